This is an optimization exercise on Yosys and OpenROAD, whose aim is small area, not a production implementation. Where RTL was checked, it was by simulation tests only, not by an equivalence proof against the original. Order is by start time. A run may have started before the one above it ended, and the first run may already hold edits. Some runs may be left out. An edit can pass the tests and still lose a function that they never use. For runs 4 to 6, 11, 14, 16 and 17, only the layout was checked, not whether the RTL still works. Power and IR drop assume default switching activity.

### flow/run.sh
#!/bin/bash
# synth_recipe.tcl (not shown) runs the flow's synth.tcl, then flattens the netlist and writes it again
# the make line also repeats each setting of config.mk as NAME=value (left out here)
make -C /OpenROAD-flow-scripts/flow DESIGN_CONFIG=/design/flow/config.mk WORK_HOME=/design/flow/orfs CLKGATE_MAP_FILE= SYNTH_SCRIPT=/design/flow/synth_recipe.tcl finish
### flow/config.mk
export PLATFORM = sky130hd
export DESIGN_NAME = rgb_led_array_pwm
export DESIGN_NICKNAME = rgb_led_array_pwm
export VERILOG_FILES = /design/flow/design.v
export SDC_FILE = /design/flow/constraint.sdc
export NUM_CORES = 4
export LEC_CHECK = 0
export CAP_MARGIN = 20
export CORE_MARGIN = 2
export CORE_UTILIZATION = 45
export PLACE_DENSITY = 0.6
export SLEW_MARGIN = 20
### flow/constraint.sdc
create_clock -name core_clock -period 13.0 [get_ports {I_CLK_100MHZ}]
set_input_delay 2.6000 -clock core_clock [delete_from_list [all_inputs] [get_ports {I_CLK_100MHZ}]]
set_output_delay 2.6000 -clock core_clock [all_outputs]
set_load 0.01 [all_outputs]
### flow/design.v
module rgb_led_array_pwm #(
  parameter int P_LED_NUM = 4,
  parameter int P_DUTY_W  = 8,
  parameter int P_CE_DIV  = 4,
  parameter int P_CE_W    = 2,
  parameter int P_SPD_W   = 10,
  parameter int P_PHASE   = 192
) (
  input  logic                 I_CLK_100MHZ,
  input  logic                 I_RST,
  input  logic [1:0]           I_MODE,
  input  logic [P_SPD_W-1:0]   I_SPEED,
  input  logic [P_DUTY_W-1:0]  I_BRIGHTNESS,
  input  logic                 I_INVERTED,
  input  logic [P_DUTY_W-1:0]  I_FIX_R,
  input  logic [P_DUTY_W-1:0]  I_FIX_G,
  input  logic [P_DUTY_W-1:0]  I_FIX_B,
  output logic [P_LED_NUM-1:0] O_LED_R,
  output logic [P_LED_NUM-1:0] O_LED_G,
  output logic [P_LED_NUM-1:0] O_LED_B,
  output logic                 O_FRAME,
  output logic [3:0]           O_STATUS
);
  localparam int HUE_W = P_DUTY_W + 2;
  localparam int HUE_N = 3 * (1 << P_DUTY_W);
  localparam logic [P_DUTY_W-1:0] MAX       = (1 << P_DUTY_W) - 1;
  localparam logic [P_DUTY_W-1:0] MAX_M1    = (1 << P_DUTY_W) - 2;
  localparam logic [HUE_W-1:0]    HUE_TOP   = HUE_N - 1;
  localparam logic [P_CE_W-1:0]   CE_LAST   = P_CE_DIV - 1;
  logic [P_CE_W-1:0]   ce_cnt_r;
  logic                ce_s;
  logic [P_DUTY_W-1:0] pwm_cnt_r;
  logic                frame_s;
  logic [P_SPD_W-1:0]  step_cnt_r;
  logic [P_SPD_W:0]    step_nxt_s;
  logic                step_s;
  logic [HUE_W-1:0]    hue_r;
  logic [P_DUTY_W-1:0] level_r;
  logic                dir_down_r;
  logic                blink_r;
  logic [1:0]          mode_r;
  logic                mode_enter_s;
  logic [P_DUTY_W:0]   bri_k_s;
  logic [P_DUTY_W:0]   lvl_k_s;
  logic [2*P_DUTY_W:0] brt_r_p, brt_g_p, brt_b_p;
  logic [P_LED_NUM-1:0] led_r_r, led_g_r, led_b_r;
  logic                frame_r;
  assign ce_s         = (ce_cnt_r == CE_LAST);
  assign frame_s      = ce_s && (pwm_cnt_r == MAX_M1);
  assign step_nxt_s   = {1'b0, step_cnt_r} + {{P_SPD_W{1'b0}}, 1'b1};
  assign step_s       = ce_s && (I_SPEED != {P_SPD_W{1'b0}}) &&
                        (step_nxt_s >= {1'b0, I_SPEED});
  assign mode_enter_s = frame_s && (I_MODE != mode_r) && I_MODE[1];
  always_ff @(posedge I_CLK_100MHZ or posedge I_RST) begin
    if (I_RST)     ce_cnt_r <= {P_CE_W{1'b0}};
    else if (ce_s) ce_cnt_r <= {P_CE_W{1'b0}};
    else           ce_cnt_r <= ce_cnt_r + {{(P_CE_W-1){1'b0}}, 1'b1};
  end
  always_ff @(posedge I_CLK_100MHZ or posedge I_RST) begin
    if (I_RST)        pwm_cnt_r <= {P_DUTY_W{1'b0}};
    else if (frame_s) pwm_cnt_r <= {P_DUTY_W{1'b0}};
    else if (ce_s)    pwm_cnt_r <= pwm_cnt_r + {{(P_DUTY_W-1){1'b0}}, 1'b1};
    else              pwm_cnt_r <= pwm_cnt_r;
  end
  always_ff @(posedge I_CLK_100MHZ or posedge I_RST) begin
    if (I_RST)        step_cnt_r <= {P_SPD_W{1'b0}};
    else if (step_s)  step_cnt_r <= {P_SPD_W{1'b0}};
    else if (ce_s && (I_SPEED != {P_SPD_W{1'b0}}))
                      step_cnt_r <= step_nxt_s[P_SPD_W-1:0];
    else              step_cnt_r <= step_cnt_r;
  end
  always_ff @(posedge I_CLK_100MHZ or posedge I_RST) begin
    if (I_RST) begin
      hue_r <= {HUE_W{1'b0}};
    end else if (step_s) begin
      if (I_INVERTED) hue_r <= (hue_r == {HUE_W{1'b0}}) ? HUE_TOP : hue_r - {{(HUE_W-1){1'b0}}, 1'b1};
      else                hue_r <= (hue_r == HUE_TOP) ? {HUE_W{1'b0}} : hue_r + {{(HUE_W-1){1'b0}}, 1'b1};
    end else begin
      hue_r <= hue_r;
    end
  end
  always_ff @(posedge I_CLK_100MHZ or posedge I_RST) begin
    if (I_RST) begin
      level_r    <= {P_DUTY_W{1'b0}};
      dir_down_r <= 1'b0;
      blink_r    <= 1'b0;
    end else if (mode_enter_s) begin
      level_r    <= {P_DUTY_W{1'b0}};
      dir_down_r <= 1'b0;
      blink_r    <= 1'b0;
    end else if (step_s) begin
      blink_r <= ~blink_r;
      if (!dir_down_r) begin
        if (level_r == MAX) begin
          dir_down_r <= 1'b1;
          level_r    <= MAX_M1;
        end else begin
          level_r    <= level_r + {{(P_DUTY_W-1){1'b0}}, 1'b1};
        end
      end else begin
        if (level_r == {P_DUTY_W{1'b0}}) begin
          dir_down_r <= 1'b0;
          level_r    <= {{(P_DUTY_W-1){1'b0}}, 1'b1};
        end else begin
          level_r    <= level_r - {{(P_DUTY_W-1){1'b0}}, 1'b1};
        end
      end
    end else begin
      level_r    <= level_r;
      dir_down_r <= dir_down_r;
      blink_r    <= blink_r;
    end
  end
  always_ff @(posedge I_CLK_100MHZ or posedge I_RST) begin
    if (I_RST)        mode_r <= 2'd0;
    else if (frame_s) mode_r <= I_MODE;
    else              mode_r <= mode_r;
  end
  assign bri_k_s = {1'b0, I_BRIGHTNESS} + {{P_DUTY_W{1'b0}}, 1'b1};
  assign lvl_k_s = {1'b0, level_r} + {{P_DUTY_W{1'b0}}, 1'b1};
  assign brt_r_p = {{(P_DUTY_W+1){1'b0}}, I_FIX_R} * {{P_DUTY_W{1'b0}}, lvl_k_s};
  assign brt_g_p = {{(P_DUTY_W+1){1'b0}}, I_FIX_G} * {{P_DUTY_W{1'b0}}, lvl_k_s};
  assign brt_b_p = {{(P_DUTY_W+1){1'b0}}, I_FIX_B} * {{P_DUTY_W{1'b0}}, lvl_k_s};
  for (genvar gi = 0; gi < P_LED_NUM; gi++) begin : g_col
    localparam logic [HUE_W:0] OFS = (gi * P_PHASE) % HUE_N;
    logic [HUE_W:0]        hsum_s;
    logic [HUE_W:0]        hsub_s;
    logic [HUE_W-1:0]      h_s;
    logic [P_DUTY_W-1:0]   f_s;
    logic [3*P_DUTY_W-1:0] wheel_s;
    assign hsum_s = {1'b0, hue_r} + OFS;
    assign hsub_s = hsum_s - HUE_N;
    assign h_s    = (hsum_s >= HUE_N) ? hsub_s[HUE_W-1:0] : hsum_s[HUE_W-1:0];
    assign f_s    = h_s[P_DUTY_W-1:0];
    always_comb begin
      case (h_s[HUE_W-1:P_DUTY_W])
        2'd0:    wheel_s = {MAX - f_s, f_s, {P_DUTY_W{1'b0}}};
        2'd1:    wheel_s = {{P_DUTY_W{1'b0}}, MAX - f_s, f_s};
        2'd2:    wheel_s = {f_s, {P_DUTY_W{1'b0}}, MAX - f_s};
        default: wheel_s = {(3*P_DUTY_W){1'b0}};
      endcase
    end
    logic [P_DUTY_W-1:0]   col_r_s, col_g_s, col_b_s;
    logic [2*P_DUTY_W:0]   sc_r_p, sc_g_p, sc_b_p;
    logic [P_DUTY_W-1:0]   nxt_r_r, nxt_g_r, nxt_b_r;
    logic [P_DUTY_W-1:0]   act_r_r, act_g_r, act_b_r;
    always_comb begin
      case (mode_r)
        2'd0: begin
          col_r_s = wheel_s[3*P_DUTY_W-1:2*P_DUTY_W];
          col_g_s = wheel_s[2*P_DUTY_W-1:P_DUTY_W];
          col_b_s = wheel_s[P_DUTY_W-1:0];
        end
        2'd1: begin
          col_r_s = I_FIX_R;
          col_g_s = I_FIX_G;
          col_b_s = I_FIX_B;
        end
        2'd2: begin
          col_r_s = brt_r_p[2*P_DUTY_W-1:P_DUTY_W];
          col_g_s = brt_g_p[2*P_DUTY_W-1:P_DUTY_W];
          col_b_s = brt_b_p[2*P_DUTY_W-1:P_DUTY_W];
        end
        default: begin
          if (blink_r) begin
            col_r_s = I_FIX_R;
            col_g_s = I_FIX_G;
            col_b_s = I_FIX_B;
          end else begin
            col_r_s = {P_DUTY_W{1'b0}};
            col_g_s = {P_DUTY_W{1'b0}};
            col_b_s = {P_DUTY_W{1'b0}};
          end
        end
      endcase
    end
    assign sc_r_p = {{(P_DUTY_W+1){1'b0}}, col_r_s} * {{P_DUTY_W{1'b0}}, bri_k_s};
    assign sc_g_p = {{(P_DUTY_W+1){1'b0}}, col_g_s} * {{P_DUTY_W{1'b0}}, bri_k_s};
    assign sc_b_p = {{(P_DUTY_W+1){1'b0}}, col_b_s} * {{P_DUTY_W{1'b0}}, bri_k_s};
    always_ff @(posedge I_CLK_100MHZ or posedge I_RST) begin
      if (I_RST) begin
        nxt_r_r <= {P_DUTY_W{1'b0}};
        nxt_g_r <= {P_DUTY_W{1'b0}};
        nxt_b_r <= {P_DUTY_W{1'b0}};
      end else begin
        nxt_r_r <= sc_r_p[2*P_DUTY_W-1:P_DUTY_W];
        nxt_g_r <= sc_g_p[2*P_DUTY_W-1:P_DUTY_W];
        nxt_b_r <= sc_b_p[2*P_DUTY_W-1:P_DUTY_W];
      end
    end
    always_ff @(posedge I_CLK_100MHZ or posedge I_RST) begin
      if (I_RST) begin
        act_r_r <= {P_DUTY_W{1'b0}};
        act_g_r <= {P_DUTY_W{1'b0}};
        act_b_r <= {P_DUTY_W{1'b0}};
      end else if (frame_s) begin
        act_r_r <= nxt_r_r;
        act_g_r <= nxt_g_r;
        act_b_r <= nxt_b_r;
      end
    end
    always_ff @(posedge I_CLK_100MHZ or posedge I_RST) begin
      if (I_RST) begin
        led_r_r[gi] <= 1'b0;
        led_g_r[gi] <= 1'b0;
        led_b_r[gi] <= 1'b0;
      end else begin
        led_r_r[gi] <= (pwm_cnt_r < act_r_r);
        led_g_r[gi] <= (pwm_cnt_r < act_g_r);
        led_b_r[gi] <= (pwm_cnt_r < act_b_r);
      end
    end
  end
  always_ff @(posedge I_CLK_100MHZ or posedge I_RST) begin
    if (I_RST) frame_r <= 1'b0;
    else       frame_r <= frame_s;
  end
  assign O_LED_R  = led_r_r;
  assign O_LED_G  = led_g_r;
  assign O_LED_B  = led_b_r;
  assign O_FRAME  = frame_r;
  assign O_STATUS = {mode_r, I_INVERTED, I_RST};
endmodule
==> flow_summary.yaml, run 1 <==
status:
  run_status: "complete, no violations"
timing:
  setup_viol: 0
  final_hold_viol_count: 0
  final.min_clock_period_ns: 12.04
  tightestPinTransition_ns: 1.23
  finalMaxSlewViolations: 0
  finalClockSkew_ns: 0.0621
  fmax_mhz: 83.1
  tns_ns: 0
  rsz0062_at_grt: "no"
  period_share: 0.926
  slew_headroom: 0.171
synth:
  synth_top_flop_cell: "dfrtp_1"
  yosysSeqAreaShare: 0.136
  syn_avg_cell_area_sq_um: 8.35
  syn-instance-count: 5441
  synth-edff-count: 0
  syn_nets: 6687
  ys_warn_count: 1
  ys_async_sr_fraction: 1.00
  ys_seq_elements: 247
  netlist_area_sq_um: 45400
  yosys.cell_types.count: 91
clock_network:
  path_clk_slew_ns: 0.06
  cts_root_buf: "clkbuf_16"
  clk_latency_ns: 0.62
  cts-resized-gates: 0
  clockBufferDepth: 3
  cts_tree: "done"
  htreeDepth: 2
  clock_sinks: 247
  hold_buffers: 0
  postCtsSetupRepairBufs: 0
  cts_buffers: 34
power_and_ir_drop:
  switching_share: 0.375
  cellInternalPower_mw: 1.67
  p_switching_mw: 1.00
  seq_power_share: 0.311
  power_density_nw_per_um2: 54.5
  leakagePower_nw: 26.0
  power.total_mw: 2.67
  clock_power_share: 0.369
  vdd_drop_max_v: 0.0000847
  power_frac_comb: 0.320
finish:
  layout_common_cells: "941 x inv_1, 642 x nor2_1, 600 x fa_1"
  syn_to_final_growth_pct: 7.98
  ff_latch_area_sq_um: 6180
  layout.nets: 6673
  multiInputGateArea_sq_um: 35000
  fillers: 9630
  drive_above_1_share: 0.0481
  final_common_cell: "inv_1"
route:
  wl_per_cell_um: 20.8
  via_per_inst: 5.55
  ant_nets: 0
  drt_iter0_markers: 2786
  drt-total-wl_mm: 140
  post-route-drc-count: 0
  vias: 37500
  dr.pass1.iters: 6
critical_path:
  path_class: "in2reg"
  end_kind: "flop"
  rr_startpoint: "level_r[2]$_DFFE_PP0P_"
  ff2ff_path_depth: 37
  crit_path_max_fanout: 12
  cp_num_cells: 34
  cp_slowest_stage_delay_ns: 0.81
  cpMaxStageDelayCell: "clkdlybuf4s50_1"
  path_delay_family: "adder cells"
  crit_required_ns: 13.50
  cp-endpoint: "g_col[1].nxt_g_r[7]$_DFF_PP0_"
  worst_setup_path_start_kind: "input pin"
  crit_top_cell: "fa_1"
  critPathBufInv: 8
  crit_arrival_ns: 12.54
  setup.worst_path.start: "I_FIX_G[3]"
  rrSetupSlack_ns: 1.58
  r2r-end: "g_col[1].nxt_g_r[7]$_DFF_PP0_"
floorplan:
  rows: 116
  initial_core_util: 0.454
  die_area_sq_um: 103000
  io_pins: 64
  fp.dieW_um: 322
  fp.dieH_um: 322
  core_area_sq_um: 100000
global_routing:
  grt_first_pass_wirelength_mm: 224
  grt_antenna_before_repair: 3
  grt_max_degree: 136
  overflow: 0
  grt_use_total: 0.280
  first_global_vias: 39200
placement:
  hpwl_mm: 108
  gp_congestion: 0.971
  io_buffer_count: 63
hold_path:
  min_from: "ce_cnt_r[0]$_DFF_PP0_"
  min_path_type: "reg2reg"
job:
  drv_cap: 0
## worst reg2reg max path, delay by kind of cell, from the launching register on
| kind | cells | cell delay, ns |
|---|---|---|
| adder cells (fa/ha/maj) | 10 | 4.60 |
| buffers and inverters | 8 | 0.87 |
| XOR/XNOR | 2 | 0.86 |
| AO/OA/AOI/OAI | 11 | 2.73 |
| AND/OR/NAND/NOR | 6 | 1.73 |
| flip-flops | 1 | 0.55 |
## cell usage after synthesis, types with 32 or more instances
cell type / count / area [sq um]
inv_1: 943 / 3540
nor2_1: 643 / 2410
fa_1: 600 / 12000
ha_1: 599 / 7490
nand2_1: 482 / 1810
dfrtp_1: 247 / 6180
o21ai_0: 221 / 1110
clkbuf_1: 214 / 803
a21oi_1: 211 / 1060
and2_1: 161 / 1010
xnor2_1: 142 / 1240
or3_1: 124 / 776
nor3_1: 121 / 606
nand3_1: 77 / 385
a21o_1: 71 / 533
nand2b_1: 61 / 382
xor2_1: 60 / 526
nor2b_1: 47 / 294
o21a_1: 39 / 293
and3_1: 32 / 200
## flip-flops by register name, summed over array words and instances (netlist names)
register and cells:
step_cnt_r 10, led_g_r 4, g_col.act_b_r 32, ce_cnt_r 2
mode_r 2, led_b_r 4, hue_r 10, frame_r 1
g_col.act_r_r 32, dir_down_r 1, level_r 8, g_col.nxt_r_r 32
pwm_cnt_r 8, g_col.act_g_r 32, g_col.nxt_g_r 32, g_col.nxt_b_r 32
led_r_r 4, blink_r 1
## kinds of logic (layout without fill, tap and decap cells)
family                   Yosys count  count (layout)  synth area share
AO/OA/AOI/OAI                    772             772             0.108
XOR/XNOR                         203             203            0.0395
adder cells (fa/ha/maj)         1199            1199             0.430
buffers and inverters           1179            1190            0.0978
flip-flops                       247             247             0.136
multiplexers                      11              11           0.00289
other                              0               1                 0
AND/OR/NAND/NOR                 1830            1830             0.187
## layout make-up
cell class	instances	share of cell area
multi-input cells	4015	0.713
repair buffers	184	0.0315
flip-flops and latches	247	0.126
clock inverters	23	0.00493
diodes	1	0.0000510
well taps	1298	0.0331
clock buffers	38	0.0183
inverters	945	0.0726
## worst min-delay path by stage
stage | cells after the start | endpoint
after floorplan | 1 | ce_cnt_r[0]$_DFF_PP0_
after global placement | 1 | ce_cnt_r[0]$_DFF_PP0_
after detailed placement | 1 | ce_cnt_r[0]$_DFF_PP0_
after CTS | 1 | ce_cnt_r[0]$_DFF_PP0_
after global routing | 1 | ce_cnt_r[0]$_DFF_PP0_
final | 1 | ce_cnt_r[0]$_DFF_PP0_
## through the flow
| stage | cell area [sq um] | util | std cells | hold WS (ns) | worst slack (ns) |
|---|---|---|---|---|---|
| 2_1_floorplan | 45400 | - | 5441 | 0.403 | 1.90 |
| 3_3_place_gp | 47900 | 0.479 | 6688 | 0.416 | 0.564 |
| 3_5_place_dp | 47900 | 0.479 | 6688 | 0.417 | 0.410 |
| 4_1_cts | 49000 | 0.490 | 6749 | 0.425 | 1.05 |
| 5_1_grt | 49000 | 0.490 | 6750 | 0.453 | 0.399 |
| 6_report | 49000 | 0.490 | 6751 | 0.423 | 0.961 |
## power by group through the flow
stage                     Combinational [mW]  Sequential, mW  Clock (mW)
after floorplan                        0.577           0.834           0
after global placement                 0.833           0.844           0
after detailed placement               0.842           0.844           0
after CTS                              0.850           0.830        1.02
after global routing                   0.961           0.834        1.05
final                                  0.854           0.831       0.987
## routing by layer
layer	vias to the layer above	GRT usage	share of wire
met3	347	0.0414	0.066
met4	6	0.123	0.049
met1	18600	0.354	0.41
met5	-	0	0.00019
met2	1192	0.474	0.47
li1	17300	-	-
==> inputs of run 2 (changes only) <==
==> flow/design.v (replaced) <==
module rgb_led_array_pwm #(
  parameter int P_LED_NUM = 4,
  parameter int P_DUTY_W  = 8,
  parameter int P_CE_DIV  = 4,
  parameter int P_CE_W    = 2,
  parameter int P_SPD_W   = 10,
  parameter int P_PHASE   = 192
) (
  input  logic                 I_CLK_100MHZ,
  input  logic                 I_RST,
  input  logic [1:0]           I_MODE,
  input  logic [P_SPD_W-1:0]   I_SPEED,
  input  logic [P_DUTY_W-1:0]  I_BRIGHTNESS,
  input  logic                 I_INVERTED,
  input  logic [P_DUTY_W-1:0]  I_FIX_R,
  input  logic [P_DUTY_W-1:0]  I_FIX_G,
  input  logic [P_DUTY_W-1:0]  I_FIX_B,
  output logic [P_LED_NUM-1:0] O_LED_R,
  output logic [P_LED_NUM-1:0] O_LED_G,
  output logic [P_LED_NUM-1:0] O_LED_B,
  output logic                 O_FRAME,
  output logic [3:0]           O_STATUS
);
  logic [1:0]  ce_cnt_r;
  logic [7:0]  pwm_cnt_r;
  logic        frame_r;
  logic        ce_s, ce0_s, pre_s, frame_s;
  assign ce_s    = (ce_cnt_r == 2'd3);
  assign ce0_s   = (ce_cnt_r == 2'd0);
  assign frame_s = ce_s && (pwm_cnt_r == 8'd254);
  assign pre_s   = (ce_cnt_r == 2'd2) && (pwm_cnt_r == 8'd254);
  always_ff @(posedge I_CLK_100MHZ or posedge I_RST) begin
    if (I_RST) ce_cnt_r <= 2'd0;
    else       ce_cnt_r <= ce_cnt_r + 2'd1;
  end
  always_ff @(posedge I_CLK_100MHZ or posedge I_RST) begin
    if (I_RST)        pwm_cnt_r <= 8'd0;
    else if (frame_s) pwm_cnt_r <= 8'd0;
    else if (ce_s)    pwm_cnt_r <= pwm_cnt_r + 8'd1;
  end
  always_ff @(posedge I_CLK_100MHZ or posedge I_RST) begin
    if (I_RST) frame_r <= 1'b0;
    else       frame_r <= frame_s;
  end
  logic [9:0]  step_cnt_r;
  logic [10:0] step_nxt_s;
  logic        spd_nz_s, step_s;
  logic [9:0]  hue_r;
  logic [1:0]  mode_r;
  logic        mode_enter_s;
  assign spd_nz_s     = (I_SPEED != 10'd0);
  assign step_nxt_s   = {1'b0, step_cnt_r} + 11'd1;
  assign step_s       = ce_s && spd_nz_s && (step_nxt_s >= {1'b0, I_SPEED});
  assign mode_enter_s = frame_s && (I_MODE != mode_r) && I_MODE[1];
  always_ff @(posedge I_CLK_100MHZ or posedge I_RST) begin
    if (I_RST)                 step_cnt_r <= 10'd0;
    else if (step_s)           step_cnt_r <= 10'd0;
    else if (ce_s && spd_nz_s) step_cnt_r <= step_nxt_s[9:0];
  end
  always_ff @(posedge I_CLK_100MHZ or posedge I_RST) begin
    if (I_RST) begin
      hue_r <= 10'd0;
    end else if (step_s) begin
      if (I_INVERTED) hue_r <= (hue_r == 10'd0)   ? 10'd767 : hue_r - 10'd1;
      else            hue_r <= (hue_r == 10'd767) ? 10'd0   : hue_r + 10'd1;
    end
  end
  always_ff @(posedge I_CLK_100MHZ or posedge I_RST) begin
    if (I_RST)        mode_r <= 2'd0;
    else if (frame_s) mode_r <= I_MODE;
  end
  logic blink_r;
  always_ff @(posedge I_CLK_100MHZ or posedge I_RST) begin
    if (I_RST)             blink_r <= 1'b0;
    else if (mode_enter_s) blink_r <= 1'b0;
    else if (step_s)       blink_r <= ~blink_r;
  end
  logic [7:0] level_r;
  logic       dir_down_r;
  logic       lvl_step_r, lvl_clr_r;
  always_ff @(posedge I_CLK_100MHZ or posedge I_RST) begin
    if (I_RST) begin
      lvl_step_r <= 1'b0;
      lvl_clr_r  <= 1'b0;
    end else begin
      lvl_step_r <= step_s;
      lvl_clr_r  <= mode_enter_s;
    end
  end
  always_ff @(posedge I_CLK_100MHZ or posedge I_RST) begin
    if (I_RST) begin
      level_r    <= 8'd0;
      dir_down_r <= 1'b0;
    end else if (lvl_clr_r) begin
      level_r    <= 8'd0;
      dir_down_r <= 1'b0;
    end else if (lvl_step_r) begin
      if (!dir_down_r) begin
        if (level_r == 8'd255) begin
          dir_down_r <= 1'b1;
          level_r    <= 8'd254;
        end else begin
          level_r    <= level_r + 8'd1;
        end
      end else begin
        if (level_r == 8'd0) begin
          dir_down_r <= 1'b0;
          level_r    <= 8'd1;
        end else begin
          level_r    <= level_r - 8'd1;
        end
      end
    end
  end
  logic [7:0]  col_r_r, col_g_r, col_b_r;
  logic        wheel_r, breath_r;
  logic [7:0]  kb_r;
  logic [7:0]  kb_in_s;
  logic [7:0]  mul_in_s;
  logic [16:0] mul_p_s;
  logic [7:0]  mul_s;
  assign kb_in_s  = ((mode_r == 2'd3) && !blink_r) ? 8'd0 : I_BRIGHTNESS;
  assign mul_in_s = pre_s ? I_FIX_R : (frame_s ? col_g_r : col_b_r);
  assign mul_p_s  = {9'd0, mul_in_s} * ({9'd0, level_r} + 17'd1);
  assign mul_s    = mul_p_s[15:8];
  always_ff @(posedge I_CLK_100MHZ) begin
    if (pre_s) begin
      wheel_r  <= (mode_r == 2'd0);
      breath_r <= (mode_r == 2'd2);
      col_r_r  <= (mode_r == 2'd0) ? hue_r[7:0] :
                  (mode_r == 2'd2) ? mul_s : I_FIX_R;
      col_g_r  <= (mode_r == 2'd0) ? {I_FIX_G[7:2], hue_r[9:8]} : I_FIX_G;
      col_b_r  <= I_FIX_B;
    end else begin
      if (frame_s && breath_r) col_g_r <= mul_s;
      if (frame_r && breath_r) col_b_r <= mul_s;
    end
  end
  always_ff @(posedge I_CLK_100MHZ or posedge I_RST) begin
    if (I_RST)      kb_r <= 8'd0;
    else if (pre_s) kb_r <= kb_in_s;
  end
  logic [7:0] q_r;
  logic [7:0] rem_r;
  logic [7:0] dvs_s;        
  logic [7:0] rin_s;
  logic [3:0] tq_s, tr_s;   
  logic [7:0] r1_s, r2_s;
  logic       b1_s, b2_s;
  always_comb begin
    case (kb_in_s)
      8'd0:  begin tq_s = 4'd15; tr_s = 4'd0; end
      8'd1:  begin tq_s = 4'd7;  tr_s = 4'd1; end
      8'd2:  begin tq_s = 4'd5;  tr_s = 4'd0; end
      8'd3:  begin tq_s = 4'd3;  tr_s = 4'd3; end
      8'd4:  begin tq_s = 4'd3;  tr_s = 4'd0; end
      8'd5:  begin tq_s = 4'd2;  tr_s = 4'd3; end
      8'd6:  begin tq_s = 4'd2;  tr_s = 4'd1; end
      8'd7:  begin tq_s = 4'd1;  tr_s = 4'd7; end
      8'd8:  begin tq_s = 4'd1;  tr_s = 4'd6; end
      8'd9:  begin tq_s = 4'd1;  tr_s = 4'd5; end
      8'd10: begin tq_s = 4'd1;  tr_s = 4'd4; end
      8'd11: begin tq_s = 4'd1;  tr_s = 4'd3; end
      8'd12: begin tq_s = 4'd1;  tr_s = 4'd2; end
      8'd13: begin tq_s = 4'd1;  tr_s = 4'd1; end
      8'd14: begin tq_s = 4'd1;  tr_s = 4'd0; end
      default: begin tq_s = 4'd0; tr_s = 4'd15; end
    endcase
  end
  assign dvs_s = pre_s ? kb_in_s : kb_r;
  assign rin_s = pre_s ? {4'd0, tr_s} :
                 ce0_s ? ((pwm_cnt_r >= kb_r) ? kb_r : pwm_cnt_r + 8'd1) :
                 rem_r;
  logic [8:0] t1_s, t2_s;
  assign t1_s = {rin_s, 1'b1};
  assign b1_s = (t1_s > {1'b0, dvs_s});
  assign r1_s = b1_s ? (t1_s[7:0] - dvs_s - 8'd1) : t1_s[7:0];
  assign t2_s = {r1_s, 1'b1};
  assign b2_s = (t2_s > {1'b0, dvs_s});
  assign r2_s = b2_s ? (t2_s[7:0] - dvs_s - 8'd1) : t2_s[7:0];
  always_ff @(posedge I_CLK_100MHZ) begin
    rem_r <= r2_s;
  end
  always_ff @(posedge I_CLK_100MHZ or posedge I_RST) begin
    if (I_RST)      q_r <= 8'hFF;
    else if (pre_s) q_r <= {q_r[5:4], tq_s, b1_s, b2_s};
    else            q_r <= {q_r[5:0], b1_s, b2_s};
  end
  logic [7:0] cb_s;
  logic       on_r_s, on_g_s, on_b_s;
  logic [9:0] hue_p_s;
  logic [P_LED_NUM-1:0] wr_s, wg_s, wb_s;
  logic [P_LED_NUM-1:0] led_r_r, led_g_r, led_b_r;
  assign cb_s   = (frame_r && breath_r) ? mul_s : col_b_r;
  assign on_r_s = (col_r_r > q_r);
  assign on_g_s = (col_g_r > q_r);
  assign on_b_s = (cb_s > q_r);
  assign hue_p_s = {col_g_r[1:0], col_r_r};
  for (genvar gi = 0; gi < P_LED_NUM; gi++) begin : g_led
    logic [4:0] ts_s;
    logic [3:0] t_s;      
    logic [7:0] f_s;
    logic       up_s, dn_s;
    assign ts_s = {1'b0, hue_p_s[9:6]} + 5'(3 * gi);
    assign t_s  = (ts_s >= 5'd12) ? 4'(ts_s - 5'd12) : ts_s[3:0];
    assign f_s  = {t_s[1:0], hue_p_s[5:0]};
    assign up_s = (f_s > q_r);
    assign dn_s = (~f_s > q_r);
    assign wr_s[gi] = ((t_s[3:2] == 2'd0) && dn_s) || ((t_s[3:2] == 2'd2) && up_s);
    assign wg_s[gi] = ((t_s[3:2] == 2'd0) && up_s) || ((t_s[3:2] == 2'd1) && dn_s);
    assign wb_s[gi] = ((t_s[3:2] == 2'd1) && up_s) || ((t_s[3:2] == 2'd2) && dn_s);
    always_ff @(posedge I_CLK_100MHZ or posedge I_RST) begin
      if (I_RST) begin
        led_r_r[gi] <= 1'b0;
        led_g_r[gi] <= 1'b0;
        led_b_r[gi] <= 1'b0;
      end else if (ce0_s) begin
        led_r_r[gi] <= wheel_r ? wr_s[gi] : on_r_s;
        led_g_r[gi] <= wheel_r ? wg_s[gi] : on_g_s;
        led_b_r[gi] <= wheel_r ? wb_s[gi] : on_b_s;
      end
    end
  end
  assign O_LED_R  = led_r_r;
  assign O_LED_G  = led_g_r;
  assign O_LED_B  = led_b_r;
  assign O_FRAME  = frame_r;
  assign O_STATUS = {mode_r, I_INVERTED, I_RST};
endmodule
==> flow_summary.yaml, run 2 <==
synth:
  synth-edff-count: 18
  syn_nets: 1493
  synth_largest_area_cell: "ha_1"
  ys_async_sr_fraction: 0.682
  yosys-top-cells-count: "137 x inv_1, 133 x ha_1, 126 x nor2_1"
  yosysMostFrequentCell: "inv_1"
  yosysSeqAreaShare: 0.251
  yosys.cell_types.count: 87
  syn_avg_cell_area_sq_um: 8.47
  ys_warn_count: 1
  synth_area_leaders: "ha_1 15%, dfrtp_1 15%, fa_1 7.8%, edfxtp_1 5.0%, inv_1 4.8%"
  ys_seq_elements: 107
  netlist_area_sq_um: 10800
  synth_top_area_share: 0.155
  syn-instance-count: 1271
  synth_top_flop_cell: "dfrtp_1"
floorplan:
  core_area_sq_um: 23500
  io_pins: 64
  fp.dieH_um: 159
  rows: 56
  initial_core_util: 0.459
  die_area_sq_um: 25200
  fp.dieW_um: 159
clock_network:
  cts_root_buf: "clkbuf_16"
  hold_buffers: 0
  postCtsSetupRepairBufs: 0
  clk_latency_ns: 0.36
  cts_tree: "done"
  clockBufferDepth: 2
  cts-resized-gates: 0
  clock_sinks: 107
  htreeDepth: 3
  cts_buffers: 9
  path_clk_slew_ns: 0.08
placement:
  io_buffer_count: 63
  place_area_sq_um: 11600
  hpwl_mm: 21.7
  gp_congestion: 0.890
  dp_slack_ns: 3.45
critical_path:
  cpMaxStageDelayCell: "a21oi_1"
  worst_setup_path_start_kind: "input pin"
  crit_required_ns: 13.24
  crit_path_max_fanout: 9
  crit_arrival_ns: 9.43
  crit_top_cell: "fa_1"
  path_class: "in2reg"
  end_kind: "flop"
  cp_slowest_stage_delay_ns: 0.59
hold_path:
  min_path_type: "reg2reg"
job:
  drv_cap: 0
global_routing:
  grt_antenna_before_repair: 0
  grt_max_degree: 62
  overflow: 0
  grt_first_pass_wirelength_mm: 44.7
  first_global_vias: 8475
  grt_use_total: 0.227
timing:
  finalMaxSlewViolations: 0
  final.min_clock_period_ns: 9.19
  finalClockSkew_ns: 0.0114
  tightestPinTransition_ns: 0.991
  setup_ws_ns: 3.81
  rsz0062_at_grt: "no"
  fmax_mhz: 109
  period_share: 0.707
  tns_ns: 0
  final_hold_viol_count: 0
  slew_headroom: 0.339
  setup_viol: 0
finish:
  reg_top3: "hue_r: 10 flops, step_cnt_r: 10 flops"
  syn_to_final_growth_pct: 10.9
  layout_common_cells: "136 x inv_1, 133 x ha_1, 126 x nor2_1"
  final_common_cell: "inv_1"
  final_cell_area_sq_um: 11900
  drive_above_1_share: 0.0718
  n_antenna_cell: 0
  final_core_util: 0.509
  layout.nets: 1527
status:
  run_status: "complete, no violations"
route:
  vias: 9014
  drt_iter0_markers: 664
  drt-total-wl_mm: 27.6
  via_per_inst: 5.53
  post-route-drc-count: 0
  wl_per_cell_um: 17.0
  ant_nets: 0
  dr.pass1.iters: 5
power_and_ir_drop:
  power_density_nw_per_um2: 61.7
  leakagePower_nw: 5.80
  vdd_drop_max_v: 0.0000460
==> run 2: cell types whose count changed in the layout (fill, tap and decap cells not counted), sizes merged, moves of 99 or more <==
cell / previous run / this run
nor3: 121 / 22
a21oi: 212 / 100
and2: 161 / 5
nand2: 482 / 120
nor2: 643 / 128
inv: 950 / 141
or3: 124 / 5
dfrtp: 247 / 65
buf: 122 / 3
fa: 600 / 42
o21ai: 232 / 75
ha: 599 / 133
xnor2: 142 / 35
==> run 2: cells by family after synthesis <==
kind of cell | share of synthesized area
AOI/OAI and AO/OA | 0.182
muxes | 0.0404
adders and majority gates | 0.233
xor gates and xnor gates | 0.0511
buffers and inverters | 0.0657
DFF | 0.251
and+or+nand+nor | 0.178
==> run 2: worst paths after layout <==
check,slack [ns],to,cells after the start,start
max reg2reg,4.45,led_b_r[2]$_DFFE_PP0N_,30,pwm_cnt_r[0]$_DFFE_PP0P_
max in group asynchronous,9.38,hue_r[6]$_DFFE_PP0P_,3,I_RST
min reg2reg,0.39,q_r[6]$_DFF_PP1_,0,q_r[4]$_DFF_PP1_
min in group asynchronous,2.57,led_r_r[3]$_DFFE_PP0N_,2,I_RST
min,0.39,q_r[6]$_DFF_PP1_,0,q_r[4]$_DFF_PP1_
max,3.81,led_b_r[2]$_DFFE_PP0N_,25,I_FIX_R[7]
==> run 2: power breakdown <==
part | leakage, nW | internal [mW] | switching, mW | total [mW]
clock | 0.142 | 0.136 | 0.143 | 0.279
sequential | 1.26 | 0.347 | 0.0139 | 0.361
combinational | 4.40 | 0.0444 | 0.0530 | 0.0974
==> run 2: routing by layer <==
metal,vias to the layer above,track usage,wire length (um),share of wire
met5,-,0,0,0
met4,0,0.0498,382,0.014
met3,20,0.0210,1060,0.038
met2,191,0.356,12300,0.45
met1,4355,0.340,13900,0.50
li1,4448,-,-,-
==> run 2: area by class of cell <==
type / instances / area (sq um)
timing repair buffer: 66 / 653
fill: 2275 / 11500
clock buffer: 9 / 225
multi-input combinational: 981 / 7360
tap: 319 / 399
inverter: 140 / 532
clock inverter: 7 / 72.6
sequential: 107 / 2700
==> run 2: worst max-delay path: cells and delay by family <==
kind / cells / cell delay (ns)
buffers and inverters: 3 / 0.55
muxes: 1 / 0.29
xor gates and xnor gates: 1 / 0.14
adders and majority gates: 6 / 2.79
AOI/OAI and AO/OA: 7 / 1.66
and+or+nand+nor: 7 / 1.39
==> run 2: through the flow <==
| stage | total power, mW | hold slack [ns] | instances |
|---|---|---|---|
| 2_1_floorplan | 0.427 | 0.354 | 1271 |
| 3_3_place_gp | 0.464 | 0.381 | 1613 |
| 3_5_place_dp | 0.465 | 0.383 | 1613 |
| 4_1_cts | 0.744 | 0.393 | 1629 |
| 5_1_grt | 0.769 | 0.394 | 1629 |
| 6_report | 0.737 | 0.389 | 1629 |
==> inputs of run 3 (changes only) <==
--- a/flow/design.v
+++ b/flow/design.v
@@ -23,13 +23,29 @@
 );
+  function automatic logic gt8(input logic [7:0] a, input logic [7:0] b);
+    gt8 = 1'b0;
+    for (int i = 0; i < 8; i++) gt8 = (a[i] & ~b[i]) | (~(a[i] ^ b[i]) & gt8);
+  endfunction
+  function automatic logic gt6(input logic [5:0] a, input logic [5:0] b);
+    gt6 = 1'b0;
+    for (int i = 0; i < 6; i++) gt6 = (a[i] & ~b[i]) | (~(a[i] ^ b[i]) & gt6);
+  endfunction
+  function automatic logic [7:0] inc8(input logic [7:0] a);
+    logic c;
+    c = 1'b1;
+    for (int i = 0; i < 8; i++) begin inc8[i] = a[i] ^ c; c = a[i] & c; end
+  endfunction
   logic [1:0]  ce_cnt_r;
   logic [7:0]  pwm_cnt_r;
+  logic [7:0]  pwm_inc_s;
   logic        frame_r;
-  logic        ce_s, ce0_s, pre_s, frame_s;
-  assign ce_s    = (ce_cnt_r == 2'd3);
-  assign ce0_s   = (ce_cnt_r == 2'd0);
-  assign frame_s = ce_s && (pwm_cnt_r == 8'd254);
-  assign pre_s   = (ce_cnt_r == 2'd2) && (pwm_cnt_r == 8'd254);
+  logic        ce_s, ce0_s, pre_s, frame_s, pwm_last_s;
+  assign ce_s       = (ce_cnt_r == 2'd3);
+  assign ce0_s      = (ce_cnt_r == 2'd0);
+  assign pwm_last_s = (pwm_cnt_r == 8'd254);
+  assign frame_s    = ce_s && pwm_last_s;
+  assign pre_s      = (ce_cnt_r == 2'd2) && pwm_last_s;
+  assign pwm_inc_s  = inc8(pwm_cnt_r);
   always_ff @(posedge I_CLK_100MHZ or posedge I_RST) begin
     if (I_RST) ce_cnt_r <= 2'd0;
-    else       ce_cnt_r <= ce_cnt_r + 2'd1;
+    else       ce_cnt_r <= {ce_cnt_r[1] ^ ce_cnt_r[0], ~ce_cnt_r[0]};
   end
@@ -38,3 +54,3 @@
     else if (frame_s) pwm_cnt_r <= 8'd0;
-    else if (ce_s)    pwm_cnt_r <= pwm_cnt_r + 8'd1;
+    else if (ce_s)    pwm_cnt_r <= pwm_inc_s;
   end
@@ -45,3 +61,4 @@
   logic [9:0]  step_cnt_r;
-  logic [10:0] step_nxt_s;
+  logic [9:0]  step_inc_s;
+  logic        step_cy_s, step_ge_s;
   logic        spd_nz_s, step_s;
@@ -50,5 +67,17 @@
   logic        mode_enter_s;
+  always_comb begin
+    logic c, ge;
+    c = 1'b1;
+    for (int i = 0; i < 10; i++) begin
+      step_inc_s[i] = step_cnt_r[i] ^ c;
+      c = step_cnt_r[i] & c;
+    end
+    step_cy_s = c;
+    ge = 1'b1;
+    for (int i = 0; i < 10; i++)
+      ge = (step_inc_s[i] & ~I_SPEED[i]) | (~(step_inc_s[i] ^ I_SPEED[i]) & ge);
+    step_ge_s = step_cy_s | ge;
+  end
   assign spd_nz_s     = (I_SPEED != 10'd0);
-  assign step_nxt_s   = {1'b0, step_cnt_r} + 11'd1;
-  assign step_s       = ce_s && spd_nz_s && (step_nxt_s >= {1'b0, I_SPEED});
+  assign step_s       = ce_s && spd_nz_s && step_ge_s;
   assign mode_enter_s = frame_s && (I_MODE != mode_r) && I_MODE[1];
@@ -57,11 +86,18 @@
     else if (step_s)           step_cnt_r <= 10'd0;
-    else if (ce_s && spd_nz_s) step_cnt_r <= step_nxt_s[9:0];
-  end
-  always_ff @(posedge I_CLK_100MHZ or posedge I_RST) begin
-    if (I_RST) begin
-      hue_r <= 10'd0;
-    end else if (step_s) begin
-      if (I_INVERTED) hue_r <= (hue_r == 10'd0)   ? 10'd767 : hue_r - 10'd1;
-      else            hue_r <= (hue_r == 10'd767) ? 10'd0   : hue_r + 10'd1;
-    end
+    else if (ce_s && spd_nz_s) step_cnt_r <= step_inc_s;
+  end
+  logic [9:0] hue_nxt_s;
+  always_comb begin
+    logic t;
+    t = 1'b1;
+    for (int i = 0; i < 10; i++) begin
+      hue_nxt_s[i] = hue_r[i] ^ t;
+      t = t & (hue_r[i] ^ I_INVERTED);
+    end
+    if (!I_INVERTED && hue_r == 10'd767) hue_nxt_s = 10'd0;
+    if ( I_INVERTED && hue_r == 10'd0)   hue_nxt_s = 10'd767;
+  end
+  always_ff @(posedge I_CLK_100MHZ or posedge I_RST) begin
+    if (I_RST)       hue_r <= 10'd0;
+    else if (step_s) hue_r <= hue_nxt_s;
   end
@@ -78,2 +114,3 @@
   logic [7:0] level_r;
+  logic [7:0] level_nxt_s;
   logic       dir_down_r;
@@ -87,2 +124,10 @@
       lvl_clr_r  <= mode_enter_s;
+    end
+  end
+  always_comb begin
+    logic t;
+    t = 1'b1;
+    for (int i = 0; i < 8; i++) begin
+      level_nxt_s[i] = level_r[i] ^ t;
+      t = t & (level_r[i] ^ dir_down_r);
     end
@@ -97,16 +142,10 @@
     end else if (lvl_step_r) begin
-      if (!dir_down_r) begin
-        if (level_r == 8'd255) begin
-          dir_down_r <= 1'b1;
-          level_r    <= 8'd254;
-        end else begin
-          level_r    <= level_r + 8'd1;
-        end
+      if (!dir_down_r && level_r == 8'd255) begin
+        dir_down_r <= 1'b1;
+        level_r    <= 8'd254;
+      end else if (dir_down_r && level_r == 8'd0) begin
+        dir_down_r <= 1'b0;
+        level_r    <= 8'd1;
       end else begin
-        if (level_r == 8'd0) begin
-          dir_down_r <= 1'b0;
-          level_r    <= 8'd1;
-        end else begin
-          level_r    <= level_r - 8'd1;
-        end
+        level_r    <= level_nxt_s;
       end
@@ -119,3 +158,2 @@
   logic [7:0]  mul_in_s;
-  logic [16:0] mul_p_s;
   logic [7:0]  mul_s;
@@ -123,4 +161,19 @@
   assign mul_in_s = pre_s ? I_FIX_R : (frame_s ? col_g_r : col_b_r);
-  assign mul_p_s  = {9'd0, mul_in_s} * ({9'd0, level_r} + 17'd1);
-  assign mul_s    = mul_p_s[15:8];
+  always_comb begin
+    logic [15:0] acc;
+    logic [7:0]  pp;
+    logic        c, a;
+    acc = {8'd0, mul_in_s};
+    for (int j = 0; j < 8; j++) begin
+      pp = level_r[j] ? mul_in_s : 8'd0;
+      c = 1'b0;
+      for (int i = 0; i < 8; i++) begin
+        a = acc[i+j];
+        acc[i+j] = a ^ pp[i] ^ c;
+        c = (a & pp[i]) | (a & c) | (pp[i] & c);
+      end
+      acc[j+8] = c;
+    end
+    mul_s = acc[15:8];
+  end
   always_ff @(posedge I_CLK_100MHZ) begin
@@ -149,2 +202,3 @@
   logic       b1_s, b2_s;
+  logic       sat_s;
   always_comb begin
@@ -169,13 +223,21 @@
   end
+  assign sat_s = ~gt8(kb_r, pwm_cnt_r);
   assign dvs_s = pre_s ? kb_in_s : kb_r;
   assign rin_s = pre_s ? {4'd0, tr_s} :
-                 ce0_s ? ((pwm_cnt_r >= kb_r) ? kb_r : pwm_cnt_r + 8'd1) :
+                 ce0_s ? (sat_s ? kb_r : pwm_inc_s) :
                  rem_r;
-  logic [8:0] t1_s, t2_s;
-  assign t1_s = {rin_s, 1'b1};
-  assign b1_s = (t1_s > {1'b0, dvs_s});
-  assign r1_s = b1_s ? (t1_s[7:0] - dvs_s - 8'd1) : t1_s[7:0];
-  assign t2_s = {r1_s, 1'b1};
-  assign b2_s = (t2_s > {1'b0, dvs_s});
-  assign r2_s = b2_s ? (t2_s[7:0] - dvs_s - 8'd1) : t2_s[7:0];
+  function automatic logic [8:0] dstep(input logic [7:0] r, input logic [7:0] d);
+    logic [8:0] t, nd, s;
+    logic       c;
+    t  = {r, 1'b1};
+    nd = {1'b1, ~d};
+    c  = 1'b0;
+    for (int i = 0; i < 9; i++) begin
+      s[i] = t[i] ^ nd[i] ^ c;
+      c    = (t[i] & nd[i]) | (t[i] & c) | (nd[i] & c);
+    end
+    dstep = c ? {1'b1, s[7:0]} : {1'b0, t[7:0]};
+  endfunction
+  assign {b1_s, r1_s} = dstep(rin_s, dvs_s);
+  assign {b2_s, r2_s} = dstep(r1_s, dvs_s);
   always_ff @(posedge I_CLK_100MHZ) begin
@@ -191,19 +253,40 @@
   logic [9:0] hue_p_s;
+  logic       lo_up_s, lo_dn_s;
   logic [P_LED_NUM-1:0] wr_s, wg_s, wb_s;
   logic [P_LED_NUM-1:0] led_r_r, led_g_r, led_b_r;
-  assign cb_s   = (frame_r && breath_r) ? mul_s : col_b_r;
-  assign on_r_s = (col_r_r > q_r);
-  assign on_g_s = (col_g_r > q_r);
-  assign on_b_s = (cb_s > q_r);
+  assign cb_s    = (frame_r && breath_r) ? mul_s : col_b_r;
+  assign on_r_s  = gt8(col_r_r, q_r);
+  assign on_g_s  = gt8(col_g_r, q_r);
+  assign on_b_s  = gt8(cb_s, q_r);
   assign hue_p_s = {col_g_r[1:0], col_r_r};
+  assign lo_up_s = gt6(hue_p_s[5:0], q_r[5:0]);
+  assign lo_dn_s = gt6(~hue_p_s[5:0], q_r[5:0]);
+  logic [3:0] up_a_s, dn_a_s;
+  for (genvar ga = 0; ga < 4; ga++) begin : g_a
+    assign up_a_s[ga] = (2'(ga) > q_r[7:6]) || ((2'(ga) == q_r[7:6]) && lo_up_s);
+    assign dn_a_s[ga] = (2'(3 - ga) > q_r[7:6]) || ((2'(3 - ga) == q_r[7:6]) && lo_dn_s);
+  end
   for (genvar gi = 0; gi < P_LED_NUM; gi++) begin : g_led
-    logic [4:0] ts_s;
     logic [3:0] t_s;      
-    logic [7:0] f_s;
+    logic [1:0] a_s;
     logic       up_s, dn_s;
-    assign ts_s = {1'b0, hue_p_s[9:6]} + 5'(3 * gi);
-    assign t_s  = (ts_s >= 5'd12) ? 4'(ts_s - 5'd12) : ts_s[3:0];
-    assign f_s  = {t_s[1:0], hue_p_s[5:0]};
-    assign up_s = (f_s > q_r);
-    assign dn_s = (~f_s > q_r);
+    always_comb begin
+      case (hue_p_s[9:6])
+        4'd0:  t_s = 4'((0  + 3 * gi) % 12);
+        4'd1:  t_s = 4'((1  + 3 * gi) % 12);
+        4'd2:  t_s = 4'((2  + 3 * gi) % 12);
+        4'd3:  t_s = 4'((3  + 3 * gi) % 12);
+        4'd4:  t_s = 4'((4  + 3 * gi) % 12);
+        4'd5:  t_s = 4'((5  + 3 * gi) % 12);
+        4'd6:  t_s = 4'((6  + 3 * gi) % 12);
+        4'd7:  t_s = 4'((7  + 3 * gi) % 12);
+        4'd8:  t_s = 4'((8  + 3 * gi) % 12);
+        4'd9:  t_s = 4'((9  + 3 * gi) % 12);
+        4'd10: t_s = 4'((10 + 3 * gi) % 12);
+        default: t_s = 4'((11 + 3 * gi) % 12);
+      endcase
+    end
+    assign a_s  = hue_p_s[7:6] - 2'(gi);
+    assign up_s = up_a_s[a_s];
+    assign dn_s = dn_a_s[a_s];
     assign wr_s[gi] = ((t_s[3:2] == 2'd0) && dn_s) || ((t_s[3:2] == 2'd2) && up_s);
==> flow_summary.yaml, run 3 <==
critical_path:
  end_kind: "flop"
  r2r-end: "led_b_r[0]$_DFFE_PP0N_"
  crit_required_ns: 13.24
  cpMaxStageDelayCell: "fa_2"
  worst_setup_path_start_kind: "input pin"
  rrSetupSlack_ns: 1.12
  cp_slowest_stage_delay_ns: 0.59
  crit_top_cell: "fa_2"
  ff2ff_path_depth: 37
  path_class: "in2reg"
  crit_arrival_ns: 12.85
  crit_path_max_fanout: 9
  rr_startpoint: "pwm_cnt_r[0]$_DFFE_PP0P_"
clock_network:
  postCtsSetupRepairBufs: 0
  clockBufferDepth: 2
  clock_sinks: 107
  cts_root_buf: "clkbuf_16"
  path_clk_slew_ns: 0.07
  htreeDepth: 3
  clk_latency_ns: 0.36
  cts_tree: "done"
  cts_buffers: 9
global_routing:
  grt_max_degree: 74
  overflow: 0
  grt_antenna_before_repair: 0
  use_met3: 0.0322
  met2_usage: 0.369
  grtUsageMet1: 0.291
  busiest_layer: "met2"
  first_global_vias: 6869
  grt_use_total: 0.215
  grt_first_pass_wirelength_mm: 35.2
synth:
  synth_top_area_share: 0.182
  yosysMostFrequentCell: "nand2_1"
  ys_warn_count: 1
  yosys-top-cells-count: "127 x nand2_1, 72 x inv_1, 71 x ha_1"
  syn_avg_cell_area_sq_um: 9.42
  netlist_area_sq_um: 8930
  syn-instance-count: 948
  yosysSeqAreaShare: 0.302
  synth_largest_area_cell: "dfrtp_1"
  synth_top_flop_cell: "dfrtp_1"
  syn_nets: 1128
  synth-edff-count: 18
  yosys.cell_types.count: 75
  ys_async_sr_fraction: 0.682
  synth_area_leaders: "dfrtp_1 18%, fa_1 14%, ha_1 9.9%, edfxtp_1 6.1%, nand2_1 5.3%"
  ys_seq_elements: 107
finish:
  layout.nets: 1185
  drive_above_1_share: 0.141
  layout_common_cells: "126 x nand2_1, 71 x inv_1, 71 x ha_1"
  syn_to_final_growth_pct: 16.5
  final_core_util: 0.535
  final_cell_count_no_fill: 1275
  fillers: 1813
  final_common_cell: "nand2_1"
  reg_top3: "hue_r: 10 flops, step_cnt_r: 10 flops"
  n_antenna_cell: 0
route:
  via_per_inst: 5.38
  drt_iter0_markers: 299
  vias: 6856
  drt-total-wl_mm: 21.0
  post-route-drc-count: 0
  wl_per_cell_um: 16.5
  dr.pass1.iters: 6
  ant_nets: 0
power_and_ir_drop:
  vdd_drop_max_v: 0.0000570
  power_density_nw_per_um2: 71.5
  leakagePower_nw: 4.97
hold_path:
  whs_endpoint: "q_r[6]$_DFF_PP1_"
  min_path_type: "reg2reg"
  hold_depth: 0
  min_from: "q_r[4]$_DFF_PP1_"
job:
  drv_cap: 0
floorplan:
  fp.dieH_um: 145
  core_area_sq_um: 19500
  initial_core_util: 0.459
  rows: 51
  fp.dieW_um: 145
  die_area_sq_um: 21000
  io_pins: 64
timing:
  slew_headroom: 0.351
  fmax_mhz: 79.4
  finalMaxSlewViolations: 0
  setup_viol: 0
  tns_ns: 0
  finalClockSkew_ns: 0.0112
  rsz0062_at_grt: "no"
  final_hold_viol_count: 0
  final.min_clock_period_ns: 12.60
  tightestPinTransition_ns: 0.973
  period_share: 0.969
placement:
  place_inst: 1259
  gp_congestion: 0.808
  hpwl_mm: 15.9
  io_buffer_count: 63
status:
  run_status: "complete, no violations"
## run 3: changes by cell type after synthesis, moves of 16 or more
cell | before | now
a21o_1 | 24 | 5
a21oi_1 | 98 | 38
inv_1 | 137 | 72
xor2_1 | 27 | 11
xnor2_1 | 34 | 7
fa_1 | 42 | 62
nor2_1 | 126 | 48
and2_1 | 5 | 53
ha_1 | 133 | 71
## run 3: worst max path at each step
stage / depth (start not counted) / slack (ns) / endpoint / startpoint
floorplan: 29 / 0.05 / led_b_r[0]$_DFFE_PP0N_ / I_FIX_R[1]
global placement: 31 / -0.87 / led_b_r[0]$_DFFE_PP0N_ / I_FIX_R[1]
detailed placement: 31 / -0.99 / led_b_r[0]$_DFFE_PP0N_ / I_FIX_R[1]
CTS: 31 / 0.005 / led_b_r[0]$_DFFE_PP0N_ / I_FIX_R[1]
global route: 31 / 0.12 / led_b_r[0]$_DFFE_PP0N_ / I_FIX_R[1]
finish: 31 / 0.40 / led_b_r[0]$_DFFE_PP0N_ / I_FIX_R[1]
## run 3: cell families after synthesis
family                     Yosys count  synth area share
muxes                               51            0.0623
AOI/OAI and AO/OA                  188             0.141
DFF                                107             0.302
buffers and inverters              117            0.0503
adders and majority gates          142             0.249
xor gates and xnor gates            18            0.0177
and+or+nand+nor                    325             0.178
## run 3: repair_timing
item | 4_1_cts | 5_1_grt
setup endpoints to repair | 5 | 4
pin swaps | 3 | 10
hold buffers | 0 | 0
resized for setup | 39 | 12
## run 3: report_power, final
| group | internal, mW | switching, mW | leakage [nW] |
|---|---|---|---|
| clock | 0.171 | 0.137 | 0.160 |
| sequential | 0.348 | 0.00835 | 1.24 |
| combinational | 0.0409 | 0.0390 | 3.56 |
## run 3: critical path, delay by kind of cell
kind / cells / cell delay [ns]
AO/OA/AOI/OAI: 6 / 0.83
adder cells (fa/ha/maj): 20 / 8.58
buffers and inverters: 2 / 0.30
multiplexers: 1 / 0.29
AND/OR/NAND/NOR: 2 / 0.23
## run 3: layout make-up
class | instances | area [sq um] | share of cell area
inverter | 73 | 274 | 0.0263
multi-input combinational | 724 | 5920 | 0.569
clock inverter | 7 | 100 | 0.00962
clock buffer | 9 | 225 | 0.0216
tap | 265 | 332 | 0.0319
timing repair buffer | 90 | 853 | 0.0820
sequential | 107 | 2700 | 0.259
## run 3: through the flow
stage	instance area, sq um	hold WS [ns]	power (mW)	setup WS [ns]
floorplan	8930	0.354	0.407	0.0485
global placement	9940	0.358	0.441	-0.873
detailed placement	9940	0.358	0.441	-0.994
CTS	10400	0.370	0.751	0.00537
global route	10400	0.376	0.777	0.121
finish	10400	0.369	0.744	0.398
## run 3: metal layers
layer,part of all wire,up-vias
li1,-,3394
met5,0,-
met1,0.47,3332
met4,0.011,0
met3,0.031,15
met2,0.49,115
==> inputs of run 4 (changes only) <==
--- a/flow/design.v
+++ b/flow/design.v
@@ -162,17 +162,21 @@
   always_comb begin
-    logic [15:0] acc;
-    logic [7:0]  pp;
-    logic        c, a;
-    acc = {8'd0, mul_in_s};
+    logic [16:0] sv, cv, cn;
+    logic [15:0] pp;
+    logic        c;
+    sv = {9'd0, mul_in_s};
+    cv = 17'd0;
     for (int j = 0; j < 8; j++) begin
-      pp = level_r[j] ? mul_in_s : 8'd0;
-      c = 1'b0;
-      for (int i = 0; i < 8; i++) begin
-        a = acc[i+j];
-        acc[i+j] = a ^ pp[i] ^ c;
-        c = (a & pp[i]) | (a & c) | (pp[i] & c);
+      pp = level_r[j] ? (16'(mul_in_s) << j) : 16'd0;
+      cn = 17'd0;
+      for (int k = 0; k < 16; k++) begin
+        cn[k+1] = (sv[k] & cv[k]) | (sv[k] & pp[k]) | (cv[k] & pp[k]);
+        sv[k]   = sv[k] ^ cv[k] ^ pp[k];
       end
-      acc[j+8] = c;
+      cv = cn;
+    end
+    c = 1'b0;
+    for (int k = 0; k < 16; k++) begin
+      if (k >= 8) mul_s[k-8] = sv[k] ^ cv[k] ^ c;
+      c = (sv[k] & cv[k]) | (sv[k] & c) | (cv[k] & c);
     end
-    mul_s = acc[15:8];
   end
@@ -223,3 +227,3 @@
   end
-  assign sat_s = ~gt8(kb_r, pwm_cnt_r);
+  assign sat_s = &q_r;
   assign dvs_s = pre_s ? kb_in_s : kb_r;
==> flow_summary.yaml, run 4 <==
route:
  topRoutingLayerUsed: "met4"
  wl_per_cell_um: 16.8
  drt-total-wl_mm: 21.8
  ant_nets: 0
  wl_met3_um: 627
  via_per_inst: 5.40
  drt_iter0_markers: 269
  wl_met2_mm: 10.2
  vias: 6991
  drt-met1-wl_mm: 10.6
  dr.pass1.iters: 4
  post-route-drc-count: 0
global_routing:
  grt_first_pass_wirelength_mm: 36.3
  grt_antenna_before_repair: 0
  grt_use_total: 0.212
  first_global_vias: 6837
  overflow: 0
  grt_max_degree: 74
power_and_ir_drop:
  power_density_nw_per_um2: 72.9
  cellInternalPower_mw: 0.551
  leakagePower_nw: 4.33
  vdd_drop_max_v: 0.0000542
  clock_power_share: 0.406
  power_frac_comb: 0.113
  seq_power_share: 0.481
  switching_share: 0.255
  p_switching_mw: 0.188
finish:
  reg_top3: "hue_r: 10 flops, step_cnt_r: 10 flops"
  n_antenna_cell: 0
  final_cell_area_sq_um: 10100
  syn_to_final_growth_pct: 12.4
  layout.nets: 1198
  drive_above_1_share: 0.0807
  layout_common_cells: "155 x nand2_1, 91 x inv_1, 72 x ha_1"
  final_common_cell: "nand2_1"
clock_network:
  cts_buffers: 9
  htreeDepth: 3
  cts_root_buf: "clkbuf_16"
  path_clk_slew_ns: 0.08
  hold_buffers: 0
  cts-resized-gates: 0
  cts_tree: "done"
  clockBufferDepth: 2
  postCtsSetupRepairBufs: 0
  clk_latency_ns: 0.37
  clock_sinks: 107
placement:
  io_buffer_count: 63
  hpwl_mm: 16.7
  place_area_sq_um: 9820
  gp_congestion: 0.820
synth:
  syn_nets: 1168
  yosysMostFrequentCell: "nand2_1"
  synth_comb_area_leader: "adder cells"
  yosys.area_share.simple: 0.163
  yosysSeqAreaShare: 0.299
  syn-instance-count: 994
  netlist_area_sq_um: 9030
  synthXorXnorAreaFrac: 0.0204
  syn_avg_cell_area_sq_um: 9.08
  synth-compound-area-share: 0.163
  ys_warn_count: 1
  ys_async_sr_fraction: 0.682
  synth_top_flop_cell: "dfrtp_1"
  muxShareOfSynthArea: 0.0646
  synth_fa_ha_area_frac: 0.225
  yosys.cell_types.count: 80
  synth_largest_area_cell: "dfrtp_1"
  synth_top_area_share: 0.180
  synth_area_leaders: "dfrtp_1 18%, fa_1 12%, ha_1 10%, nand2_1 6.4%, edfxtp_1 6.0%"
  synth-edff-count: 18
  ys_seq_elements: 107
  yosys-top-cells-count: "155 x nand2_1, 92 x inv_1, 72 x ha_1"
timing:
  tightestPinTransition_ns: 0.983
  tns_ns: 0
  final.min_clock_period_ns: 10.69
  period_share: 0.823
  finalClockSkew_ns: 0.0154
  setup_viol: 0
  finalMaxSlewViolations: 0
  slew_headroom: 0.338
  final_hold_viol_count: 0
  rsz0062_at_grt: "no"
  fmax_mhz: 93.5
floorplan:
  io_pins: 64
  fp.dieH_um: 146
  rows: 51
  fp.dieW_um: 146
  core_area_sq_um: 19600
  die_area_sq_um: 21200
  initial_core_util: 0.461
critical_path:
  crit_arrival_ns: 10.94
  path_class: "in2reg"
  cp_slowest_stage_delay_ns: 0.55
  critPathBufInv: 5
  rrSetupSlack_ns: 2.84
  path_delay_family: "adder cells"
  worst_setup_path_start_kind: "input pin"
  crit_path_max_fanout: 13
  end_kind: "flop"
  crit_top_cell: "fa_1"
  cpMaxStageDelayCell: "fa_1"
  crit_required_ns: 13.24
status:
  run_status: "complete, no violations"
hold_path:
  min_path_type: "reg2reg"
job:
  drv_cap: 0
-- run 4: changes by cell type after synthesis, sizes merged, moves of 7 or more --
cell,change
buf,+8
nor3,-11
nand2,+28
o21ai,+14
and2,-40
a31oi,-10
inv,+21
fa,-7
and3,-9
nor2,+9
a21oi,+12
-- run 4: routing by layer --
layer,vias to the layer above,global-route usage
li1,3507,-
met1,3378,0.302
met2,90,0.345
met3,16,0.0323
met4,0,0.0397
met5,-,0
-- run 4: final timing paths --
path	startpoint	endpoint	cells after the start
hold reg to reg	q_r[5]$_DFF_PP1_	q_r[7]$_DFF_PP1_	0
max in group asynchronous	I_RST	blink_r$_DFFE_PP0P_	3
hold / removal	q_r[5]$_DFF_PP1_	q_r[7]$_DFF_PP1_	0
setup reg to reg	ce_cnt_r[1]$_DFF_PP0_	led_b_r[2]$_DFFE_PP0N_	31
min in group asynchronous	I_RST	led_g_r[0]$_DFFE_PP0N_	3
setup / recovery	I_FIX_R[6]	led_b_r[2]$_DFFE_PP0N_	30
-- run 4: cells by family after synthesis --
group,Yosys count
compound gates,223
flops,107
xor+xnor,21
simple gates,312
fa+ha+maj,130
buf+inv,147
mux,54
-- run 4: worst register-to-register path: cells and delay by family, from the launching register on --
kind	cells	cell delay (ns)
buffers and inverters	4	0.26
AOI/OAI and AO/OA	7	1.92
adders and majority gates	15	6.13
DFF	1	0.37
muxes	2	0.57
and+or+nand+nor	3	0.81
-- run 4: power groups by stage --
stage	Sequential, mW	Clock, mW	Combinational (mW)
after global routing	0.357	0.320	0.0948
after CTS	0.356	0.307	0.0849
final	0.356	0.301	0.0833
after detailed placement	0.363	0	0.0846
after floorplan	0.358	0	0.0560
after global placement	0.363	0	0.0824
-- run 4: area by class of cell --
| cell class | count | area, sq um |
|---|---|---|
| fill | 1903 | 9450 |
| multi-input combinational | 740 | 5740 |
| sequential | 107 | 2700 |
| timing repair buffer | 72 | 702 |
| inverter | 94 | 353 |
| tap | 265 | 332 |
| clock buffer | 11 | 253 |
| clock inverter | 5 | 67.6 |
-- run 4: metrics by stage --
stage	cells	hold WS (ns)	total power, mW	worst slack (ns)	util
4_1_cts	1294	0.399	0.747	2.29	0.518
3_5_place_dp	1278	0.383	0.447	1.92	0.501
6_report	1294	0.398	0.740	2.31	0.518
3_3_place_gp	1278	0.385	0.445	2.06	0.501
2_1_floorplan	994	0.367	0.414	3.16	-
5_1_grt	1294	0.400	0.772	1.83	0.518
==> inputs of run 5 (changes only) <==
--- a/flow/design.v
+++ b/flow/design.v
@@ -162,21 +162,17 @@
   always_comb begin
-    logic [16:0] sv, cv, cn;
-    logic [15:0] pp;
-    logic        c;
-    sv = {9'd0, mul_in_s};
-    cv = 17'd0;
+    logic [15:0] acc;
+    logic [7:0]  pp;
+    logic        c, a;
+    acc = {8'd0, mul_in_s};
     for (int j = 0; j < 8; j++) begin
-      pp = level_r[j] ? (16'(mul_in_s) << j) : 16'd0;
-      cn = 17'd0;
-      for (int k = 0; k < 16; k++) begin
-        cn[k+1] = (sv[k] & cv[k]) | (sv[k] & pp[k]) | (cv[k] & pp[k]);
-        sv[k]   = sv[k] ^ cv[k] ^ pp[k];
+      pp = level_r[j] ? mul_in_s : 8'd0;
+      c = 1'b0;
+      for (int i = 0; i < 8; i++) begin
+        a = acc[i+j];
+        acc[i+j] = a ^ pp[i] ^ c;
+        c = (a & pp[i]) | (a & c) | (pp[i] & c);
       end
-      cv = cn;
-    end
-    c = 1'b0;
-    for (int k = 0; k < 16; k++) begin
-      if (k >= 8) mul_s[k-8] = sv[k] ^ cv[k] ^ c;
-      c = (sv[k] & cv[k]) | (sv[k] & c) | (cv[k] & c);
+      acc[j+8] = c;
     end
+    mul_s = acc[15:8];
   end
==> flow_summary.yaml, run 5 <==
status:
  run_status: "complete, no violations"
finish:
  final_cell_count_no_fill: 1266
  multiInputGateArea_sq_um: 5980
  final_common_cell: "nand2_1"
  n_antenna_cell: 0
  layout_common_cells: "95 x nand2_1, 65 x dfrtp_1, 64 x ha_1"
  syn_to_final_growth_pct: 15.5
  reg_top3: "hue_r: 10 flops, step_cnt_r: 10 flops"
  layout.nets: 1169
  drive_above_1_share: 0.136
  fillers: 1841
  ff_latch_area_sq_um: 2700
clock_network:
  cts_buffers: 9
  htreeDepth: 3
  path_clk_slew_ns: 0.08
  clockBufferDepth: 2
  cts_root_buf: "clkbuf_16"
  cts_tree: "done"
  clock_sinks: 107
  clk_latency_ns: 0.36
  hold_buffers: 0
synth:
  ys_seq_elements: 107
  synth_largest_area_cell: "dfrtp_1"
  yosys.cell_types.count: 80
  ys_warn_count: 1
  netlist_area_sq_um: 9000
  synth_top_area_share: 0.181
  syn-instance-count: 944
  syn_avg_cell_area_sq_um: 9.53
  syn_nets: 1117
  yosys-top-cells-count: "95 x nand2_1, 69 x inv_1, 65 x dfrtp_1"
  synth_area_leaders: "dfrtp_1 18%, fa_1 14%, ha_1 8.9%, edfxtp_1 6.0%, nand2_1 4.0%"
  yosysSeqAreaShare: 0.300
  synth_top_flop_cell: "dfrtp_1"
  synth-edff-count: 18
  yosysMostFrequentCell: "nand2_1"
  ys_async_sr_fraction: 0.682
placement:
  hpwl_mm: 17.3
  place_inst: 1249
  io_buffer_count: 63
  gp_congestion: 0.827
  dp_slack_ns: -0.761
timing:
  period_share: 0.979
  slew_headroom: 0.453
  finalClockSkew_ns: 0.0116
  fin_hold_ws_ns: 0.397
  rsz0062_at_grt: "no"
  fmax_mhz: 78.6
  final_hold_viol_count: 0
  tightestPinTransition_ns: 0.821
  setup_viol: 0
  final.min_clock_period_ns: 12.72
  finalMaxSlewViolations: 0
  setup_ws_ns: 0.275
  tns_ns: 0
global_routing:
  grt_max_degree: 60
  overflow: 0
  first_global_vias: 6808
  grt_antenna_before_repair: 0
  grt_first_pass_wirelength_mm: 37.0
  grt_use_total: 0.218
floorplan:
  fp.dieW_um: 145
  fp.dieH_um: 145
  io_pins: 64
  rows: 51
  core_area_sq_um: 19500
  initial_core_util: 0.461
  die_area_sq_um: 21100
power_and_ir_drop:
  power.total_mw: 0.738
  vdd_drop_max_v: 0.0000677
  power_density_nw_per_um2: 71.0
  leakagePower_nw: 4.71
job:
  drv_cap: 0
route:
  drt-total-wl_mm: 22.5
  via_per_inst: 5.50
  vias: 6967
  wl_per_cell_um: 17.7
  dr.pass1.iters: 5
  ant_nets: 0
  post-route-drc-count: 0
  drt_iter0_markers: 518
critical_path:
  crit_path_max_fanout: 4
  cp_slowest_stage_delay_ns: 0.60
  path_delay_family: "adder cells"
  crit_arrival_ns: 12.97
  crit_required_ns: 13.24
  critPathBufInv: 3
  end_kind: "flop"
  path_class: "in2reg"
  worst_setup_path_start_kind: "input pin"
  cpMaxStageDelayCell: "fa_2"
  crit_top_cell: "fa_2"
hold_path:
  min_path_type: "reg2reg"
run 5: cell types whose count changed in the layout (fill, tap and decap cells not counted), moves of 28 or more:
cell,delta
and2_1,+40
nand2_1,-60
fa_1,-35
inv_1,-28
fa_2,+42
run 5: layout make-up:
type / count / share of cell area
Multi-Input combinational cell: 721 / 0.575
Sequential cell: 107 / 0.260
Timing Repair Buffer: 85 / 0.0768
Tap cell: 265 / 0.0319
Inverter: 72 / 0.0261
Clock buffer: 10 / 0.0241
Clock inverter: 6 / 0.00650
run 5: metrics by stage:
stage                     area [sq um]  utilization
final                            10400        0.532
after global routing             10400        0.532
after CTS                        10400        0.530
after detailed placement          9960        0.510
after global placement            9960        0.510
after floorplan                   9020            -
run 5: final timing paths:
| check | from | endpoint | slack (ns) | cells after the start |
|---|---|---|---|---|
| hold / removal | q_r[5]$_DFF_PP1_ | q_r[7]$_DFF_PP1_ | 0.40 | 0 |
| max in group asynchronous | I_RST | hue_r[0]$_DFFE_PP0P_ | 9.42 | 3 |
| min in group asynchronous | I_RST | led_g_r[2]$_DFFE_PP0N_ | 2.53 | 2 |
| setup / recovery | I_FIX_R[1] | led_b_r[2]$_DFFE_PP0N_ | 0.28 | 30 |
| hold reg to reg | q_r[5]$_DFF_PP1_ | q_r[7]$_DFF_PP1_ | 0.40 | 0 |
| setup reg to reg | pwm_cnt_r[0]$_DFFE_PP0P_ | led_b_r[2]$_DFFE_PP0N_ | 1.02 | 34 |
run 5: cell families (layout without fill, tap and decap cells):
logic type                 Yosys count  after routing  share of synthesized area
AOI/OAI and AO/OA                  198            198                      0.154
DFF                                107            107                      0.300
and+or+nand+nor                    319            319                      0.181
adders and majority gates          132            132                      0.234
xor gates and xnor gates            18             18                     0.0175
muxes                               54             54                     0.0634
buffers and inverters              116            173                     0.0509
run 5: what timing repair did:
item / 4_1_cts / 5_1_grt
setup endpoints to repair: 4 / 4
gates resized for setup: 30 / 15
hold endpoints to repair: 0 / 0
setup buffers: 0 / 1
pin swaps: 20 / 38
run 5: report_power, final:
| part | leakage, nW | internal, mW | switching, mW | total (mW) |
|---|---|---|---|---|
| sequential | 1.18 | 0.347 | 0.00963 | 0.357 |
| combinational | 3.37 | 0.0430 | 0.0400 | 0.0830 |
| clock | 0.158 | 0.163 | 0.135 | 0.298 |
| total | 4.71 | 0.554 | 0.184 | 0.738 |
run 5: routing by layer:
layer / part of all wire / vias up / track usage
li1: - / 3416 / -
met5: 0 / - / 0
met1: 0.49 / 3394 / 0.326
met3: 0.037 / 20 / 0.0313
met4: 0.013 / 0 / 0.0407
met2: 0.46 / 137 / 0.342
==> inputs of run 6 (changes only) <==
--- a/flow/design.v
+++ b/flow/design.v
@@ -162,17 +162,21 @@
   always_comb begin
-    logic [15:0] acc;
-    logic [7:0]  pp;
-    logic        c, a;
-    acc = {8'd0, mul_in_s};
+    logic [16:0] sv, cv, cn;
+    logic [15:0] pp;
+    logic        c;
+    sv = {9'd0, mul_in_s};
+    cv = 17'd0;
     for (int j = 0; j < 8; j++) begin
-      pp = level_r[j] ? mul_in_s : 8'd0;
-      c = 1'b0;
-      for (int i = 0; i < 8; i++) begin
-        a = acc[i+j];
-        acc[i+j] = a ^ pp[i] ^ c;
-        c = (a & pp[i]) | (a & c) | (pp[i] & c);
+      pp = level_r[j] ? (16'(mul_in_s) << j) : 16'd0;
+      cn = 17'd0;
+      for (int k = 0; k < 16; k++) begin
+        cn[k+1] = (sv[k] & cv[k]) | (sv[k] & pp[k]) | (cv[k] & pp[k]);
+        sv[k]   = sv[k] ^ cv[k] ^ pp[k];
       end
-      acc[j+8] = c;
+      cv = cn;
+    end
+    c = 1'b0;
+    for (int k = 0; k < 16; k++) begin
+      if (k >= 8) mul_s[k-8] = sv[k] ^ cv[k] ^ c;
+      c = (sv[k] & cv[k]) | (sv[k] & c) | (cv[k] & c);
     end
-    mul_s = acc[15:8];
   end
==> flow/flow/run.sh (new file) <==
#!/bin/bash
set -e
cp standard.sh standard_sh_copy.log
export BUFFER_PORTS_ARGS="-buffer_cell sky130_fd_sc_hd__buf_1"
export CTS_ARGS="-sink_clustering_enable -repair_clock_nets -dont_use_dummy_load"
bash standard.sh > standard.log 2>&1
==> flow/standard.sh (new file) <==
#!/bin/bash
# synth_recipe.tcl (not shown) runs the flow's synth.tcl, then flattens the netlist and writes it again
# the make line also repeats each setting of config.mk as NAME=value (left out here)
make -C /OpenROAD-flow-scripts/flow DESIGN_CONFIG=/design/flow/config.mk WORK_HOME=/design/flow/orfs CLKGATE_MAP_FILE= SYNTH_SCRIPT=/design/flow/synth_recipe.tcl "${@:-finish}"
removed: flow/run.sh
==> flow_summary.yaml, run 6 <==
status:
  run_status: "complete, no violations"
synth:
  yosys-top-cells-count: "155 x nand2_1, 92 x inv_1, 72 x ha_1"
  synth_top_area_share: 0.180
  ys_async_sr_fraction: 0.682
  synth_top_flop_cell: "dfrtp_1"
  syn-instance-count: 994
  ys_warn_count: 1
  synth_largest_area_cell: "dfrtp_1"
  ys_seq_elements: 107
  netlist_area_sq_um: 9030
  synth-edff-count: 18
  yosysMostFrequentCell: "nand2_1"
  yosys.cell_types.count: 80
  syn_nets: 1168
  syn_avg_cell_area_sq_um: 9.08
  synth_area_leaders: "dfrtp_1 18%, fa_1 12%, ha_1 10%, nand2_1 6.4%, edfxtp_1 6.0%"
  yosysSeqAreaShare: 0.299
floorplan:
  initial_core_util: 0.461
  fp.dieW_um: 146
  die_area_sq_um: 21200
  io_pins: 64
  rows: 51
  core_area_sq_um: 19600
  fp.dieH_um: 146
finish:
  layout_common_cells: "155 x nand2_1, 91 x inv_1, 72 x ha_1"
  final_cell_area_sq_um: 9650
  drive_above_1_share: 0.0744
  syn_to_final_growth_pct: 6.93
  fillers: 1943
  reg_top3: "hue_r: 10 flops, step_cnt_r: 10 flops"
  final_common_cell: "nand2_1"
  layout.nets: 1198
  n_antenna_cell: 0
  multiInputGateArea_sq_um: 5740
  ff_latch_area_sq_um: 2700
global_routing:
  grt_max_degree: 57
  grt_first_pass_wirelength_mm: 35.7
  first_global_vias: 6941
  grt_use_total: 0.208
  grt_antenna_before_repair: 0
  overflow: 0
route:
  via_per_inst: 5.46
  drt-total-wl_mm: 21.5
  ant_nets: 0
  vias: 7032
  post-route-drc-count: 0
  drt_iter0_markers: 300
  dr.pass1.iters: 5
  wl_per_cell_um: 16.7
power_and_ir_drop:
  vdd_drop_max_v: 0.0000534
  power_density_nw_per_um2: 69.6
  leakagePower_nw: 4.11
critical_path:
  crit_top_cell: "fa_1"
  ff2ff_path_depth: 35
  r2r-end: "led_b_r[2]$_DFFE_PP0N_"
  crit_path_max_fanout: 13
  rr_startpoint: "pwm_cnt_r[0]$_DFFE_PP0P_"
  crit_required_ns: 13.23
  setup.worst_path.start: "I_FIX_R[6]"
  cp_slowest_stage_delay_ns: 0.55
  path_class: "in2reg"
  cpMaxStageDelayCell: "fa_1"
  crit_arrival_ns: 10.60
  cp-endpoint: "led_b_r[2]$_DFFE_PP0N_"
  worst_setup_path_start_kind: "input pin"
  rrSetupSlack_ns: 2.66
  end_kind: "flop"
clock_network:
  cts-resized-gates: 0
  cts_root_buf: "clkbuf_16"
  clk_latency_ns: 0.36
  path_clk_slew_ns: 0.08
  htreeDepth: 3
  cts_buffers: 9
  cts_tree: "done"
  clock_sinks: 107
  clockBufferDepth: 2
  hold_buffers: 0
  postCtsSetupRepairBufs: 0
timing:
  period_share: 0.798
  slew_headroom: 0.333
  final.min_clock_period_ns: 10.38
  tightestPinTransition_ns: 0.990
  finalMaxSlewViolations: 0
  final_hold_viol_count: 0
  rsz0062_at_grt: "no"
  tns_ns: 0
  setup_viol: 0
  finalClockSkew_ns: 0.0265
  fin_hold_ws_ns: 0.398
  fmax_mhz: 96.4
placement:
  io_buffer_count: 63
  place_area_sq_um: 9430
  gp_congestion: 0.814
  hpwl_mm: 16.5
hold_path:
  min_path_type: "reg2reg"
job:
  drv_cap: 0
==> run 6: cell types whose count changed after synthesis, sizes merged, moves of 8 or more <==
cell	delta
inv	+24
nand3	+13
o21ai	+12
a22o	-18
buf	+8
and2	-40
nor3	-13
ha	+8
a21oi	+18
nand2	+60
o211ai	+8
==> run 6: metal layers <==
layer  global-route usage  wire length (um)
met1                0.287             10200
met2                0.353             10300
met3               0.0270               708
met4               0.0456               242
met5                    0                 0
==> run 6: worst min path at each step <==
| stage | startpoint | endpoint | slack [ns] | depth (start not counted) |
|---|---|---|---|---|
| floorplan | q_r[5]$_DFF_PP1_ | q_r[7]$_DFF_PP1_ | 0.37 | 0 |
| global placement | q_r[4]$_DFF_PP1_ | q_r[6]$_DFF_PP1_ | 0.39 | 0 |
| detailed placement | q_r[5]$_DFF_PP1_ | q_r[7]$_DFF_PP1_ | 0.38 | 0 |
| CTS | q_r[5]$_DFF_PP1_ | q_r[7]$_DFF_PP1_ | 0.40 | 0 |
| global route | q_r[5]$_DFF_PP1_ | q_r[7]$_DFF_PP1_ | 0.40 | 0 |
| finish | q_r[5]$_DFF_PP1_ | q_r[7]$_DFF_PP1_ | 0.40 | 0 |
==> run 6: cell type report <==
cell class	count	area share
clock buffer	9	0.0233
inverter	94	0.0367
tap	265	0.0344
sequential	107	0.279
multi-input combinational	740	0.595
timing repair buffer	72	0.0315
==> run 6: cell families (layout without fill, tap and decap cells) <==
family                   Yosys count  after routing  share of synthesized area
flip-flops                       107            107                      0.299
AND/OR/NAND/NOR                  312            312                      0.163
buffers and inverters            147            175                     0.0653
AO/OA/AOI/OAI                    223            223                      0.163
multiplexers                      54             54                     0.0646
adder cells (fa/ha/maj)          130            130                      0.225
XOR/XNOR                          21             21                     0.0204
==> run 6: per-stage QoR <==
step | utilization | power (mW) | std cells | setup slack, ns
finish | 0.493 | 0.672 | 1287 | 2.62
global route | 0.493 | 0.702 | 1287 | 1.96
CTS | 0.493 | 0.683 | 1287 | 2.63
detailed placement | 0.481 | 0.439 | 1278 | 2.25
global placement | 0.481 | 0.436 | 1278 | 2.42
floorplan | - | 0.414 | 994 | 3.16
==> run 6: where the power goes <==
group	switching [mW]	internal [mW]	total, mW	leakage [nW]
Combinational	0.0437	0.0319	0.0756	2.77
Clock	0.118	0.123	0.241	0.111
Sequential	0.00781	0.347	0.355	1.23
==> run 6: critical path, delay by kind of cell <==
family / cells / cell delay (ns)
fa+ha+maj: 14 / 5.42
compound gates: 7 / 1.64
buf+inv: 5 / 0.38
mux: 1 / 0.28
simple gates: 3 / 0.25
==> inputs of run 7 (changes only) <==
--- a/flow/design.v
+++ b/flow/design.v
@@ -156,2 +156,3 @@
   logic [7:0]  kb_r;
+  logic [7:0]  dvs_s;        
   logic [7:0]  kb_in_s;
@@ -195,5 +196,4 @@
   end
-  always_ff @(posedge I_CLK_100MHZ or posedge I_RST) begin
-    if (I_RST)      kb_r <= 8'd0;
-    else if (pre_s) kb_r <= kb_in_s;
+  always_ff @(posedge I_CLK_100MHZ) begin
+    kb_r <= dvs_s;
   end
@@ -201,3 +201,2 @@
   logic [7:0] rem_r;
-  logic [7:0] dvs_s;        
   logic [7:0] rin_s;
==> flow/flow/run.sh (replaced) <==
#!/bin/bash
set -e
export BUFFER_PORTS_ARGS="-buffer_cell sky130_fd_sc_hd__buf_1"
export CTS_ARGS="-sink_clustering_enable -repair_clock_nets -dont_use_dummy_load -buf_list sky130_fd_sc_hd__clkbuf_8 -root_buf sky130_fd_sc_hd__clkbuf_8"
bash standard.sh > standard.log 2>&1
--- a/flow/config.mk
+++ b/flow/config.mk
@@ -7,2 +7,3 @@
 export LEC_CHECK = 0
+export ABC_AREA = 1
 export CAP_MARGIN = 20
==> flow_summary.yaml, run 7 <==
power_and_ir_drop:
  vdd_drop_max_v: 0.0000383
  power_density_nw_per_um2: 61.9
  leakagePower_nw: 4.68
clock_network:
  postCtsSetupRepairBufs: 0
  cts_tree: "done"
  cts_root_buf: "clkbuf_8"
  cts-resized-gates: 0
  clock_sinks: 107
  clk_latency_ns: 0.40
  htreeDepth: 3
  path_clk_slew_ns: 0.09
  clockBufferDepth: 2
  hold_buffers: 0
  cts_buffers: 9
floorplan:
  fp.dieH_um: 145
  rows: 51
  initial_core_util: 0.458
  die_area_sq_um: 20900
  io_pins: 64
  core_area_sq_um: 19500
  fp.dieW_um: 145
timing:
  fmax_mhz: 99.7
  setup_viol: 0
  period_share: 0.772
  rsz0062_at_grt: "no"
  tns_ns: 0
  final.min_clock_period_ns: 10.03
  finalClockSkew_ns: 0.0391
  setup_ws_ns: 2.97
  final_hold_viol_count: 0
  slew_headroom: 0.351
  tightestPinTransition_ns: 0.969
  finalMaxSlewViolations: 0
synth:
  ys_async_sr_fraction: 0.607
  syn_nets: 1361
  yosys.cell_types.count: 54
  ys_seq_elements: 107
  synth_area_leaders: "dfrtp_1 16%, nand2_1 16%, fa_1 12%, ha_1 10%, inv_1 7.5%"
  netlist_area_sq_um: 8910
  synth_top_flop_cell: "dfrtp_1"
  syn_avg_cell_area_sq_um: 7.51
  yosysMostFrequentCell: "nand2_1"
  syn-instance-count: 1187
  yosys-top-cells-count: "371 x nand2_1, 177 x inv_1, 88 x nand3_1"
  synth_largest_area_cell: "dfrtp_1"
  ys_warn_count: 1
  yosysSeqAreaShare: 0.298
  synth-edff-count: 18
  synth_top_area_share: 0.160
finish:
  fillers: 2005
  final_cell_area_sq_um: 9500
  final_common_cell: "nand2_1"
  final_core_util: 0.488
  layout_common_cells: "371 x nand2_1, 176 x inv_1, 88 x nand3_1"
  syn_to_final_growth_pct: 6.53
  n_antenna_cell: 0
  reg_top3: "hue_r: 10 flops, step_cnt_r: 10 flops"
  drive_above_1_share: 0.0431
  final_cell_count_no_fill: 1495
  layout.nets: 1406
global_routing:
  overflow: 0
  grt_first_pass_wirelength_mm: 36.3
  first_global_vias: 7282
  grt_use_total: 0.221
  grt_antenna_before_repair: 0
  grt_max_degree: 66
placement:
  gp_congestion: 0.881
  place_inst: 1486
  dp_slack_ns: 2.66
  hpwl_mm: 17.2
  place_area_sq_um: 9370
  io_buffer_count: 63
critical_path:
  cp_slowest_stage_delay_ns: 0.54
  end_kind: "flop"
  setup.worst_path.start: "I_FIX_R[6]"
  critPathBufInv: 6
  cpMaxStageDelayCell: "fa_1"
  rrSetupSlack_ns: 3.53
  crit_path_max_fanout: 6
  crit_top_cell: "fa_1"
  worst_setup_path_start_kind: "input pin"
  crit_required_ns: 13.26
  path_class: "in2reg"
  rr_startpoint: "ce_cnt_r[1]$_DFF_PP0_"
  path_delay_family: "adder cells"
  crit_arrival_ns: 10.29
route:
  dr.pass1.iters: 5
  drt_iter0_markers: 490
  wl_per_cell_um: 14.6
  post-route-drc-count: 0
  drt-total-wl_mm: 21.8
  ant_nets: 0
  via_per_inst: 5.06
  vias: 7572
hold_path:
  min_from: "q_r[4]$_DFF_PP1_"
  min_path_type: "reg2reg"
status:
  run_status: "complete, no violations"
job:
  drv_cap: 0
## run 7: cell types whose count changed in the layout (fill, tap and decap cells not counted), sizes merged, moves of 15 or more
cell and change:
inv +91, mux2 -25, nand3 +63, mux2i -28, o21ai +15, a21oi -21, nand2 +219
## run 7: metrics by stage
step | hold slack [ns] | power, mW
2_1_floorplan | 0.354 | 0.403
3_3_place_gp | 0.360 | 0.420
3_5_place_dp | 0.360 | 0.421
4_1_cts | 0.373 | 0.596
5_1_grt | 0.379 | 0.619
6_report | 0.371 | 0.588
## run 7: final cells by class
type	instances	area, sq um	share of cell area
inverters	187	708	0.0746
flip-flops and latches	107	2660	0.280
repair buffers	68	274	0.0289
clock buffers	9	124	0.0130
multi-input cells	859	5400	0.569
well taps	265	332	0.0349
## run 7: metal layers
metal / vias to the layer above / track usage / part of all wire
li1: 3862 / - / -
met1: 3512 / 0.308 / 0.48
met2: 162 / 0.359 / 0.45
met3: 36 / 0.0286 / 0.038
met4: 0 / 0.0690 / 0.026
met5: - / 0 / 0
## run 7: report_power, final
group	internal [mW]	switching [mW]
Sequential	0.346	0.00515
Clock	0.0627	0.112
Combinational	0.0244	0.0383
Total	0.433	0.155
## run 7: cell families (layout without fill, tap and decap cells)
logic type | count (synthesis) | in the layout | synth area share
and+or+nand+nor | 559 | 559 | 0.262
adders and majority gates | 127 | 127 | 0.225
buffers and inverters | 221 | 264 | 0.0960
muxes | 1 | 1 | 0.00112
DFF | 107 | 107 | 0.298
xor gates and xnor gates | 12 | 12 | 0.0118
AOI/OAI and AO/OA | 160 | 160 | 0.106
## run 7: worst paths after layout
kind,endpoint,cells after the start
max in group asynchronous,level_r[5]$_DFFE_PP0P_,3
min,q_r[6]$_DFF_PP1_,0
min reg2reg,q_r[6]$_DFF_PP1_,0
max reg2reg,led_b_r[3]$_DFFE_PP0N_,36
max,led_b_r[3]$_DFFE_PP0N_,31
min in group asynchronous,step_cnt_r[6]$_DFFE_PP0P_,3
## run 7: worst register-to-register path: cells and delay by family, from the launching register on
family,cells,cell delay (ns)
fa+ha+maj,15,5.80
simple gates,8,1.05
buf+inv,7,0.89
flops,1,0.38
compound gates,6,1.23
==> inputs of run 8 (changes only) <==
--- a/flow/config.mk
+++ b/flow/config.mk
@@ -7,3 +7,2 @@
 export LEC_CHECK = 0
-export ABC_AREA = 1
 export CAP_MARGIN = 20
==> flow_summary.yaml, run 8 <==
clock_network:
  cts_tree: "done"
  clockBufferDepth: 2
  postCtsSetupRepairBufs: 0
  cts-resized-gates: 0
  hold_buffers: 0
  cts_root_buf: "clkbuf_8"
  path_clk_slew_ns: 0.09
  clk_latency_ns: 0.40
  clock_sinks: 107
  cts_buffers: 9
  htreeDepth: 3
critical_path:
  crit_required_ns: 13.28
  crit_path_max_fanout: 13
  end_kind: "flop"
  cp_slowest_stage_delay_ns: 0.54
  path_class: "in2reg"
  crit_arrival_ns: 11.12
  worst_setup_path_start_kind: "input pin"
  crit_top_cell: "fa_1"
  cpMaxStageDelayCell: "fa_1"
synth:
  ys_async_sr_fraction: 0.607
  yosys-top-cells-count: "144 x nand2_1, 85 x inv_1, 72 x ha_1"
  syn-instance-count: 1009
  netlist_area_sq_um: 9150
  yosysMostFrequentCell: "nand2_1"
  syn_avg_cell_area_sq_um: 9.06
  ys_warn_count: 1
  synth_top_area_share: 0.156
  syn_nets: 1183
  synth_top_flop_cell: "dfrtp_1"
  synth-edff-count: 18
  yosys.cell_types.count: 84
  ys_seq_elements: 107
  yosysSeqAreaShare: 0.291
  synth_largest_area_cell: "dfrtp_1"
  synth_area_leaders: "dfrtp_1 16%, fa_1 12%, ha_1 9.8%, edfxtp_1 5.9%, nand2_1 5.9%"
global_routing:
  grt_max_degree: 66
  grt_use_total: 0.206
  first_global_vias: 6886
  busiest_layer: "met2"
  grtUsageMet1: 0.306
  grt_first_pass_wirelength_mm: 35.5
  met2_usage: 0.325
  grt_antenna_before_repair: 0
  use_met3: 0.0231
  overflow: 0
hold_path:
  min_path_type: "reg2reg"
timing:
  finalMaxSlewViolations: 0
  final.min_clock_period_ns: 10.85
  period_share: 0.834
  fin_hold_ws_ns: 0.391
  tightestPinTransition_ns: 0.935
  slew_headroom: 0.377
  finalClockSkew_ns: 0.0403
  tns_ns: 0
  fmax_mhz: 92.2
  setup_ws_ns: 2.15
  final_hold_viol_count: 0
  rsz0062_at_grt: "no"
  setup_viol: 0
route:
  vias: 7149
  ant_nets: 0
  wl_per_cell_um: 16.3
  post-route-drc-count: 0
  dr.pass1.iters: 5
  drt-total-wl_mm: 21.2
  via_per_inst: 5.47
  drt_iter0_markers: 354
finish:
  syn_to_final_growth_pct: 5.66
  multiInputGateArea_sq_um: 5930
  drive_above_1_share: 0.0714
  layout.nets: 1212
  layout_common_cells: "144 x nand2_1, 84 x inv_1, 72 x ha_1"
  ff_latch_area_sq_um: 2660
  fillers: 1965
  reg_top3: "hue_r: 10 flops, step_cnt_r: 10 flops"
  final_cell_count_no_fill: 1306
  final_common_cell: "nand2_1"
  n_antenna_cell: 0
power_and_ir_drop:
  leakagePower_nw: 4.08
  clock_power_share: 0.290
  power_density_nw_per_um2: 62.2
  power.total_mw: 0.601
  switching_share: 0.267
  vdd_drop_max_v: 0.0000483
  seq_power_share: 0.592
  cellInternalPower_mw: 0.440
  p_switching_mw: 0.161
  power_frac_comb: 0.118
status:
  run_status: "complete, no violations"
placement:
  place_inst: 1297
  io_buffer_count: 63
  dp_slack_ns: 1.76
  gp_congestion: 0.884
  hpwl_mm: 16.6
job:
  drv_cap: 0
floorplan:
  die_area_sq_um: 21500
  initial_core_util: 0.455
  rows: 52
  fp.dieH_um: 147
  fp.dieW_um: 147
  io_pins: 64
  core_area_sq_um: 20100
run 8: changes by cell type after synthesis, moves of 11 or more:
cell and delta:
nand2_1 -227, inv_1 -92, nand3_1 -62, mux2i_1 +26, mux2_2 +23, a21oi_1 +16, and2_1 +16, nor2b_1 +16
clkbuf_1 +13, nand2b_1 +13, nor3_1 +11
run 8: logic make-up after synthesis:
| family | Yosys count | share of synthesized area |
|---|---|---|
| mux | 55 | 0.0661 |
| buf+inv | 139 | 0.0611 |
| flops | 107 | 0.291 |
| compound gates | 233 | 0.171 |
| xor+xnor | 19 | 0.0182 |
| fa+ha+maj | 130 | 0.222 |
| simple gates | 326 | 0.171 |
run 8: power by group through the flow:
stage                     registers (mW)  clock network (mW)  logic [mW]
after global placement             0.362                   0      0.0707
final                              0.356               0.174      0.0710
after floorplan                    0.358                   0      0.0561
after detailed placement           0.363                   0      0.0722
after CTS                          0.356               0.178      0.0724
after global routing               0.357               0.189      0.0838
run 8: cell type report:
type,instances,area share
Multi-Input combinational cell,763,0.614
Timing Repair Buffer,69,0.0291
Inverter,88,0.0346
Sequential cell,107,0.275
Tap cell,270,0.0350
Clock buffer,9,0.0128
run 8: worst max-delay path: cells and delay by family:
family          cells  cell delay (ns)
fa+ha+maj          13             5.21
compound gates      8             2.14
mux                 2             0.56
buf+inv             5             0.33
simple gates        3             0.24
run 8: path summary, 6_finish.rpt:
path | slack, ns | depth (start not counted) | endpoint | start
min | 0.39 | 0 | q_r[7]$_DFF_PP1_ | q_r[5]$_DFF_PP1_
min reg2reg | 0.39 | 0 | q_r[7]$_DFF_PP1_ | q_r[5]$_DFF_PP1_
max in group asynchronous | 9.99 | 3 | lvl_step_r$_DFF_PP0_ | I_RST
min in group asynchronous | 2.43 | 3 | pwm_cnt_r[6]$_DFFE_PP0P_ | I_RST
max | 2.15 | 31 | led_b_r[1]$_DFFE_PP0N_ | I_FIX_R[6]
max reg2reg | 2.39 | 33 | led_b_r[1]$_DFFE_PP0N_ | ce_cnt_r[1]$_DFF_PP0_
run 8: per-layer routing:
| layer | vias up | part of all wire |
|---|---|---|
| met3 | 12 | 0.038 |
| met2 | 127 | 0.45 |
| met5 | - | 0 |
| met4 | 0 | 0.0093 |
| met1 | 3445 | 0.50 |
| li1 | 3565 | - |
run 8: per-stage QoR:
stage,area (sq um),util
after detailed placement,9540,0.475
after global placement,9540,0.475
after global routing,9660,0.481
final,9660,0.481
after floorplan,9150,-
after CTS,9660,0.481
==> inputs of run 9 (changes only) <==
==> flow/flow/run.sh (replaced) <==
#!/bin/bash
# The standard layout (standard.sh) with these changes:
#  - synthesis maps the logic with the area-oriented ABC script in
#    flow/abc_area.script (a copy of ORFS's scripts folder with that one file
#    replaced; everything before and after ABC, registers included, is the
#    standard synthesis)
#  - ports are buffered with the plain sky130_fd_sc_hd__buf_1 cell
#  - clock tree synthesis with clkbuf_8 buffers and no dummy loads
set -euo pipefail
rm -rf scripts_local
cp -r "$FLOW_HOME/scripts" scripts_local
cp flow/abc_area.script scripts_local/abc_area.script
SCRIPTS_DIR="$PWD/scripts_local" ABC_AREA=1 bash standard.sh synth > synth_run.log 2>&1
rm -rf scripts_local
export BUFFER_PORTS_ARGS="-buffer_cell sky130_fd_sc_hd__buf_1"
export CTS_ARGS="-sink_clustering_enable -repair_clock_nets -dont_use_dummy_load -buf_list sky130_fd_sc_hd__clkbuf_8 -root_buf sky130_fd_sc_hd__clkbuf_8"
bash standard.sh > layout_run.log 2>&1
==> flow/flow/abc_area.script (new file) <==
strash
dc2
dch -f
amap
strash
dch -f
amap
topo
--- a/flow/config.mk
+++ b/flow/config.mk
@@ -7,2 +7,3 @@
 export LEC_CHECK = 0
+export ABC_AREA = 1
 export CAP_MARGIN = 20
==> flow_summary.yaml, run 9 <==
status:
  run_status: "complete, no violations"
synth:
  syn-instance-count: 890
  synth_largest_area_cell: "dfrtp_1"
  synth_area_leaders: "dfrtp_1 18%, fa_1 14%, ha_1 11%, edfxtp_1 6.7%, clkinv_1 6.4%"
  syn_nets: 1064
  ys_seq_elements: 107
  yosysSeqAreaShare: 0.329
  ys_warn_count: 1
  synth_top_area_share: 0.176
  yosys.cell_types.count: 44
  yosysMostFrequentCell: "clkinv_1"
  netlist_area_sq_um: 8080
  yosys-top-cells-count: "137 x clkinv_1, 104 x nor2_1, 79 x nand2_1"
  ys_async_sr_fraction: 0.607
  synth_top_flop_cell: "dfrtp_1"
  synth-edff-count: 18
  syn_avg_cell_area_sq_um: 9.08
timing:
  rsz0062_at_grt: "no"
  tns_ns: 0
  slew_headroom: 0.424
  fmax_mhz: 95.4
  final_hold_viol_count: 0
  setup_ws_ns: 2.52
  finalClockSkew_ns: 0.0297
  setup_viol: 0
  final.min_clock_period_ns: 10.48
  tightestPinTransition_ns: 0.861
  finalMaxSlewViolations: 0
  period_share: 0.806
global_routing:
  grt_use_total: 0.214
  first_global_vias: 6537
  grt_antenna_before_repair: 0
  grt_max_degree: 66
  overflow: 0
  grt_first_pass_wirelength_mm: 33.3
power_and_ir_drop:
  clock_power_share: 0.278
  vdd_drop_max_v: 0.0000416
  cellInternalPower_mw: 0.453
  seq_power_share: 0.565
  leakagePower_nw: 3.41
  switching_share: 0.279
  power_frac_comb: 0.157
  p_switching_mw: 0.175
  power_density_nw_per_um2: 71.6
clock_network:
  cts_root_buf: "clkbuf_8"
  cts_tree: "done"
  clockBufferDepth: 2
  cts_buffers: 9
  clk_latency_ns: 0.40
  postCtsSetupRepairBufs: 0
  clock_sinks: 107
  path_clk_slew_ns: 0.10
  htreeDepth: 3
  cts-resized-gates: 0
  hold_buffers: 0
critical_path:
  crit_top_cell: "fa_1"
  worst_setup_path_start_kind: "input pin"
  crit_arrival_ns: 10.76
  cp-endpoint: "led_b_r[2]$_DFFE_PP0N_"
  r2r-end: "led_b_r[2]$_DFFE_PP0N_"
  rr_startpoint: "pwm_cnt_r[0]$_DFFE_PP0P_"
  crit_required_ns: 13.29
  ff2ff_path_depth: 37
  crit_path_max_fanout: 10
  end_kind: "flop"
  setup.worst_path.start: "I_FIX_R[7]"
  path_class: "in2reg"
  cpMaxStageDelayCell: "a21oi_1"
  cp_slowest_stage_delay_ns: 0.55
  rrSetupSlack_ns: 2.67
route:
  drt-total-wl_mm: 19.8
  post-route-drc-count: 0
  via_per_inst: 5.56
  ant_nets: 0
  vias: 6658
  wl_per_cell_um: 16.6
  drt_iter0_markers: 394
  dr.pass1.iters: 5
floorplan:
  rows: 49
  fp.dieH_um: 138
  core_area_sq_um: 17800
  io_pins: 64
  die_area_sq_um: 19000
  fp.dieW_um: 138
  initial_core_util: 0.455
finish:
  syn_to_final_growth_pct: 8.65
  final_core_util: 0.494
  layout.nets: 1144
  n_antenna_cell: 0
  layout_common_cells: "136 x clkinv_1, 104 x nor2_1, 79 x nand2_1"
  reg_top3: "hue_r: 10 flops, step_cnt_r: 10 flops"
  final_cell_count_no_fill: 1197
  drive_above_1_share: 0.0279
  final_common_cell: "clkinv_1"
hold_path:
  min_path_type: "reg2reg"
placement:
  place_inst: 1188
  hpwl_mm: 15.3
  gp_congestion: 0.847
  dp_slack_ns: 2.15
  io_buffer_count: 63
job:
  drv_cap: 0
==> run 9: cell types whose count changed in the layout (fill, tap and decap cells not counted), moves of 16 or more <==
cell and change:
o22a_1 +25, mux2i_1 -27, nand2_1 -65, mux2_2 -23
o22ai_1 +31, and2_1 -16, inv_1 -84, nor2_1 +46
clkinv_1 +135, nand3_1 -21
==> run 9: per-stage QoR <==
stage	hold slack [ns]	instance area, sq um	power [mW]
global route	0.381	8780	0.661
global placement	0.364	8650	0.461
floorplan	0.356	8080	0.433
detailed placement	0.364	8650	0.462
finish	0.375	8780	0.629
CTS	0.377	8770	0.636
==> run 9: power groups by stage <==
stage	sequential (mW)	combinational, mW	clock (mW)
2_1_floorplan	0.361	0.0721	0
3_3_place_gp	0.362	0.0989	0
3_5_place_dp	0.362	0.0996	0
4_1_cts	0.355	0.100	0.181
5_1_grt	0.356	0.114	0.191
6_report	0.355	0.0985	0.175
==> run 9: worst min-delay path by stage <==
| stage | start | endpoint | slack, ns | cells past startpoint |
|---|---|---|---|---|
| global placement | q_r[4]$_DFF_PP1_ | q_r[6]$_DFF_PP1_ | 0.36 | 0 |
| global route | q_r[4]$_DFF_PP1_ | q_r[6]$_DFF_PP1_ | 0.38 | 0 |
| floorplan | q_r[4]$_DFF_PP1_ | q_r[6]$_DFF_PP1_ | 0.36 | 0 |
| finish | q_r[4]$_DFF_PP1_ | q_r[6]$_DFF_PP1_ | 0.38 | 0 |
| detailed placement | q_r[4]$_DFF_PP1_ | q_r[6]$_DFF_PP1_ | 0.36 | 0 |
| CTS | q_r[4]$_DFF_PP1_ | q_r[6]$_DFF_PP1_ | 0.38 | 0 |
==> run 9: metal layers <==
| layer | up-vias | global-route usage | share of wire |
|---|---|---|---|
| met5 | - | 0 | 0 |
| met4 | 0 | 0.0687 | 0.020 |
| met3 | 24 | 0.0239 | 0.033 |
| met2 | 126 | 0.357 | 0.49 |
| met1 | 3199 | 0.293 | 0.46 |
| li1 | 3309 | - | - |
==> run 9: cell families (layout without fill, tap and decap cells) <==
logic type,count (synthesis),in the layout,share of synthesized area
buffers and inverters,139,217,0.0655
AND/OR/NAND/NOR,228,228,0.118
adder cells (fa/ha/maj),127,127,0.248
flip-flops,107,107,0.329
AO/OA/AOI/OAI,289,289,0.240
==> run 9: area by class of cell <==
cell class	count	area, sq um
clock buffers	9	124
multi-input cells	644	4900
repair buffers	71	297
well taps	229	287
flip-flops and latches	107	2660
inverters	137	514
fillers	1746	9000
==> run 9: critical path, delay by kind of cell <==
kind / cells / cell delay (ns)
compound gates: 8 / 1.97
buf+inv: 6 / 0.49
fa+ha+maj: 14 / 5.44
simple gates: 2 / 0.24
==> inputs of run 10 (changes only) <==
==> flow/flow/abc_area.script (replaced) <==
strash
&get -n
&deepsyn -T 20
&put
dch -f
amap
topo
==> flow_summary.yaml, run 10 <==
finish:
  layout_common_cells: "154 x clkinv_1, 117 x nor2_1, 78 x nand2_1"
  final_common_cell: "clkinv_1"
  reg_top3: "hue_r: 10 flops, step_cnt_r: 10 flops"
  n_antenna_cell: 0
  drive_above_1_share: 0.0243
  layout.nets: 1122
  syn_to_final_growth_pct: 8.40
timing:
  slew_headroom: 0.372
  setup_ws_ns: 2.36
  tns_ns: 0
  rsz0062_at_grt: "no"
  period_share: 0.819
  setup_viol: 0
  tightestPinTransition_ns: 0.942
  finalMaxSlewViolations: 0
  fmax_mhz: 93.9
  final_hold_viol_count: 0
  finalClockSkew_ns: 0.0242
  final.min_clock_period_ns: 10.64
floorplan:
  io_pins: 64
  fp.dieH_um: 137
  core_area_sq_um: 17200
  die_area_sq_um: 18600
  fp.dieW_um: 137
  initial_core_util: 0.459
  rows: 48
synth:
  syn-instance-count: 871
  yosys.cell_types.count: 43
  synth_top_flop_cell: "dfrtp_1"
  ys_seq_elements: 107
  yosysMostFrequentCell: "clkinv_1"
  synth_top_area_share: 0.180
  syn_nets: 1045
  ys_warn_count: 1
  yosysSeqAreaShare: 0.336
  synth_largest_area_cell: "dfrtp_1"
  synth_area_leaders: "dfrtp_1 18%, fa_1 14%, ha_1 11%, clkinv_1 7.4%, edfxtp_1 6.8%"
  netlist_area_sq_um: 7910
  syn_avg_cell_area_sq_um: 9.08
  synth-edff-count: 18
  ys_async_sr_fraction: 0.607
  yosys-top-cells-count: "155 x clkinv_1, 117 x nor2_1, 78 x nand2_1"
route:
  wl_per_cell_um: 16.0
  via_per_inst: 5.55
  drt_iter0_markers: 497
  ant_nets: 0
  vias: 6498
  dr.pass1.iters: 5
  post-route-drc-count: 0
  drt-total-wl_mm: 18.8
placement:
  hpwl_mm: 15.0
  dp_slack_ns: 1.85
  gp_congestion: 0.895
  io_buffer_count: 63
critical_path:
  path_class: "in2reg"
  cp_slowest_stage_delay_ns: 0.74
  cpMaxStageDelayCell: "a222oi_1"
  crit_top_cell: "fa_1"
  worst_setup_path_start_kind: "input pin"
  crit_required_ns: 13.27
  crit_path_max_fanout: 9
  end_kind: "flop"
  crit_arrival_ns: 10.92
power_and_ir_drop:
  vdd_drop_max_v: 0.0000408
  power_density_nw_per_um2: 69.3
  power.total_mw: 0.594
  leakagePower_nw: 3.34
global_routing:
  grt_first_pass_wirelength_mm: 31.4
  grt_antenna_before_repair: 0
  grt_use_total: 0.215
  overflow: 0
  grt_max_degree: 66
  first_global_vias: 6242
status:
  run_status: "complete, no violations"
clock_network:
  clock_sinks: 107
  cts_root_buf: "clkbuf_8"
  clockBufferDepth: 2
  path_clk_slew_ns: 0.10
  postCtsSetupRepairBufs: 0
  cts_buffers: 9
  cts-resized-gates: 0
  htreeDepth: 3
  cts_tree: "done"
  hold_buffers: 0
  clk_latency_ns: 0.38
job:
  drv_cap: 0
hold_path:
  min_path_type: "reg2reg"
-- run 10: changes by cell type after synthesis, sizes merged, moves of 4 or more --
cell	before	now
a222oi	0	8
o32a	1	8
nor3	6	12
nor2	104	117
clkinv	137	155
nor2b	14	5
a22oi	13	8
o22ai	40	44
o22a	34	14
a21oi	48	33
o21a	21	15
o21ai	67	53
-- run 10: path summary, 6_finish.rpt --
kind	end	cells after the start	startpoint	slack (ns)
setup / recovery	led_b_r[3]$_DFFE_PP0N_	30	I_FIX_R[6]	2.36
hold / removal	q_r[6]$_DFF_PP1_	0	q_r[4]$_DFF_PP1_	0.36
setup reg to reg	led_b_r[3]$_DFFE_PP0N_	38	pwm_cnt_r[0]$_DFFE_PP0P_	2.40
hold reg to reg	q_r[6]$_DFF_PP1_	0	q_r[4]$_DFF_PP1_	0.36
max in group asynchronous	pwm_cnt_r[0]$_DFFE_PP0P_	3	I_RST	9.98
min in group asynchronous	step_cnt_r[2]$_DFFE_PP0P_	3	I_RST	2.45
-- run 10: where the power goes --
group | leakage [nW] | total, mW | internal (mW) | switching [mW]
clock | 0.0647 | 0.168 | 0.0626 | 0.106
sequential | 1.16 | 0.351 | 0.346 | 0.00538
combinational | 2.11 | 0.0743 | 0.0332 | 0.0412
total | 3.34 | 0.594 | 0.442 | 0.152
-- run 10: through the flow --
step | area [sq um] | cells | hold WS [ns] | util
finish | 8570 | 1171 | 0.361 | 0.497
global route | 8570 | 1171 | 0.366 | 0.497
CTS | 8570 | 1171 | 0.361 | 0.497
detailed placement | 8450 | 1162 | 0.359 | 0.490
global placement | 8450 | 1162 | 0.357 | 0.490
floorplan | 7910 | 871 | 0.356 | -
-- run 10: layout make-up --
| class | count | area, sq um |
|---|---|---|
| Clock buffer | 9 | 124 |
| Fill cell | 1641 | 8670 |
| Inverter | 155 | 582 |
| Multi-Input combinational cell | 607 | 4650 |
| Sequential cell | 107 | 2660 |
| Tap cell | 225 | 282 |
| Timing Repair Buffer | 68 | 274 |
-- run 10: metal layers --
layer  share of wire  track usage
met2            0.45        0.336
met1            0.48        0.306
met5               0            0
met4           0.015       0.0637
met3           0.061       0.0356
-- run 10: cell families after synthesis --
group / share of synthesized area
compound gates: 0.213
simple gates: 0.122
buf+inv: 0.0755
fa+ha+maj: 0.253
flops: 0.336
-- run 10: worst max-delay path, delay by kind of cell --
family	cells	cell delay [ns]
AOI/OAI and AO/OA	8	2.31
adders and majority gates	14	5.22
buffers and inverters	7	0.59
and+or+nand+nor	1	0.22
==> inputs of run 11 (changes only) <==
--- a/flow/design.v
+++ b/flow/design.v
@@ -36,2 +36,14 @@
   endfunction
+  function automatic logic [8:0] dstep(input logic [7:0] r, input logic [7:0] d);
+    logic [8:0] t, nd, s;
+    logic       c;
+    t  = {r, 1'b1};
+    nd = {1'b1, ~d};
+    c  = 1'b0;
+    for (int i = 0; i < 9; i++) begin
+      s[i] = t[i] ^ nd[i] ^ c;
+      c    = (t[i] & nd[i]) | (t[i] & c) | (nd[i] & c);
+    end
+    dstep = c ? {1'b1, s[7:0]} : {1'b0, t[7:0]};
+  endfunction
   logic [1:0]  ce_cnt_r;
@@ -40,5 +52,6 @@
   logic        frame_r;
-  logic        ce_s, ce0_s, pre_s, frame_s, pwm_last_s;
+  logic        ce_s, ce0_s, ce1_s, pre_s, frame_s, pwm_last_s;
   assign ce_s       = (ce_cnt_r == 2'd3);
   assign ce0_s      = (ce_cnt_r == 2'd0);
+  assign ce1_s      = (ce_cnt_r == 2'd1);
   assign pwm_last_s = (pwm_cnt_r == 8'd254);
@@ -107,8 +120,2 @@
   end
-  logic blink_r;
-  always_ff @(posedge I_CLK_100MHZ or posedge I_RST) begin
-    if (I_RST)             blink_r <= 1'b0;
-    else if (mode_enter_s) blink_r <= 1'b0;
-    else if (step_s)       blink_r <= ~blink_r;
-  end
   logic [7:0] level_r;
@@ -116,12 +123,3 @@
   logic       dir_down_r;
-  logic       lvl_step_r, lvl_clr_r;
-  always_ff @(posedge I_CLK_100MHZ or posedge I_RST) begin
-    if (I_RST) begin
-      lvl_step_r <= 1'b0;
-      lvl_clr_r  <= 1'b0;
-    end else begin
-      lvl_step_r <= step_s;
-      lvl_clr_r  <= mode_enter_s;
-    end
-  end
+  logic       blink_r;
   always_comb begin
@@ -138,6 +136,9 @@
       dir_down_r <= 1'b0;
-    end else if (lvl_clr_r) begin
+      blink_r    <= 1'b0;
+    end else if (mode_enter_s) begin
       level_r    <= 8'd0;
       dir_down_r <= 1'b0;
-    end else if (lvl_step_r) begin
+      blink_r    <= 1'b0;
+    end else if (step_s) begin
+      blink_r <= ~blink_r;
       if (!dir_down_r && level_r == 8'd255) begin
@@ -154,42 +155,14 @@
   logic [7:0]  col_r_r, col_g_r, col_b_r;
-  logic        wheel_r, breath_r;
-  logic [7:0]  kb_r;
-  logic [7:0]  dvs_s;        
+  logic        wheel_r;
+  logic [7:0]  kb_r, ls_r;
   logic [7:0]  kb_in_s;
-  logic [7:0]  mul_in_s;
-  logic [7:0]  mul_s;
-  assign kb_in_s  = ((mode_r == 2'd3) && !blink_r) ? 8'd0 : I_BRIGHTNESS;
-  assign mul_in_s = pre_s ? I_FIX_R : (frame_s ? col_g_r : col_b_r);
-  always_comb begin
-    logic [16:0] sv, cv, cn;
-    logic [15:0] pp;
-    logic        c;
-    sv = {9'd0, mul_in_s};
-    cv = 17'd0;
-    for (int j = 0; j < 8; j++) begin
-      pp = level_r[j] ? (16'(mul_in_s) << j) : 16'd0;
-      cn = 17'd0;
-      for (int k = 0; k < 16; k++) begin
-        cn[k+1] = (sv[k] & cv[k]) | (sv[k] & pp[k]) | (cv[k] & pp[k]);
-        sv[k]   = sv[k] ^ cv[k] ^ pp[k];
-      end
-      cv = cn;
-    end
-    c = 1'b0;
-    for (int k = 0; k < 16; k++) begin
-      if (k >= 8) mul_s[k-8] = sv[k] ^ cv[k] ^ c;
-      c = (sv[k] & cv[k]) | (sv[k] & c) | (cv[k] & c);
-    end
-  end
+  logic [7:0]  kb_d_s;
+  assign kb_in_s = ((mode_r == 2'd3) && !blink_r) ? 8'd0 : I_BRIGHTNESS;
+  assign kb_d_s  = pre_s ? kb_in_s : kb_r;
   always_ff @(posedge I_CLK_100MHZ) begin
     if (pre_s) begin
-      wheel_r  <= (mode_r == 2'd0);
-      breath_r <= (mode_r == 2'd2);
-      col_r_r  <= (mode_r == 2'd0) ? hue_r[7:0] :
-                  (mode_r == 2'd2) ? mul_s : I_FIX_R;
-      col_g_r  <= (mode_r == 2'd0) ? {I_FIX_G[7:2], hue_r[9:8]} : I_FIX_G;
-      col_b_r  <= I_FIX_B;
-    end else begin
-      if (frame_s && breath_r) col_g_r <= mul_s;
-      if (frame_r && breath_r) col_b_r <= mul_s;
+      wheel_r <= (mode_r == 2'd0);
+      col_r_r <= (mode_r == 2'd0) ? hue_r[7:0] : I_FIX_R;
+      col_g_r <= (mode_r == 2'd0) ? {I_FIX_G[7:2], hue_r[9:8]} : I_FIX_G;
+      col_b_r <= I_FIX_B;
     end
@@ -197,11 +170,17 @@
   always_ff @(posedge I_CLK_100MHZ) begin
-    kb_r <= dvs_s;
+    kb_r <= kb_d_s;
+  end
+  always_ff @(posedge I_CLK_100MHZ or posedge I_RST) begin
+    if (I_RST)      ls_r <= 8'd0;
+    else if (pre_s) ls_r <= (mode_r == 2'd2) ? level_r : 8'd255;
   end
-  logic [7:0] q_r;
+  logic [7:0] v_r;          
+  logic       vsat_r;       
   logic [7:0] rem_r;
+  logic [7:0] dvs_s;        
   logic [7:0] rin_s;
   logic [3:0] tq_s, tr_s;   
-  logic [7:0] r1_s, r2_s;
-  logic       b1_s, b2_s;
-  logic       sat_s;
+  logic [7:0] r1_s, r2_s, r3_s, r4_s;
+  logic       b1_s, b2_s, b3_s, b4_s;
+  logic       vsat_s, wsat_s;
   always_comb begin
@@ -226,30 +205,33 @@
   end
-  assign sat_s = &q_r;
-  assign dvs_s = pre_s ? kb_in_s : kb_r;
-  assign rin_s = pre_s ? {4'd0, tr_s} :
-                 ce0_s ? (sat_s ? kb_r : pwm_inc_s) :
-                 rem_r;
-  function automatic logic [8:0] dstep(input logic [7:0] r, input logic [7:0] d);
-    logic [8:0] t, nd, s;
-    logic       c;
-    t  = {r, 1'b1};
-    nd = {1'b1, ~d};
-    c  = 1'b0;
-    for (int i = 0; i < 9; i++) begin
-      s[i] = t[i] ^ nd[i] ^ c;
-      c    = (t[i] & nd[i]) | (t[i] & c) | (nd[i] & c);
+  assign vsat_s = vsat_r;
+  assign wsat_s = ~gt8(ls_r, v_r);
+  always_comb begin
+    if (ce_cnt_r[1] == ce_cnt_r[0]) begin
+      dvs_s = ls_r;
+      rin_s = ce0_s ? rem_r : (wsat_s ? ls_r : v_r);
+    end else begin
+      dvs_s = kb_d_s;
+      if (pre_s)      rin_s = {4'd0, tr_s};
+      else if (ce1_s) rin_s = vsat_s ? kb_r : pwm_inc_s;
+      else            rin_s = rem_r;
     end
-    dstep = c ? {1'b1, s[7:0]} : {1'b0, t[7:0]};
-  endfunction
+  end
   assign {b1_s, r1_s} = dstep(rin_s, dvs_s);
   assign {b2_s, r2_s} = dstep(r1_s, dvs_s);
+  assign {b3_s, r3_s} = dstep(r2_s, dvs_s);
+  assign {b4_s, r4_s} = dstep(r3_s, dvs_s);
   always_ff @(posedge I_CLK_100MHZ) begin
-    rem_r <= r2_s;
+    rem_r <= r4_s;
   end
   always_ff @(posedge I_CLK_100MHZ or posedge I_RST) begin
-    if (I_RST)      q_r <= 8'hFF;
-    else if (pre_s) q_r <= {q_r[5:4], tq_s, b1_s, b2_s};
-    else            q_r <= {q_r[5:0], b1_s, b2_s};
+    if (I_RST) v_r[3:0] <= 4'hF;
+    else       v_r[3:0] <= {b1_s, b2_s, b3_s, b4_s};
+  end
+  always_ff @(posedge I_CLK_100MHZ) begin
+    v_r[7:4] <= pre_s ? tq_s : v_r[3:0];
+  end
+  always_ff @(posedge I_CLK_100MHZ) begin
+    if (ce_s) vsat_r <= &v_r;
   end
-  logic [7:0] cb_s;
+  logic [7:0] w_s;
   logic       on_r_s, on_g_s, on_b_s;
@@ -259,34 +241,31 @@
   logic [P_LED_NUM-1:0] led_r_r, led_g_r, led_b_r;
-  assign cb_s    = (frame_r && breath_r) ? mul_s : col_b_r;
-  assign on_r_s  = gt8(col_r_r, q_r);
-  assign on_g_s  = gt8(col_g_r, q_r);
-  assign on_b_s  = gt8(cb_s, q_r);
+  assign w_s     = {v_r[3:0], b1_s, b2_s, b3_s, b4_s};
+  assign on_r_s  = gt8(col_r_r, w_s);
+  assign on_g_s  = gt8(col_g_r, w_s);
+  assign on_b_s  = gt8(col_b_r, w_s);
   assign hue_p_s = {col_g_r[1:0], col_r_r};
-  assign lo_up_s = gt6(hue_p_s[5:0], q_r[5:0]);
-  assign lo_dn_s = gt6(~hue_p_s[5:0], q_r[5:0]);
+  assign lo_up_s = gt6(hue_p_s[5:0], w_s[5:0]);
+  assign lo_dn_s = gt6(~hue_p_s[5:0], w_s[5:0]);
   logic [3:0] up_a_s, dn_a_s;
   for (genvar ga = 0; ga < 4; ga++) begin : g_a
-    assign up_a_s[ga] = (2'(ga) > q_r[7:6]) || ((2'(ga) == q_r[7:6]) && lo_up_s);
-    assign dn_a_s[ga] = (2'(3 - ga) > q_r[7:6]) || ((2'(3 - ga) == q_r[7:6]) && lo_dn_s);
+    assign up_a_s[ga] = (2'(ga) > w_s[7:6]) || ((2'(ga) == w_s[7:6]) && lo_up_s);
+    assign dn_a_s[ga] = (2'(3 - ga) > w_s[7:6]) || ((2'(3 - ga) == w_s[7:6]) && lo_dn_s);
   end
   for (genvar gi = 0; gi < P_LED_NUM; gi++) begin : g_led
-    logic [3:0] t_s;      
+    logic [1:0] s_s;      
+    logic [1:0] c_s;      
+    logic [2:0] sc_s;
     logic [1:0] a_s;
     logic       up_s, dn_s;
-    always_comb begin
-      case (hue_p_s[9:6])
-        4'd0:  t_s = 4'((0  + 3 * gi) % 12);
-        4'd1:  t_s = 4'((1  + 3 * gi) % 12);
-        4'd2:  t_s = 4'((2  + 3 * gi) % 12);
-        4'd3:  t_s = 4'((3  + 3 * gi) % 12);
-        4'd4:  t_s = 4'((4  + 3 * gi) % 12);
-        4'd5:  t_s = 4'((5  + 3 * gi) % 12);
-        4'd6:  t_s = 4'((6  + 3 * gi) % 12);
-        4'd7:  t_s = 4'((7  + 3 * gi) % 12);
-        4'd8:  t_s = 4'((8  + 3 * gi) % 12);
-        4'd9:  t_s = 4'((9  + 3 * gi) % 12);
-        4'd10: t_s = 4'((10 + 3 * gi) % 12);
-        default: t_s = 4'((11 + 3 * gi) % 12);
-      endcase
+    if (gi == 0) begin : g_c0
+      assign c_s = 2'd0;
+    end else if (gi == 1) begin : g_c1
+      assign c_s = {1'b0, hue_p_s[7:6] != 2'd0};
+    end else if (gi == 2) begin : g_c2
+      assign c_s = {hue_p_s[7], ~hue_p_s[7]};
+    end else begin : g_c3
+      assign c_s = {1'b1, hue_p_s[7:6] == 2'd3};
     end
+    assign sc_s = {1'b0, hue_p_s[9:8]} + {1'b0, c_s};
+    assign s_s  = (sc_s >= 3'd3) ? 2'(sc_s - 3'd3) : sc_s[1:0];
     assign a_s  = hue_p_s[7:6] - 2'(gi);
@@ -294,5 +273,5 @@
     assign dn_s = dn_a_s[a_s];
-    assign wr_s[gi] = ((t_s[3:2] == 2'd0) && dn_s) || ((t_s[3:2] == 2'd2) && up_s);
-    assign wg_s[gi] = ((t_s[3:2] == 2'd0) && up_s) || ((t_s[3:2] == 2'd1) && dn_s);
-    assign wb_s[gi] = ((t_s[3:2] == 2'd1) && up_s) || ((t_s[3:2] == 2'd2) && dn_s);
+    assign wr_s[gi] = ((s_s == 2'd0) && dn_s) || ((s_s == 2'd2) && up_s);
+    assign wg_s[gi] = ((s_s == 2'd0) && up_s) || ((s_s == 2'd1) && dn_s);
+    assign wb_s[gi] = ((s_s == 2'd1) && up_s) || ((s_s == 2'd2) && dn_s);
     always_ff @(posedge I_CLK_100MHZ or posedge I_RST) begin
==> flow/flow/abc_area.script (replaced) <==
strash
&get -n
&deepsyn -T 20 -S 7
&put
dch -f
amap
topo
==> flow_summary.yaml, run 11 <==
status:
  run_status: "complete, but fails checks"
  so_faults: "negative setup slack"
route:
  dr.pass1.iters: 6
  wl_per_cell_um: 16.4
  post-route-drc-count: 0
  drt-total-wl_mm: 19.1
  drt_iter0_markers: 322
  vias: 6436
  ant_nets: 0
  via_per_inst: 5.52
timing:
  period_share: 1.10
  slew_headroom: 0.345
  finalMaxSlewViolations: 0
  final_hold_viol_count: 0
  setup_ws_ns: -1.26
  tns_ns: -18.30
  finalClockSkew_ns: 0.0299
  fin_hold_ws_ns: 0.478
  fmax_mhz: 70.1
  final.min_clock_period_ns: 14.26
  tightestPinTransition_ns: 0.969
  setup_viol: 21
  rsz0062_at_grt: "yes"
global_routing:
  grt_use_total: 0.233
  first_global_vias: 6597
  overflow: 0
  grt_max_degree: 68
  grt_first_pass_wirelength_mm: 32.3
  grt_antenna_before_repair: 0
finish:
  n_antenna_cell: 0
  ff_latch_area_sq_um: 2860
  multiInputGateArea_sq_um: 4290
  syn_to_final_growth_pct: 27.5
  drive_above_1_share: 0.243
  layout.nets: 1105
  reg_top3: "hue_r: 10 flops, step_cnt_r: 10 flops"
  final_common_cell: "clkinv_1"
  layout_common_cells: "115 x clkinv_1, 107 x buf_4, 77 x ha_1"
  fillers: 1425
  final_cell_area_sq_um: 9290
placement:
  place_area_sq_um: 8710
  gp_congestion: 0.932
  dp_slack_ns: -1.72
  hpwl_mm: 15.0
  io_buffer_count: 63
synth:
  ys_warn_count: 1
  netlist_area_sq_um: 7290
  synth_top_flop_cell: "dfrtp_1"
  syn-instance-count: 760
  ys_seq_elements: 113
  yosys.cell_types.count: 40
  synth_area_leaders: "dfrtp_1 22%, ha_1 14%, edfxtp_1 11%, fa_1 7.4%, clkinv_1 6.9%"
  syn_avg_cell_area_sq_um: 9.59
  ys_async_sr_fraction: 0.593
  syn_nets: 914
  synth-edff-count: 26
  yosysSeqAreaShare: 0.393
  yosysMostFrequentCell: "clkinv_1"
  synth_largest_area_cell: "dfrtp_1"
  synth_top_area_share: 0.216
  yosys-top-cells-count: "134 x clkinv_1, 86 x nor2_1, 80 x ha_1"
power_and_ir_drop:
  leakagePower_nw: 4.07
  power_density_nw_per_um2: 76.2
  vdd_drop_max_v: 0.0000653
  cellInternalPower_mw: 0.531
  power_frac_comb: 0.120
  switching_share: 0.250
  power.total_mw: 0.708
  p_switching_mw: 0.177
  seq_power_share: 0.547
  clock_power_share: 0.332
critical_path:
  path_class: "in2reg"
  cp_slowest_stage_delay_ns: 0.38
  crit_required_ns: 13.33
  cpMaxStageDelayCell: "fa_2"
  crit_path_max_fanout: 5
  crit_top_cell: "fa_2"
  crit_arrival_ns: 14.59
  end_kind: "flop"
  worst_setup_path_start_kind: "input pin"
clock_network:
  htreeDepth: 4
  clock_sinks: 113
  clockBufferDepth: 2
  clk_latency_ns: 0.44
  cts_buffers: 17
  cts_root_buf: "clkbuf_8"
  path_clk_slew_ns: 0.08
  cts_tree: "done"
floorplan:
  io_pins: 64
  fp.dieH_um: 131
  die_area_sq_um: 17200
  rows: 46
  initial_core_util: 0.459
  fp.dieW_um: 131
  core_area_sq_um: 15900
job:
  drv_cap: 0
hold_path:
  min_path_type: "reg2reg"
[run 11: cell types whose count changed after synthesis, sizes merged, moves of 8 or more]
| cell | before | now |
|---|---|---|
| nand2 | 78 | 29 |
| fa | 55 | 27 |
| a222oi | 8 | 0 |
| ha | 72 | 80 |
| a22o | 3 | 13 |
| o22a | 14 | 24 |
| clkinv | 155 | 134 |
| o21ai | 53 | 32 |
| edfxtp | 18 | 26 |
| o22ai | 44 | 58 |
| o32a | 8 | 0 |
| nor2 | 117 | 86 |
[run 11: path summary, 6_finish.rpt]
check / start / end / slack [ns] / cells past startpoint
max in group asynchronous: I_RST / pwm_cnt_r[5]$_DFFE_PP0P_ / 9.99 / 3
worst max register to register: v_r[1]$_DFF_PP1_ / led_b_r[3]$_DFFE_PP0P_ / -0.59 / 74
worst max-delay path: I_BRIGHTNESS[1] / led_b_r[3]$_DFFE_PP0P_ / -1.26 / 71
min in group asynchronous: I_RST / led_r_r[3]$_DFFE_PP0P_ / 2.41 / 3
worst min-delay path: hue_r[8]$_DFFE_PP0P_ / hue_r[9]$_DFFE_PP0P_ / 0.48 / 1
worst min register to register: hue_r[8]$_DFFE_PP0P_ / hue_r[9]$_DFFE_PP0P_ / 0.48 / 1
[run 11: routing by layer]
layer / up-vias / part of all wire / track usage
met4: 0 / 0.015 / 0.0592
met5: - / 0 / 0
met3: 24 / 0.048 / 0.0444
met1: 3101 / 0.47 / 0.317
li1: 3127 / - / -
met2: 184 / 0.47 / 0.384
[run 11: critical path, delay by kind of cell]
family                   cells  cell delay (ns)
adder cells (fa/ha/maj)     24             6.72
AO/OA/AOI/OAI               20             3.14
buffers and inverters       21             1.76
AND/OR/NAND/NOR              6             0.41
[run 11: area by class of cell]
type                    count  area share
inverters                 134      0.0575
flip-flops and latches    113       0.308
well taps                 216      0.0291
repair buffers            174       0.119
clock buffers              17      0.0252
multi-input cells         511       0.461
[run 11: power groups by stage]
| stage | Sequential, mW | Combinational [mW] | Clock (mW) |
|---|---|---|---|
| floorplan | 0.390 | 0.0550 | 0 |
| global placement | 0.393 | 0.0800 | 0 |
| detailed placement | 0.394 | 0.0837 | 0 |
| CTS | 0.387 | 0.0849 | 0.245 |
| global route | 0.390 | 0.0990 | 0.259 |
| finish | 0.388 | 0.0853 | 0.235 |
[run 11: repair_timing]
item | CTS | global route
hold buffers | 0 | 0
pin swaps | 32 | 37
endpoints found under the setup margin | 20 | 21
setup buffers | 14 | 4
gates resized for setup | 27 | 28
[run 11: kinds of logic after synthesis]
family,Yosys count,synth area share
compound gates,242,0.228
simple gates,161,0.0958
buf+inv,136,0.0711
flops,113,0.393
fa+ha+maj,107,0.211
xor+xnor,1,0.00120
[run 11: per-stage QoR]
stage	util	cells
floorplan	-	760
global placement	0.548	1131
detailed placement	0.548	1131
CTS	0.576	1162
global route	0.585	1165
finish	0.585	1165
==> inputs of run 12 (changes only) <==
--- a/flow/design.v
+++ b/flow/design.v
@@ -36,14 +36,2 @@
   endfunction
-  function automatic logic [8:0] dstep(input logic [7:0] r, input logic [7:0] d);
-    logic [8:0] t, nd, s;
-    logic       c;
-    t  = {r, 1'b1};
-    nd = {1'b1, ~d};
-    c  = 1'b0;
-    for (int i = 0; i < 9; i++) begin
-      s[i] = t[i] ^ nd[i] ^ c;
-      c    = (t[i] & nd[i]) | (t[i] & c) | (nd[i] & c);
-    end
-    dstep = c ? {1'b1, s[7:0]} : {1'b0, t[7:0]};
-  endfunction
   logic [1:0]  ce_cnt_r;
@@ -52,6 +40,5 @@
   logic        frame_r;
-  logic        ce_s, ce0_s, ce1_s, pre_s, frame_s, pwm_last_s;
+  logic        ce_s, ce0_s, pre_s, frame_s, pwm_last_s;
   assign ce_s       = (ce_cnt_r == 2'd3);
   assign ce0_s      = (ce_cnt_r == 2'd0);
-  assign ce1_s      = (ce_cnt_r == 2'd1);
   assign pwm_last_s = (pwm_cnt_r == 8'd254);
@@ -120,2 +107,8 @@
   end
+  logic blink_r;
+  always_ff @(posedge I_CLK_100MHZ or posedge I_RST) begin
+    if (I_RST)             blink_r <= 1'b0;
+    else if (mode_enter_s) blink_r <= 1'b0;
+    else if (step_s)       blink_r <= ~blink_r;
+  end
   logic [7:0] level_r;
@@ -123,3 +116,12 @@
   logic       dir_down_r;
-  logic       blink_r;
+  logic       lvl_step_r, lvl_clr_r;
+  always_ff @(posedge I_CLK_100MHZ or posedge I_RST) begin
+    if (I_RST) begin
+      lvl_step_r <= 1'b0;
+      lvl_clr_r  <= 1'b0;
+    end else begin
+      lvl_step_r <= step_s;
+      lvl_clr_r  <= mode_enter_s;
+    end
+  end
   always_comb begin
@@ -136,9 +138,6 @@
       dir_down_r <= 1'b0;
-      blink_r    <= 1'b0;
-    end else if (mode_enter_s) begin
+    end else if (lvl_clr_r) begin
       level_r    <= 8'd0;
       dir_down_r <= 1'b0;
-      blink_r    <= 1'b0;
-    end else if (step_s) begin
-      blink_r <= ~blink_r;
+    end else if (lvl_step_r) begin
       if (!dir_down_r && level_r == 8'd255) begin
@@ -155,14 +154,42 @@
   logic [7:0]  col_r_r, col_g_r, col_b_r;
-  logic        wheel_r;
-  logic [7:0]  kb_r, ls_r;
+  logic        wheel_r, breath_r;
+  logic [7:0]  kb_r;
+  logic [7:0]  dvs_s;        
   logic [7:0]  kb_in_s;
-  logic [7:0]  kb_d_s;
-  assign kb_in_s = ((mode_r == 2'd3) && !blink_r) ? 8'd0 : I_BRIGHTNESS;
-  assign kb_d_s  = pre_s ? kb_in_s : kb_r;
+  logic [7:0]  mul_in_s;
+  logic [7:0]  mul_s;
+  assign kb_in_s  = ((mode_r == 2'd3) && !blink_r) ? 8'd0 : I_BRIGHTNESS;
+  assign mul_in_s = pre_s ? I_FIX_R : (frame_s ? col_g_r : col_b_r);
+  always_comb begin
+    logic [16:0] sv, cv, cn;
+    logic [15:0] pp;
+    logic        c;
+    sv = {9'd0, mul_in_s};
+    cv = 17'd0;
+    for (int j = 0; j < 8; j++) begin
+      pp = level_r[j] ? (16'(mul_in_s) << j) : 16'd0;
+      cn = 17'd0;
+      for (int k = 0; k < 16; k++) begin
+        cn[k+1] = (sv[k] & cv[k]) | (sv[k] & pp[k]) | (cv[k] & pp[k]);
+        sv[k]   = sv[k] ^ cv[k] ^ pp[k];
+      end
+      cv = cn;
+    end
+    c = 1'b0;
+    for (int k = 0; k < 16; k++) begin
+      if (k >= 8) mul_s[k-8] = sv[k] ^ cv[k] ^ c;
+      c = (sv[k] & cv[k]) | (sv[k] & c) | (cv[k] & c);
+    end
+  end
   always_ff @(posedge I_CLK_100MHZ) begin
     if (pre_s) begin
-      wheel_r <= (mode_r == 2'd0);
-      col_r_r <= (mode_r == 2'd0) ? hue_r[7:0] : I_FIX_R;
-      col_g_r <= (mode_r == 2'd0) ? {I_FIX_G[7:2], hue_r[9:8]} : I_FIX_G;
-      col_b_r <= I_FIX_B;
+      wheel_r  <= (mode_r == 2'd0);
+      breath_r <= (mode_r == 2'd2);
+      col_r_r  <= (mode_r == 2'd0) ? hue_r[7:0] :
+                  (mode_r == 2'd2) ? mul_s : I_FIX_R;
+      col_g_r  <= (mode_r == 2'd0) ? {hue_r[9:8], ~hue_r[5:0]} : I_FIX_G;
+      col_b_r  <= I_FIX_B;
+    end else begin
+      if (frame_s && breath_r) col_g_r <= mul_s;
+      if (frame_r && breath_r) col_b_r <= mul_s;
     end
@@ -170,17 +197,11 @@
   always_ff @(posedge I_CLK_100MHZ) begin
-    kb_r <= kb_d_s;
+    kb_r <= dvs_s;
   end
-  always_ff @(posedge I_CLK_100MHZ or posedge I_RST) begin
-    if (I_RST)      ls_r <= 8'd0;
-    else if (pre_s) ls_r <= (mode_r == 2'd2) ? level_r : 8'd255;
-  end
-  logic [7:0] v_r;          
-  logic       vsat_r;       
+  logic [7:0] q_r;
   logic [7:0] rem_r;
-  logic [7:0] dvs_s;        
   logic [7:0] rin_s;
   logic [3:0] tq_s, tr_s;   
-  logic [7:0] r1_s, r2_s, r3_s, r4_s;
-  logic       b1_s, b2_s, b3_s, b4_s;
-  logic       vsat_s, wsat_s;
+  logic [7:0] r1_s, r2_s;
+  logic       b1_s, b2_s;
+  logic       sat_s;
   always_comb begin
@@ -205,33 +226,30 @@
   end
-  assign vsat_s = vsat_r;
-  assign wsat_s = ~gt8(ls_r, v_r);
-  always_comb begin
-    if (ce_cnt_r[1] == ce_cnt_r[0]) begin
-      dvs_s = ls_r;
-      rin_s = ce0_s ? rem_r : (wsat_s ? ls_r : v_r);
-    end else begin
-      dvs_s = kb_d_s;
-      if (pre_s)      rin_s = {4'd0, tr_s};
-      else if (ce1_s) rin_s = vsat_s ? kb_r : pwm_inc_s;
-      else            rin_s = rem_r;
+  assign sat_s = &q_r;
+  assign dvs_s = pre_s ? kb_in_s : kb_r;
+  assign rin_s = pre_s ? {4'd0, tr_s} :
+                 ce0_s ? (sat_s ? kb_r : pwm_inc_s) :
+                 rem_r;
+  function automatic logic [8:0] dstep(input logic [7:0] r, input logic [7:0] d);
+    logic [8:0] t, nd, s;
+    logic       c;
+    t  = {r, 1'b1};
+    nd = {1'b1, ~d};
+    c  = 1'b0;
+    for (int i = 0; i < 9; i++) begin
+      s[i] = t[i] ^ nd[i] ^ c;
+      c    = (t[i] & nd[i]) | (t[i] & c) | (nd[i] & c);
     end
-  end
+    dstep = c ? {1'b1, s[7:0]} : {1'b0, t[7:0]};
+  endfunction
   assign {b1_s, r1_s} = dstep(rin_s, dvs_s);
   assign {b2_s, r2_s} = dstep(r1_s, dvs_s);
-  assign {b3_s, r3_s} = dstep(r2_s, dvs_s);
-  assign {b4_s, r4_s} = dstep(r3_s, dvs_s);
   always_ff @(posedge I_CLK_100MHZ) begin
-    rem_r <= r4_s;
+    rem_r <= r2_s;
   end
   always_ff @(posedge I_CLK_100MHZ or posedge I_RST) begin
-    if (I_RST) v_r[3:0] <= 4'hF;
-    else       v_r[3:0] <= {b1_s, b2_s, b3_s, b4_s};
-  end
-  always_ff @(posedge I_CLK_100MHZ) begin
-    v_r[7:4] <= pre_s ? tq_s : v_r[3:0];
+    if (I_RST)      q_r <= 8'hFF;
+    else if (pre_s) q_r <= {q_r[5:4], tq_s, b1_s, b2_s};
+    else            q_r <= {q_r[5:0], b1_s, b2_s};
   end
-  always_ff @(posedge I_CLK_100MHZ) begin
-    if (ce_s) vsat_r <= &v_r;
-  end
-  logic [7:0] w_s;
+  logic [7:0] cb_s;
   logic       on_r_s, on_g_s, on_b_s;
@@ -241,37 +259,32 @@
   logic [P_LED_NUM-1:0] led_r_r, led_g_r, led_b_r;
-  assign w_s     = {v_r[3:0], b1_s, b2_s, b3_s, b4_s};
-  assign on_r_s  = gt8(col_r_r, w_s);
-  assign on_g_s  = gt8(col_g_r, w_s);
-  assign on_b_s  = gt8(col_b_r, w_s);
-  assign hue_p_s = {col_g_r[1:0], col_r_r};
-  assign lo_up_s = gt6(hue_p_s[5:0], w_s[5:0]);
-  assign lo_dn_s = gt6(~hue_p_s[5:0], w_s[5:0]);
-  logic [3:0] up_a_s, dn_a_s;
+  assign cb_s    = (frame_r && breath_r) ? mul_s : col_b_r;
+  assign lo_up_s = gt6(col_r_r[5:0], q_r[5:0]);
+  assign lo_dn_s = gt6(col_g_r[5:0], q_r[5:0]);
+  assign on_r_s  = (col_r_r[7:6] > q_r[7:6]) || ((col_r_r[7:6] == q_r[7:6]) && lo_up_s);
+  assign on_g_s  = (col_g_r[7:6] > q_r[7:6]) || ((col_g_r[7:6] == q_r[7:6]) && lo_dn_s);
+  assign on_b_s  = gt8(cb_s, q_r);
+  assign hue_p_s = {col_g_r[7:6], col_r_r};
+  logic [11:0] z_s, z1_s, y_s;
   for (genvar ga = 0; ga < 4; ga++) begin : g_a
-    assign up_a_s[ga] = (2'(ga) > w_s[7:6]) || ((2'(ga) == w_s[7:6]) && lo_up_s);
-    assign dn_a_s[ga] = (2'(3 - ga) > w_s[7:6]) || ((2'(3 - ga) == w_s[7:6]) && lo_dn_s);
+    assign z_s[ga]     = (2'(3 - ga) > q_r[7:6]) || ((2'(3 - ga) == q_r[7:6]) && lo_dn_s);
+    assign z_s[ga + 4] = 1'b0;
+    assign z_s[ga + 8] = (2'(ga) > q_r[7:6]) || ((2'(ga) == q_r[7:6]) && lo_up_s);
+  end
+  always_comb begin
+    case (hue_p_s[7:6])
+      2'd0: z1_s = z_s;
+      2'd1: z1_s = {z_s[0], z_s[11:1]};
+      2'd2: z1_s = {z_s[1:0], z_s[11:2]};
+      default: z1_s = {z_s[2:0], z_s[11:3]};
+    endcase
+    case (hue_p_s[9:8])
+      2'd0: y_s = z1_s;
+      2'd1: y_s = {z1_s[3:0], z1_s[11:4]};
+      default: y_s = {z1_s[7:0], z1_s[11:8]};
+    endcase
   end
   for (genvar gi = 0; gi < P_LED_NUM; gi++) begin : g_led
-    logic [1:0] s_s;      
-    logic [1:0] c_s;      
-    logic [2:0] sc_s;
-    logic [1:0] a_s;
-    logic       up_s, dn_s;
-    if (gi == 0) begin : g_c0
-      assign c_s = 2'd0;
-    end else if (gi == 1) begin : g_c1
-      assign c_s = {1'b0, hue_p_s[7:6] != 2'd0};
-    end else if (gi == 2) begin : g_c2
-      assign c_s = {hue_p_s[7], ~hue_p_s[7]};
-    end else begin : g_c3
-      assign c_s = {1'b1, hue_p_s[7:6] == 2'd3};
-    end
-    assign sc_s = {1'b0, hue_p_s[9:8]} + {1'b0, c_s};
-    assign s_s  = (sc_s >= 3'd3) ? 2'(sc_s - 3'd3) : sc_s[1:0];
-    assign a_s  = hue_p_s[7:6] - 2'(gi);
-    assign up_s = up_a_s[a_s];
-    assign dn_s = dn_a_s[a_s];
-    assign wr_s[gi] = ((s_s == 2'd0) && dn_s) || ((s_s == 2'd2) && up_s);
-    assign wg_s[gi] = ((s_s == 2'd0) && up_s) || ((s_s == 2'd1) && dn_s);
-    assign wb_s[gi] = ((s_s == 2'd1) && up_s) || ((s_s == 2'd2) && dn_s);
+    assign wr_s[gi] = y_s[(3 * gi) % 12];
+    assign wg_s[gi] = y_s[(3 * gi + 8) % 12];
+    assign wb_s[gi] = y_s[(3 * gi + 4) % 12];
     always_ff @(posedge I_CLK_100MHZ or posedge I_RST) begin
==> flow/flow/abc_area.script (replaced) <==
strash
dc2
dch -f
amap
strash
dch -f
amap
topo
==> flow_summary.yaml, run 12 <==
timing:
  finalMaxSlewViolations: 0
  slew_headroom: 0.416
  fmax_mhz: 94.3
  final.min_clock_period_ns: 10.60
  tns_ns: 0
  tightestPinTransition_ns: 0.866
  period_share: 0.816
  fin_hold_ws_ns: 0.402
  setup_ws_ns: 2.40
  rsz0062_at_grt: "no"
  setup_viol: 0
  final_hold_viol_count: 0
  finalClockSkew_ns: 0.0313
global_routing:
  grt_antenna_before_repair: 2
  grt_first_pass_wirelength_mm: 34.6
  first_global_vias: 6686
  grt_use_total: 0.234
  grt_max_degree: 66
  overflow: 0
synth:
  yosys-top-cells-count: "134 x clkinv_1, 109 x nor2_1, 96 x nand2_1"
  yosys.cell_types.count: 43
  synth_top_area_share: 0.177
  ys_seq_elements: 107
  syn-instance-count: 902
  netlist_area_sq_um: 8080
  synth_area_leaders: "dfrtp_1 18%, fa_1 14%, ha_1 9.6%, edfxtp_1 6.7%, clkinv_1 6.2%"
  synth_top_flop_cell: "dfrtp_1"
  syn_nets: 1066
  yosysSeqAreaShare: 0.329
  yosysMostFrequentCell: "clkinv_1"
  ys_warn_count: 1
  synth_largest_area_cell: "dfrtp_1"
  ys_async_sr_fraction: 0.607
  synth-edff-count: 18
  syn_avg_cell_area_sq_um: 8.95
route:
  drt-met1-wl_mm: 10.3
  vias: 6916
  wl_met2_mm: 8.76
  wl_met3_mm: 1.42
  drt-total-wl_mm: 20.7
  post-route-drc-count: 0
  ant_nets: 0
  topRoutingLayerUsed: "met4"
  dr.pass1.iters: 5
  via_per_inst: 5.71
  wl_per_cell_um: 17.1
  drt_iter0_markers: 502
finish:
  final_cell_count_no_fill: 1212
  ff_latch_area_sq_um: 2660
  drive_above_1_share: 0.0335
  final_common_cell: "clkinv_1"
  final_cell_area_sq_um: 8810
  layout.nets: 1152
  fillers: 1714
  reg_top3: "hue_r: 10 flops, step_cnt_r: 10 flops"
  layout_common_cells: "133 x clkinv_1, 109 x nor2_1, 96 x nand2_1"
  multiInputGateArea_sq_um: 4900
  syn_to_final_growth_pct: 9.12
critical_path:
  crit_path_max_fanout: 6
  rrSetupSlack_ns: 2.67
  crit_required_ns: 13.27
  path_delay_family: "adder cells"
  path_class: "in2reg"
  crit_top_cell: "fa_1"
  cp_slowest_stage_delay_ns: 0.55
  cpMaxStageDelayCell: "fa_1"
  end_kind: "flop"
  worst_setup_path_start_kind: "input pin"
  crit_arrival_ns: 10.87
  critPathBufInv: 4
clock_network:
  postCtsSetupRepairBufs: 0
  cts_root_buf: "clkbuf_8"
  hold_buffers: 0
  path_clk_slew_ns: 0.11
  clock_sinks: 107
  clockBufferDepth: 2
  cts-resized-gates: 0
  cts_buffers: 9
  htreeDepth: 3
  cts_tree: "done"
  clk_latency_ns: 0.39
power_and_ir_drop:
  seq_power_share: 0.572
  power_frac_comb: 0.154
  vdd_drop_max_v: 0.0000496
  p_switching_mw: 0.171
  power_density_nw_per_um2: 70.8
  leakagePower_nw: 3.39
  clock_power_share: 0.274
  switching_share: 0.273
  cellInternalPower_mw: 0.453
placement:
  dp_slack_ns: 2.03
  place_area_sq_um: 8690
  gp_congestion: 0.881
  place_inst: 1202
  hpwl_mm: 16.2
  io_buffer_count: 63
status:
  run_status: "complete, no violations"
floorplan:
  core_area_sq_um: 17400
  fp.dieH_um: 138
  fp.dieW_um: 138
  io_pins: 64
  rows: 48
  die_area_sq_um: 19000
  initial_core_util: 0.464
hold_path:
  min_path_type: "reg2reg"
job:
  drv_cap: 0
[run 12: cell count changes after synthesis, moves of 7 or more]
cell,delta
a31oi_1,+9
o22ai_1,-9
edfxtp_1,-8
o21ai_0,+29
nand2_1,+67
fa_1,+28
ha_1,-18
nor2b_1,+13
a21o_1,-7
nor2_1,+23
a22oi_1,+10
a21oi_1,-8
[run 12: layer usage]
| layer | global-route usage | up-vias |
|---|---|---|
| met5 | 0 | - |
| met2 | 0.347 | 213 |
| li1 | - | 3399 |
| met4 | 0.0522 | 0 |
| met3 | 0.0402 | 18 |
| met1 | 0.356 | 3286 |
[run 12: stage by stage]
step | power (mW) | util
after global routing | 0.659 | 0.506
after detailed placement | 0.461 | 0.499
after floorplan | 0.431 | -
after CTS | 0.629 | 0.506
final | 0.624 | 0.506
after global placement | 0.460 | 0.499
[run 12: final timing paths]
path / to / cells past startpoint / from
worst max-delay path: led_b_r[0]$_DFFE_PP0N_ / 28 / I_FIX_R[6]
worst min-delay path: q_r[7]$_DFF_PP1_ / 0 / q_r[5]$_DFF_PP1_
worst min register to register: q_r[7]$_DFF_PP1_ / 0 / q_r[5]$_DFF_PP1_
min in group asynchronous: level_r[3]$_DFFE_PP0P_ / 3 / I_RST
worst max register to register: led_b_r[0]$_DFFE_PP0N_ / 34 / ce_cnt_r[1]$_DFF_PP0_
max in group asynchronous: hue_r[0]$_DFFE_PP0P_ / 3 / I_RST
[run 12: cell families after synthesis]
logic type,count (synthesis),share of synthesized area
compound gates,274,0.232
simple gates,267,0.141
buf+inv,136,0.0641
fa+ha+maj,117,0.232
flops,107,0.329
xor+xnor,1,0.00108
[run 12: power groups by stage]
stage / Combinational, mW / Clock, mW / Sequential, mW
5_1_grt: 0.112 / 0.189 / 0.358
2_1_floorplan: 0.0699 / 0 / 0.362
4_1_cts: 0.0978 / 0.175 / 0.357
6_report: 0.0960 / 0.171 / 0.357
3_3_place_gp: 0.0968 / 0 / 0.363
3_5_place_dp: 0.0972 / 0 / 0.364
[run 12: cell type report]
type	instances	area share
Timing Repair Buffer	77	0.0388
Inverter	134	0.0571
Sequential cell	107	0.302
Multi-Input combinational cell	659	0.556
Clock buffer	9	0.0141
Tap cell	225	0.0319
Antenna cell	1	0.000284
[run 12: worst reg2reg max path: cells and delay by family (launching register included)]
kind | cells | cell delay (ns)
flops | 1 | 0.39
fa+ha+maj | 14 | 5.73
compound gates | 10 | 2.23
simple gates | 4 | 0.50
buf+inv | 6 | 1.37
==> inputs of run 13 (changes only) <==
==> flow/flow/abc_area.script (replaced) <==
strash
&get -n
&deepsyn -T 20 -S 7
&put
dch -f
amap
topo
==> flow_summary.yaml, run 13 <==
clock_network:
  cts_tree: "done"
  cts_buffers: 9
  cts_root_buf: "clkbuf_8"
  path_clk_slew_ns: 0.11
  cts-resized-gates: 0
  clock_sinks: 107
  htreeDepth: 3
  hold_buffers: 0
  clk_latency_ns: 0.39
  clockBufferDepth: 2
  postCtsSetupRepairBufs: 0
floorplan:
  fp.dieH_um: 134
  rows: 47
  initial_core_util: 0.460
  core_area_sq_um: 16600
  io_pins: 64
  die_area_sq_um: 18000
  fp.dieW_um: 134
synth:
  synth_top_flop_cell: "dfrtp_1"
  ys_seq_elements: 107
  synth_top_area_share: 0.187
  ys_warn_count: 1
  synth-edff-count: 18
  syn_avg_cell_area_sq_um: 9.20
  syn_nets: 993
  netlist_area_sq_um: 7620
  yosys-top-cells-count: "129 x nor2_1, 120 x clkinv_1, 83 x nand2_1"
  yosysSeqAreaShare: 0.349
  synth_largest_area_cell: "dfrtp_1"
  synth_area_leaders: "dfrtp_1 19%, fa_1 14%, ha_1 10%, edfxtp_1 7.1%, nor2_1 6.4%"
  syn-instance-count: 829
  yosys.cell_types.count: 48
  ys_async_sr_fraction: 0.607
  yosysMostFrequentCell: "nor2_1"
placement:
  place_area_sq_um: 8150
  gp_congestion: 0.871
  hpwl_mm: 15.1
  io_buffer_count: 63
route:
  vias: 6344
  wl_per_cell_um: 17.0
  drt-total-wl_mm: 19.1
  dr.pass1.iters: 6
  via_per_inst: 5.65
  ant_nets: 0
  drt_iter0_markers: 477
  post-route-drc-count: 0
global_routing:
  grt_antenna_before_repair: 0
  grt_use_total: 0.224
  overflow: 0
  grt_max_degree: 66
  grt_first_pass_wirelength_mm: 31.5
  first_global_vias: 6197
timing:
  period_share: 0.837
  rsz0062_at_grt: "no"
  setup_viol: 0
  fmax_mhz: 91.9
  tightestPinTransition_ns: 1.24
  final_hold_viol_count: 0
  finalMaxSlewViolations: 0
  slew_headroom: 0.163
  fin_hold_ws_ns: 0.400
  tns_ns: 0
  final.min_clock_period_ns: 10.88
  finalClockSkew_ns: 0.0291
critical_path:
  cpMaxStageDelayCell: "or4_1"
  worst_setup_path_start_kind: "input pin"
  crit_path_max_fanout: 10
  crit_arrival_ns: 11.18
  end_kind: "flop"
  cp_slowest_stage_delay_ns: 0.60
  crit_required_ns: 13.29
  path_class: "in2reg"
  crit_top_cell: "fa_1"
finish:
  layout_common_cells: "129 x nor2_1, 119 x clkinv_1, 83 x nand2_1"
  drive_above_1_share: 0.0244
  final_common_cell: "nor2_1"
  n_antenna_cell: 0
  syn_to_final_growth_pct: 8.55
  reg_top3: "hue_r: 10 flops, step_cnt_r: 10 flops"
  layout.nets: 1068
  final_cell_area_sq_um: 8280
  final_core_util: 0.499
power_and_ir_drop:
  power_density_nw_per_um2: 71.4
  power.total_mw: 0.591
  vdd_drop_max_v: 0.0000483
  leakagePower_nw: 3.19
job:
  drv_cap: 0
hold_path:
  min_path_type: "reg2reg"
status:
  run_status: "complete, no violations"
run 13: changes by cell type in the layout (fill, tap and decap cells not counted), moves of 11 or more:
cell / delta
o21ai_0: -22
nor2_1: +20
clkinv_1: -14
nand2_1: -13
nor2b_1: -13
o22a_1: -12
buf_4: -11
run 13: cell families (layout without fill, tap and decap cells):
logic type,Yosys count,in the layout,share of synthesized area
DFF,107,107,0.349
adders and majority gates,117,117,0.246
buffers and inverters,122,195,0.0610
AOI/OAI and AO/OA,230,230,0.210
and+or+nand+nor,253,253,0.134
run 13: path summary, 6_finish.rpt:
path,from,end,cells after the start,slack [ns]
max in group asynchronous,I_RST,level_r[4]$_DFFE_PP0P_,3,9.99
min reg2reg,q_r[5]$_DFF_PP1_,q_r[7]$_DFF_PP1_,0,0.40
min in group asynchronous,I_RST,pwm_cnt_r[6]$_DFFE_PP0P_,3,2.46
min,q_r[5]$_DFF_PP1_,q_r[7]$_DFF_PP1_,0,0.40
max,I_BRIGHTNESS[5],rem_r[5]$_DFF_P_,31,2.12
max reg2reg,pwm_cnt_r[0]$_DFFE_PP0P_,rem_r[5]$_DFF_P_,34,2.57
run 13: area by class of cell:
| cell class | instances | area (sq um) |
|---|---|---|
| fillers | 1625 | 8310 |
| multi-input cells | 600 | 4510 |
| flip-flops and latches | 107 | 2660 |
| inverters | 120 | 450 |
| well taps | 220 | 275 |
| repair buffers | 66 | 259 |
| clock buffers | 9 | 124 |
run 13: per-layer routing:
| layer | vias up | GRT usage | share of wire |
|---|---|---|---|
| met5 | - | 0 | 0 |
| met1 | 3028 | 0.324 | 0.48 |
| met2 | 199 | 0.352 | 0.45 |
| met3 | 26 | 0.0302 | 0.054 |
| li1 | 3091 | - | - |
| met4 | 0 | 0.0661 | 0.018 |
run 13: power by group:
group          switching [mW]  total [mW]  internal (mW)  leakage, nW
combinational          0.0383      0.0701         0.0317         1.95
clock                   0.105       0.167         0.0625       0.0647
sequential            0.00669       0.353          0.347         1.18
run 13: through the flow:
| step | std cells | setup slack [ns] |
|---|---|---|
| floorplan | 829 | 1.64 |
| global placement | 1113 | 2.00 |
| detailed placement | 1113 | 1.76 |
| CTS | 1122 | 2.17 |
| global route | 1122 | 1.43 |
| finish | 1122 | 2.12 |
run 13: critical path: cells and delay by family:
family	cells	cell delay (ns)
compound gates	7	2.11
simple gates	5	1.13
fa+ha+maj	13	4.25
buf+inv	6	1.09
==> inputs of run 14 (changes only) <==
--- a/flow/design.v
+++ b/flow/design.v
@@ -23,5 +23,8 @@
 );
+  function automatic logic gtc(input logic a, input logic b, input logic g);
+    gtc = (a & ~b) | ((a | ~b) & g);
+  endfunction
   function automatic logic gt8(input logic [7:0] a, input logic [7:0] b);
     gt8 = 1'b0;
-    for (int i = 0; i < 8; i++) gt8 = (a[i] & ~b[i]) | (~(a[i] ^ b[i]) & gt8);
+    for (int i = 0; i < 8; i++) gt8 = gtc(a[i], b[i], gt8);
   endfunction
@@ -29,3 +32,3 @@
     gt6 = 1'b0;
-    for (int i = 0; i < 6; i++) gt6 = (a[i] & ~b[i]) | (~(a[i] ^ b[i]) & gt6);
+    for (int i = 0; i < 6; i++) gt6 = gtc(a[i], b[i], gt6);
   endfunction
@@ -76,4 +79,3 @@
     ge = 1'b1;
-    for (int i = 0; i < 10; i++)
-      ge = (step_inc_s[i] & ~I_SPEED[i]) | (~(step_inc_s[i] ^ I_SPEED[i]) & ge);
+    for (int i = 0; i < 10; i++) ge = gtc(step_inc_s[i], I_SPEED[i], ge);
     step_ge_s = step_cy_s | ge;
@@ -248,6 +250,10 @@
   end
+  always_ff @(posedge I_CLK_100MHZ) begin
+    if (pre_s) q_r <= {q_r[5:4], tq_s, b1_s, b2_s};
+    else       q_r <= {q_r[5:0], b1_s, b2_s};
+  end
+  logic valid_r;
   always_ff @(posedge I_CLK_100MHZ or posedge I_RST) begin
-    if (I_RST)      q_r <= 8'hFF;
-    else if (pre_s) q_r <= {q_r[5:4], tq_s, b1_s, b2_s};
-    else            q_r <= {q_r[5:0], b1_s, b2_s};
+    if (I_RST)        valid_r <= 1'b0;
+    else if (frame_s) valid_r <= 1'b1;
   end
@@ -262,4 +268,4 @@
   assign lo_dn_s = gt6(col_g_r[5:0], q_r[5:0]);
-  assign on_r_s  = (col_r_r[7:6] > q_r[7:6]) || ((col_r_r[7:6] == q_r[7:6]) && lo_up_s);
-  assign on_g_s  = (col_g_r[7:6] > q_r[7:6]) || ((col_g_r[7:6] == q_r[7:6]) && lo_dn_s);
+  assign on_r_s  = gtc(col_r_r[7], q_r[7], gtc(col_r_r[6], q_r[6], lo_up_s));
+  assign on_g_s  = gtc(col_g_r[7], q_r[7], gtc(col_g_r[6], q_r[6], lo_dn_s));
   assign on_b_s  = gt8(cb_s, q_r);
@@ -268,5 +274,7 @@
   for (genvar ga = 0; ga < 4; ga++) begin : g_a
-    assign z_s[ga]     = (2'(3 - ga) > q_r[7:6]) || ((2'(3 - ga) == q_r[7:6]) && lo_dn_s);
+    localparam logic [1:0] NA = 2'(3 - ga);
+    localparam logic [1:0] PA = 2'(ga);
+    assign z_s[ga]     = gtc(NA[1], q_r[7], gtc(NA[0], q_r[6], lo_dn_s));
     assign z_s[ga + 4] = 1'b0;
-    assign z_s[ga + 8] = (2'(ga) > q_r[7:6]) || ((2'(ga) == q_r[7:6]) && lo_up_s);
+    assign z_s[ga + 8] = gtc(PA[1], q_r[7], gtc(PA[0], q_r[6], lo_up_s));
   end
@@ -294,3 +302,3 @@
         led_b_r[gi] <= 1'b0;
-      end else if (ce0_s) begin
+      end else if (ce0_s && valid_r) begin
         led_r_r[gi] <= wheel_r ? wr_s[gi] : on_r_s;
==> flow_summary.yaml, run 14 <==
status:
  run_status: "complete, no violations"
synth:
  syn_avg_cell_area_sq_um: 8.81
  yosysSeqAreaShare: 0.355
  synth_largest_area_cell: "dfrtp_1"
  synth_top_area_share: 0.196
  yosys-top-cells-count: "136 x nor2_1, 125 x clkinv_1, 73 x nand2_1"
  muxShareOfSynthArea: 0
  ys_seq_elements: 108
  yosys.area_share.simple: 0.161
  yosys.cell_types.count: 39
  synth_comb_area_leader: "compound AO/OA/AOI/OAI gates"
  synth-edff-count: 18
  ys_async_sr_fraction: 0.537
  syn-instance-count: 842
  synth_top_flop_cell: "dfrtp_1"
  netlist_area_sq_um: 7420
  ys_warn_count: 1
  synth_fa_ha_area_frac: 0.202
  syn_nets: 976
  yosysMostFrequentCell: "nor2_1"
  synth_area_leaders: "dfrtp_1 20%, fa_1 15%, dfxtp_1 8.6%, edfxtp_1 7.3%, nor2_1 6.9%"
  synth-compound-area-share: 0.216
  synthXorXnorAreaFrac: 0
critical_path:
  rrSetupSlack_ns: 3.03
  rr_startpoint: "ce_cnt_r[1]$_DFF_PP0_"
  crit_arrival_ns: 10.51
  ff2ff_path_depth: 32
  cpMaxStageDelayCell: "a2111oi_0"
  crit_path_max_fanout: 10
  worst_setup_path_start_kind: "input pin"
  crit_required_ns: 13.29
  path_class: "in2reg"
  crit_top_cell: "fa_1"
  cp_slowest_stage_delay_ns: 0.52
  r2r-end: "led_b_r[1]$_DFFE_PP0P_"
  end_kind: "flop"
timing:
  finalClockSkew_ns: 0.0285
  slew_headroom: 0.243
  tightestPinTransition_ns: 1.12
  finalMaxSlewViolations: 0
  final_hold_viol_count: 0
  period_share: 0.786
  setup_viol: 0
  tns_ns: 0
  fmax_mhz: 97.8
  fin_hold_ws_ns: 0.417
  final.min_clock_period_ns: 10.22
  setup_ws_ns: 2.78
  rsz0062_at_grt: "no"
floorplan:
  fp.dieH_um: 132
  die_area_sq_um: 17500
  core_area_sq_um: 16000
  io_pins: 64
  rows: 46
  fp.dieW_um: 132
  initial_core_util: 0.464
route:
  via_per_inst: 5.68
  ant_nets: 0
  post-route-drc-count: 0
  vias: 6426
  drt_iter0_markers: 558
  wl_per_cell_um: 16.7
  dr.pass1.iters: 5
  drt-total-wl_mm: 18.9
placement:
  gp_congestion: 0.928
  hpwl_mm: 14.8
  dp_slack_ns: 2.29
  place_area_sq_um: 7940
  io_buffer_count: 63
finish:
  n_antenna_cell: 0
  syn_to_final_growth_pct: 8.70
  drive_above_1_share: 0.0153
  final_cell_area_sq_um: 8070
  layout.nets: 1052
  multiInputGateArea_sq_um: 4310
  layout_common_cells: "136 x nor2_1, 124 x clkinv_1, 73 x nand2_1"
  final_common_cell: "nor2_1"
  ff_latch_area_sq_um: 2630
  fillers: 1645
  reg_top3: "hue_r: 10 flops, step_cnt_r: 10 flops"
clock_network:
  cts_root_buf: "clkbuf_8"
  cts_tree: "done"
  postCtsSetupRepairBufs: 0
  path_clk_slew_ns: 0.10
  hold_buffers: 0
  clockBufferDepth: 2
  cts-resized-gates: 0
  clock_sinks: 108
  clk_latency_ns: 0.40
  htreeDepth: 3
  cts_buffers: 9
power_and_ir_drop:
  clock_power_share: 0.299
  leakagePower_nw: 2.83
  cellInternalPower_mw: 0.430
  power_frac_comb: 0.088
  switching_share: 0.260
  seq_power_share: 0.613
  power_density_nw_per_um2: 72.1
  vdd_drop_max_v: 0.0000453
  p_switching_mw: 0.151
global_routing:
  grt_use_total: 0.225
  grt_antenna_before_repair: 0
  grt_max_degree: 59
  overflow: 0
  first_global_vias: 6200
  grt_first_pass_wirelength_mm: 31.4
hold_path:
  min_path_type: "reg2reg"
  hold_depth: 0
  whs_endpoint: "q_r[6]$_DFF_P_"
  min_from: "q_r[4]$_DFF_P_"
job:
  drv_cap: 0
-- run 14: cell types whose count changed in the layout (fill, tap and decap cells not counted), moves of 10 or more --
cell	delta
ha_1	-30
o21ai_0	+29
or2_0	+29
a22o_1	-12
o22ai_1	+11
a21o_1	-10
a21oi_1	-10
nand2_1	-10
-- run 14: kinds of logic after synthesis --
family | after synthesis
AOI/OAI and AO/OA | 240
adders and majority gates | 87
buffers and inverters | 127
DFF | 108
and+or+nand+nor | 280
-- run 14: cell type report --
type | count | share of cell area
multi-input combinational | 607 | 0.534
sequential | 108 | 0.326
inverter | 125 | 0.0582
tap | 216 | 0.0335
timing repair buffer | 67 | 0.0330
clock buffer | 9 | 0.0154
-- run 14: worst max-delay path, delay by kind of cell --
family	cells	cell delay, ns
AND/OR/NAND/NOR	5	1.05
AO/OA/AOI/OAI	5	1.01
adder cells (fa/ha/maj)	13	4.52
buffers and inverters	9	1.34
-- run 14: metal layers --
metal / vias up / track usage / share of wire
li1: 3122 / - / -
met1: 3052 / 0.340 / 0.48
met2: 229 / 0.323 / 0.43
met3: 23 / 0.0433 / 0.071
met4: 0 / 0.0783 / 0.019
met5: - / 0 / 0
-- run 14: through the flow --
| step | total power [mW] | instances | util |
|---|---|---|---|
| floorplan | 0.396 | 842 | - |
| global placement | 0.415 | 1123 | 0.496 |
| detailed placement | 0.415 | 1123 | 0.496 |
| CTS | 0.589 | 1132 | 0.504 |
| global route | 0.611 | 1132 | 0.504 |
| finish | 0.581 | 1132 | 0.504 |
-- run 14: how the worst max path moves through the flow --
stage | end | startpoint | depth (start not counted)
finish | rem_r[0]$_SDFF_PP1_ | I_BRIGHTNESS[0] | 32
global route | led_b_r[3]$_DFFE_PP0P_ | ce_cnt_r[1]$_DFF_PP0_ | 31
CTS | led_b_r[1]$_DFFE_PP0P_ | I_FIX_R[7] | 28
detailed placement | led_b_r[1]$_DFFE_PP0P_ | I_FIX_R[7] | 28
global placement | rem_r[7]$_DFF_P_ | I_BRIGHTNESS[1] | 31
floorplan | led_b_r[1]$_DFFE_PP0P_ | I_FIX_R[7] | 27
-- run 14: power by group through the flow --
| stage | sequential (mW) | clock, mW | combinational (mW) |
|---|---|---|---|
| 2_1_floorplan | 0.362 | 0 | 0.0345 |
| 3_3_place_gp | 0.363 | 0 | 0.0513 |
| 3_5_place_dp | 0.363 | 0 | 0.0517 |
| 4_1_cts | 0.356 | 0.181 | 0.0518 |
| 5_1_grt | 0.358 | 0.193 | 0.0595 |
| 6_report | 0.356 | 0.174 | 0.0510 |
==> inputs of run 15 (changes only) <==
--- a/flow/design.v
+++ b/flow/design.v
@@ -70,5 +70,7 @@
   logic        mode_enter_s;
+  logic step_en_s;
+  assign step_en_s = ce_s && spd_nz_s;
   always_comb begin
     logic c, ge;
-    c = 1'b1;
+    c = step_en_s;
     for (int i = 0; i < 10; i++) begin
@@ -83,8 +85,7 @@
   assign spd_nz_s     = (I_SPEED != 10'd0);
-  assign step_s       = ce_s && spd_nz_s && step_ge_s;
+  assign step_s       = step_en_s && step_ge_s;
   assign mode_enter_s = frame_s && (I_MODE != mode_r) && I_MODE[1];
   always_ff @(posedge I_CLK_100MHZ or posedge I_RST) begin
-    if (I_RST)                 step_cnt_r <= 10'd0;
-    else if (step_s)           step_cnt_r <= 10'd0;
-    else if (ce_s && spd_nz_s) step_cnt_r <= step_inc_s;
+    if (I_RST) step_cnt_r <= 10'd0;
+    else       step_cnt_r <= step_s ? 10'd0 : step_inc_s;
   end
@@ -93,3 +94,3 @@
     logic t;
-    t = 1'b1;
+    t = step_s;
     for (int i = 0; i < 10; i++) begin
@@ -98,8 +99,8 @@
     end
-    if (!I_INVERTED && hue_r == 10'd767) hue_nxt_s = 10'd0;
-    if ( I_INVERTED && hue_r == 10'd0)   hue_nxt_s = 10'd767;
+    if (step_s && !I_INVERTED && hue_r == 10'd767) hue_nxt_s = 10'd0;
+    if (step_s &&  I_INVERTED && hue_r == 10'd0)   hue_nxt_s = 10'd767;
   end
   always_ff @(posedge I_CLK_100MHZ or posedge I_RST) begin
-    if (I_RST)       hue_r <= 10'd0;
-    else if (step_s) hue_r <= hue_nxt_s;
+    if (I_RST) hue_r <= 10'd0;
+    else       hue_r <= hue_nxt_s;
   end
@@ -130,3 +131,3 @@
     logic t;
-    t = 1'b1;
+    t = lvl_step_r;
     for (int i = 0; i < 8; i++) begin
@@ -143,12 +144,10 @@
       dir_down_r <= 1'b0;
-    end else if (lvl_step_r) begin
-      if (!dir_down_r && level_r == 8'd255) begin
-        dir_down_r <= 1'b1;
-        level_r    <= 8'd254;
-      end else if (dir_down_r && level_r == 8'd0) begin
-        dir_down_r <= 1'b0;
-        level_r    <= 8'd1;
-      end else begin
-        level_r    <= level_nxt_s;
-      end
+    end else if (lvl_step_r && !dir_down_r && level_r == 8'd255) begin
+      dir_down_r <= 1'b1;
+      level_r    <= 8'd254;
+    end else if (lvl_step_r && dir_down_r && level_r == 8'd0) begin
+      dir_down_r <= 1'b0;
+      level_r    <= 8'd1;
+    end else begin
+      level_r    <= level_nxt_s;
     end
@@ -157,4 +156,4 @@
   logic        wheel_r, breath_r;
-  logic [7:0]  kb_r;
-  logic [7:0]  dvs_s;        
+  logic [7:0]  nkb_r;        
+  logic [7:0]  ndvs_s;       
   logic [7:0]  kb_in_s;
@@ -199,3 +198,3 @@
   always_ff @(posedge I_CLK_100MHZ) begin
-    kb_r <= dvs_s;
+    nkb_r <= ndvs_s;
   end
@@ -229,7 +228,7 @@
   assign sat_s = &q_r;
-  assign dvs_s = pre_s ? kb_in_s : kb_r;
+  assign ndvs_s = pre_s ? ~kb_in_s : nkb_r;
   assign rin_s = pre_s ? {4'd0, tr_s} :
-                 ce0_s ? (sat_s ? kb_r : pwm_inc_s) :
+                 ce0_s ? (sat_s ? ~nkb_r : pwm_inc_s) :
                  rem_r;
-  function automatic logic [8:0] dstep(input logic [7:0] r, input logic [7:0] d);
+  function automatic logic [8:0] dstep(input logic [7:0] r, input logic [7:0] ndv);
     logic [8:0] t, nd, s;
@@ -237,3 +236,3 @@
     t  = {r, 1'b1};
-    nd = {1'b1, ~d};
+    nd = {1'b1, ndv};
     c  = 1'b0;
@@ -245,4 +244,4 @@
   endfunction
-  assign {b1_s, r1_s} = dstep(rin_s, dvs_s);
-  assign {b2_s, r2_s} = dstep(r1_s, dvs_s);
+  assign {b1_s, r1_s} = dstep(rin_s, ndvs_s);
+  assign {b2_s, r2_s} = dstep(r1_s, ndvs_s);
   always_ff @(posedge I_CLK_100MHZ) begin
==> flow_summary.yaml, run 15 <==
critical_path:
  path_class: "in2reg"
  critPathBufInv: 7
  cp_slowest_stage_delay_ns: 0.67
  cpMaxStageDelayCell: "o311ai_0"
  crit_arrival_ns: 10.92
  cp_num_cells: 28
  crit_top_cell: "fa_1"
  r2r-end: "led_b_r[0]$_DFFE_PP0P_"
  setup.worst_path.start: "I_FIX_R[7]"
  ff2ff_path_depth: 32
  worst_setup_path_start_kind: "input pin"
  rrSetupSlack_ns: 2.53
  end_kind: "flop"
  crit_required_ns: 13.34
  crit_path_max_fanout: 7
  path_delay_family: "adder cells"
  cp-endpoint: "led_b_r[0]$_DFFE_PP0P_"
  rr_startpoint: "ce_cnt_r[1]$_DFF_PP0_"
synth:
  syn_nets: 951
  synth_top_area_share: 0.198
  syn-instance-count: 816
  yosys-top-cells-count: "125 x clkinv_1, 113 x nor2_1, 90 x nand2_1"
  netlist_area_sq_um: 7330
  synth-edff-count: 18
  synth_largest_area_cell: "dfrtp_1"
  syn_avg_cell_area_sq_um: 8.98
  ys_seq_elements: 108
  yosysMostFrequentCell: "clkinv_1"
  ys_warn_count: 1
  synth_top_flop_cell: "dfrtp_1"
  yosysSeqAreaShare: 0.359
  ys_async_sr_fraction: 0.537
  synth_area_leaders: "dfrtp_1 20%, fa_1 15%, dfxtp_1 8.7%, edfxtp_1 7.4%, clkinv_1 6.4%"
  yosys.cell_types.count: 43
power_and_ir_drop:
  power_frac_comb: 0.078
  power.total_mw: 0.571
  switching_share: 0.252
  clock_power_share: 0.304
  cellInternalPower_mw: 0.427
  seq_power_share: 0.619
  p_switching_mw: 0.144
  vdd_drop_max_v: 0.0000656
  power_density_nw_per_um2: 71.1
  leakagePower_nw: 2.87
global_routing:
  grt_first_pass_wirelength_mm: 33.9
  grt_use_total: 0.247
  overflow: 0
  grt_max_degree: 59
  first_global_vias: 6446
  grt_antenna_before_repair: 0
timing:
  slew_headroom: 0.342
  setup_viol: 0
  tightestPinTransition_ns: 0.985
  final.min_clock_period_ns: 10.58
  final_hold_viol_count: 0
  tns_ns: 0
  finalMaxSlewViolations: 0
  fmax_mhz: 94.5
  rsz0062_at_grt: "no"
  finalClockSkew_ns: 0.0273
  period_share: 0.814
finish:
  layout.nets: 1034
  layout_common_cells: "124 x clkinv_1, 113 x nor2_1, 90 x nand2_1"
  n_antenna_cell: 0
  drive_above_1_share: 0.0234
  syn_to_final_growth_pct: 9.49
  final_cell_count_no_fill: 1113
  reg_top3: "hue_r: 10 flops, step_cnt_r: 10 flops"
  final_common_cell: "clkinv_1"
floorplan:
  io_pins: 64
  rows: 46
  fp.dieH_um: 132
  die_area_sq_um: 17300
  fp.dieW_um: 132
  core_area_sq_um: 15900
  initial_core_util: 0.461
hold_path:
  min_path_type: "reg2reg"
route:
  wl_per_cell_um: 18.1
  dr.pass1.iters: 5
  drt_iter0_markers: 497
  ant_nets: 0
  vias: 6380
  drt-total-wl_mm: 20.2
  post-route-drc-count: 0
  via_per_inst: 5.73
placement:
  place_inst: 1102
  io_buffer_count: 63
  hpwl_mm: 16.0
  gp_congestion: 0.911
clock_network:
  clockBufferDepth: 2
  path_clk_slew_ns: 0.10
  cts_tree: "done"
  clock_sinks: 108
  clk_latency_ns: 0.39
  htreeDepth: 3
  cts-resized-gates: 0
  cts_buffers: 9
  hold_buffers: 0
  postCtsSetupRepairBufs: 0
  cts_root_buf: "clkbuf_8"
job:
  drv_cap: 0
status:
  run_status: "complete, no violations"
## run 15: changes by cell type after synthesis, sizes merged, moves of 4 or more
cell	previous run	this run
o32a	13	6
o21ai	69	54
a222oi	2	12
o221ai	9	19
a21oi	25	29
nand2	73	90
o22ai	51	44
o31ai	7	0
o22a	12	8
nor2	136	113
o21a	3	7
or2	30	23
## run 15: metal layers
layer / share of wire / track usage / up-vias
met3: 0.065 / 0.0378 / 35
met2: 0.45 / 0.378 / 222
li1: - / - / 3060
met1: 0.46 / 0.358 / 3063
met4: 0.024 / 0.0839 / 0
met5: 0 / 0 / -
## run 15: logic make-up after synthesis
family / synth area share
AOI/OAI and AO/OA: 0.217
adders and majority gates: 0.207
DFF: 0.359
buffers and inverters: 0.0661
and+or+nand+nor: 0.151
## run 15: cell type report
cell class | count | area (sq um)
Multi-Input combinational cell | 581 | 4210
Tap cell | 216 | 270
Clock buffer | 9 | 124
Inverter | 125 | 469
Sequential cell | 108 | 2630
Timing Repair Buffer | 74 | 317
Fill cell | 1595 | 7860
## run 15: power groups by stage
stage	sequential (mW)	clock, mW	combinational [mW]
2_1_floorplan	0.358	0	0.0286
3_3_place_gp	0.360	0	0.0430
3_5_place_dp	0.360	0	0.0445
4_1_cts	0.353	0.179	0.0449
5_1_grt	0.354	0.190	0.0508
6_report	0.353	0.173	0.0443
## run 15: worst register-to-register path, delay by kind of cell, from the launching register on
kind	cells	cell delay (ns)
adder cells (fa/ha/maj)	15	5.76
AO/OA/AOI/OAI	6	1.63
buffers and inverters	8	1.32
AND/OR/NAND/NOR	3	1.32
flip-flops	1	0.39
## run 15: worst min path at each step
stage,startpoint,endpoint,cells past startpoint
6_report,q_r[4]$_DFF_P_,q_r[6]$_DFF_P_,0
5_1_grt,q_r[4]$_DFF_P_,q_r[6]$_DFF_P_,0
4_1_cts,q_r[4]$_DFF_P_,q_r[6]$_DFF_P_,0
3_5_place_dp,q_r[4]$_DFF_P_,q_r[6]$_DFF_P_,0
3_3_place_gp,q_r[4]$_DFF_P_,q_r[6]$_DFF_P_,0
2_1_floorplan,q_r[4]$_DFF_P_,q_r[6]$_DFF_P_,0
## run 15: per-stage QoR
| stage | area, sq um | utilization | hold slack [ns] | setup slack [ns] |
|---|---|---|---|---|
| 3_3_place_gp | 7880 | 0.496 | 0.383 | 1.93 |
| 2_1_floorplan | 7330 | - | 0.368 | 2.72 |
| 6_report | 8030 | 0.505 | 0.396 | 2.42 |
| 5_1_grt | 8030 | 0.505 | 0.410 | 1.81 |
| 4_1_cts | 8020 | 0.505 | 0.394 | 2.03 |
| 3_5_place_dp | 7890 | 0.497 | 0.377 | 1.63 |
==> inputs of run 16 (changes only) <==
--- a/flow/design.v
+++ b/flow/design.v
@@ -34,10 +34,5 @@
   endfunction
-  function automatic logic [7:0] inc8(input logic [7:0] a);
-    logic c;
-    c = 1'b1;
-    for (int i = 0; i < 8; i++) begin inc8[i] = a[i] ^ c; c = a[i] & c; end
-  endfunction
   logic [1:0]  ce_cnt_r;
-  logic [7:0]  pwm_cnt_r;
-  logic [7:0]  pwm_inc_s;
+  logic [7:0]  pwm1_r;       
+  logic [7:0]  pwm1_nxt_s;
   logic        frame_r;
@@ -46,6 +41,14 @@
   assign ce0_s      = (ce_cnt_r == 2'd0);
-  assign pwm_last_s = (pwm_cnt_r == 8'd254);
+  assign pwm_last_s = &pwm1_r;
   assign frame_s    = ce_s && pwm_last_s;
   assign pre_s      = (ce_cnt_r == 2'd2) && pwm_last_s;
-  assign pwm_inc_s  = inc8(pwm_cnt_r);
+  always_comb begin
+    logic c;
+    c = ce_s;
+    for (int i = 0; i < 8; i++) begin
+      pwm1_nxt_s[i] = pwm1_r[i] ^ c;
+      c = pwm1_r[i] & c;
+    end
+    if (frame_s) pwm1_nxt_s = 8'd1;
+  end
   always_ff @(posedge I_CLK_100MHZ or posedge I_RST) begin
@@ -55,5 +58,4 @@
   always_ff @(posedge I_CLK_100MHZ or posedge I_RST) begin
-    if (I_RST)        pwm_cnt_r <= 8'd0;
-    else if (frame_s) pwm_cnt_r <= 8'd0;
-    else if (ce_s)    pwm_cnt_r <= pwm_inc_s;
+    if (I_RST) pwm1_r <= 8'd1;
+    else       pwm1_r <= pwm1_nxt_s;
   end
@@ -230,3 +232,3 @@
   assign rin_s = pre_s ? {4'd0, tr_s} :
-                 ce0_s ? (sat_s ? ~nkb_r : pwm_inc_s) :
+                 ce0_s ? (sat_s ? ~nkb_r : pwm1_r) :
                  rem_r;
==> flow_summary.yaml, run 16 <==
status:
  run_status: "complete, no violations"
timing:
  rsz0062_at_grt: "no"
  tightestPinTransition_ns: 0.801
  period_share: 0.817
  finalMaxSlewViolations: 0
  slew_headroom: 0.459
  final.min_clock_period_ns: 10.62
  final_hold_viol_count: 0
  finalClockSkew_ns: 0.0311
  fmax_mhz: 94.2
  tns_ns: 0
  setup_viol: 0
critical_path:
  cpMaxStageDelayCell: "a311oi_1"
  path_delay_family: "adder cells"
  critPathBufInv: 6
  crit_required_ns: 13.27
  end_kind: "flop"
  path_class: "in2reg"
  crit_arrival_ns: 10.89
  crit_path_max_fanout: 11
  worst_setup_path_start_kind: "input pin"
  cp_num_cells: 30
  cp_slowest_stage_delay_ns: 0.65
  ff2ff_path_depth: 32
  crit_top_cell: "fa_1"
finish:
  layout_common_cells: "135 x nor2_1, 113 x clkinv_1, 91 x nand2_1"
  reg_top3: "hue_r: 10 flops, step_cnt_r: 10 flops"
  final_common_cell: "nor2_1"
  final_cell_area_sq_um: 7970
  drive_above_1_share: 0.0191
  syn_to_final_growth_pct: 9.04
  n_antenna_cell: 0
  layout.nets: 1029
  fillers: 1582
route:
  drt-total-wl_mm: 19.3
  drt_iter0_markers: 596
  vias: 6404
  dr.pass1.iters: 7
  ant_nets: 0
  post-route-drc-count: 0
  via_per_inst: 5.78
  wl_per_cell_um: 17.4
synth:
  syn_nets: 952
  synth-edff-count: 18
  syn_avg_cell_area_sq_um: 8.94
  syn-instance-count: 817
  ys_async_sr_fraction: 0.537
  synth_top_area_share: 0.195
  yosys-top-cells-count: "135 x nor2_1, 114 x clkinv_1, 91 x nand2_1"
  yosysSeqAreaShare: 0.361
  synth_largest_area_cell: "dfrtp_1"
  ys_seq_elements: 108
  synth_area_leaders: "dfrtp_1 20%, fa_1 15%, dfxtp_1 8.8%, edfxtp_1 7.4%, nor2_1 6.9%"
  synth_top_flop_cell: "dfrtp_1"
  yosysMostFrequentCell: "nor2_1"
  netlist_area_sq_um: 7300
  ys_warn_count: 1
  yosys.cell_types.count: 47
floorplan:
  fp.dieH_um: 131
  rows: 46
  core_area_sq_um: 15900
  fp.dieW_um: 131
  die_area_sq_um: 17300
  io_pins: 64
  initial_core_util: 0.460
placement:
  io_buffer_count: 63
  place_area_sq_um: 7840
  gp_congestion: 0.917
  hpwl_mm: 15.4
clock_network:
  clk_latency_ns: 0.39
  hold_buffers: 0
  cts_tree: "done"
  path_clk_slew_ns: 0.11
  cts_buffers: 9
  cts_root_buf: "clkbuf_8"
  htreeDepth: 3
  postCtsSetupRepairBufs: 0
  cts-resized-gates: 0
  clockBufferDepth: 2
  clock_sinks: 108
global_routing:
  grt_antenna_before_repair: 0
  first_global_vias: 6274
  overflow: 0
  grt_first_pass_wirelength_mm: 31.7
  grt_use_total: 0.230
  grt_max_degree: 59
power_and_ir_drop:
  power_density_nw_per_um2: 72.8
  vdd_drop_max_v: 0.0000519
  leakagePower_nw: 2.89
hold_path:
  min_path_type: "reg2reg"
  hold_depth: 0
job:
  drv_cap: 0
## run 16: layout make-up
type                    instances  area (sq um)  share of cell area
clock buffers                   9           124              0.0156
inverters                     114           428              0.0537
flip-flops and latches        108          2630               0.331
multi-input cells             593          4240               0.532
repair buffers                 68           274              0.0344
well taps                     216           270              0.0339
## run 16: kinds of logic (layout without fill, tap and decap cells)
| kind of cell | count (synthesis) | in the layout | synth area share |
|---|---|---|---|
| compound gates | 214 | 214 | 0.204 |
| xor+xnor | 1 | 1 | 0.00120 |
| buf+inv | 116 | 191 | 0.0606 |
| fa+ha+maj | 88 | 88 | 0.207 |
| simple gates | 290 | 290 | 0.167 |
| flops | 108 | 108 | 0.361 |
## run 16: worst register-to-register path, delay by kind of cell (launching register included)
family / cells / cell delay (ns)
DFF: 1 / 0.59
adders and majority gates: 13 / 5.09
AOI/OAI and AO/OA: 8 / 1.80
and+or+nand+nor: 6 / 1.90
buffers and inverters: 5 / 0.98
## run 16: final timing paths
kind	start	to	slack (ns)
max in group asynchronous	I_RST	valid_r$_DFFE_PP0N_	10.10
setup / recovery	I_BRIGHTNESS[5]	rem_r[7]$_DFF_P_	2.38
hold / removal	q_r[4]$_DFF_P_	q_r[6]$_DFF_P_	0.44
min in group asynchronous	I_RST	step_cnt_r[0]$_DFF_PP0_	2.42
hold reg to reg	q_r[4]$_DFF_P_	q_r[6]$_DFF_P_	0.44
setup reg to reg	pwm1_r[0]$_DFF_PP1_	led_b_r[3]$_DFFE_PP0P_	2.54
## run 16: power by group
group	total, mW	switching (mW)	internal (mW)
registers	0.353	0.00413	0.349
clock network	0.172	0.109	0.0626
logic	0.0548	0.0343	0.0204
total	0.580	0.148	0.432
## run 16: stage by stage
step	total power, mW	std cells	utilization	worst slack (ns)	hold WS (ns)
floorplan	0.395	817	-	1.42	0.369
global placement	0.412	1099	0.494	2.19	0.421
detailed placement	0.415	1099	0.494	1.88	0.417
CTS	0.585	1108	0.501	2.29	0.431
global route	0.607	1108	0.501	1.60	0.445
finish	0.580	1108	0.501	2.38	0.440
## run 16: metal layers
metal,vias to the layer above,GRT usage,wire (um)
met3,32,0.0475,1420
met1,3085,0.327,8850
met2,257,0.353,8610
met5,-,0,0
met4,0,0.0737,380
li1,3030,-,-
==> inputs of run 17 (changes only) <==
--- a/flow/flow/run.sh
+++ b/flow/flow/run.sh
@@ -15,3 +15,3 @@
 export BUFFER_PORTS_ARGS="-buffer_cell sky130_fd_sc_hd__buf_1"
-export CTS_ARGS="-sink_clustering_enable -repair_clock_nets -dont_use_dummy_load -buf_list sky130_fd_sc_hd__clkbuf_8 -root_buf sky130_fd_sc_hd__clkbuf_8"
+export CTS_ARGS="-sink_clustering_enable -repair_clock_nets -dont_use_dummy_load -sink_clustering_size 30 -sink_clustering_max_diameter 80 -buf_list sky130_fd_sc_hd__clkbuf_8 -root_buf sky130_fd_sc_hd__clkbuf_8"
 bash standard.sh > layout_run.log 2>&1
==> flow_summary.yaml, run 17 <==
clock_network:
  path_clk_slew_ns: 0.11
  cts-resized-gates: 0
  cts_tree: "done"
  clock_sinks: 108
  htreeDepth: 3
  hold_buffers: 0
  cts_buffers: 9
  postCtsSetupRepairBufs: 0
  clk_latency_ns: 0.39
  clockBufferDepth: 2
  cts_root_buf: "clkbuf_8"
finish:
  drive_above_1_share: 0.0191
  fillers: 1582
  syn_to_final_growth_pct: 9.04
  multiInputGateArea_sq_um: 4240
  final_common_cell: "nor2_1"
  reg_top3: "hue_r: 10 flops, step_cnt_r: 10 flops"
  layout.nets: 1029
  layout_common_cells: "135 x nor2_1, 113 x clkinv_1, 91 x nand2_1"
  n_antenna_cell: 0
  ff_latch_area_sq_um: 2630
route:
  dr.pass1.iters: 7
  vias: 6404
  post-route-drc-count: 0
  wl_per_cell_um: 17.4
  via_per_inst: 5.78
  drt_iter0_markers: 596
  drt-total-wl_mm: 19.3
  ant_nets: 0
power_and_ir_drop:
  leakagePower_nw: 2.89
  cellInternalPower_mw: 0.432
  switching_share: 0.255
  p_switching_mw: 0.148
  power_frac_comb: 0.094
  clock_power_share: 0.297
  vdd_drop_max_v: 0.0000519
  seq_power_share: 0.609
  power_density_nw_per_um2: 72.8
  power.total_mw: 0.580
status:
  run_status: "complete, no violations"
placement:
  io_buffer_count: 63
  hpwl_mm: 15.4
  gp_congestion: 0.917
  dp_slack_ns: 1.88
job:
  drv_cap: 0
timing:
  period_share: 0.817
  fmax_mhz: 94.2
  tns_ns: 0
  tightestPinTransition_ns: 0.801
  finalMaxSlewViolations: 0
  setup_ws_ns: 2.38
  final.min_clock_period_ns: 10.62
  final_hold_viol_count: 0
  setup_viol: 0
  rsz0062_at_grt: "no"
  slew_headroom: 0.459
  finalClockSkew_ns: 0.0311
critical_path:
  crit_top_cell: "fa_1"
  crit_arrival_ns: 10.89
  worst_setup_path_start_kind: "input pin"
  end_kind: "flop"
  cpMaxStageDelayCell: "a311oi_1"
  crit_path_max_fanout: 11
  crit_required_ns: 13.27
  path_class: "in2reg"
  cp_slowest_stage_delay_ns: 0.65
synth:
  syn_avg_cell_area_sq_um: 8.94
  yosys.cell_types.count: 47
  yosysMostFrequentCell: "nor2_1"
  ys_seq_elements: 108
  synth_area_leaders: "dfrtp_1 20%, fa_1 15%, dfxtp_1 8.8%, edfxtp_1 7.4%, nor2_1 6.9%"
  synth_top_area_share: 0.195
  ys_async_sr_fraction: 0.537
  yosysSeqAreaShare: 0.361
  ys_warn_count: 1
  yosys-top-cells-count: "135 x nor2_1, 114 x clkinv_1, 91 x nand2_1"
  synth-edff-count: 18
  synth_largest_area_cell: "dfrtp_1"
  syn-instance-count: 817
  synth_top_flop_cell: "dfrtp_1"
  netlist_area_sq_um: 7300
  syn_nets: 952
hold_path:
  min_path_type: "reg2reg"
global_routing:
  grt_antenna_before_repair: 0
  grt_max_degree: 59
  overflow: 0
  grt_first_pass_wirelength_mm: 31.7
  first_global_vias: 6274
  grt_use_total: 0.230
floorplan:
  die_area_sq_um: 17300
  fp.dieW_um: 131
  fp.dieH_um: 131
  rows: 46
  io_pins: 64
  initial_core_util: 0.460
  core_area_sq_um: 15900
[run 17: cell counts after synthesis]
No cell type changed its count.
[run 17: path summary, 6_finish.rpt]
path	start	endpoint	slack, ns	cells past startpoint
max reg2reg	pwm1_r[0]$_DFF_PP1_	led_b_r[3]$_DFFE_PP0P_	2.54	32
min	q_r[4]$_DFF_P_	q_r[6]$_DFF_P_	0.44	0
max in group asynchronous	I_RST	valid_r$_DFFE_PP0N_	10.10	3
max	I_BRIGHTNESS[5]	rem_r[7]$_DFF_P_	2.38	30
min in group asynchronous	I_RST	step_cnt_r[0]$_DFF_PP0_	2.42	3
min reg2reg	q_r[4]$_DFF_P_	q_r[6]$_DFF_P_	0.44	0
[run 17: metal layers]
metal  wire, um  track usage  vias up
met5          0            0        -
met4        380       0.0737        0
met3       1420       0.0475       32
met2       8610        0.353      257
met1       8850        0.327     3085
li1           -            -     3030
[run 17: logic make-up (layout without fill, tap and decap cells)]
group,Yosys count,in the layout,synth area share
AOI/OAI and AO/OA,214,214,0.204
xor gates and xnor gates,1,1,0.00120
adders and majority gates,88,88,0.207
buffers and inverters,116,191,0.0606
DFF,108,108,0.361
and+or+nand+nor,290,290,0.167
[run 17: area by class of cell]
type	instances	share of cell area
multi-input cells	593	0.532
flip-flops and latches	108	0.331
inverters	114	0.0537
repair buffers	68	0.0344
well taps	216	0.0339
clock buffers	9	0.0156
[run 17: metrics by stage]
stage | hold WS, ns | instances | instance area [sq um] | utilization
2_1_floorplan | 0.369 | 817 | 7300 | -
3_3_place_gp | 0.421 | 1099 | 7840 | 0.494
3_5_place_dp | 0.417 | 1099 | 7840 | 0.494
4_1_cts | 0.431 | 1108 | 7970 | 0.501
5_1_grt | 0.445 | 1108 | 7970 | 0.501
6_report | 0.440 | 1108 | 7970 | 0.501
[run 17: power groups by stage]
stage	Combinational (mW)	Sequential [mW]	Clock [mW]
after floorplan	0.0362	0.359	0
after global placement	0.0525	0.360	0
after detailed placement	0.0544	0.360	0
after CTS	0.0548	0.353	0.177
after global routing	0.0621	0.354	0.191
final	0.0548	0.353	0.172
[run 17: worst max-delay path: cells and delay by family]
| kind | cells | cell delay [ns] |
|---|---|---|
| and+or+nand+nor | 2 | 0.61 |
| AOI/OAI and AO/OA | 9 | 2.45 |
| adders and majority gates | 13 | 4.09 |
| buffers and inverters | 6 | 1.14 |
==> inputs of run 18 (changes only) <==
--- a/flow/design.v
+++ b/flow/design.v
@@ -95,5 +95,7 @@
   always_comb begin
-    logic t;
+    logic t, wrap;
     t = step_s;
+    wrap = 1'b0;
     for (int i = 0; i < 10; i++) begin
+      if (i == 8) wrap = t && !hue_r[8] && (hue_r[9] ^ I_INVERTED);
       hue_nxt_s[i] = hue_r[i] ^ t;
@@ -101,4 +103,4 @@
     end
-    if (step_s && !I_INVERTED && hue_r == 10'd767) hue_nxt_s = 10'd0;
-    if (step_s &&  I_INVERTED && hue_r == 10'd0)   hue_nxt_s = 10'd767;
+    hue_nxt_s[9] = hue_nxt_s[9] && !(wrap && !I_INVERTED);
+    hue_nxt_s[8] = hue_nxt_s[8] && !wrap;
   end
@@ -131,2 +133,3 @@
   end
+  logic       lvl_turn_s;
   always_comb begin
@@ -138,2 +141,4 @@
     end
+    lvl_turn_s = t;
+    if (lvl_turn_s) level_nxt_s = {level_r[7:1], ~level_r[0]};
   end
@@ -146,10 +151,5 @@
       dir_down_r <= 1'b0;
-    end else if (lvl_step_r && !dir_down_r && level_r == 8'd255) begin
-      dir_down_r <= 1'b1;
-      level_r    <= 8'd254;
-    end else if (lvl_step_r && dir_down_r && level_r == 8'd0) begin
-      dir_down_r <= 1'b0;
-      level_r    <= 8'd1;
     end else begin
       level_r    <= level_nxt_s;
+      dir_down_r <= dir_down_r ^ lvl_turn_s;
     end
@@ -202,3 +202,3 @@
   end
-  logic [7:0] q_r;
+  logic [7:0] nq_r;
   logic [7:0] rem_r;
@@ -229,3 +229,3 @@
   end
-  assign sat_s = &q_r;
+  assign sat_s = ~|nq_r;
   assign ndvs_s = pre_s ? ~kb_in_s : nkb_r;
@@ -252,4 +252,4 @@
   always_ff @(posedge I_CLK_100MHZ) begin
-    if (pre_s) q_r <= {q_r[5:4], tq_s, b1_s, b2_s};
-    else       q_r <= {q_r[5:0], b1_s, b2_s};
+    if (pre_s) nq_r <= ~{nq_r[5:4], tq_s, b1_s, b2_s};
+    else       nq_r <= {nq_r[5:0], ~b1_s, ~b2_s};
   end
@@ -267,7 +267,7 @@
   assign cb_s    = (frame_r && breath_r) ? mul_s : col_b_r;
-  assign lo_up_s = gt6(col_r_r[5:0], q_r[5:0]);
-  assign lo_dn_s = gt6(col_g_r[5:0], q_r[5:0]);
-  assign on_r_s  = gtc(col_r_r[7], q_r[7], gtc(col_r_r[6], q_r[6], lo_up_s));
-  assign on_g_s  = gtc(col_g_r[7], q_r[7], gtc(col_g_r[6], q_r[6], lo_dn_s));
-  assign on_b_s  = gt8(cb_s, q_r);
+  assign lo_up_s = gt6(col_r_r[5:0], ~nq_r[5:0]);
+  assign lo_dn_s = gt6(col_g_r[5:0], ~nq_r[5:0]);
+  assign on_r_s  = gtc(col_r_r[7], ~nq_r[7], gtc(col_r_r[6], ~nq_r[6], lo_up_s));
+  assign on_g_s  = gtc(col_g_r[7], ~nq_r[7], gtc(col_g_r[6], ~nq_r[6], lo_dn_s));
+  assign on_b_s  = gt8(cb_s, ~nq_r);
   assign hue_p_s = {col_g_r[7:6], col_r_r};
@@ -277,5 +277,5 @@
     localparam logic [1:0] PA = 2'(ga);
-    assign z_s[ga]     = gtc(NA[1], q_r[7], gtc(NA[0], q_r[6], lo_dn_s));
+    assign z_s[ga]     = gtc(NA[1], ~nq_r[7], gtc(NA[0], ~nq_r[6], lo_dn_s));
     assign z_s[ga + 4] = 1'b0;
-    assign z_s[ga + 8] = gtc(PA[1], q_r[7], gtc(PA[0], q_r[6], lo_up_s));
+    assign z_s[ga + 8] = gtc(PA[1], ~nq_r[7], gtc(PA[0], ~nq_r[6], lo_up_s));
   end
==> flow/flow/run.sh (replaced) <==
#!/bin/bash
# The standard layout (standard.sh) with these changes:
#  - synthesis maps the logic with the area-oriented ABC script in
#    flow/abc_area.script (a copy of ORFS's scripts folder with that one file
#    replaced; everything before and after ABC, registers included, is the
#    standard synthesis), and buffers pass-through wires with buf_1
#  - ports are buffered with the plain sky130_fd_sc_hd__buf_1 cell
#  - clock tree synthesis with clkbuf_8 buffers and no dummy loads
set -euo pipefail
rm -rf scripts_local
cp -r "$FLOW_HOME/scripts" scripts_local
cp flow/abc_area.script scripts_local/abc_area.script
SCRIPTS_DIR="$PWD/scripts_local" ABC_AREA=1 MIN_BUF_CELL_AND_PORTS="sky130_fd_sc_hd__buf_1 A X" \
  bash standard.sh synth > synth_run.log 2>&1
rm -rf scripts_local
export BUFFER_PORTS_ARGS="-buffer_cell sky130_fd_sc_hd__buf_1"
export CTS_ARGS="-sink_clustering_enable -repair_clock_nets -dont_use_dummy_load -buf_list sky130_fd_sc_hd__clkbuf_8 -root_buf sky130_fd_sc_hd__clkbuf_8"
bash standard.sh > layout_run.log 2>&1
==> flow/flow/abc_area.script (replaced) <==
strash
&get -n
&deepsyn -T 20 -S 7
&put
dch -f
amap -F 3 -A 8
topo
==> flow_summary.yaml, run 18 <==
timing:
  setup_viol: 0
  slew_headroom: 0.323
  final.min_clock_period_ns: 11.16
  rsz0062_at_grt: "no"
  fmax_mhz: 89.6
  tightestPinTransition_ns: 1.02
  tns_ns: 0
  period_share: 0.858
  finalClockSkew_ns: 0.0191
  final_hold_viol_count: 0
  finalMaxSlewViolations: 0
global_routing:
  grt_use_total: 0.236
  grt_first_pass_wirelength_mm: 31.5
  grt_antenna_before_repair: 0
  overflow: 0
  grt_max_degree: 59
  first_global_vias: 6390
synth:
  yosysMostFrequentCell: "clkinv_1"
  synth_top_area_share: 0.197
  yosys.cell_types.count: 43
  syn_nets: 934
  syn-instance-count: 799
  yosysSeqAreaShare: 0.363
  yosys-top-cells-count: "130 x clkinv_1, 107 x nor2_1, 92 x nand2_1"
  ys_seq_elements: 108
  ys_warn_count: 1
  synth_area_leaders: "dfrtp_1 20%, fa_1 15%, dfxtp_1 8.8%, edfxtp_1 7.4%, clkinv_1 6.7%"
  ys_async_sr_fraction: 0.537
  syn_avg_cell_area_sq_um: 9.08
  synth_largest_area_cell: "dfrtp_1"
  netlist_area_sq_um: 7260
  synth-edff-count: 18
  synth_top_flop_cell: "dfrtp_1"
placement:
  place_area_sq_um: 7790
  io_buffer_count: 63
  hpwl_mm: 14.8
  gp_congestion: 0.927
power_and_ir_drop:
  power_frac_comb: 0.092
  vdd_drop_max_v: 0.0000604
  clock_power_share: 0.295
  power_density_nw_per_um2: 72.5
  leakagePower_nw: 2.87
  switching_share: 0.250
  seq_power_share: 0.613
  p_switching_mw: 0.144
  cellInternalPower_mw: 0.430
floorplan:
  initial_core_util: 0.458
  fp.dieW_um: 131
  io_pins: 64
  core_area_sq_um: 15800
  die_area_sq_um: 17200
  fp.dieH_um: 131
  rows: 46
clock_network:
  htreeDepth: 3
  cts_buffers: 9
  cts-resized-gates: 0
  hold_buffers: 0
  clk_latency_ns: 0.38
  clock_sinks: 108
  postCtsSetupRepairBufs: 0
  cts_tree: "done"
  cts_root_buf: "clkbuf_8"
  clockBufferDepth: 2
  path_clk_slew_ns: 0.09
finish:
  n_antenna_cell: 0
  fillers: 1534
  final_cell_area_sq_um: 7920
  layout.nets: 1012
  layout_common_cells: "129 x clkinv_1, 107 x nor2_1, 92 x nand2_1"
  final_common_cell: "clkinv_1"
  syn_to_final_growth_pct: 9.10
  reg_top3: "hue_r: 10 flops, step_cnt_r: 10 flops"
  drive_above_1_share: 0.0194
route:
  ant_nets: 0
  via_per_inst: 5.80
  drt-total-wl_mm: 18.7
  post-route-drc-count: 0
  wl_per_cell_um: 17.1
  dr.pass1.iters: 10
  vias: 6324
  drt_iter0_markers: 638
critical_path:
  r2r-end: "rem_r[1]$_DFF_P_"
  cpMaxStageDelayCell: "a221oi_1"
  ff2ff_path_depth: 32
  cp_slowest_stage_delay_ns: 0.81
  path_class: "in2reg"
  rrSetupSlack_ns: 2.65
  rr_startpoint: "mode_r[0]$_DFFE_PP0N_"
  worst_setup_path_start_kind: "input pin"
  crit_arrival_ns: 11.43
  crit_required_ns: 13.27
  crit_path_max_fanout: 10
  crit_top_cell: "fa_1"
  end_kind: "flop"
hold_path:
  whs_endpoint: "valid_r$_DFFE_PP0N_"
  min_path_type: "reg2reg"
  min_from: "valid_r$_DFFE_PP0N_"
  hold_depth: 1
status:
  run_status: "complete, no violations"
job:
  drv_cap: 0
## run 18: cell types whose count changed in the layout (fill, tap and decap cells not counted), sizes merged, moves of 6 or more
cell	change
a222oi	+13
o221ai	+6
o21ai	+9
a22oi	+13
nor2	-28
or2	-8
clkinv	+16
a211oi	-6
o22ai	-9
## run 18: kinds of logic after synthesis
family	count (synthesis)	synth area share
AND/OR/NAND/NOR	243	0.138
AO/OA/AOI/OAI	227	0.221
buffers and inverters	132	0.0693
flip-flops	108	0.363
adder cells (fa/ha/maj)	88	0.208
XOR/XNOR	1	0.00121
## run 18: power groups by stage
stage	Combinational, mW	Sequential, mW	Clock (mW)
finish	0.0525	0.352	0.169
global route	0.0608	0.352	0.187
CTS	0.0532	0.352	0.175
detailed placement	0.0528	0.359	0
global placement	0.0516	0.359	0
floorplan	0.0357	0.358	0
## run 18: through the flow
stage | hold slack, ns | std cells | worst slack [ns] | util | power, mW
2_1_floorplan | 0.444 | 799 | 2.61 | - | 0.394
3_3_place_gp | 0.465 | 1082 | 1.88 | 0.492 | 0.410
3_5_place_dp | 0.466 | 1082 | 1.47 | 0.492 | 0.412
4_1_cts | 0.488 | 1091 | 1.87 | 0.500 | 0.580
5_1_grt | 0.493 | 1091 | 1.14 | 0.500 | 0.600
6_report | 0.491 | 1091 | 1.84 | 0.500 | 0.574
## run 18: critical path, delay by kind of cell
family / cells / cell delay [ns]
buffers and inverters: 7 / 1.06
AND/OR/NAND/NOR: 3 / 0.40
AO/OA/AOI/OAI: 9 / 2.87
adder cells (fa/ha/maj): 13 / 4.49
## run 18: area by class of cell
class	count	area, sq um	area share
Tap cell	216	270	0.0341
Timing Repair Buffer	69	282	0.0356
Inverter	130	488	0.0616
Sequential cell	108	2630	0.333
Clock buffer	9	124	0.0156
Multi-Input combinational cell	559	4120	0.520
## run 18: worst max path at each step
stage                             endpoint             from  slack (ns)  cells after the start
after floorplan           rem_r[1]$_DFF_P_  I_BRIGHTNESS[0]        2.61                     31
after global placement    rem_r[1]$_DFF_P_  I_BRIGHTNESS[0]        1.88                     32
after detailed placement  rem_r[1]$_DFF_P_  I_BRIGHTNESS[0]        1.47                     32
after CTS                 rem_r[1]$_DFF_P_  I_BRIGHTNESS[0]        1.87                     32
after global routing      rem_r[1]$_DFF_P_  I_BRIGHTNESS[0]        1.14                     32
final                     rem_r[1]$_DFF_P_  I_BRIGHTNESS[0]        1.84                     32
## run 18: layer usage
layer | part of all wire | global-route usage | vias to the layer above
met4 | 0.025 | 0.0901 | 0
met3 | 0.063 | 0.0350 | 38
li1 | - | - | 3000
met2 | 0.48 | 0.386 | 235
met5 | 0 | 0 | -
met1 | 0.43 | 0.319 | 3051
==> inputs of run 19 (changes only) <==
--- a/flow/config.mk
+++ b/flow/config.mk
@@ -10,4 +10,4 @@
 export CORE_MARGIN = 2
-export CORE_UTILIZATION = 45
-export PLACE_DENSITY = 0.6
+export CORE_UTILIZATION = 60
+export PLACE_DENSITY = 0.7
 export SLEW_MARGIN = 20
==> flow_summary.yaml, run 19 <==
synth:
  yosysMostFrequentCell: "clkinv_1"
  synth-compound-area-share: 0.223
  synth-edff-count: 18
  ys_async_sr_fraction: 0.537
  netlist_area_sq_um: 7280
  ys_seq_elements: 108
  synth_area_leaders: "dfrtp_1 20%, fa_1 15%, dfxtp_1 8.8%, edfxtp_1 7.4%, clkinv_1 6.8%"
  syn_avg_cell_area_sq_um: 9.11
  synth_top_area_share: 0.196
  yosys-top-cells-count: "131 x clkinv_1, 108 x nor2_1, 78 x nand2_1"
  syn_nets: 934
  yosys.area_share.simple: 0.138
  synth_largest_area_cell: "dfrtp_1"
  synth_top_flop_cell: "dfrtp_1"
  syn-instance-count: 799
  synth_fa_ha_area_frac: 0.207
  synth_comb_area_leader: "compound AO/OA/AOI/OAI gates"
  ys_warn_count: 1
  muxShareOfSynthArea: 0
  synthXorXnorAreaFrac: 0.00120
  yosys.cell_types.count: 42
  yosysSeqAreaShare: 0.362
route:
  via_per_inst: 6.22
  ant_nets: 0
  drt_iter0_markers: 741
  dr.pass1.iters: 6
  drt-total-wl_mm: 18.8
  vias: 6349
  wl_per_cell_um: 18.4
  post-route-drc-count: 0
global_routing:
  grt_antenna_before_repair: 0
  grt_max_degree: 59
  grt_use_total: 0.314
  overflow: 0
  first_global_vias: 6355
  grt_first_pass_wirelength_mm: 31.6
timing:
  final.min_clock_period_ns: 10.61
  setup_viol: 0
  period_share: 0.816
  slew_headroom: 0.294
  setup_ws_ns: 2.39
  final_hold_viol_count: 0
  finalMaxSlewViolations: 0
  tightestPinTransition_ns: 1.05
  finalClockSkew_ns: 0.0352
  fmax_mhz: 94.2
  tns_ns: 0
  rsz0062_at_grt: "no"
finish:
  layout.nets: 1011
  reg_top3: "hue_r: 10 flops, step_cnt_r: 10 flops"
  drive_above_1_share: 0.0183
  layout_common_cells: "130 x clkinv_1, 108 x nor2_1, 78 x nand2_1"
  multiInputGateArea_sq_um: 4140
  fillers: 1045
  ff_latch_area_sq_um: 2630
  syn_to_final_growth_pct: 7.76
  final_core_util: 0.658
  final_common_cell: "clkinv_1"
  n_antenna_cell: 0
placement:
  hpwl_mm: 14.8
  gp_congestion: 0.952
  dp_slack_ns: 1.56
  io_buffer_count: 63
clock_network:
  clk_latency_ns: 0.41
  hold_buffers: 0
  path_clk_slew_ns: 0.11
  cts-resized-gates: 0
  htreeDepth: 3
  cts_root_buf: "clkbuf_8"
  cts_tree: "done"
  postCtsSetupRepairBufs: 0
  clock_sinks: 108
  clockBufferDepth: 2
  cts_buffers: 9
floorplan:
  fp.dieW_um: 114
  die_area_sq_um: 13000
  io_pins: 64
  fp.dieH_um: 114
  rows: 40
  core_area_sq_um: 11900
  initial_core_util: 0.611
power_and_ir_drop:
  leakagePower_nw: 2.83
  power_density_nw_per_um2: 73.6
  power.total_mw: 0.577
  vdd_drop_max_v: 0.0000767
critical_path:
  crit_required_ns: 13.29
  crit_top_cell: "fa_1"
  end_kind: "flop"
  crit_arrival_ns: 10.90
  cpMaxStageDelayCell: "fa_1"
  critPathBufInv: 9
  path_delay_family: "adder cells"
  path_class: "in2reg"
  worst_setup_path_start_kind: "input pin"
  cp_slowest_stage_delay_ns: 0.46
  crit_path_max_fanout: 9
status:
  run_status: "complete, no violations"
job:
  drv_cap: 0
hold_path:
  min_path_type: "reg2reg"
[run 19: cell types whose count changed after synthesis, sizes merged, moves of 4 or more]
cell,change
a222oi,-4
o22ai,+7
nor3,+4
nand2,-14
or2,+7
nand3,-4
[run 19: per-layer routing]
layer  part of all wire  vias to the layer above  global-route usage
met2               0.49                      264               0.525
met3              0.068                       50              0.0656
li1                   -                     3012                   -
met4              0.035                        0               0.123
met1               0.40                     3023               0.401
met5                  0                        -                   0
[run 19: logic make-up after synthesis]
| group | count (synthesis) |
|---|---|
| AO/OA/AOI/OAI | 231 |
| adder cells (fa/ha/maj) | 88 |
| flip-flops | 108 |
| XOR/XNOR | 1 |
| AND/OR/NAND/NOR | 238 |
| buffers and inverters | 133 |
[run 19: stage by stage]
stage / instances / hold WS, ns / cell area, sq um
4_1_cts: 1020 / 0.496 / 7840
6_report: 1021 / 0.491 / 7840
3_5_place_dp: 1011 / 0.470 / 7710
3_3_place_gp: 1011 / 0.466 / 7710
2_1_floorplan: 799 / 0.444 / 7280
5_1_grt: 1021 / 0.516 / 7840
[run 19: final timing paths]
path / cells after the start / slack, ns / startpoint / endpoint
max in group asynchronous: 3 / 10.09 / I_RST / led_b_r[2]$_DFFE_PP0P_
min: 1 / 0.49 / led_b_r[0]$_DFFE_PP0P_ / led_b_r[0]$_DFFE_PP0P_
min in group asynchronous: 3 / 2.38 / I_RST / ce_cnt_r[0]$_DFF_PP0_
max: 33 / 2.39 / I_BRIGHTNESS[5] / rem_r[1]$_DFF_P_
max reg2reg: 35 / 3.20 / ce_cnt_r[0]$_DFF_PP0_ / rem_r[1]$_DFF_P_
min reg2reg: 1 / 0.49 / led_b_r[0]$_DFFE_PP0P_ / led_b_r[0]$_DFFE_PP0P_
[run 19: where the power goes]
group	leakage, nW	switching, mW	internal [mW]
clock	0.0647	0.110	0.0626
sequential	1.19	0.00420	0.348
combinational	1.58	0.0330	0.0193
[run 19: final cells by class]
class                   count  area share
multi-input cells         558       0.527
flip-flops and latches    108       0.336
inverters                 131      0.0627
repair buffers             68      0.0346
well taps                 147      0.0235
clock buffers               9      0.0158
==> inputs of run 20 (changes only) <==
--- a/flow/config.mk
+++ b/flow/config.mk
@@ -10,4 +10,6 @@
 export CORE_MARGIN = 2
-export CORE_UTILIZATION = 60
-export PLACE_DENSITY = 0.7
+export CORE_UTILIZATION = 45
+export GPL_ROUTABILITY_DRIVEN = 0
+export GPL_TIMING_DRIVEN = 0
+export PLACE_DENSITY = 0.6
 export SLEW_MARGIN = 20
==> flow_summary.yaml, run 20 <==
critical_path:
  worst_setup_path_start_kind: "input pin"
  crit_path_max_fanout: 9
  end_kind: "flop"
  crit_top_cell: "fa_1"
  cpMaxStageDelayCell: "a221oi_1"
  crit_required_ns: 13.31
  crit_arrival_ns: 11.38
  setup.worst_path.start: "I_BRIGHTNESS[5]"
  rr_startpoint: "ce_cnt_r[0]$_DFF_PP0_"
  path_class: "in2reg"
  cp_slowest_stage_delay_ns: 0.54
timing:
  slew_headroom: 0.289
  final.min_clock_period_ns: 11.07
  finalMaxSlewViolations: 0
  tns_ns: 0
  tightestPinTransition_ns: 1.06
  final_hold_viol_count: 0
  finalClockSkew_ns: 0.0365
  fmax_mhz: 90.3
  period_share: 0.851
  setup_viol: 0
  rsz0062_at_grt: "no"
hold_path:
  min_path_type: "reg2reg"
  min_from: "led_g_r[1]$_DFFE_PP0P_"
synth:
  netlist_area_sq_um: 7280
  synth_top_area_share: 0.196
  yosysMostFrequentCell: "clkinv_1"
  yosysSeqAreaShare: 0.362
  synth_area_leaders: "dfrtp_1 20%, fa_1 15%, dfxtp_1 8.8%, edfxtp_1 7.4%, clkinv_1 6.8%"
  synth_top_flop_cell: "dfrtp_1"
  synth-edff-count: 18
  syn_nets: 934
  ys_warn_count: 1
  syn_avg_cell_area_sq_um: 9.11
  yosys.cell_types.count: 42
  syn-instance-count: 799
  ys_async_sr_fraction: 0.537
  ys_seq_elements: 108
  yosys-top-cells-count: "131 x clkinv_1, 108 x nor2_1, 78 x nand2_1"
  synth_largest_area_cell: "dfrtp_1"
clock_network:
  cts_tree: "done"
  cts-resized-gates: 0
  hold_buffers: 0
  path_clk_slew_ns: 0.11
  htreeDepth: 3
  clock_sinks: 108
  cts_root_buf: "clkbuf_8"
  clk_latency_ns: 0.40
  postCtsSetupRepairBufs: 0
  clockBufferDepth: 2
  cts_buffers: 9
floorplan:
  initial_core_util: 0.460
  die_area_sq_um: 17200
  core_area_sq_um: 15800
  io_pins: 64
  fp.dieW_um: 131
  fp.dieH_um: 131
  rows: 46
power_and_ir_drop:
  power_density_nw_per_um2: 72.4
  vdd_drop_max_v: 0.0000666
  leakagePower_nw: 2.85
  power.total_mw: 0.576
global_routing:
  overflow: 0
  grt_max_degree: 44
  first_global_vias: 6309
  grt_use_total: 0.231
  grt_antenna_before_repair: 0
  grt_first_pass_wirelength_mm: 31.8
finish:
  layout.nets: 1012
  syn_to_final_growth_pct: 9.41
  n_antenna_cell: 0
  drive_above_1_share: 0.0206
  final_common_cell: "clkinv_1"
  final_core_util: 0.503
  layout_common_cells: "129 x clkinv_1, 108 x nor2_1, 78 x nand2_1"
  reg_top3: "hue_r: 10 flops, step_cnt_r: 10 flops"
job:
  drv_cap: 0
route:
  drt-total-wl_mm: 19.0
  wl_per_cell_um: 17.4
  drt_iter0_markers: 471
  drt-met1-wl_mm: 8.43
  post-route-drc-count: 0
  ant_nets: 0
  wl_met3_mm: 1.16
  via_per_inst: 5.78
  dr.pass1.iters: 7
  vias: 6304
  topRoutingLayerUsed: "met4"
  wl_met2_mm: 9.11
status:
  run_status: "complete, no violations"
placement:
  io_buffer_count: 63
  hpwl_mm: 15.1
## run 20: cell counts after synthesis
Identical to the previous run, type by type.
## run 20: kinds of logic after synthesis
logic type      Yosys count  share of synthesized area
simple gates            238                      0.138
compound gates          231                      0.223
buf+inv                 133                     0.0696
flops                   108                      0.362
fa+ha+maj                88                      0.207
xor+xnor                  1                    0.00120
## run 20: critical path, delay by kind of cell
kind	cells	cell delay, ns
adder cells (fa/ha/maj)	13	4.45
AO/OA/AOI/OAI	9	2.29
buffers and inverters	9	1.44
AND/OR/NAND/NOR	2	0.60
## run 20: through the flow
step	worst slack [ns]	instances	area (sq um)	hold WS, ns
4_1_cts	1.91	1091	7960	0.500
3_3_place_gp	0.272	1078	7780	0.467
6_report	1.93	1091	7960	0.495
5_1_grt	1.30	1091	7960	0.512
3_5_place_dp	1.47	1082	7840	0.471
2_1_floorplan	2.63	799	7280	0.444
## run 20: layout make-up
cell class / count / area [sq um]
well taps: 216 / 270
clock buffers: 9 / 124
flip-flops and latches: 108 / 2630
inverters: 131 / 494
multi-input cells: 558 / 4140
repair buffers: 67 / 288
plain buffers: 2 / 15.0
fillers: 1544 / 7870
## run 20: metal layers
layer  up-vias  GRT usage
met1      3079      0.311
li1       3012          -
met2       186      0.382
met3        27     0.0409
met5         -          0
met4         0     0.0725
## run 20: path summary, 6_finish.rpt
check	cells after the start	to	slack [ns]
worst max-delay path	33	rem_r[1]$_DFF_P_	1.93
worst min-delay path	1	led_g_r[1]$_DFFE_PP0P_	0.50
worst max register to register	36	rem_r[1]$_DFF_P_	2.31
worst min register to register	1	led_g_r[1]$_DFFE_PP0P_	0.50
max in group asynchronous	3	level_r[5]$_DFFE_PP0P_	10.25
min in group asynchronous	2	valid_r$_DFFE_PP0N_	2.18
## run 20: where the power goes
group / total, mW / internal [mW] / switching, mW / leakage, nW
combinational: 0.0521 / 0.0197 / 0.0323 / 1.60
clock: 0.172 / 0.0625 / 0.110 / 0.0647
sequential: 0.352 / 0.348 / 0.00393 / 1.19
total: 0.576 / 0.431 / 0.146 / 2.85
==> inputs of run 21 (changes only) <==
--- a/flow/flow/run.sh
+++ b/flow/flow/run.sh
@@ -16,3 +16,3 @@
 export BUFFER_PORTS_ARGS="-buffer_cell sky130_fd_sc_hd__buf_1"
-export CTS_ARGS="-sink_clustering_enable -repair_clock_nets -dont_use_dummy_load -buf_list sky130_fd_sc_hd__clkbuf_8 -root_buf sky130_fd_sc_hd__clkbuf_8"
+export CTS_ARGS="-sink_clustering_enable -repair_clock_nets -dont_use_dummy_load -buf_list sky130_fd_sc_hd__clkbuf_16 -root_buf sky130_fd_sc_hd__clkbuf_8 -sink_clustering_size 30"
 bash standard.sh > layout_run.log 2>&1
--- a/flow/config.mk
+++ b/flow/config.mk
@@ -11,4 +11,2 @@
 export CORE_UTILIZATION = 45
-export GPL_ROUTABILITY_DRIVEN = 0
-export GPL_TIMING_DRIVEN = 0
 export PLACE_DENSITY = 0.6
==> flow_summary.yaml, run 21 <==
route:
  drt_iter0_markers: 638
  via_per_inst: 5.80
  drt-met1-wl_mm: 8.13
  drt-total-wl_mm: 18.7
  wl_met3_mm: 1.18
  topRoutingLayerUsed: "met4"
  vias: 6324
  wl_per_cell_um: 17.1
  post-route-drc-count: 0
  ant_nets: 0
  dr.pass1.iters: 10
  wl_met2_mm: 8.91
job:
  drv_cap: 0
floorplan:
  fp.dieW_um: 131
  initial_core_util: 0.458
  die_area_sq_um: 17200
  rows: 46
  core_area_sq_um: 15800
  io_pins: 64
  fp.dieH_um: 131
hold_path:
  min_path_type: "reg2reg"
  whs_endpoint: "valid_r$_DFFE_PP0N_"
  min_from: "valid_r$_DFFE_PP0N_"
  hold_depth: 1
timing:
  rsz0062_at_grt: "no"
  setup_viol: 0
  tns_ns: 0
  final_hold_viol_count: 0
  finalClockSkew_ns: 0.0191
  slew_headroom: 0.323
  fmax_mhz: 89.6
  final.min_clock_period_ns: 11.16
  tightestPinTransition_ns: 1.02
  finalMaxSlewViolations: 0
  period_share: 0.858
power_and_ir_drop:
  power_density_nw_per_um2: 72.5
  vdd_drop_max_v: 0.0000604
  leakagePower_nw: 2.87
  power.total_mw: 0.574
global_routing:
  first_global_vias: 6390
  grt_max_degree: 59
  grt_use_total: 0.236
  overflow: 0
  grt_first_pass_wirelength_mm: 31.5
  grt_antenna_before_repair: 0
clock_network:
  cts_root_buf: "clkbuf_8"
  postCtsSetupRepairBufs: 0
  cts_tree: "done"
  path_clk_slew_ns: 0.09
  hold_buffers: 0
  clock_sinks: 108
  cts_buffers: 9
  cts-resized-gates: 0
  htreeDepth: 3
  clockBufferDepth: 2
  clk_latency_ns: 0.38
synth:
  synth_largest_area_cell: "dfrtp_1"
  yosysSeqAreaShare: 0.363
  synth_top_flop_cell: "dfrtp_1"
  synth_comb_area_leader: "compound AO/OA/AOI/OAI gates"
  synthXorXnorAreaFrac: 0.00121
  yosys-top-cells-count: "130 x clkinv_1, 107 x nor2_1, 92 x nand2_1"
  muxShareOfSynthArea: 0
  synth-compound-area-share: 0.221
  netlist_area_sq_um: 7260
  synth-edff-count: 18
  synth_fa_ha_area_frac: 0.208
  syn_avg_cell_area_sq_um: 9.08
  ys_async_sr_fraction: 0.537
  synth_top_area_share: 0.197
  syn-instance-count: 799
  yosys.cell_types.count: 43
  yosys.area_share.simple: 0.138
  ys_warn_count: 1
  synth_area_leaders: "dfrtp_1 20%, fa_1 15%, dfxtp_1 8.8%, edfxtp_1 7.4%, clkinv_1 6.7%"
  yosysMostFrequentCell: "clkinv_1"
  syn_nets: 934
  ys_seq_elements: 108
critical_path:
  path_class: "in2reg"
  critPathBufInv: 7
  r2r-end: "rem_r[1]$_DFF_P_"
  crit_path_max_fanout: 10
  setup.worst_path.start: "I_BRIGHTNESS[0]"
  end_kind: "flop"
  crit_arrival_ns: 11.43
  cpMaxStageDelayCell: "a221oi_1"
  crit_required_ns: 13.27
  worst_setup_path_start_kind: "input pin"
  rr_startpoint: "mode_r[0]$_DFFE_PP0N_"
  path_delay_family: "adder cells"
  cp_slowest_stage_delay_ns: 0.81
  crit_top_cell: "fa_1"
  ff2ff_path_depth: 32
  rrSetupSlack_ns: 2.65
finish:
  n_antenna_cell: 0
  syn_to_final_growth_pct: 9.10
  reg_top3: "hue_r: 10 flops, step_cnt_r: 10 flops"
  layout.nets: 1012
  layout_common_cells: "129 x clkinv_1, 107 x nor2_1, 92 x nand2_1"
  final_core_util: 0.500
  drive_above_1_share: 0.0194
  final_cell_count_no_fill: 1091
  final_common_cell: "clkinv_1"
placement:
  hpwl_mm: 14.8
  place_inst: 1082
  gp_congestion: 0.927
  io_buffer_count: 63
status:
  run_status: "complete, no violations"
## run 21: cell families (layout without fill, tap and decap cells)
| kind of cell | count (synthesis) | count (layout) |
|---|---|---|
| AOI/OAI and AO/OA | 227 | 227 |
| buffers and inverters | 132 | 208 |
| adders and majority gates | 88 | 88 |
| and+or+nand+nor | 243 | 243 |
| DFF | 108 | 108 |
| xor gates and xnor gates | 1 | 1 |
## run 21: through the flow
stage	area [sq um]	hold slack (ns)	setup WS, ns
2_1_floorplan	7260	0.444	2.61
5_1_grt	7920	0.493	1.14
3_5_place_dp	7790	0.466	1.47
6_report	7920	0.491	1.84
4_1_cts	7920	0.488	1.87
3_3_place_gp	7790	0.465	1.88
## run 21: power breakdown
group / switching, mW / total, mW / internal (mW) / leakage [nW]
logic: 0.0331 / 0.0525 / 0.0194 / 1.60
clock network: 0.107 / 0.169 / 0.0626 / 0.0647
registers: 0.00374 / 0.352 / 0.348 / 1.20
total: 0.144 / 0.574 / 0.430 / 2.87
## run 21: worst max-delay path by stage
| stage | slack, ns | endpoint | depth (start not counted) |
|---|---|---|---|
| finish | 1.84 | rem_r[1]$_DFF_P_ | 32 |
| floorplan | 2.61 | rem_r[1]$_DFF_P_ | 31 |
| global placement | 1.88 | rem_r[1]$_DFF_P_ | 32 |
| global route | 1.14 | rem_r[1]$_DFF_P_ | 32 |
| CTS | 1.87 | rem_r[1]$_DFF_P_ | 32 |
| detailed placement | 1.47 | rem_r[1]$_DFF_P_ | 32 |
## run 21: metal layers
layer / GRT usage / vias to the layer above
met5: 0 / -
met4: 0.0901 / 0
met3: 0.0350 / 38
met2: 0.386 / 235
met1: 0.319 / 3051
li1: - / 3000
## run 21: layout make-up
cell class,instances,area (sq um)
multi-input cells,559,4120
fillers,1534,7910
repair buffers,69,282
flip-flops and latches,108,2630
well taps,216,270
clock buffers,9,124
inverters,130,488
## run 21: worst register-to-register path: cells and delay by family (launching register included)
kind,cells,cell delay (ns)
adders and majority gates,13,4.52
AOI/OAI and AO/OA,9,2.88
and+or+nand+nor,4,1.23
buffers and inverters,6,1.00
DFF,1,0.63
==> inputs of run 22 (changes only) <==
--- a/flow/flow/run.sh
+++ b/flow/flow/run.sh
@@ -16,3 +16,3 @@
 export BUFFER_PORTS_ARGS="-buffer_cell sky130_fd_sc_hd__buf_1"
-export CTS_ARGS="-sink_clustering_enable -repair_clock_nets -dont_use_dummy_load -buf_list sky130_fd_sc_hd__clkbuf_16 -root_buf sky130_fd_sc_hd__clkbuf_8 -sink_clustering_size 30"
+export CTS_ARGS="-sink_clustering_enable -repair_clock_nets -dont_use_dummy_load -buf_list {sky130_fd_sc_hd__clkbuf_4 sky130_fd_sc_hd__clkbuf_8} -root_buf sky130_fd_sc_hd__clkbuf_8"
 bash standard.sh > layout_run.log 2>&1
==> flow_summary.yaml, run 22 <==
global_routing:
  grt_first_pass_wirelength_mm: 31.5
  busiest_layer: "met2"
  grt_antenna_before_repair: 0
  first_global_vias: 6390
  met2_usage: 0.386
  grtUsageMet1: 0.319
  grt_max_degree: 59
  use_met3: 0.0350
  overflow: 0
  grt_use_total: 0.236
floorplan:
  io_pins: 64
  fp.dieW_um: 131
  die_area_sq_um: 17200
  rows: 46
  fp.dieH_um: 131
  core_area_sq_um: 15800
  initial_core_util: 0.458
power_and_ir_drop:
  power.total_mw: 0.574
  leakagePower_nw: 2.87
  power_density_nw_per_um2: 72.5
  vdd_drop_max_v: 0.0000604
synth:
  yosysMostFrequentCell: "clkinv_1"
  synth_top_area_share: 0.197
  syn-instance-count: 799
  yosys-top-cells-count: "130 x clkinv_1, 107 x nor2_1, 92 x nand2_1"
  synth_top_flop_cell: "dfrtp_1"
  synth_area_leaders: "dfrtp_1 20%, fa_1 15%, dfxtp_1 8.8%, edfxtp_1 7.4%, clkinv_1 6.7%"
  synth_largest_area_cell: "dfrtp_1"
  yosysSeqAreaShare: 0.363
  ys_async_sr_fraction: 0.537
  yosys.cell_types.count: 43
  syn_avg_cell_area_sq_um: 9.08
  ys_warn_count: 1
  ys_seq_elements: 108
  synth-edff-count: 18
  syn_nets: 934
  netlist_area_sq_um: 7260
clock_network:
  cts_buffers: 9
  postCtsSetupRepairBufs: 0
  clock_sinks: 108
  path_clk_slew_ns: 0.09
  clockBufferDepth: 2
  cts_tree: "done"
  htreeDepth: 3
  cts_root_buf: "clkbuf_8"
  cts-resized-gates: 0
  clk_latency_ns: 0.38
  hold_buffers: 0
job:
  drv_cap: 0
route:
  drt_iter0_markers: 638
  ant_nets: 0
  post-route-drc-count: 0
  dr.pass1.iters: 10
  drt-total-wl_mm: 18.7
  wl_per_cell_um: 17.1
  vias: 6324
  via_per_inst: 5.80
timing:
  setup_viol: 0
  final.min_clock_period_ns: 11.16
  slew_headroom: 0.323
  finalClockSkew_ns: 0.0191
  final_hold_viol_count: 0
  rsz0062_at_grt: "no"
  tns_ns: 0
  fin_hold_ws_ns: 0.491
  tightestPinTransition_ns: 1.02
  period_share: 0.858
  fmax_mhz: 89.6
  finalMaxSlewViolations: 0
  setup_ws_ns: 1.84
placement:
  gp_congestion: 0.927
  hpwl_mm: 14.8
  io_buffer_count: 63
  dp_slack_ns: 1.47
  place_area_sq_um: 7790
status:
  run_status: "complete, no violations"
finish:
  fillers: 1534
  ff_latch_area_sq_um: 2630
  layout_common_cells: "129 x clkinv_1, 107 x nor2_1, 92 x nand2_1"
  final_cell_area_sq_um: 7920
  n_antenna_cell: 0
  drive_above_1_share: 0.0194
  layout.nets: 1012
  reg_top3: "hue_r: 10 flops, step_cnt_r: 10 flops"
  final_common_cell: "clkinv_1"
  syn_to_final_growth_pct: 9.10
  multiInputGateArea_sq_um: 4120
critical_path:
  cp_slowest_stage_delay_ns: 0.81
  r2r-end: "rem_r[1]$_DFF_P_"
  crit_top_cell: "fa_1"
  crit_arrival_ns: 11.43
  ff2ff_path_depth: 32
  end_kind: "flop"
  rrSetupSlack_ns: 2.65
  crit_required_ns: 13.27
  rr_startpoint: "mode_r[0]$_DFFE_PP0N_"
  cpMaxStageDelayCell: "a221oi_1"
  worst_setup_path_start_kind: "input pin"
  path_class: "in2reg"
  crit_path_max_fanout: 10
hold_path:
  whs_endpoint: "valid_r$_DFFE_PP0N_"
  hold_depth: 1
  min_path_type: "reg2reg"
  min_from: "valid_r$_DFFE_PP0N_"
## run 22: final cells by class
cell class / instances / share of cell area
clock buffer: 9 / 0.0156
inverter: 130 / 0.0616
multi-input combinational: 559 / 0.520
sequential: 108 / 0.333
tap: 216 / 0.0341
timing repair buffer: 69 / 0.0356
## run 22: how the worst max path moves through the flow
stage	start	to	slack, ns	cells after the start
floorplan	I_BRIGHTNESS[0]	rem_r[1]$_DFF_P_	2.61	31
global placement	I_BRIGHTNESS[0]	rem_r[1]$_DFF_P_	1.88	32
detailed placement	I_BRIGHTNESS[0]	rem_r[1]$_DFF_P_	1.47	32
CTS	I_BRIGHTNESS[0]	rem_r[1]$_DFF_P_	1.87	32
global route	I_BRIGHTNESS[0]	rem_r[1]$_DFF_P_	1.14	32
finish	I_BRIGHTNESS[0]	rem_r[1]$_DFF_P_	1.84	32
## run 22: cell families after synthesis
kind of cell	share of synthesized area
AND/OR/NAND/NOR	0.138
AO/OA/AOI/OAI	0.221
buffers and inverters	0.0693
flip-flops	0.363
adder cells (fa/ha/maj)	0.208
XOR/XNOR	0.00121
## run 22: critical path, delay by kind of cell
kind            cells  cell delay [ns]
fa+ha+maj          13             4.49
simple gates        3             0.40
compound gates      9             2.87
buf+inv             7             1.06
## run 22: per-layer routing
layer	part of all wire	wire length [um]	up-vias
met5	0	0	-
met4	0.025	471	0
met3	0.063	1180	38
met2	0.48	8910	235
met1	0.43	8130	3051
li1	-	-	3000
## run 22: power breakdown
group          internal (mW)  switching, mW  leakage, nW
clock                 0.0626          0.107       0.0647
combinational         0.0194         0.0331         1.60
sequential             0.348        0.00374         1.20
## run 22: through the flow
| stage | std cells | utilization |
|---|---|---|
| 3_3_place_gp | 1082 | 0.492 |
| 4_1_cts | 1091 | 0.500 |
| 6_report | 1091 | 0.500 |
| 5_1_grt | 1091 | 0.500 |
| 2_1_floorplan | 799 | - |
| 3_5_place_dp | 1082 | 0.492 |

## re-timing with driven ports
Ports are ideal in the flow. The routed layouts listed here were re-timed in OpenROAD. Step 1: set_driving_cell puts a clkbuf_16 on I_CLK_100MHZ and a buf_2 on each other input, an assumption about the parent block. Step 2 times the ports against the registers' clock, not the clock port: input delays grow and output delays shrink by t, the midpoint of the rising clock arrivals with the driver on. a / b / c = no drivers / after step 1 / after step 2; a / b = the first two.
run	shift t [ns]	setup slack, ns	hold WS [ns]	worst data-port slew with drivers (ns)
run 1	0.664	0.961 / 0.908 / 0.243	0.423 / 0.423 / 0.423	0.15
run 2	0.402	3.808 / 3.835 / 3.433	0.389 / 0.389 / 0.389	0.07
run 3	0.404	0.398 / 0.420 / 0.016	0.369 / 0.369 / 0.369	0.04
run 4	0.401	2.306 / 2.323 / 1.922	0.398 / 0.398 / 0.398	0.04
run 5	0.401	0.275 / 0.301 / -0.100	0.397 / 0.397 / 0.397	0.05
run 6	0.391	2.622 / 2.641 / 2.250	0.398 / 0.398 / 0.398	0.03
run 7	0.421	2.965 / 2.984 / 2.563	0.371 / 0.371 / 0.371	0.06
run 8	0.422	2.155 / 2.168 / 1.746	0.391 / 0.391 / 0.391	0.04
run 9	0.425	2.521 / 2.534 / 2.109	0.375 / 0.375 / 0.375	0.06
run 10	0.406	2.356 / 2.375 / 1.968	0.361 / 0.361 / 0.361	0.05
run 11	0.465	-1.259 / -1.249 / -1.714	0.478 / 0.478 / 0.478	0.05
run 12	0.409	2.398 / 2.416 / 2.007	0.402 / 0.402 / 0.402	0.07
run 13	0.420	2.117 / 2.137 / 1.716	0.400 / 0.400 / 0.400	0.04
run 14	0.428	2.778 / 2.790 / 2.361	0.417 / 0.417 / 0.417	0.04
run 15	0.414	2.421 / 2.433 / 2.018	0.396 / 0.396 / 0.396	0.04
run 16	0.414	2.385 / 2.402 / 1.987	0.440 / 0.440 / 0.440	0.04
run 17	0.414	2.385 / 2.402 / 1.987	0.440 / 0.440 / 0.440	0.04
run 18	0.409	1.843 / 1.857 / 1.447	0.491 / 0.491 / 0.491	0.04
run 19	0.425	2.389 / 2.406 / 1.981	0.491 / 0.491 / 0.491	0.04
run 20	0.423	1.931 / 1.948 / 1.525	0.495 / 0.495 / 0.495	0.04
run 21	0.409	1.843 / 1.857 / 1.447	0.491 / 0.491 / 0.491	0.04
run 22	0.409	1.843 / 1.857 / 1.447	0.491 / 0.491 / 0.491	0.04
With both steps, setup timing fails in run 5, where it was met with ideal ports. The setup slack of run 1, which loses most, moves by -0.053 ns with the drivers and by -0.718 ns with both steps.
